This design comes from an exercise in tuning for small area, a short achievable clock period and few clock cycles per item on the open sky130 flow, not from production work. RTL that was checked went through simulation tests only; none was proved equivalent to the original. Order is by start time. A run may have started before the one above it ended, and the first run may already hold edits. Some runs may be left out. An edit can pass the tests and still lose a function that they never use. Only the layout flow was run in runs 1 and 3; the RTL was not checked for function there.

==> design/flow/run.sh <==
#!/bin/bash
# synth_recipe.tcl (not shown) runs the flow's synth.tcl, then flattens the netlist and writes it again
# the make line also repeats each setting of config.mk as NAME=value (left out here)
make -C /OpenROAD-flow-scripts/flow DESIGN_CONFIG=/design/flow/config.mk WORK_HOME=/design/flow/orfs CLKGATE_MAP_FILE= SYNTH_SCRIPT=/design/flow/synth_recipe.tcl finish
==> design/flow/constraint.sdc <==
create_clock -name core_clock -period 130.0 [get_ports {clk}]
set_input_delay 26.0000 -clock core_clock [delete_from_list [all_inputs] [get_ports {clk}]]
set_output_delay 26.0000 -clock core_clock [all_outputs]
set_load 0.01 [all_outputs]
==> design/flow/config.mk <==
export PLATFORM = sky130hd
export DESIGN_NAME = md_unit
export DESIGN_NICKNAME = md_unit
export VERILOG_FILES = /design/flow/design.v
export SDC_FILE = /design/flow/constraint.sdc
export NUM_CORES = 4
export LEC_CHECK = 0
export CAP_MARGIN = 20
export CORE_MARGIN = 2
export CORE_UTILIZATION = 40
export SLEW_MARGIN = 20
==> design/flow/design.v <==
package mdu_pkg;
  localparam int CNT_W = 4;
  localparam int MULT_CYCLES_DEF = 5;
  localparam int DIV_CYCLES_DEF = 10;
  localparam logic [3:0] MD_NOP   = 4'd0;
  localparam logic [3:0] MD_MULT  = 4'd1;
  localparam logic [3:0] MD_MULTU = 4'd2;
  localparam logic [3:0] MD_DIV   = 4'd3;
  localparam logic [3:0] MD_DIVU  = 4'd4;
  localparam logic [3:0] MD_MTHI  = 4'd5;
  localparam logic [3:0] MD_MTLO  = 4'd6;
  localparam logic [3:0] MD_MADD  = 4'd7;
  localparam logic [3:0] MD_MADDU = 4'd8;
  localparam logic [3:0] MD_MSUB  = 4'd9;
  localparam logic [3:0] MD_MSUBU = 4'd10;
endpackage
  function automatic logic is_madd_op(input logic [3:0] op);
    is_madd_op = 1'b0;
  endfunction
  function automatic logic is_mul_op(input logic [3:0] op);
    is_mul_op = op == mdu_pkg::MD_MULT || op == mdu_pkg::MD_MULTU || is_madd_op(op);
  endfunction
  function automatic logic is_div_op(input logic [3:0] op);
    is_div_op = op == mdu_pkg::MD_DIV || op == mdu_pkg::MD_DIVU;
  endfunction
  function automatic logic is_signed_op(input logic [3:0] op);
    is_signed_op = op == mdu_pkg::MD_MULT || op == mdu_pkg::MD_DIV ||
                   op == mdu_pkg::MD_MADD || op == mdu_pkg::MD_MSUB;
  endfunction
module md_row (
  input  logic [32:0] a,
  input  logic [34:0] b,
  input  logic        cin,
  input  logic        div,
  input  logic        msel,
  output logic [34:0] o,
  output logic        sel
);
  logic [34:0] s;
  assign s = {a[32], a[32], a} + b + {34'd0, cin};
  assign sel = div ? ~s[34] : msel;
  assign o = sel ? s : {a[32], a[32], a};
endmodule
module md_lzc (
  input  logic [31:0] v,
  output logic [5:0]  n
);
  always_comb begin
    n = 6'd32;
    for (int i = 0; i < 32; i++) begin
      if (v[i]) n = 6'(31 - i);
    end
  end
endmodule
module md_unit (
  input  logic        clk,
  input  logic        reset_n,
  input  logic        start,
  input  logic [3:0]  op,
  input  logic [31:0] a,
  input  logic [31:0] b,
  output logic        busy,
  output logic [31:0] hi,
  output logic [31:0] lo
);
  function automatic logic is_madd_op(input logic [3:0] op);
    is_madd_op = 1'b0;
  endfunction
  function automatic logic is_mul_op(input logic [3:0] op);
    is_mul_op = op == mdu_pkg::MD_MULT || op == mdu_pkg::MD_MULTU || is_madd_op(op);
  endfunction
  function automatic logic is_div_op(input logic [3:0] op);
    is_div_op = op == mdu_pkg::MD_DIV || op == mdu_pkg::MD_DIVU;
  endfunction
  function automatic logic is_signed_op(input logic [3:0] op);
    is_signed_op = op == mdu_pkg::MD_MULT || op == mdu_pkg::MD_DIV ||
                   op == mdu_pkg::MD_MADD || op == mdu_pkg::MD_MSUB;
  endfunction
  localparam int K = 4;             
  localparam int NC = 32 / K;       
  localparam int NM = 16 / K;       
  localparam logic [1:0] S_MUL = 2'd0, S_DIV = 2'd1, S_FIX = 2'd2, S_MC = 2'd3;
  logic [1:0]  st;
  logic        first;
  logic [3:0]  cnt;
  logic [32:0] x;       
  logic        hx;
  logic        bprev;
  logic        sg;
  logic        mcorr;
  logic        qneg, rneg;
  logic        sgn_in;
  assign sgn_in = is_signed_op(op);
  logic        is_div, dfirst;
  assign is_div = st == S_DIV || st == S_FIX;
  assign dfirst = is_div && first;
  logic [31:0] nb_in, neg_lo, neg_nb;
  assign nb_in  = first ? x[31:0] : hi;
  assign neg_lo = -lo;
  assign neg_nb = -nb_in;
  logic        na, nd;
  logic [31:0] n_abs, d_abs;
  logic [5:0]  lzn, lzd;
  logic [6:0]  steps;         
  logic        q0;
  logic [3:0]  dcyc;          
  assign na = sg & lo[31];
  assign nd = sg & x[32];
  assign n_abs = na ? neg_lo : lo;
  assign d_abs = nd ? neg_nb : x[31:0];
  md_lzc u_lzn (.v(n_abs), .n(lzn));
  md_lzc u_lzd (.v(d_abs), .n(lzd));
  assign steps = {1'b0, lzd} - {1'b0, lzn} + 7'd1;
  assign q0 = steps[6] || steps == 7'd0 || n_abs == 32'd0;
  assign dcyc = 4'((steps + 7'(K - 1)) / K);
  logic [31:0] lo_e;      
  logic [32:0] bsrc;
  logic [32:0] ra [0:K];
  logic [34:0] ro [0:K-1];
  logic [K-1:0] rsel;
  logic [63:0] al;
  logic [2:0] dsh;       
  assign dsh = 3'(4'(NC) - dcyc);
  assign al = {32'd0, n_abs} << {dsh, 2'b00};
  assign lo_e = dfirst ? al[31:0] : lo;
  assign bsrc = dfirst ? ~{1'b0, d_abs} : x;
  assign ra[0] = dfirst ? {al[63:32], al[31]} : (is_div ? {hi, lo[31]} : {hx, hi});
  for (genvar i = 0; i < K; i++) begin : g_row
    logic b2, b1, b0;
    logic neg, two, nz;
    logic [34:0] rb;
    assign b2 = lo[2*i+1];
    assign b1 = lo[2*i];
    if (i == 0) begin : g_p0
      assign b0 = bprev;
    end else begin : g_pi
      assign b0 = lo[2*i-1];
    end
    always_comb begin
      if (is_div) begin
        neg = 1'b0; two = 1'b0; nz = 1'b0;
      end else if (st == S_MC) begin
        neg = 1'b0; two = 1'b0; nz = (i == 0);
      end else begin
        neg = b2 & ~(b1 & b0);
        two = (b2 & ~b1 & ~b0) | (~b2 & b1 & b0);
        nz  = ~((b2 & b1 & b0) | (~b2 & ~b1 & ~b0));
      end
    end
    assign rb = (two ? {bsrc[32], bsrc, 1'b0} : {bsrc[32], bsrc[32], bsrc}) ^ {35{neg}};
    md_row u_row (
      .a(ra[i]), .b(rb), .cin(is_div | neg), .div(is_div), .msel(nz), .o(ro[i]), .sel(rsel[i])
    );
    if (i < K - 1) begin : g_next
      assign ra[i+1] = is_div ? {ro[i][31:0], lo_e[30-i]} : ro[i][34:2];
    end else begin : g_end
      assign ra[i+1] = is_div ? {1'b0, ro[i][31:0]} : ro[i][34:2];
    end
  end
  logic [K-1:0]   qbits;
  logic [2*K-1:0] pbits;
  for (genvar i = 0; i < K; i++) begin : g_bits
    assign qbits[K-1-i] = rsel[i];
    assign pbits[2*i+1:2*i] = ro[i][1:0];
  end
  logic [32:0] acc_o;
  logic [31:0] lo_mul, lo_div;
  assign acc_o  = ra[K];
  assign lo_mul = {pbits, lo[31:2*K]};
  assign lo_div = {lo_e[31-K:0], qbits};
  logic [31:0] mrest_mask, mrest;
  logic        mdone;
  assign mrest_mask = 32'hFFFF_FFFF >> (6'((cnt + 4'd1) * 2 * K));
  assign mrest = lo_mul & mrest_mask;
  assign mdone = lo[2*K-1] ? (mrest == mrest_mask) : (mrest == 32'd0);
  logic [95:0] um;
  logic [63:0] al_m;
  assign um = {{31{acc_o[32]}}, acc_o, lo_mul};
  logic [1:0] msh;       
  assign msh = 2'd3 - cnt[1:0];
  logic [95:0] ums;
  assign ums = um >> {msh, 3'b000};
  assign al_m = ums[63:0];
  logic acc_go;
  assign acc_go = start && !busy;
  always_ff @(posedge clk) begin
    if (acc_go) begin
      if (is_mul_op(op)) begin
        x     <= {sgn_in & a[31], a};
        mcorr <= !sgn_in & b[31];
        hx    <= 1'b0;
        bprev <= 1'b0;
      end else if (is_div_op(op)) begin
        x     <= {sgn_in & b[31], b};
        sg    <= sgn_in;
      end
    end else if (busy) begin
      if (dfirst) begin
        x     <= ~{1'b0, d_abs};
        qneg  <= na ^ nd;
        rneg  <= na;
      end else if (st == S_MUL) begin
        hx    <= acc_o[32];
        bprev <= lo[2*K-1];
      end
    end
  end
  always_ff @(posedge clk or negedge reset_n) begin
    if (!reset_n) begin
      hi    <= '0;
      lo    <= '0;
      busy  <= 1'b0;
      st    <= S_MUL;
      first <= 1'b0;
      cnt   <= 4'd0;
    end else if (!busy) begin
      if (start) begin
        if (is_mul_op(op)) begin
          hi   <= '0;
          lo   <= b;
          busy <= 1'b1;
          st   <= S_MUL;
          cnt  <= 4'd0;
        end else if (is_div_op(op)) begin
          if (b != 32'd0) begin
            lo    <= a;
            busy  <= 1'b1;
            st    <= S_DIV;
            first <= 1'b1;
          end
        end else if (op == mdu_pkg::MD_MTHI) begin
          hi <= a;
        end else if (op == mdu_pkg::MD_MTLO) begin
          lo <= a;
        end
      end
    end else begin
      case (st)
        S_MUL: begin
          cnt <= cnt + 4'd1;
          if (mdone) begin
            {hi, lo} <= al_m;
            if (mcorr) st <= S_MC;
            else busy <= 1'b0;
          end else begin
            hi <= acc_o[31:0];
            lo <= lo_mul;
          end
        end
        S_MC: begin
          hi   <= ro[0][31:0];
          st   <= S_MUL;
          busy <= 1'b0;
        end
        S_DIV: begin
          first <= 1'b0;
          if (dfirst && q0) begin
            hi <= lo;
            lo <= '0;
            busy <= 1'b0;
          end else begin
            hi  <= ro[K-1][31:0];
            lo  <= lo_div;
            cnt <= dfirst ? 4'(NC + 1) - dcyc : cnt + 4'd1;
            if (dfirst ? dcyc == 4'd1 : cnt == 4'(NC - 1)) begin
              if (dfirst ? (na | nd) : (qneg | rneg)) st <= S_FIX;
              else busy <= 1'b0;
            end
          end
        end
        default: begin
          if (rneg) hi <= neg_nb;
          if (qneg) lo <= neg_lo;
          busy <= 1'b0;
        end
      endcase
    end
  end
endmodule
==> results of run 1 <==
## cell usage after synthesis, types with 37 or more instances
cell / count
o31ai_1: 54
a211oi_1: 75
and2_1: 46
o211ai_1: 85
nor2_1: 415
dfrtp_1: 72
a21oi_1: 431
nand4_1: 60
xnor2_1: 217
or3_1: 51
nor3_1: 123
a21o_1: 93
nand2_1: 660
clkbuf_1: 295
o22ai_1: 59
xor2_1: 106
and3_1: 60
o21a_1: 58
mux2i_1: 173
nor4_1: 41
buf_2: 37
o221ai_1: 51
a221oi_1: 39
edfxtp_1: 39
o21ai_0: 403
inv_1: 86
nand3_1: 107
buf_1: 46
a31oi_1: 97
ha_1: 157
## sequential cells by signal (all words and copies together) (netlist names), 2 cells and up
register	flops
cnt	4
hi	32
x	33
st	2
lo	32
## layout make-up
type                            instances  area [um^2]  area share [%]
Sequential cell                       111         2980           8.130
Clock inverter                          5        40.04          0.1092
Multi-Input combinational cell       4356        28670           78.20
Tap cell                             1070         1339           3.652
Clock buffer                           11        242.7          0.6622
Timing Repair Buffer                  353         3018           8.233
Antenna cell                            8        20.02         0.05461
Inverter                               93        350.3          0.9557
## worst max-delay path by stage
stage	from	to	slack, ps
after floorplan	op[2]	x[0]$_DFFE_PP_	100780
after global placement	op[1]	hi[22]$_DFFE_PN0P_	100790
after detailed placement	op[1]	hi[22]$_DFFE_PN0P_	100730
after CTS	op[1]	hi[22]$_DFFE_PN0P_	101120
after global routing	first$_DFFE_PN0P_	hi[10]$_DFFE_PN0P_	100150
final	first$_DFFE_PN0P_	hi[2]$_DFFE_PN0P_	100080
## layout by cell type, fill, tap and decap left out, drive strengths merged, types with 59 or more instances in the layout
cell / n
nor2: 418
and3: 60
buf: 219
nand2: 660
dfrtp: 72
xnor2: 222
nand3: 108
mux2i: 173
inv: 89
xor2: 107
a21oi: 434
clkdlybuf4s50: 134
a31oi: 98
nor3: 131
o22ai: 59
o21ai: 431
ha: 157
a21o: 93
a211oi: 81
nand4: 60
o211ai: 87
## per-layer routing
layer / vias to the layer above / global-route usage, %
met5: - / 1.531
met4: 18 / 42.71
met3: 1087 / 17.44
met2: 3901 / 70.56
met1: 20948 / 62.56
li1: 18619 / -
## logic make-up (layout without fill, tap and decap cells)
| kind of cell | after synthesis | after routing | synth area share (%) |
|---|---|---|---|
| fa+ha+maj | 166 | 166 | 6.441 |
| compound gates | 1873 | 1873 | 37.72 |
| other cells | 0 | 8 | 0 |
| buf+inv | 489 | 462 | 5.874 |
| xor+xnor | 329 | 329 | 8.858 |
| simple gates | 1775 | 1775 | 25.35 |
| flops | 111 | 111 | 8.929 |
| mux | 213 | 213 | 6.824 |
## worst max-delay path, delay by kind of cell, from the launching register on
family                   cells  cell delay (ps)
multiplexers                 3             1430
adder cells (fa/ha/maj)      8             3290
buffers and inverters        9             2790
AND/OR/NAND/NOR             15             5220
AO/OA/AOI/OAI               36            15730
flip-flops                   1              930
XOR/XNOR                     1              200
## per-stage QoR
step	std cells	hold slack, ps	setup WS [ps]	area (um^2)
2_1_floorplan	4956	471.4	100780	33290
4_1_cts	5997	565.6	101120	36590
5_1_grt	5999	595.7	100150	36640
3_5_place_dp	5981	545.4	100730	36300
6_report	6007	563.9	100080	36660
3_3_place_gp	5981	515.1	100790	36300
==> metrics.md, run 1 <==
| Metric | Value |
|---|---|
| Pre-Repair DR Iteration Count | 10 |
| DR WL met2 | 86.59 mm |
| TritonCTS clock tree | built |
| Yosys top cell area share | 7.441% |
| Reg2reg setup slack | 100080 ps |
| Reg2reg start | first$_DFFE_PN0P_ |
| Final Core Density | 44.57% |
| Required time of the critical path | 130320 ps |
| CP startpoint kind | register |
| Initial antenna violation count | 12 |
| # hold bufs at CTS | 0 |
| Total track usage | 50.84% |
| Worst reg2reg endpoint | hi[2]$_DFFE_PN0P_ |
| Main area contributors after synthesis | nand2_1 7.4%, a21oi_1 6.5%, o21ai_0 6.1%, ha_1 5.9%, xnor2_1 5.7% |
| Max Used Layer | met5 |
| Final Slew Violations | 0 |
| Final ANT Viol Nets | 0 |
| Port Buffers | 135 |
| Post-synth EDFFs | 39 |
| Hold Vio Cnt, Final | 0 |
| Area of the mapped netlist | 0.03329 mm^2 |
| Worst-path fanout max | 62 |
| Root Buffer | clkbuf_16 |
| Part of the cycle the worst path needs | 23.02% |
| Hpwl dp | 173.9 mm |
| Post-CTS Setup Bufs | 0 |
| Drt total wl | 226.5 mm |
| Die area | 0.08556 mm^2 |
| Count of final setup violators | 0 |
| Worst path max stage delay | 1190 ps |
| Slowest CP cell | a2111oi_2 |
| Worst Reg-to-Reg Cells | 72 |
| Crit path arrival time | 30240 ps |
| Synth area leader | nand2_1 |
| Share of cells above drive strength 1 | 9.109% |
| Num CTS Buffers | 9 |
| Row Count | 105 |
| Worst Hold Launch | cnt[3]$_DFFE_PN0P_ |
| Number of fill cells | 8763 |
| Worst Clk Skew | 18.05 ps |
| Clock Path Buffers | 2 |
| Htree depth | 3 |
| CP endpoint kind | register |
| Wl on met1 | 81.44 mm |
| Metal3 WL | 32.57 mm |
| Iter 0 DRT Violations | 8029 |
| Most frequent CP cell | buf_4 |
| Synth Register Bits | 111 |
| Critical path class | reg2reg |
| Sink Count | 111 |
| Cells after Synth | 4956 |
| Share of synthesized flip-flops with an asynchronous set or reset | 64.86% |
| Seq/Total Area, Yosys | 8.929% |
| DR DRC count | 0 |
| Worst skew pair latency | 410 ps |
| DR WL/cell | 37.71 um |
| Unrepaired setup endpoints after global routing | no |
| Hold depth | 2 |
| Vias in the first global route | 39.53k |
| Clock slew at reported path FFs | 90 ps |
| First-pass GRT wire length | 313.2 mm |
| Post-cts sizing count | 0 |
| Library cells used by synthesis | 123 |
| FMAX | 0.03342 GHz |
| Clock period minus final worst setup slack | 29920 ps |
| Area growth from synthesis to layout | 10.10% |
| I/O pins | 136 |
| Placer Congestion | 1.103 |
| Grt ovf | 0 |
| Die width | 292.5 um |
| Height of the die | 292.5 um |
| Worst-Margin Slew | 1378 ps |
| Most used DFF post-synth | dfrtp_1 |
| Worst Hold Path EP | cnt[3]$_DFFE_PN0P_ |
| HP Class | reg2reg |
| Synth Area per Inst | 6.718 um^2 |
| Largest net degree at the start of global routing | 129 |
| Outcome | no timing/DRC/antenna violations |
| TNS Setup | 0 ps |
| DR vias | 44.57k |
| Core area | 0.08224 mm^2 |
| Mapped Nets | 5193 |
| Slew HR | 7.136% |
| Vias per inst | 7.420 |
| Max Cap Viol | 0 |
| Initial cell density of the core | 40.48% |
| NumNets Final | 5161 |
| Synth Warn # | 5 |
Power of run 1 is not shown: default switching activity piles up to over one toggle a cycle in this logic, so the estimate is an artifact.
==> run 2: changes to the inputs <==
--- a/design/flow/design.v
+++ b/design/flow/design.v
@@ -47,8 +47,26 @@
 );
-  always_comb begin
-    n = 6'd32;
-    for (int i = 0; i < 32; i++) begin
-      if (v[i]) n = 6'(31 - i);
-    end
-  end
+  logic [15:0] z1;  logic [15:0] c1;
+  logic [7:0]  z2;  logic [15:0] c2;
+  logic [3:0]  z3;  logic [11:0] c3;
+  logic [1:0]  z4;  logic [7:0]  c4;
+  logic        z5;  logic [4:0]  c5;
+  for (genvar g = 0; g < 16; g++) begin : g_l1
+    assign z1[g] = ~v[2*g+1] & ~v[2*g];
+    assign c1[g] = ~v[2*g+1];
+  end
+  for (genvar g = 0; g < 8; g++) begin : g_l2
+    assign z2[g] = z1[2*g+1] & z1[2*g];
+    assign c2[2*g+1:2*g] = z1[2*g+1] ? {1'b1, c1[2*g]} : {1'b0, c1[2*g+1]};
+  end
+  for (genvar g = 0; g < 4; g++) begin : g_l3
+    assign z3[g] = z2[2*g+1] & z2[2*g];
+    assign c3[3*g+2:3*g] = z2[2*g+1] ? {1'b1, c2[4*g+1:4*g]} : {1'b0, c2[4*g+3:4*g+2]};
+  end
+  for (genvar g = 0; g < 2; g++) begin : g_l4
+    assign z4[g] = z3[2*g+1] & z3[2*g];
+    assign c4[4*g+3:4*g] = z3[2*g+1] ? {1'b1, c3[6*g+2:6*g]} : {1'b0, c3[6*g+5:6*g+3]};
+  end
+  assign z5 = z4[1] & z4[0];
+  assign c5 = z4[1] ? {1'b1, c4[3:0]} : {1'b0, c4[7:4]};
+  assign n = z5 ? 6'd32 : {1'b0, c5};
 endmodule
@@ -86,2 +104,3 @@
   logic [32:0] x;       
+  logic [31:0] areg;    
   logic        hx;
@@ -90,2 +109,3 @@
   logic        mcorr;
+  logic        dcin;
   logic        qneg, rneg;
@@ -96,8 +116,10 @@
   assign dfirst = is_div && first;
-  logic [31:0] nb_in, neg_lo, neg_nb;
-  assign nb_in  = first ? x[31:0] : hi;
-  assign neg_lo = -lo;
-  assign neg_nb = -nb_in;
-  logic        na, nd;
-  logic [31:0] n_abs, d_abs;
+  logic [31:0] na_in, cn_a, cn_hi;
+  logic        na_s;
+  assign na_in = first ? areg : lo;
+  assign na_s  = first ? na : qneg;
+  assign cn_a  = (na_in ^ {32{na_s}}) + {31'd0, na_s};
+  assign cn_hi = (hi ^ {32{rneg}}) + {31'd0, rneg};
+  logic        na, nd, dz;
+  logic [31:0] n_abs;
   logic [5:0]  lzn, lzd;
@@ -106,11 +128,17 @@
   logic [3:0]  dcyc;          
-  assign na = sg & lo[31];
-  assign nd = sg & x[32];
-  assign n_abs = na ? neg_lo : lo;
-  assign d_abs = nd ? neg_nb : x[31:0];
-  md_lzc u_lzn (.v(n_abs), .n(lzn));
-  md_lzc u_lzd (.v(d_abs), .n(lzd));
+  logic [63:0] al_d;
+  assign na = sg & areg[31];
+  assign nd = x[32];
+  assign dz = x[31:0] == 32'd0;
+  assign n_abs = cn_a;
+  logic [5:0] lzn_raw;
+  md_lzc u_lzn (.v(areg ^ {32{na}}), .n(lzn_raw));
+  assign lzn = lzn_raw - {5'd0, na};
+  md_lzc u_lzd (.v(x[31:0] ^ {32{nd}}), .n(lzd));
   assign steps = {1'b0, lzd} - {1'b0, lzn} + 7'd1;
-  assign q0 = steps[6] || steps == 7'd0 || n_abs == 32'd0;
-  assign dcyc = 4'((steps + 7'(K - 1)) / K);
+  assign q0 = steps[6] || steps == 7'd0;
+  assign dcyc = (steps > 7'd32) ? 4'(NC) : 4'((steps + 7'(K - 1)) / K);
+  logic [2:0] dsh;       
+  assign dsh = 3'(4'(NC) - dcyc);
+  assign al_d = {32'd0, n_abs} << {dsh, 2'b00};
   logic [31:0] lo_e;      
@@ -120,9 +148,7 @@
   logic [K-1:0] rsel;
-  logic [63:0] al;
-  logic [2:0] dsh;       
-  assign dsh = 3'(4'(NC) - dcyc);
-  assign al = {32'd0, n_abs} << {dsh, 2'b00};
-  assign lo_e = dfirst ? al[31:0] : lo;
-  assign bsrc = dfirst ? ~{1'b0, d_abs} : x;
-  assign ra[0] = dfirst ? {al[63:32], al[31]} : (is_div ? {hi, lo[31]} : {hx, hi});
+  logic        rcin;
+  assign lo_e = dfirst ? al_d[31:0] : lo;
+  assign bsrc = x ^ {33{dfirst & ~nd}};
+  assign rcin = dfirst ? ~nd : dcin;
+  assign ra[0] = dfirst ? {al_d[63:32], al_d[31]} : (is_div ? {hi, lo[31]} : {hx, hi});
   for (genvar i = 0; i < K; i++) begin : g_row
@@ -151,3 +177,4 @@
     md_row u_row (
-      .a(ra[i]), .b(rb), .cin(is_div | neg), .div(is_div), .msel(nz), .o(ro[i]), .sel(rsel[i])
+      .a(ra[i]), .b(rb), .cin(is_div ? rcin : neg), .div(is_div), .msel(nz), .o(ro[i]),
+      .sel(rsel[i])
     );
@@ -172,2 +199,3 @@
   logic        mdone;
+  logic [63:0] al_m;
   assign mrest_mask = 32'hFFFF_FFFF >> (6'((cnt + 4'd1) * 2 * K));
@@ -175,8 +203,6 @@
   assign mdone = lo[2*K-1] ? (mrest == mrest_mask) : (mrest == 32'd0);
-  logic [95:0] um;
-  logic [63:0] al_m;
+  logic [1:0]  msh;       
+  logic [95:0] um, ums;
+  assign msh = mdone ? 2'd3 - cnt[1:0] : 2'd0;
   assign um = {{31{acc_o[32]}}, acc_o, lo_mul};
-  logic [1:0] msh;       
-  assign msh = 2'd3 - cnt[1:0];
-  logic [95:0] ums;
   assign ums = um >> {msh, 3'b000};
@@ -185,2 +211,5 @@
   assign acc_go = start && !busy;
+  always_ff @(posedge clk) begin
+    areg <= a;
+  end
   always_ff @(posedge clk) begin
@@ -198,3 +227,4 @@
       if (dfirst) begin
-        x     <= ~{1'b0, d_abs};
+        x     <= bsrc;
+        dcin  <= ~nd;
         qneg  <= na ^ nd;
@@ -224,8 +254,5 @@
         end else if (is_div_op(op)) begin
-          if (b != 32'd0) begin
-            lo    <= a;
-            busy  <= 1'b1;
-            st    <= S_DIV;
-            first <= 1'b1;
-          end
+          busy  <= 1'b1;
+          st    <= S_DIV;
+          first <= 1'b1;
         end else if (op == mdu_pkg::MD_MTHI) begin
@@ -240,9 +267,6 @@
           cnt <= cnt + 4'd1;
+          {hi, lo} <= al_m;
           if (mdone) begin
-            {hi, lo} <= al_m;
             if (mcorr) st <= S_MC;
             else busy <= 1'b0;
-          end else begin
-            hi <= acc_o[31:0];
-            lo <= lo_mul;
           end
@@ -256,8 +280,10 @@
           first <= 1'b0;
-          if (dfirst && q0) begin
-            hi <= lo;
-            lo <= '0;
+          if (dfirst && dz) begin
+            busy <= 1'b0;
+          end else if (dfirst && q0) begin
+            hi   <= areg;
+            lo   <= '0;
             busy <= 1'b0;
           end else begin
-            hi  <= ro[K-1][31:0];
+            hi  <= ra[K][31:0];
             lo  <= lo_div;
@@ -271,4 +297,4 @@
         default: begin
-          if (rneg) hi <= neg_nb;
-          if (qneg) lo <= neg_lo;
+          hi <= cn_hi;
+          lo <= cn_a;
           busy <= 1'b0;
==> metrics.md, run 2 <==
| Metric | Value |
|---|---|
| Most frequent CP cell | a21oi_1 |
| DR WL/cell | 36.83 um (-2.3%) |
| DR DRC count | 0 (unchanged) |
| TNS Setup | 0 ps (unchanged) |
| HP Class | reg2reg |
| NumNets Final | 4894 (-5.2%) |
| Critical path class | in2reg |
| Row Count | 104 (-0.95%) |
| Iter 0 DRT Violations | 7020 (-13%) |
| Most common cell after layout, fill and taps aside | nand2_1 |
| Sink Count | 144 (+30%) |
| # hold bufs at CTS | 0 (unchanged) |
| Initial antenna violation count | 18 (+6) |
| Required time of the critical path | 130340 ps (+20 ps) |
| Post-cts sizing count | 0 (unchanged) |
| DR vias | 40.91k (-8.2%) |
| Slew HR | 11.28% (+4.1 points) |
| Post-CTS Setup Bufs | 0 (unchanged) |
| Slowest CP cell | clkdlybuf4s50_1 |
| Seq/Total Area, Yosys | 11.28% (+2.4 points) |
| I/O pins | 136 (unchanged) |
| Crit path arrival time | 28930 ps (-1310 ps) |
| Area growth from synthesis to layout | 10.05% (about the same) |
| CP endpoint kind | register |
| Clock slew at reported path FFs | 70 ps (-20 ps) |
| Height of the die | 288.1 um (-1.5%) |
| Most frequent cells in the layout | 582 x nand2_1, 460 x nor2_1, 386 x a21oi_1 |
| Synth Area per Inst | 6.854 um^2 (+2.0%) |
| Share of synthesized flip-flops with an asynchronous set or reset | 50.00% (-15 points) |
| Synth Register Bits | 144 (+30%) |
| Root Buffer | clkbuf_16 |
| Unrepaired setup endpoints after global routing | no |
| Vias in the first global route | 36.24k (-8.3%) |
| Top-count cell post-synth | nand2_1 |
| Share of cells above drive strength 1 | 7.991% (-1.1 points) |
| Hpwl dp | 160.4 mm (-7.8%) |
| Die width | 288.1 um (-1.5%) |
| Final Slew Violations | 0 (unchanged) |
| CP startpoint kind | input pin |
| Num CTS Buffers | 17 (+8) |
| Worst-Margin Slew | 1325 ps (-53.46 ps) |
| First-pass GRT wire length | 287.9 mm (-8.1%) |
| Synth Warn # | 4 (-1) |
| Pre-Repair DR Iteration Count | 10 (unchanged) |
| Htree depth | 4 (+1) |
| Yosys top cell area share | 6.812% (-0.63 points) |
| Critical path cell sequence | clkdlybuf4s50_1 -> nor2b_1 -> nand2b_1 -> a21oi_1 -> o21a_1 -> buf_4 -> nand2b_1 -> buf_4 -> a221o_1 -> a21oi_1 -> o31ai_1 -> a21oi_1 -> a21oi_1 |
| Cell area after layout | 0.03554 mm^2 (-3.1%) |
| Worst path max stage delay | 610 ps (-580 ps) |
| Drt total wl | 211.6 mm (-6.6%) |
| Family with the most delay on the worst path | compound AO/OA/AOI/OAI gates |
| Max FFs per register | 33 (unchanged) |
| Met2 Track Usage GR | 63.42% (-7.1 points) |
| Cells after Synth | 4711 (-4.9%) |
| Met1 Use GR | 64.56% (+2.0 points) |
| GRT met3 Usage | 24.37% (+6.9 points) |
| Top reg by flops | x |
| Worst-path fanout max | 27 (-56%) |
| Most used DFF post-synth | dfrtp_1 |
| Critical path buffers and inverters | 3 (-6) |
| Clock Path Buffers | 2 (unchanged) |
| Largest net degree at the start of global routing | 92 (-29%) |
| Initial cell density of the core | 40.22% (-0.27 points) |
| Post-DP Area | 0.03483 mm^2 (-4.1%) |
| Worst skew pair latency | 460 ps (+50 ps) |
| Worst Clk Skew | 18.53 ps (+0.4765 ps) |
| Peak-usage layer in the global routing report | met1 |
| Die area | 0.08301 mm^2 (-3.0%) |
| Most frequent cells after synthesis | 586 x nand2_1, 465 x nor2_1, 387 x a21oi_1, 294 x clkbuf_1, 288 x o21ai_0 |
| Count of final setup violators | 0 (unchanged) |
| Part of the cycle the worst path needs | 22.00% (-1.0 points) |
| Core area | 0.08029 mm^2 (-2.4%) |
| TritonCTS clock tree | built |
| Main area contributors after synthesis | nand2_1 6.8%, ha_1 6.2%, a21oi_1 6.0%, xor2_1 5.8%, dfrtp_1 5.6% |
| Grt ovf | 0 (unchanged) |
| Port Buffers | 135 (unchanged) |
| Library cells used by synthesis | 111 (-9.8%) |
| Clock period minus final worst setup slack | 28590 ps (-1330 ps) |
| Max Cap Viol | 0 (unchanged) |
| Area of the mapped netlist | 0.03229 mm^2 (-3.0%) |
| Post-synth EDFFs | 40 (+2.6%) |
| Hold Vio Cnt, Final | 0 (unchanged) |
| Outcome | no timing/DRC/antenna violations |
| Placer Congestion | 1.084 (-1.8%) |
| Final ANT Viol Nets | 0 (unchanged) |
| Total track usage | 49.19% (-1.6 points) |
| Synth area leader | nand2_1 |
| FMAX | 0.03497 GHz (+4.6%) |
| Vias per inst | 7.122 (-4.0%) |
| Mapped Nets | 4950 (-4.7%) |
==> run 2: logic make-up (layout without fill, tap and decap cells) <==
kind of cell / count (synthesis) / after routing / share of synthesized area [%]
compound gates: 1606 / 1606 / 33.60
xor+xnor: 366 / 366 / 9.974
fa+ha+maj: 168 / 168 / 6.719
buf+inv: 487 / 444 / 6.122
flops: 144 / 144 / 11.28
mux: 214 / 214 / 7.060
other cells: 0 / 17 / 0
simple gates: 1726 / 1726 / 25.24
==> run 2: final timing paths <==
kind,start,end,slack [ps],depth (start not counted)
min,cnt[3]$_DFFE_PN0P_,cnt[3]$_DFFE_PN0P_,560,2
max in group asynchronous,reset_n,first$_DFFE_PN0P_,103270,2
min reg2reg,cnt[3]$_DFFE_PN0P_,cnt[3]$_DFFE_PN0P_,560,2
max,op[1],hi[9]$_DFFE_PN0P_,101410,13
max reg2reg,sg$_DFFE_PP_,lo[25]$_DFFE_PN0P_,102420,77
min in group asynchronous,reset_n,lo[26]$_DFFE_PN0P_,25510,1
==> run 2: cell type report <==
cell class | count | area [um^2]
sequential | 144 | 3650
timing repair buffer | 299 | 2620
tap | 1060 | 1326
clock buffer | 18 | 439.2
inverter | 113 | 427.9
multi-input combinational | 4080 | 26880
fill | 8434 | 44750
clock inverter | 14 | 147.6
antenna | 17 | 42.54
==> run 2: worst reg2reg max path: cells and delay by family (launching register included) <==
kind	cells	cell delay [ps]
AND/OR/NAND/NOR	18	5200
flip-flops	1	400
adder cells (fa/ha/maj)	10	4150
AO/OA/AOI/OAI	35	12870
multiplexers	3	800
buffers and inverters	11	4090
==> run 2: per-layer routing <==
| layer | vias to the layer above | routed length [um] |
|---|---|---|
| met5 | - | 202 |
| met4 | 10 | 14960 |
| met3 | 640 | 34760 |
| met2 | 3202 | 78010 |
| met1 | 19663 | 83670 |
| li1 | 17399 | - |
==> run 2: metrics by stage <==
step	std cells	setup slack, ps	hold slack, ps	util (%)
global placement	5693	101070	541.1	43.38
finish	5745	101410	562.7	44.26
floorplan	4711	101560	492.1	-
global route	5729	101120	575.0	44.21
detailed placement	5693	101020	539.2	43.38
CTS	5725	101490	555.0	44.11
Testbench counts for the RTL of run 2, summed over its fixed seeds: cycles 282,255, ops 80,000.
Power of run 2 is left out for the same reason.
==> run 3: changes to the inputs <==
--- a/design/flow/design.v
+++ b/design/flow/design.v
@@ -99,3 +99,3 @@
   localparam int NM = 16 / K;       
-  localparam logic [1:0] S_MUL = 2'd0, S_DIV = 2'd1, S_FIX = 2'd2, S_MC = 2'd3;
+  localparam logic [1:0] S_MUL = 2'd0, S_DIV = 2'd1, S_MC = 2'd3;
   logic [1:0]  st;
@@ -114,10 +114,6 @@
   logic        is_div, dfirst;
-  assign is_div = st == S_DIV || st == S_FIX;
+  assign is_div = st == S_DIV;
   assign dfirst = is_div && first;
-  logic [31:0] na_in, cn_a, cn_hi;
-  logic        na_s;
-  assign na_in = first ? areg : lo;
-  assign na_s  = first ? na : qneg;
-  assign cn_a  = (na_in ^ {32{na_s}}) + {31'd0, na_s};
-  assign cn_hi = (hi ^ {32{rneg}}) + {31'd0, rneg};
+  logic [31:0] cn_a;
+  assign cn_a = (areg ^ {32{na}}) + {31'd0, na};
   logic        na, nd, dz;
@@ -139,3 +135,4 @@
   assign q0 = steps[6] || steps == 7'd0;
-  assign dcyc = (steps > 7'd32) ? 4'(NC) : 4'((steps + 7'(K - 1)) / K);
+  assign dcyc = (steps > 7'd32) ? 4'(NC) :
+                (steps <= 7'(K) && (na | nd)) ? 4'd2 : 4'((steps + 7'(K - 1)) / K);
   logic [2:0] dsh;       
@@ -193,3 +190,4 @@
   logic [32:0] acc_o;
-  logic [31:0] lo_mul, lo_div;
+  logic [31:0] lo_mul, lo_div, rem_o, quo_o;
+  logic        dlast;
   assign acc_o  = ra[K];
@@ -197,2 +195,5 @@
   assign lo_div = {lo_e[31-K:0], qbits};
+  assign dlast = !first && cnt == 4'(NC - 1);
+  assign rem_o = (ra[K][31:0] ^ {32{dlast & rneg}}) + {31'd0, dlast & rneg};
+  assign quo_o = (lo_div ^ {32{dlast & qneg}}) + {31'd0, dlast & qneg};
   logic [31:0] mrest_mask, mrest;
@@ -287,16 +288,9 @@
           end else begin
-            hi  <= ra[K][31:0];
-            lo  <= lo_div;
+            hi  <= rem_o;
+            lo  <= quo_o;
             cnt <= dfirst ? 4'(NC + 1) - dcyc : cnt + 4'd1;
-            if (dfirst ? dcyc == 4'd1 : cnt == 4'(NC - 1)) begin
-              if (dfirst ? (na | nd) : (qneg | rneg)) st <= S_FIX;
-              else busy <= 1'b0;
-            end
+            if (dfirst ? dcyc == 4'd1 : cnt == 4'(NC - 1)) busy <= 1'b0;
           end
         end
-        default: begin
-          hi <= cn_hi;
-          lo <= cn_a;
-          busy <= 1'b0;
-        end
+        default: ;
       endcase
==> design/flow/flow/run.sh (new file) <==
#!/bin/bash
set -uo pipefail
bash standard.sh "BUFFER_PORTS_ARGS=-buffer_cell sky130_fd_sc_hd__buf_4" SETUP_SLACK_MARGIN=102 finish > standard.log 2>&1
==> design/flow/standard.sh (new file) <==
#!/bin/bash
# synth_recipe.tcl (not shown) runs the flow's synth.tcl, then flattens the netlist and writes it again
# the make line also repeats each setting of config.mk as NAME=value (left out here)
make -C /OpenROAD-flow-scripts/flow DESIGN_CONFIG=/design/flow/config.mk WORK_HOME=/design/flow/orfs CLKGATE_MAP_FILE= SYNTH_SCRIPT=/design/flow/synth_recipe.tcl "${@:-finish}"
removed: design/flow/run.sh
==> metrics.md, run 3 <==
| Metric | Value |
|---|---|
| Multi-input gate area | 0.02792 mm^2 (+3.9%) |
| Number of fill cells | 8745 (+3.7%) |
| Critical path cell sequence | buf_4 -> nand2b_1 -> o21ai_0 -> nand2_1 -> nand2_2 -> o2111ai_1 -> a311o_1 -> a22oi_1 -> o31ai_1 |
| Final Slew Violations | 0 (unchanged) |
| Placer Congestion | 1.119 (+3.3%) |
| Root Buffer | clkbuf_16 |
| Final ANT Viol Nets | 0 (unchanged) |
| Post-synth EDFFs | 40 (unchanged) |
| TritonCTS clock tree | built |
| Slowest CP cell | o21ai_0 |
| Worst skew pair latency | 470 ps (about the same) |
| Max FFs per register | 33 (unchanged) |
| FMAX | 0.03570 GHz (+2.1%) |
| NumNets Final | 4967 (+1.5%) |
| Top reg by flops | x |
| Vias in the first global route | 36.69k (+1.2%) |
| CP endpoint kind | register |
| Max Cap Viol | 0 (unchanged) |
| Share of cells above drive strength 1 | 10.14% (+2.2 points) |
| Height of the die | 291.5 um (+1.2%) |
| Clock Path Buffers | 2 (unchanged) |
| Part of the cycle the worst path needs | 21.55% (-0.45 points) |
| Yosys top cell area share | 6.601% (-0.21 points) |
| Initial cell density of the core | 40.33% (+0.11 points) |
| Most used DFF post-synth | dfrtp_1 |
| Clock slew at reported path FFs | 70 ps (about the same) |
| Vias per inst | 7.248 (+1.8%) |
| Worst-path fanout max | 20 (-26%) |
| Most frequent cells after synthesis | 571 x nand2_1, 452 x nor2_1, 436 x a21oi_1, 293 x o21ai_0, 275 x clkbuf_1 |
| DR DRC count | 0 (unchanged) |
| Required time of the critical path | 130310 ps (-30 ps) |
| Core area | 0.08198 mm^2 (+2.1%) |
| TNS Setup | 0 ps (unchanged) |
| Die area | 0.08496 mm^2 (+2.3%) |
| Synth Area per Inst | 6.863 um^2 (+0.13%) |
| Critical path buffers and inverters | 1 (-2) |
| Hold Vio Cnt, Final | 0 (unchanged) |
| FF+latch area | 0.003645 mm^2 (-0.14%) |
| Grt ovf | 0 (unchanged) |
| Crit path arrival time | 28320 ps (-610 ps) |
| Most frequent cells in the layout | 566 x nand2_1, 436 x nor2_1, 428 x a21oi_1 |
| Worst-Margin Slew | 1385 ps (+59.97 ps) |
| Mapped Nets | 5054 (+2.1%) |
| Area of the mapped netlist | 0.03306 mm^2 (+2.4%) |
| Row Count | 105 (+0.96%) |
| Synth area leader | a21oi_1 |
| Port Buffers | 135 (unchanged) |
| HP Class | reg2reg |
| Main area contributors after synthesis | a21oi_1 6.6%, nand2_1 6.5%, mux2i_1 6.1%, ha_1 5.9%, xor2_1 5.9% |
| Initial antenna violation count | 18 (unchanged) |
| Worst Clk Skew | 16.67 ps (-1.866 ps) |
| Synth Register Bits | 144 (unchanged) |
| Post-DP Area | 0.03513 mm^2 (+0.85%) |
| Count of final setup violators | 0 (unchanged) |
| Num CTS Buffers | 17 (unchanged) |
| Clock period minus final worst setup slack | 28010 ps (-582.0 ps) |
| Top-count cell post-synth | nand2_1 |
| First-pass GRT wire length | 288.9 mm (+0.34%) |
| Most common cell after layout, fill and taps aside | nand2_1 |
| Worst path max stage delay | 540 ps (-70 ps) |
| DR vias | 42.26k (+3.3%) |
| DR WL/cell | 36.15 um (-1.9%) |
| Outcome | no timing/DRC/antenna violations |
| Synth Warn # | 4 (unchanged) |
| Iter 0 DRT Violations | 8059 (+15%) |
| I/O pins | 136 (unchanged) |
| Pre-Repair DR Iteration Count | 7 (-3) |
| Largest net degree at the start of global routing | 139 (+51%) |
| Seq/Total Area, Yosys | 11.02% (-0.26 points) |
| Slew HR | 7.115% (-4.2 points) |
| Cells after Synth | 4817 (+2.3%) |
| Total track usage | 47.33% (-1.9 points) |
| Library cells used by synthesis | 119 (+7.2%) |
| Family with the most delay on the worst path | compound AO/OA/AOI/OAI gates |
| CP startpoint kind | input pin |
| Cell area after layout | 0.03589 mm^2 (+1.0%) |
| Critical path class | in2reg |
| Area growth from synthesis to layout | 8.580% |
| Die width | 291.5 um (+1.2%) |
| Share of synthesized flip-flops with an asynchronous set or reset | 50.00% (unchanged) |
| Htree depth | 4 (unchanged) |
| Unrepaired setup endpoints after global routing | yes |
| Drt total wl | 210.7 mm (-0.41%) |
| Sink Count | 144 (unchanged) |
| Hpwl dp | 164.7 mm (+2.6%) |
[run 3: changes by cell type in the layout (fill, tap and decap cells not counted), moves of 22 or more]
cell	previous run	this run
xnor2_1	152	178
buf_4	162	258
a21oi_1	386	428
clkdlybuf4s50_1	134	0
nand2b_1	61	32
inv_1	106	82
a31oi_1	96	124
nor2_1	460	436
o221ai_1	47	24
and3_1	40	67
mux2i_1	178	200
[run 3: layout make-up]
cell class / count / area share, %
Inverter: 86 / 0.9168
Antenna cell: 17 / 0.1185
Clock buffer: 20 / 1.217
Clock inverter: 12 / 0.4357
Multi-Input combinational cell: 4218 / 77.79
Sequential cell: 144 / 10.15
Tap cell: 1070 / 3.730
Timing Repair Buffer: 263 / 5.640
[run 3: logic make-up (layout without fill, tap and decap cells)]
| family | after synthesis | in the layout | share of synthesized area (%) |
|---|---|---|---|
| mux | 240 | 240 | 7.619 |
| other cells | 0 | 17 | 0 |
| simple gates | 1751 | 1751 | 25.16 |
| fa+ha+maj | 166 | 166 | 6.487 |
| xor+xnor | 400 | 400 | 10.60 |
| buf+inv | 455 | 381 | 5.473 |
| flops | 144 | 144 | 11.02 |
| compound gates | 1661 | 1661 | 33.64 |
[run 3: per-stage QoR]
stage,hold WS (ps),cells,setup WS (ps),utilization [%]
6_report,538.2,5830,101990,43.79
5_1_grt,565.1,5816,101910,43.74
4_1_cts,526.4,5809,101890,43.59
3_5_place_dp,513.5,5777,101120,42.85
3_3_place_gp,515.7,5777,101190,42.84
2_1_floorplan,469.9,4817,102100,-
[run 3: path summary, 6_finish.rpt]
check	startpoint	slack (ps)	endpoint	depth (start not counted)
worst max-delay path	op[0]	101990	hi[18]$_DFFE_PN0P_	9
worst min-delay path	cnt[3]$_DFFE_PN0P_	540	cnt[3]$_DFFE_PN0P_	2
worst max register to register	areg[31]$_DFF_P_	102630	hi[18]$_DFFE_PN0P_	84
worst min register to register	cnt[3]$_DFFE_PN0P_	540	cnt[3]$_DFFE_PN0P_	2
max in group asynchronous	reset_n	103640	busy$_DFF_PN0_	2
min in group asynchronous	reset_n	25330	lo[1]$_DFFE_PN0P_	1
[run 3: repair_timing]
| action | CTS | global route |
|---|---|---|
| hold buffers | 0 | 0 |
| setup buffers | 0 | 1 |
| endpoints found under the hold margin | 0 | 0 |
| gates cloned | 0 | 1 |
| pin swaps | 0 | 1 |
| gates resized for setup | 4 | 17 |
| setup endpoints to repair | 10 | 66 |
[run 3: metal layers]
layer	vias up	routed length (um)	track usage, %
met4	10	14650	26.13
li1	17846	-	-
met5	-	66	1.418
met2	3635	79440	62.91
met3	659	34890	19.92
met1	20105	81690	63.29
[run 3: worst register-to-register path, delay by kind of cell, from the launching register on]
kind / cells / cell delay, ps
flip-flops: 1 / 310
multiplexers: 1 / 480
buffers and inverters: 14 / 4730
AND/OR/NAND/NOR: 26 / 7410
adder cells (fa/ha/maj): 11 / 4030
AO/OA/AOI/OAI: 32 / 10340
Power of run 3 is left out for the same reason.
==> run 4: changes to the inputs <==
--- a/design/flow/design.v
+++ b/design/flow/design.v
@@ -72,2 +72,20 @@
 endmodule
+module md_cneg (
+  input  logic [31:0] v,
+  input  logic        s,
+  output logic [31:0] o
+);
+  logic [31:0] p [0:5];    
+  assign p[0] = v;
+  for (genvar l = 0; l < 5; l++) begin : g_l
+    for (genvar i = 0; i < 32; i++) begin : g_b
+      if (i >= 2 ** l) begin : g_or
+        assign p[l+1][i] = p[l][i] | p[l][i-2**l];
+      end else begin : g_cp
+        assign p[l+1][i] = p[l][i];
+      end
+    end
+  end
+  assign o = v ^ ({p[5][30:0], 1'b0} & {32{s}});
+endmodule
 module md_unit (
@@ -117,3 +135,3 @@
   logic [31:0] cn_a;
-  assign cn_a = (areg ^ {32{na}}) + {31'd0, na};
+  md_cneg u_cna (.v(areg), .s(na), .o(cn_a));
   logic        na, nd, dz;
@@ -196,4 +214,4 @@
   assign dlast = !first && cnt == 4'(NC - 1);
-  assign rem_o = (ra[K][31:0] ^ {32{dlast & rneg}}) + {31'd0, dlast & rneg};
-  assign quo_o = (lo_div ^ {32{dlast & qneg}}) + {31'd0, dlast & qneg};
+  md_cneg u_cnr (.v(ra[K][31:0]), .s(dlast & rneg), .o(rem_o));
+  md_cneg u_cnq (.v(lo_div), .s(dlast & qneg), .o(quo_o));
   logic [31:0] mrest_mask, mrest;
==> design/flow/run.sh (new file) <==
#!/bin/bash
# synth_recipe.tcl (not shown) runs the flow's synth.tcl, then flattens the netlist and writes it again
# the make line also repeats each setting of config.mk as NAME=value (left out here)
make -C /OpenROAD-flow-scripts/flow DESIGN_CONFIG=/design/flow/config.mk WORK_HOME=/design/flow/orfs CLKGATE_MAP_FILE= SYNTH_SCRIPT=/design/flow/synth_recipe.tcl finish
removed: design/flow/flow/run.sh
removed: design/flow/standard.sh
==> metrics.md, run 4 <==
| Metric | Value |
|---|---|
| Slew HR | 11.43% (+4.3 points) |
| Vias in the first global route | 34.95k (-4.7%) |
| Unrepaired setup endpoints after global routing | no |
| Initial antenna violation count | 17 (-1) |
| Critical path class | reg2reg |
| Family with the most delay on the worst path | compound AO/OA/AOI/OAI gates |
| Simple-Gate Fraction of Synth Area | 24.29% (-0.87 points) |
| Placer Congestion | 1.145 (+2.3%) |
| Most frequent CP cell | buf_4 |
| Mapped Nets | 4797 (-5.1%) |
| Height of the die | 283.8 um (-2.6%) |
| Iter 0 DRT Violations | 6911 (-14%) |
| Yosys top cell area share | 7.023% (+0.42 points) |
| Drt total wl | 197.5 mm (-6.3%) |
| Synth area leader | nand2_1 |
| Area growth from synthesis to layout | 10.05% |
| I/O pins | 136 (unchanged) |
| DR DRC count | 0 (unchanged) |
| Count of final setup violators | 0 (unchanged) |
| Synth Register Bits | 144 (unchanged) |
| CP endpoint kind | register |
| Most common cell after layout, fill and taps aside | nand2_1 |
| Post-cts sizing count | 0 (-4) |
| FMAX | 0.03384 GHz (-5.2%) |
| DR vias | 39.74k (-6.0%) |
| Critical path buffers and inverters | 10 (+9) |
| Worst-path fanout max | 44 (+120%) |
| Most frequent cells in the layout | 585 x nand2_1, 428 x nor2_1, 402 x a21oi_1 |
| Post-DP Area | 0.03382 mm^2 (-3.7%) |
| Vias per inst | 7.145 (-1.4%) |
| Synth Area per Inst | 6.862 um^2 (about the same) |
| Sink Count | 144 (unchanged) |
| Worst path max stage delay | 930 ps (+390 ps) |
| Largest net degree at the start of global routing | 109 (-22%) |
| Crit path arrival time | 29930 ps (+1610 ps) |
| CP startpoint kind | register |
| DR WL/cell | 35.52 um (-1.7%) |
| Num CTS Buffers | 17 (unchanged) |
| Top-count cell post-synth | nand2_1 |
| Post-CTS Setup Bufs | 0 (unchanged) |
| Core area | 0.07747 mm^2 (-5.5%) |
| Main area contributors after synthesis | nand2_1 7.0%, a21oi_1 6.5%, xor2_1 6.3%, mux2i_1 6.2%, ha_1 6.1% |
| Worst Hold Launch | dcin$_DFFE_PP_ |
| Hold Vio Cnt, Final | 0 (unchanged) |
| TNS Setup | 0 ps (unchanged) |
| Number of fill cells | 8178 (-6.5%) |
| Htree depth | 4 (unchanged) |
| First-pass GRT wire length | 271.8 mm (-5.9%) |
| Final ANT Viol Nets | 0 (unchanged) |
| Share of cells above drive strength 1 | 7.585% (-2.6 points) |
| Area of the mapped netlist | 0.03132 mm^2 (-5.3%) |
| Fraction of the mapped netlist area in adder cells | 6.687% (+0.20 points) |
| HP Class | reg2reg |
| Cells after Synth | 4564 (-5.3%) |
| Row Count | 102 (-2.9%) |
| TritonCTS clock tree | built |
| Initial cell density of the core | 40.43% (+0.11 points) |
| Library cells used by synthesis | 110 (-7.6%) |
| Worst Clk Skew | 16.59 ps (-0.07130 ps) |
| Worst-Margin Slew | 1329 ps (-56.39 ps) |
| Compound-gate portion of the synthesized area | 33.58% (-0.063 points) |
| Hpwl dp | 151.8 mm (-7.8%) |
| Clock slew at reported path FFs | 80 ps (about the same) |
| Clock Path Buffers | 2 (unchanged) |
| Most used DFF post-synth | dfrtp_1 |
| Synth Warn # | 6 (+2) |
| Top reg by flops | x |
| Worst skew pair latency | 480 ps (about the same) |
| Cell area after layout | 0.03447 mm^2 (-4.0%) |
| Grt ovf | 0 (unchanged) |
| NumNets Final | 4729 (-4.8%) |
| Most frequent cells after synthesis | 586 x nand2_1, 438 x nor2_1, 407 x a21oi_1, 326 x o21ai_0, 264 x clkbuf_1 |
| Share of synthesized flip-flops with an asynchronous set or reset | 50.00% (unchanged) |
| Die area | 0.08055 mm^2 (-5.2%) |
| Multiplexer share of the synthesized area | 8.158% (+0.54 points) |
| Total track usage | 46.85% (-0.48 points) |
| Max Cap Viol | 0 (unchanged) |
| Largest family of logic cells by synthesized area | compound AO/OA/AOI/OAI gates |
| Post-synthesis xor/xnor area fraction | 9.867% (-0.73 points) |
| Seq/Total Area, Yosys | 11.63% (+0.61 points) |
| Clock period minus final worst setup slack | 29550 ps (+1539 ps) |
| Outcome | no timing/DRC/antenna violations |
| Worst setup path startpoint | sg$_DFFE_PP_ |
| Final Slew Violations | 0 (unchanged) |
| Post-synth EDFFs | 40 (unchanged) |
| Part of the cycle the worst path needs | 22.73% (+1.2 points) |
| Pre-Repair DR Iteration Count | 9 (+2) |
| Slowest CP cell | mux2i_1 |
| Required time of the critical path | 130380 ps (+70 ps) |
| Port Buffers | 135 (unchanged) |
| Reg2reg start | sg$_DFFE_PP_ |
| Die width | 283.8 um (-2.6%) |
| Max FFs per register | 33 (unchanged) |
| # hold bufs at CTS | 0 (unchanged) |
| Root Buffer | clkbuf_16 |
[run 4: layout make-up]
| cell class | count | area [um^2] | area share (%) |
|---|---|---|---|
| repair buffers | 279 | 2454 | 7.118 |
| flip-flops and latches | 144 | 3646 | 10.58 |
| diodes | 13 | 32.53 | 0.09438 |
| well taps | 1040 | 1301 | 3.775 |
| inverters | 86 | 322.8 | 0.9365 |
| clock inverters | 13 | 127.6 | 0.3703 |
| clock buffers | 19 | 452.9 | 1.314 |
| multi-input cells | 3968 | 26130 | 75.81 |
[run 4: final timing paths]
check	end	slack, ps	cells after the start
min in group asynchronous	lo[14]$_DFFE_PN0P_	25420	1
hold / removal	dcin$_DFFE_PP_	560	1
max in group asynchronous	hi[2]$_DFFE_PN0P_	103400	2
setup reg to reg	hi[24]$_DFFE_PN0P_	100450	81
setup / recovery	hi[24]$_DFFE_PN0P_	100450	81
hold reg to reg	dcin$_DFFE_PP_	560	1
[run 4: routing by layer]
layer / global-route usage, % / vias up / part of all wire (%)
li1: - / 16895 / -
met1: 61.28 / 18998 / 39
met2: 61.97 / 3168 / 38
met3: 20.27 / 661 / 16
met4: 29.39 / 18 / 7.4
met5: 0.5357 / - / 0.14
[run 4: through the flow]
step           cells  setup WS (ps)  util, %  hold WS, ps
2_1_floorplan   4564         101930        -        496.8
3_3_place_gp    5513         100900    43.61        530.8
3_5_place_dp    5514         100860    43.65        535.1
4_1_cts         5546         101330    44.40        561.2
5_1_grt         5549          99780    44.45        609.9
6_report        5562         100450    44.49        564.0
[run 4: cell families after synthesis]
kind of cell,after synthesis
xor+xnor,352
simple gates,1637
mux,230
compound gates,1587
flops,144
fa+ha+maj,162
buf+inv,452
Testbench counts for the RTL of run 4, summed over its fixed seeds: cycles 278,486, ops 80,000.
Power of run 4 is left out for the same reason.
==> run 5: changes to the inputs <==
--- a/design/flow/design.v
+++ b/design/flow/design.v
@@ -157,3 +157,8 @@
   assign dsh = 3'(4'(NC) - dcyc);
-  assign al_d = {32'd0, n_abs} << {dsh, 2'b00};
+  logic [31:0] rot1, rot2, rot3, dmask;
+  assign rot1 = dsh[0] ? {n_abs[27:0], n_abs[31:28]} : n_abs;
+  assign rot2 = dsh[1] ? {rot1[23:0], rot1[31:24]} : rot1;
+  assign rot3 = dsh[2] ? {rot2[15:0], rot2[31:16]} : rot2;
+  assign dmask = ~(32'hFFFF_FFFF << {dsh, 2'b00});
+  assign al_d = {rot3 & dmask, rot3 & ~dmask};
   logic [31:0] lo_e;      
==> design/flow/flow/run.sh (new file) <==
#!/bin/bash
set -uo pipefail
bash standard.sh "BUFFER_PORTS_ARGS=-buffer_cell sky130_fd_sc_hd__buf_4" SETUP_SLACK_MARGIN=102.5 finish > standard.log 2>&1
==> design/flow/standard.sh (new file) <==
#!/bin/bash
# synth_recipe.tcl (not shown) runs the flow's synth.tcl, then flattens the netlist and writes it again
# the make line also repeats each setting of config.mk as NAME=value (left out here)
make -C /OpenROAD-flow-scripts/flow DESIGN_CONFIG=/design/flow/config.mk WORK_HOME=/design/flow/orfs CLKGATE_MAP_FILE= SYNTH_SCRIPT=/design/flow/synth_recipe.tcl "${@:-finish}"
removed: design/flow/run.sh
==> metrics.md, run 5 <==
| Metric | Value |
|---|---|
| Outcome | no timing/DRC/antenna violations |
| Row Count | 103 (+0.98%) |
| # hold bufs at CTS | 0 (unchanged) |
| Most frequent cells in the layout | 518 x nand2_1, 460 x nor2_1, 441 x a21oi_1 |
| Cells after Synth | 4614 (+1.1%) |
| Port Buffers | 135 (unchanged) |
| Count of final setup violators | 0 (unchanged) |
| Final ANT Viol Nets | 0 (unchanged) |
| Sink Count | 144 (unchanged) |
| Seq/Total Area, Yosys | 11.54% (-0.097 points) |
| Iter 0 DRT Violations | 6794 (-1.7%) |
| Vias per inst | 7.153 (+0.11%) |
| CP startpoint kind | input pin |
| Area of the mapped netlist | 0.03158 mm^2 (+0.84%) |
| Required time of the critical path | 130330 ps (-50 ps) |
| Htree depth | 4 (unchanged) |
| Worst-path fanout max | 19 (-57%) |
| DR vias | 40.38k (+1.6%) |
| NumNets Final | 4807 (+1.6%) |
| Share of synthesized flip-flops with an asynchronous set or reset | 50.00% (unchanged) |
| Yosys top cell area share | 7.210% (+0.19 points) |
| Final Slew Violations | 0 (unchanged) |
| Grt ovf | 0 (unchanged) |
| Unrepaired setup endpoints after global routing | yes |
| Clock period minus final worst setup slack | 27560 ps (-1995 ps) |
| Synth Warn # | 6 (unchanged) |
| Critical path class | in2reg |
| CP endpoint kind | register |
| Initial antenna violation count | 20 (+3) |
| Worst skew pair latency | 460 ps (-20 ps) |
| Worst Clk Skew | 17.65 ps (+1.054 ps) |
| Crit path arrival time | 27880 ps (-2050 ps) |
| Hold depth | 2 (+1) |
| Synth area leader | a21oi_1 |
| DR DRC count | 0 (unchanged) |
| Library cells used by synthesis | 114 (+3.6%) |
| Hold Vio Cnt, Final | 0 (unchanged) |
| Main area contributors after synthesis | a21oi_1 7.2%, xor2_1 6.5%, mux2i_1 6.4%, nand2_1 6.2%, ha_1 6.1% |
| First-pass GRT wire length | 278.9 mm (+2.6%) |
| Post-synth EDFFs | 40 (unchanged) |
| Top-count cell post-synth | nand2_1 |
| Placer Congestion | 1.061 (-7.3%) |
| Height of the die | 285.0 um (+0.41%) |
| Reg2reg setup slack | 103130 ps (+2680 ps) |
| Core area | 0.07861 mm^2 (+1.5%) |
| Multi-input gate area | 0.02663 mm^2 (+1.9%) |
| Mapped Nets | 4848 (+1.1%) |
| Worst Reg-to-Reg Cells | 85 (+4.9%) |
| Vias in the first global route | 35.80k (+2.4%) |
| Pre-Repair DR Iteration Count | 6 (-3) |
| Max Cap Viol | 0 (unchanged) |
| Largest net degree at the start of global routing | 131 (+20%) |
| Part of the cycle the worst path needs | 21.20% (-1.5 points) |
| Number of fill cells | 8373 (+2.4%) |
| Most frequent cells after synthesis | 523 x nand2_1, 477 x nor2_1, 455 x a21oi_1, 284 x o21ai_0 |
| Die area | 0.08122 mm^2 (+0.83%) |
| Synth Register Bits | 144 (unchanged) |
| HP Class | reg2reg |
| Die width | 285.0 um (+0.41%) |
| FMAX | 0.03629 GHz (+7.2%) |
| Num CTS Buffers | 17 (unchanged) |
| Root Buffer | clkbuf_16 |
| Max FFs per register | 33 (unchanged) |
| Slew HR | 17.54% (+6.1 points) |
| FF+latch area | 0.003650 mm^2 (+0.10%) |
| Clock Path Buffers | 2 (unchanged) |
| Area growth from synthesis to layout | 10.79% |
| Worst-Margin Slew | 1203 ps (-126.0 ps) |
| Most used DFF post-synth | dfrtp_1 |
| Reg2reg start | areg[31]$_DFF_P_ |
| Initial cell density of the core | 40.18% (-0.26 points) |
| Most common cell after layout, fill and taps aside | nand2_1 |
| Total track usage | 47.67% (+0.82 points) |
| Top reg by flops | x |
| Clock slew at reported path FFs | 60 ps (-20 ps) |
| TritonCTS clock tree | built |
| Hpwl dp | 154.6 mm (+1.9%) |
| Drt total wl | 203.3 mm (+2.9%) |
| Share of cells above drive strength 1 | 11.47% (+3.9 points) |
| DR WL/cell | 36.01 um (+1.4%) |
| Worst Hold Launch | cnt[3]$_DFFE_PN0P_ |
| TNS Setup | 0 ps (unchanged) |
| Worst reg2reg endpoint | lo[16]$_DFFE_PN0P_ |
| Synth Area per Inst | 6.845 um^2 (-0.25%) |
| Worst Hold Path EP | cnt[3]$_DFFE_PN0P_ |
| I/O pins | 136 (unchanged) |
-- run 5: what timing repair did --
| action | 4_1_cts | 5_1_grt |
|---|---|---|
| pin swaps | 1 | 10 |
| setup endpoints to repair | 106 | 70 |
| setup buffers | 5 | 12 |
| gates cloned | 3 | 2 |
| gates resized for setup | 32 | 47 |
-- run 5: area by class of cell --
type	instances	area share (%)
clock buffers	22	1.355
diodes	9	0.06436
clock inverters	10	0.2467
inverters	93	1.005
repair buffers	300	7.030
well taps	1050	3.755
multi-input cells	4017	76.11
flip-flops and latches	144	10.43
-- run 5: worst max-delay path by stage --
stage | startpoint | endpoint | slack (ps)
after detailed placement | op[0] | lo[11]$_DFFE_PN0P_ | 101090
final | start | lo[25]$_DFFE_PN0P_ | 102440
after CTS | op[1] | hi[21]$_DFFE_PN0P_ | 102500
after global routing | op[1] | hi[21]$_DFFE_PN0P_ | 102400
after global placement | op[0] | lo[11]$_DFFE_PN0P_ | 101100
after floorplan | op[0] | hi[26]$_DFFE_PN0P_ | 102370
-- run 5: per-layer routing --
layer  part of all wire [%]  up-vias  GRT usage (%)
li1                       -    17095              -
met1                     39    19315          63.04
met2                     38     3282          64.90
met3                     16      669          18.53
met4                    7.3       18          28.08
met5                   0.13        -              0
-- run 5: critical path, cell delays in order --
cell and delay (ps):
buf_4 110, nor2b_4 170, nor2_2 90, a21oi_4 300, nand2_1 590, a221oi_1 470, a21oi_1 130
-- run 5: cells by family after synthesis --
kind of cell | Yosys count | synth area share [%]
multiplexers | 243 | 8.256
buffers and inverters | 454 | 5.772
AND/OR/NAND/NOR | 1655 | 24.57
AO/OA/AOI/OAI | 1595 | 33.21
flip-flops | 144 | 11.54
adder cells (fa/ha/maj) | 163 | 6.671
XOR/XNOR | 360 | 9.983
-- run 5: through the flow --
stage	instance area (um^2)	std cells	utilization (%)	setup slack, ps	hold slack [ps]
2_1_floorplan	31630	4614	-	102370	494.8
3_3_place_gp	33800	5581	42.99	101100	519.2
3_5_place_dp	33800	5581	42.99	101090	524.1
4_1_cts	34590	5621	44.00	102500	550.8
5_1_grt	34970	5636	44.48	102400	570.1
6_report	34990	5645	44.51	102440	555.2
Testbench counts for the RTL of run 5, summed over its fixed seeds: cycles 278,486, ops 80,000.
Power of run 5 is left out for the same reason.
==> run 6: changes to the inputs <==
--- a/design/flow/config.mk
+++ b/design/flow/config.mk
@@ -7,2 +7,3 @@
 export LEC_CHECK = 0
+export ABC_AREA = 1
 export CAP_MARGIN = 20
==> metrics.md, run 6 <==
| Metric | Value |
|---|---|
| I/O pins | 136 (unchanged) |
| Placer Congestion | 1.110 (+4.6%) |
| Synth area leader | nand2_1 |
| Die area | 0.07927 mm^2 (-2.4%) |
| Share of synthesized flip-flops with an asynchronous set or reset | 50.00% (unchanged) |
| Total track usage | 46.26% (-1.4 points) |
| Top reg by flops | x |
| Worst path max stage delay | 850 ps (+260 ps) |
| Required time of the critical path | 104000 ps (-26330 ps) |
| Clock slew at reported path FFs | 70 ps (about the same) |
| Clock Path Buffers | 2 (unchanged) |
| Post-DP Area | 0.03262 mm^2 (-3.5%) |
| Worst-Margin Slew | 1103 ps (-100.0 ps) |
| First-pass GRT wire length | 261.6 mm (-6.2%) |
| Most common cell after layout, fill and taps aside | nand2_1 |
| Part of the cycle the worst path needs | 21.20% (about the same) |
| GRT met3 Usage | 12.84% (-5.7 points) |
| Critical path cell sequence | buf_4 |
| Crit path arrival time | 1560 ps (-26320 ps) |
| Initial cell density of the core | 40.50% (+0.33 points) |
| Yosys top cell area share | 20.88% (+14 points) |
| Area growth from synthesis to layout | 8.958% |
| Vias per inst | 6.101 (-15%) |
| Slowest CP cell | dfrtp_1 |
| Cell area after layout | 0.03357 mm^2 (-4.1%) |
| Clock period minus final worst setup slack | 27560 ps (+1.000 ps) |
| Top-count cell post-synth | nand2_1 |
| Largest net degree at the start of global routing | 143 (+9.2%) |
| DR vias | 40.21k (-0.42%) |
| Final Core Density | 44.13% (-0.38 points) |
| Most used DFF post-synth | dfrtp_1 |
| Hpwl dp | 152.3 mm (-1.5%) |
| Port Buffers | 135 (unchanged) |
| Unrepaired setup endpoints after global routing | no |
| Cells after Synth | 5538 (+20%) |
| Met1 Use GR | 57.98% (-5.1 points) |
| Final ANT Viol Nets | 0 (unchanged) |
| NumNets Final | 5767 (+20%) |
| Peak-usage layer in the global routing report | met2 |
| Critical path buffers and inverters | 1 (unchanged) |
| DR WL/cell | 28.67 um (-20%) |
| Root Buffer | clkbuf_16 |
| TritonCTS clock tree | built |
| Row Count | 101 (-1.9%) |
| Seq/Total Area, Yosys | 11.82% (+0.29 points) |
| CP startpoint kind | register |
| Grt ovf | 0 (unchanged) |
| Vias in the first global route | 35.89k (+0.26%) |
| Outcome | no timing/DRC/antenna violations |
| Max FFs per register | 33 (unchanged) |
| Post-synth EDFFs | 40 (unchanged) |
| Worst skew pair latency | 470 ps (about the same) |
| Initial antenna violation count | 20 (unchanged) |
| # hold bufs at CTS | 0 (unchanged) |
| Pre-Repair DR Iteration Count | 9 (+3) |
| DR DRC count | 0 (unchanged) |
| Synth Warn # | 6 (unchanged) |
| Slew HR | 26.50% (+9.0 points) |
| TNS Setup | 0 ps (unchanged) |
| Hold Vio Cnt, Final | 0 (unchanged) |
| Iter 0 DRT Violations | 6010 (-12%) |
| Synth Area per Inst | 5.564 um^2 (-19%) |
| HP Class | reg2reg |
| Library cells used by synthesis | 65 (-43%) |
| Met2 Track Usage GR | 67.54% (+2.6 points) |
| Critical path class | reg2out |
| Mapped Nets | 5772 (+19%) |
| Share of cells above drive strength 1 | 6.978% (-4.5 points) |
| CP endpoint kind | output port |
| Final Slew Violations | 0 (unchanged) |
| Htree depth | 4 (unchanged) |
| Most frequent cells after synthesis | 1714 x nand2_1, 770 x nand3_1, 523 x inv_1, 421 x nor2_1, 381 x o21ai_0 |
| Main area contributors after synthesis | nand2_1 21%, nand3_1 13%, xor2_1 6.9%, inv_1 6.4%, ha_1 6.3% |
| Most frequent cells in the layout | 1712 x nand2_1, 769 x nand3_1, 522 x inv_1 |
| Core area | 0.07608 mm^2 (-3.2%) |
| Count of final setup violators | 0 (unchanged) |
| FMAX | 0.03629 GHz (about the same) |
| Max Cap Viol | 0 (unchanged) |
| Synth Register Bits | 144 (unchanged) |
| Num CTS Buffers | 17 (unchanged) |
| Family with the most delay on the worst path | flip-flops |
| Sink Count | 144 (unchanged) |
| Worst-path fanout max | 6 (-13) |
| Die width | 281.5 um (-1.2%) |
| Worst Clk Skew | 22.78 ps (+5.128 ps) |
| Height of the die | 281.5 um (-1.2%) |
| Area of the mapped netlist | 0.03081 mm^2 (-2.4%) |
| Drt total wl | 188.9 mm (-7.1%) |
==> run 6: cell types whose count changed in the layout (fill, tap and decap cells not counted), sizes merged, moves of 103 or more <==
cell,before,now
inv,93,538
nand3,137,782
nand2,524,1731
a21oi,456,297
o21ai,316,419
mux2i,202,0
==> run 6: final cells by class <==
| class | count | area, um^2 |
|---|---|---|
| diodes | 14 | 35.03 |
| clock buffers | 19 | 475.5 |
| clock inverters | 13 | 195.2 |
| fillers | 8717 | 42500 |
| inverters | 540 | 2041 |
| multi-input cells | 4605 | 24120 |
| flip-flops and latches | 144 | 3645 |
| well taps | 1030 | 1289 |
| repair buffers | 224 | 1765 |
| repair inverters | 1 | 7.507 |
==> run 6: repair_timing <==
item	CTS	global route
setup buffers	7	3
gates cloned	1	2
pin swaps	1	1
endpoints found under the setup margin	96	102
gates resized for setup	9	16
==> run 6: layer usage <==
metal	vias to the layer above	routed length (um)
li1	18377	-
met3	589	22960
met5	-	92
met2	2631	77010
met4	8	16440
met1	18603	72420
==> run 6: path summary, 6_finish.rpt <==
check / start / to / slack [ps] / cells after the start
max in group asynchronous: reset_n / busy$_DFF_PN0_ / 103350 / 2
worst max-delay path: lo[1]$_DFFE_PN0P_ / lo[1] / 102440 / 1
worst min-delay path: cnt[2]$_DFFE_PN0P_ / cnt[2]$_DFFE_PN0P_ / 570 / 2
worst min register to register: cnt[2]$_DFFE_PN0P_ / cnt[2]$_DFFE_PN0P_ / 570 / 2
min in group asynchronous: reset_n / cnt[2]$_DFFE_PN0P_ / 25330 / 1
worst max register to register: areg[31]$_DFF_P_ / lo[31]$_DFFE_PN0P_ / 106220 / 110
==> run 6: per-stage QoR <==
step	std cells	setup slack, ps	hold WS (ps)
6_report	6590	102440	572.2
3_5_place_dp	6531	101040	557.3
3_3_place_gp	6531	101020	532.7
2_1_floorplan	5538	102530	496.7
5_1_grt	6578	102490	606.3
4_1_cts	6571	102500	574.0
==> run 6: kinds of logic (layout without fill, tap and decap cells) <==
logic type | count (synthesis) | after routing | synth area share (%)
XOR/XNOR | 305 | 305 | 8.670
flip-flops | 144 | 144 | 11.82
buffers and inverters | 790 | 797 | 10.35
other | 0 | 14 | 0
AO/OA/AOI/OAI | 996 | 996 | 18.78
adder cells (fa/ha/maj) | 163 | 163 | 6.838
AND/OR/NAND/NOR | 3140 | 3141 | 43.54
Power of run 6 is left out for the same reason.
==> run 7: changes to the inputs <==
==> design/flow/flow/run.sh (replaced) <==
#!/bin/bash
set -uo pipefail
bash standard.sh "BUFFER_PORTS_ARGS=-buffer_cell sky130_fd_sc_hd__buf_4" SETUP_SLACK_MARGIN=103.2 finish > standard.log 2>&1
==> metrics.md, run 7 <==
| Metric | Value |
|---|---|
| Outcome | no timing/DRC/antenna violations |
| Num CTS Buffers | 17 (unchanged) |
| Crit path arrival time | 27540 ps (+25980 ps) |
| Wl on met1 | 76.62 mm (+5.8%) |
| Vias in the first global route | 36.56k (+1.8%) |
| Most frequent cells in the layout | 1666 x nand2_1, 759 x nand3_1, 509 x inv_1 |
| Initial antenna violation count | 13 (-35%) |
| First-pass GRT wire length | 270.1 mm (+3.2%) |
| Clock period minus final worst setup slack | 27200 ps (-360.0 ps) |
| Part of the cycle the worst path needs | 20.92% (-0.28 points) |
| Cells after Synth | 5538 (unchanged) |
| Slew HR | 18.09% (-8.4 points) |
| Final Slew Violations | 0 (unchanged) |
| Cell area after layout | 0.03630 mm^2 (+8.1%) |
| Yosys top cell area share | 20.88% (unchanged) |
| Sink Count | 144 (unchanged) |
| Max Cap Viol | 0 (unchanged) |
| Htree depth | 4 (unchanged) |
| TNS Setup | 0 ps (unchanged) |
| Synth Area per Inst | 5.564 um^2 (unchanged) |
| Share of synthesized flip-flops with an asynchronous set or reset | 50.00% (unchanged) |
| Library cells used by synthesis | 65 (unchanged) |
| Row Count | 101 (unchanged) |
| Post-synth EDFFs | 40 (unchanged) |
| DR DRC count | 0 (unchanged) |
| Most frequent cells after synthesis | 1714 x nand2_1, 770 x nand3_1, 523 x inv_1, 421 x nor2_1, 381 x o21ai_0 |
| Hpwl dp | 149.8 mm (-1.7%) |
| Slowest CP cell | nor3_4 |
| Pre-Repair DR Iteration Count | 8 (-1) |
| Final ANT Viol Nets | 0 (unchanged) |
| Post-DP Area | 0.03287 mm^2 (+0.74%) |
| Worst-path fanout max | 7 (+1) |
| DR WL/cell | 29.03 um (+1.3%) |
| Most common cell after layout, fill and taps aside | nand2_1 |
| Count of final setup violators | 0 (unchanged) |
| Worst skew pair latency | 480 ps (about the same) |
| Metal3 WL | 27.76 mm (+21%) |
| CP endpoint kind | register |
| Total track usage | 47.62% (+1.4 points) |
| Most used DFF post-synth | dfrtp_1 |
| Clock slew at reported path FFs | 80 ps (about the same) |
| Core area | 0.07608 mm^2 (unchanged) |
| Worst Clk Skew | 19.55 ps (-3.227 ps) |
| HP Class | reg2reg |
| Vias per inst | 6.206 (+1.7%) |
| DR WL met2 | 74.71 mm (-3.0%) |
| Seq/Total Area, Yosys | 11.82% (unchanged) |
| Mapped Nets | 5772 (unchanged) |
| Die area | 0.07927 mm^2 (unchanged) |
| Max FFs per register | 33 (unchanged) |
| Area of the mapped netlist | 0.03081 mm^2 (unchanged) |
| Placer Congestion | 1.072 (-3.4%) |
| Share of cells above drive strength 1 | 12.64% (+5.7 points) |
| Worst path max stage delay | 260 ps (-590 ps) |
| Initial cell density of the core | 40.50% (unchanged) |
| Number of fill cells | 8431 (-3.3%) |
| Root Buffer | clkbuf_16 |
| Top-count cell post-synth | nand2_1 |
| Drt total wl | 194.7 mm (+3.1%) |
| Largest net degree at the start of global routing | 139 (-2.8%) |
| CP startpoint kind | input pin |
| FMAX | 0.03677 GHz (+1.3%) |
| Max Used Layer | met5 |
| Synth Register Bits | 144 (unchanged) |
| Critical path class | in2reg |
| DR vias | 41.62k (+3.5%) |
| Required time of the critical path | 130340 ps (+26340 ps) |
| Height of the die | 281.5 um (unchanged) |
| Grt ovf | 0 (unchanged) |
| Hold Vio Cnt, Final | 0 (unchanged) |
| Die width | 281.5 um (unchanged) |
| Top reg by flops | x |
| Critical path cell sequence | buf_6 -> clkinvlp_4 -> buf_12 -> o21ai_2 -> inv_2 -> nor3_4 -> buf_12 -> clkinv_8 -> a221oi_2 -> a22oi_1 |
| Worst-Margin Slew | 1213 ps (+110.2 ps) |
| Iter 0 DRT Violations | 6670 (+11%) |
| I/O pins | 136 (unchanged) |
| Most frequent CP cell | buf_12 |
| Unrepaired setup endpoints after global routing | yes |
| Area growth from synthesis to layout | 17.80% |
| Clock Path Buffers | 2 (unchanged) |
| Final Core Density | 47.71% (+3.6 points) |
| Main area contributors after synthesis | nand2_1 21%, nand3_1 13%, xor2_1 6.9%, inv_1 6.4%, ha_1 6.3% |
| Synth area leader | nand2_1 |
| NumNets Final | 5892 (+2.2%) |
| Port Buffers | 135 (unchanged) |
| TritonCTS clock tree | built |
| Synth Warn # | 6 (unchanged) |
==> run 7: cell type report <==
class | count | area, um^2 | share of cell area [%]
multi-input combinational | 4609 | 25060 | 69.04
inverter | 540 | 2125 | 5.853
tap | 1030 | 1289 | 3.551
clock buffer | 18 | 429.2 | 1.182
timing repair buffer | 336 | 3367 | 9.276
timing repair inverter | 10 | 181.4 | 0.4998
antenna | 5 | 12.51 | 0.03447
clock inverter | 14 | 128.9 | 0.3551
sequential | 144 | 3706 | 10.21
==> run 7: layer usage <==
metal / track usage, % / vias up
met3: 17.47 / 653
li1: - / 18657
met2: 66.00 / 2943
met1: 61.89 / 19353
met4: 29.39 / 10
met5: 1.587 / -
==> run 7: logic make-up (layout without fill, tap and decap cells) <==
logic type,Yosys count,after routing,synth area share (%)
AOI/OAI and AO/OA,996,996,18.78
other,0,5,0
DFF,144,144,11.82
buffers and inverters,790,918,10.35
adders and majority gates,163,163,6.838
and+or+nand+nor,3140,3145,43.54
xor gates and xnor gates,305,305,8.670
==> run 7: repair_timing <==
action	4_1_cts	5_1_grt
endpoints found under the setup margin	208	207
cloned	22	3
setup buffers	85	33
pin swaps	65	56
hold buffers	0	0
resized for setup	292	86
==> run 7: worst paths after layout <==
check	cells past startpoint	slack, ps	end	startpoint
min in group asynchronous	1	25360	cnt[1]$_DFFE_PN0P_	reset_n
hold / removal	2	550	cnt[2]$_DFFE_PN0P_	cnt[2]$_DFFE_PN0P_
hold reg to reg	2	550	cnt[2]$_DFFE_PN0P_	cnt[2]$_DFFE_PN0P_
setup / recovery	10	102800	lo[31]$_DFFE_PN0P_	start
max in group asynchronous	2	103330	hi[25]$_DFFE_PN0P_	reset_n
setup reg to reg	112	104270	lo[11]$_DFFE_PN0P_	areg[31]$_DFF_P_
==> run 7: metrics by stage <==
stage	std cells	hold slack (ps)	worst slack (ps)
after CTS	6665	559.1	102850
after global placement	6526	539.7	101190
after floorplan	5538	496.7	102740
after detailed placement	6526	542.5	101170
after global routing	6701	575.6	102760
final	6706	550.2	102800
==> run 7: worst max-delay path: cells and delay by family <==
kind	cells	cell delay [ps]
compound gates	3	400
buf+inv	6	850
simple gates	1	260
Power of run 7 is left out for the same reason.
==> run 8: changes to the inputs <==
--- a/design/flow/design.v
+++ b/design/flow/design.v
@@ -38,4 +38,28 @@
 );
-  logic [34:0] s;
-  assign s = {a[32], a[32], a} + b + {34'd0, cin};
+  localparam int W = 35;
+  logic [W-1:0] aa, p0, g, p, c;
+  logic [W-1:0] s;
+  always_comb begin
+    aa = {a[32], a[32], a};
+    p0 = aa ^ b;
+    g = aa & b;
+    g[0] = g[0] | (p0[0] & cin);
+    p = p0;
+    g = g | (p & (g << 1) & 35'h2AAAAAAAA);
+    p = p & ((p << 1) | ~35'h2AAAAAAAA);
+    g = g | (p & (g << 2) & 35'h088888888);
+    p = p & ((p << 2) | ~35'h088888888);
+    g = g | (p & (g << 4) & 35'h080808080);
+    p = p & ((p << 4) | ~35'h080808080);
+    g = g | (p & (g << 8) & 35'h080008000);
+    p = p & ((p << 8) | ~35'h080008000);
+    g = g | (p & (g << 16) & 35'h080000000);
+    p = p & ((p << 16) | ~35'h080000000);
+    g = g | (p & (g << 8) & 35'h000800000);
+    g = g | (p & (g << 4) & 35'h008080800);
+    g = g | (p & (g << 2) & 35'h222222220);
+    g = g | (p & (g << 1) & 35'h555555554);
+    c = {g[W-2:0], cin};
+    s = p0 ^ c;
+  end
   assign sel = div ? ~s[34] : msel;
@@ -77,14 +101,10 @@
 );
-  logic [31:0] p [0:5];    
-  assign p[0] = v;
-  for (genvar l = 0; l < 5; l++) begin : g_l
-    for (genvar i = 0; i < 32; i++) begin : g_b
-      if (i >= 2 ** l) begin : g_or
-        assign p[l+1][i] = p[l][i] | p[l][i-2**l];
-      end else begin : g_cp
-        assign p[l+1][i] = p[l][i];
-      end
+  logic [31:0] p;          
+  always_comb begin
+    p = v;
+    for (int l = 0; l < 5; l++) begin
+      p = p | (p << (2 ** l));
     end
   end
-  assign o = v ^ ({p[5][30:0], 1'b0} & {32{s}});
+  assign o = v ^ ({p[30:0], 1'b0} & {32{s}});
 endmodule
==> design/flow/flow/run.sh (replaced) <==
#!/bin/bash
set -uo pipefail
bash standard.sh "BUFFER_PORTS_ARGS=-buffer_cell sky130_fd_sc_hd__buf_4" SETUP_SLACK_MARGIN=102.5 finish > standard.log 2>&1
==> metrics.md, run 8 <==
| Metric | Value |
|---|---|
| Hold depth | 2 (unchanged) |
| Vias in the first global route | 32.02k (-12%) |
| Compound-gate portion of the synthesized area | 17.04% (-1.7 points) |
| Outcome | no timing/DRC/antenna violations |
| CP startpoint kind | input pin |
| Vias per inst | 6.101 (-1.7%) |
| Clock period minus final worst setup slack | 27410 ps (+215.0 ps) |
| CP endpoint kind | register |
| Placer Congestion | 1.055 (-1.6%) |
| Most used DFF post-synth | dfrtp_1 |
| Die area | 0.07597 mm^2 (-4.2%) |
| HP Class | reg2reg |
| Top-count cell post-synth | nand2_1 |
| Die width | 275.6 um (-2.1%) |
| Worst Clk Skew | 16.41 ps (-3.140 ps) |
| Row Count | 99 (-2.0%) |
| Worst-path fanout max | 64 (+57) |
| Mapped Nets | 5296 (-8.2%) |
| Max FFs per register | 33 (unchanged) |
| Part of the cycle the worst path needs | 21.09% (+0.17 points) |
| Core area | 0.07296 mm^2 (-4.1%) |
| Worst Hold Launch | mcorr$_DFFE_PP_ |
| Count of final setup violators | 0 (unchanged) |
| Main area contributors after synthesis | nand2_1 18%, nand3_1 12%, inv_1 6.6%, ha_1 6.3%, xor2_1 6.3% |
| Clock slew at reported path FFs | 80 ps (about the same) |
| Share of cells above drive strength 1 | 8.686% (-4.0 points) |
| Worst Hold Path EP | busy$_DFF_PN0_ |
| Height of the die | 275.6 um (-2.1%) |
| Largest net degree at the start of global routing | 158 (+14%) |
| Most frequent cells in the layout | 1423 x nand2_1, 713 x nand3_1, 517 x inv_1 |
| Area growth from synthesis to layout | 8.263% |
| Library cells used by synthesis | 68 (+4.6%) |
| Top reg by flops | x |
| Critical path class | in2reg |
| Num CTS Buffers | 17 (unchanged) |
| Unrepaired setup endpoints after global routing | no |
| DR vias | 36.27k (-13%) |
| Required time of the critical path | 130350 ps (about the same) |
| Post-DP Area | 0.03108 mm^2 (-5.4%) |
| Root Buffer | clkbuf_16 |
| Clock Path Buffers | 2 (unchanged) |
| Most frequent cells after synthesis | 1426 x nand2_1, 713 x nand3_1, 520 x inv_1, 312 x nor2_1, 287 x o21ai_0 |
| Initial cell density of the core | 40.45% (-0.052 points) |
| First-pass GRT wire length | 231.6 mm (-14%) |
| Multiplexer share of the synthesized area | 0.03392% (+0.034 points) |
| Port Buffers | 135 (unchanged) |
| FMAX | 0.03648 GHz (-0.78%) |
| Fraction of the mapped netlist area in adder cells | 11.27% (+4.4 points) |
| Reg2reg start | sg$_DFFE_PP_ |
| Most common cell after layout, fill and taps aside | nand2_1 |
| Synth area leader | nand2_1 |
| Cell area after layout | 0.03195 mm^2 (-12%) |
| Iter 0 DRT Violations | 5625 (-16%) |
| Yosys top cell area share | 18.14% (-2.7 points) |
| Largest family of logic cells by synthesized area | simple AND/OR/NAND/NOR gates |
| Post-synth EDFFs | 40 (unchanged) |
| Final Slew Violations | 0 (unchanged) |
| Worst reg2reg endpoint | hi[31]$_DFFE_PN0P_ |
| # hold bufs at CTS | 0 (unchanged) |
| Htree depth | 4 (unchanged) |
| Max Cap Viol | 0 (unchanged) |
| TritonCTS clock tree | built |
| Slew HR | 20.58% (+2.5 points) |
| DR DRC count | 0 (unchanged) |
| Post-synthesis xor/xnor area fraction | 7.979% (-0.69 points) |
| Simple-Gate Fraction of Synth Area | 40.19% (-3.3 points) |
| Share of synthesized flip-flops with an asynchronous set or reset | 50.00% (unchanged) |
| Initial antenna violation count | 8 (-5) |
| Hpwl dp | 131.8 mm (-12%) |
| Grt ovf | 0 (unchanged) |
| Drt total wl | 164.1 mm (-16%) |
| Worst skew pair latency | 470 ps (about the same) |
| TNS Setup | 0 ps (unchanged) |
| Seq/Total Area, Yosys | 12.35% (+0.52 points) |
| Synth Area per Inst | 5.899 um^2 (+6.0%) |
| Worst Reg-to-Reg Cells | 119 (+6.3%) |
| Sink Count | 144 (unchanged) |
| Hold Vio Cnt, Final | 0 (unchanged) |
| Final ANT Viol Nets | 0 (unchanged) |
| Total track usage | 42.33% (-5.3 points) |
| Synth Warn # | 6 (unchanged) |
| Pre-Repair DR Iteration Count | 9 (+1) |
| Crit path arrival time | 27760 ps (+220 ps) |
| DR WL/cell | 27.60 um (-4.9%) |
| Worst-Margin Slew | 1191 ps (-21.34 ps) |
| I/O pins | 136 (unchanged) |
| NumNets Final | 5265 (-11%) |
| Synth Register Bits | 144 (unchanged) |
| Area of the mapped netlist | 0.02951 mm^2 (-4.2%) |
| Reg2reg setup slack | 104960 ps (+690 ps) |
| Cells after Synth | 5003 (-9.7%) |
-- run 8: cell count changes in the layout (fill, tap and decap cells not counted), moves of 23 or more --
cell / change
buf_6: -91
xor2_1: -30
fa_1: +64
dfrtp_2: -49
o21ai_0: -93
o21ai_1: +25
or2_2: +32
nor2_1: -90
nand2_1: -243
dfrtp_1: +49
a21oi_1: -50
nand3_1: -46
a221oi_1: +23
-- run 8: worst max path at each step --
stage                           to  startpoint  slack, ps
2_1_floorplan   hi[10]$_DFFE_PN0P_       op[3]     102510
3_3_place_gp    hi[12]$_DFFE_PN0P_       op[3]     101290
3_5_place_dp     hi[2]$_DFFE_PN0P_       op[3]     101250
4_1_cts        bprev$_SDFFCE_PP0P_       start     102490
5_1_grt         lo[30]$_DFFE_PN0P_       op[3]     102510
6_report        lo[30]$_DFFE_PN0P_       op[3]     102590
-- run 8: layer usage --
metal	vias up	routed length, um	track usage [%]	share of wire, %
met3	405	19920	10.22	12
met4	8	10470	22.42	6.4
met5	-	111	0	0.068
met2	2334	66500	60.36	41
met1	17036	67090	58.55	41
li1	16486	-	-	-
-- run 8: cell type report --
type | instances | area, um^2
flip-flops and latches | 144 | 3645
repair inverters | 2 | 15.01
inverters | 548 | 2082
fillers | 8114 | 41010
clock inverters | 9 | 105.1
well taps | 959 | 1200
repair buffers | 205 | 1629
multi-input cells | 4054 | 22740
diodes | 1 | 2.502
clock buffers | 23 | 531.8
-- run 8: what timing repair did --
action                                  CTS  global route
endpoints found under the setup margin  103            72
gates cloned                              2             0
setup buffers                             5             5
resized for setup                        14            12
-- run 8: cells by family after synthesis --
kind of cell | after synthesis
and+or+nand+nor | 2710
AOI/OAI and AO/OA | 853
buffers and inverters | 805
xor gates and xnor gates | 268
adders and majority gates | 222
DFF | 144
muxes | 1
-- run 8: worst max-delay path, cell delays in order --
cell and delay [ps]:
buf_4 120, nor2_1 110, inv_1 60, nor2_1 120
nand2_1 190, nand2_4 170, o2111ai_4 150, buf_8 260
a221oi_1 390, a21boi_1 110
-- run 8: per-stage QoR --
stage,hold slack [ps],worst slack [ps],cells,util [%]
after detailed placement,519.0,101250,5900,42.60
after global routing,609.0,102510,5944,43.79
after global placement,537.7,101290,5899,42.57
final,568.0,102590,5945,43.79
after CTS,561.0,102490,5939,43.63
after floorplan,474.4,102510,5003,-
Testbench counts for the RTL of run 8, summed over its fixed seeds: cycles 278,486, ops 80,000.
Power of run 8 is left out for the same reason.
==> run 9: changes to the inputs <==
--- a/design/flow/config.mk
+++ b/design/flow/config.mk
@@ -12 +12,2 @@
 export SLEW_MARGIN = 20
+export TNS_END_PERCENT = 5
==> metrics.md, run 9 <==
| Metric | Value |
|---|---|
| Outcome | no timing/DRC/antenna violations |
| Worst Clk Skew | 15.04 ps (-1.371 ps) |
| Share of synthesized flip-flops with an asynchronous set or reset | 50.00% (unchanged) |
| Cell area after layout | 0.03189 mm^2 (-0.19%) |
| Reg2reg setup slack | 104960 ps (about the same) |
| Total track usage | 42.32% (about the same) |
| Pre-Repair DR Iteration Count | 6 (-3) |
| DR WL met2 | 66.11 mm (-0.59%) |
| Largest net degree at the start of global routing | 158 (unchanged) |
| DR DRC count | 0 (unchanged) |
| Critical path class | in2reg |
| Top-count cell post-synth | nand2_1 |
| Worst Hold Path EP | busy$_DFF_PN0_ |
| Clock Path Buffers | 2 (unchanged) |
| Hold depth | 2 (unchanged) |
| Top reg by flops | x |
| Hpwl dp | 131.8 mm (unchanged) |
| Grt ovf | 0 (unchanged) |
| # hold bufs at CTS | 0 (unchanged) |
| Initial antenna violation count | 6 (-2) |
| DR WL/cell | 27.63 um (+0.12%) |
| Drt total wl | 164.2 mm (about the same) |
| Synth Area per Inst | 5.899 um^2 (unchanged) |
| Most frequent cells in the layout | 1423 x nand2_1, 713 x nand3_1, 518 x inv_1 |
| Area of the mapped netlist | 0.02951 mm^2 (unchanged) |
| Die width | 275.6 um (unchanged) |
| Yosys top cell area share | 18.14% (unchanged) |
| Unrepaired setup endpoints after global routing | yes |
| Part of the cycle the worst path needs | 21.21% (+0.12 points) |
| Cells after Synth | 5003 (unchanged) |
| Library cells used by synthesis | 68 (unchanged) |
| Iter 0 DRT Violations | 5166 (-8.2%) |
| Most common cell after layout, fill and taps aside | nand2_1 |
| Required time of the critical path | 130140 ps (-210 ps) |
| Mapped Nets | 5296 (unchanged) |
| FF+latch area | 0.003645 mm^2 (unchanged) |
| Synth Register Bits | 144 (unchanged) |
| DR vias | 36.03k (-0.67%) |
| Synth Warn # | 6 (unchanged) |
| FMAX | 0.03627 GHz (-0.57%) |
| Antenna cell count | 0 (-1) |
| Max FFs per register | 33 (unchanged) |
| Hold Vio Cnt, Final | 0 (unchanged) |
| Height of the die | 275.6 um (unchanged) |
| Share of cells above drive strength 1 | 8.569% (-0.12 points) |
| Area growth from synthesis to layout | 8.060% |
| Clock slew at reported path FFs | 70 ps (about the same) |
| HP Class | reg2reg |
| Clock period minus final worst setup slack | 27570 ps (+157.0 ps) |
| Initial cell density of the core | 40.45% (unchanged) |
| Seq/Total Area, Yosys | 12.35% (unchanged) |
| Worst Hold Launch | mcorr$_DFFE_PP_ |
| Wl on met1 | 67.81 mm (+1.1%) |
| Synth area leader | nand2_1 |
| Slew HR | 22.01% (+1.4 points) |
| Worst skew pair latency | 470 ps (about the same) |
| Core area | 0.07296 mm^2 (unchanged) |
| Worst-Margin Slew | 1170 ps (-21.52 ps) |
| Worst Reg-to-Reg Cells | 120 (+0.84%) |
| Final ANT Viol Nets | 0 (unchanged) |
| Post-synth EDFFs | 40 (unchanged) |
| Reg2reg start | sg$_DFFE_PP_ |
| Worst-path fanout max | 22 (-66%) |
| Die area | 0.07597 mm^2 (unchanged) |
| I/O pins | 136 (unchanged) |
| Crit path arrival time | 27710 ps (-50 ps) |
| NumNets Final | 5263 (-0.038%) |
| Final Slew Violations | 0 (unchanged) |
| TNS Setup | 0 ps (unchanged) |
| CP startpoint kind | input pin |
| Main area contributors after synthesis | nand2_1 18%, nand3_1 12%, inv_1 6.6%, ha_1 6.3%, xor2_1 6.3% |
| TritonCTS clock tree | built |
| Metal3 WL | 19.47 mm (-2.3%) |
| Root Buffer | clkbuf_16 |
| Multi-input gate area | 0.02272 mm^2 (-0.11%) |
| Most frequent cells after synthesis | 1426 x nand2_1, 713 x nand3_1, 520 x inv_1, 312 x nor2_1, 287 x o21ai_0 |
| Count of final setup violators | 0 (unchanged) |
| Most used DFF post-synth | dfrtp_1 |
| Placer Congestion | 1.055 (unchanged) |
| First-pass GRT wire length | 231.5 mm (about the same) |
| Num CTS Buffers | 17 (unchanged) |
| Number of fill cells | 8121 (+0.086%) |
| Post-DP Area | 0.03108 mm^2 (unchanged) |
| Htree depth | 4 (unchanged) |
| CP endpoint kind | register |
| Vias in the first global route | 32.02k (+0.0062%) |
| Final Core Density | 43.71% (-0.082 points) |
| Vias per inst | 6.063 (-0.62%) |
| Row Count | 99 (unchanged) |
| Max Used Layer | met5 |
| Worst reg2reg endpoint | hi[31]$_DFFE_PN0P_ |
| Sink Count | 144 (unchanged) |
| Max Cap Viol | 0 (unchanged) |
| Port Buffers | 135 (unchanged) |
run 9: cell counts after synthesis:
Identical to the previous run, type by type.
run 9: cell type report:
type,count,share of cell area [%]
multi-input combinational,4054,71.23
sequential,144,11.43
inverter,548,6.513
timing repair buffer,203,5.022
tap,959,3.763
clock buffer,23,1.667
clock inverter,9,0.3296
timing repair inverter,2,0.04708
run 9: logic make-up after synthesis:
logic type	Yosys count	synth area share, %
and+or+nand+nor	2710	40.19
adders and majority gates	222	11.27
xor gates and xnor gates	268	7.979
muxes	1	0.03392
DFF	144	12.35
buffers and inverters	805	11.14
AOI/OAI and AO/OA	853	17.04
run 9: timing repair:
action | in CTS | in global routing
setup endpoints to repair | 103 | 95
setup buffers | 5 | 3
gates cloned | 2 | 0
hold endpoints to repair | 0 | 0
gates resized for setup | 11 | 4
run 9: layer usage:
layer	up-vias	track usage [%]
met1	16861	58.70
met4	4	23.33
met5	-	0
met3	383	9.883
li1	16487	-
met2	2290	59.97
run 9: worst max-delay path by stage:
stage | startpoint | endpoint | slack [ps] | depth (start not counted)
after floorplan | op[3] | hi[10]$_DFFE_PN0P_ | 102510 | 12
after global placement | op[3] | hi[12]$_DFFE_PN0P_ | 101290 | 13
after detailed placement | op[3] | hi[2]$_DFFE_PN0P_ | 101250 | 13
after CTS | op[3] | x[13]$_DFFE_PP_ | 102440 | 9
after global routing | start | bprev$_SDFFCE_PP0P_ | 102310 | 8
final | start | bprev$_SDFFCE_PP0P_ | 102430 | 8
run 9: through the flow:
step                      setup slack [ps]  hold WS, ps  instances
final                               102430        564.5       5942
after global routing                102310        609.0       5942
after CTS                           102440        561.0       5939
after detailed placement            101250        519.0       5900
after global placement              101290        537.7       5899
after floorplan                     102510        474.4       5003
run 9: critical path, cell delays in order:
cell and delay [ps]:
buf_4 80, inv_1 60, nor2_2 70, buf_4 320, clkinv_2 360, nor2_1 230
inv_1 310, o21ai_0 270
Power of run 9 is left out for the same reason.
==> run 10: changes to the inputs <==
==> design/flow/flow/run.sh (replaced) <==
#!/bin/bash
set -uo pipefail
bash standard.sh "BUFFER_PORTS_ARGS=-buffer_cell sky130_fd_sc_hd__buf_1" SETUP_SLACK_MARGIN=102.5 finish > standard.log 2>&1
--- a/design/flow/config.mk
+++ b/design/flow/config.mk
@@ -12,2 +12 @@
 export SLEW_MARGIN = 20
-export TNS_END_PERCENT = 5
==> metrics.md, run 10 <==
| Metric | Value |
|---|---|
| Area of the mapped netlist | 0.02951 mm^2 (unchanged) |
| Slowest CP cell | clkinvlp_4 |
| Die area | 0.07597 mm^2 (unchanged) |
| FMAX | 0.03651 GHz (+0.65%) |
| Final ANT Viol Nets | 0 (unchanged) |
| Htree depth | 4 (unchanged) |
| Most frequent cells after synthesis | 1426 x nand2_1, 713 x nand3_1, 520 x inv_1, 312 x nor2_1, 287 x o21ai_0 |
| Critical path buffers and inverters | 6 (+1) |
| Final Slew Violations | 0 (unchanged) |
| Sink Count | 144 (unchanged) |
| Number of fill cells | 8113 (-0.099%) |
| Vias per inst | 6.062 (about the same) |
| Hold Vio Cnt, Final | 0 (unchanged) |
| Iter 0 DRT Violations | 5697 (+10%) |
| Critical path cell sequence | buf_1 -> inv_1 -> nor2_2 -> buf_8 -> inv_8 -> nor2_2 -> buf_6 -> clkinvlp_4 -> o21ai_0 |
| Post-synth EDFFs | 40 (unchanged) |
| Yosys top cell area share | 18.14% (unchanged) |
| Mapped Nets | 5296 (unchanged) |
| Root Buffer | clkbuf_16 |
| I/O pins | 136 (unchanged) |
| Crit path arrival time | 27520 ps (-190 ps) |
| TritonCTS clock tree | built |
| DR WL/cell | 27.06 um (-2.1%) |
| Seq/Total Area, Yosys | 12.35% (unchanged) |
| DR DRC count | 0 (unchanged) |
| Slew HR | 18.71% (-3.3 points) |
| Outcome | no timing/DRC/antenna violations |
| Most common cell after layout, fill and taps aside | nand2_1 |
| Placer Congestion | 1.074 (+1.8%) |
| Most frequent CP cell | nor2_2 |
| Worst-path fanout max | 22 (unchanged) |
| Critical path class | in2reg |
| Core area | 0.07296 mm^2 (unchanged) |
| Multiplexer share of the synthesized area | 0.03392% (unchanged) |
| Row Count | 99 (unchanged) |
| Worst path max stage delay | 240 ps (-120 ps) |
| Largest family of logic cells by synthesized area | simple AND/OR/NAND/NOR gates |
| Most used DFF post-synth | dfrtp_1 |
| Pre-Repair DR Iteration Count | 8 (+2) |
| Part of the cycle the worst path needs | 21.07% (-0.14 points) |
| Clock period minus final worst setup slack | 27390 ps (-179.0 ps) |
| Total track usage | 41.44% (-0.88 points) |
| Unrepaired setup endpoints after global routing | no |
| Multi-input gate area | 0.02270 mm^2 (about the same) |
| Synth Area per Inst | 5.899 um^2 (unchanged) |
| Drt total wl | 161.0 mm (-1.9%) |
| Required time of the critical path | 130130 ps (about the same) |
| NumNets Final | 5268 (+0.095%) |
| Count of final setup violators | 0 (unchanged) |
| Fraction of the mapped netlist area in adder cells | 11.27% (unchanged) |
| Clock slew at reported path FFs | 70 ps (about the same) |
| First-pass GRT wire length | 226.6 mm (-2.1%) |
| Library cells used by synthesis | 68 (unchanged) |
| # hold bufs at CTS | 0 (unchanged) |
| Area growth from synthesis to layout | 6.215% |
| Post-synthesis xor/xnor area fraction | 7.979% (unchanged) |
| Compound-gate portion of the synthesized area | 17.04% (unchanged) |
| Largest net degree at the start of global routing | 146 (-7.6%) |
| HP Class | reg2reg |
| Family with the most delay on the worst path | buffers and inverters |
| Hpwl dp | 129.2 mm (-2.0%) |
| Top-count cell post-synth | nand2_1 |
| CP endpoint kind | register |
| Initial cell density of the core | 40.45% (unchanged) |
| FF+latch area | 0.003645 mm^2 (unchanged) |
| Num CTS Buffers | 17 (unchanged) |
| Die width | 275.6 um (unchanged) |
| Worst-Margin Slew | 1207 ps (+36.78 ps) |
| TNS Setup | 0 ps (unchanged) |
| Max FFs per register | 33 (unchanged) |
| Share of synthesized flip-flops with an asynchronous set or reset | 50.00% (unchanged) |
| Main area contributors after synthesis | nand2_1 18%, nand3_1 12%, inv_1 6.6%, ha_1 6.3%, xor2_1 6.3% |
| Port Buffers | 135 (unchanged) |
| Most frequent cells in the layout | 1422 x nand2_1, 713 x nand3_1, 517 x inv_1 |
| DR vias | 36.07k (+0.12%) |
| Synth Warn # | 6 (unchanged) |
| Synth area leader | nand2_1 |
| Worst skew pair latency | 470 ps (about the same) |
| Synth Register Bits | 144 (unchanged) |
| Vias in the first global route | 31.73k (-0.90%) |
| CP startpoint kind | input pin |
| Worst Clk Skew | 14.63 ps (-0.4059 ps) |
| Height of the die | 275.6 um (unchanged) |
| Initial antenna violation count | 9 (+3) |
| Simple-Gate Fraction of Synth Area | 40.19% (unchanged) |
| Max Cap Viol | 0 (unchanged) |
| Top reg by flops | x |
| Share of cells above drive strength 1 | 5.894% (-2.7 points) |
| Clock Path Buffers | 2 (unchanged) |
| Grt ovf | 0 (unchanged) |
| Cells after Synth | 5003 (unchanged) |
## run 10: final timing paths
| check | from | to | slack [ps] | cells past startpoint |
|---|---|---|---|---|
| setup / recovery | start | bprev$_SDFFCE_PP0P_ | 102610 | 9 |
| hold / removal | dcin$_DFFE_PP_ | dcin$_DFFE_PP_ | 570 | 2 |
| setup reg to reg | sg$_DFFE_PP_ | lo[31]$_DFFE_PN0P_ | 104600 | 118 |
| hold reg to reg | dcin$_DFFE_PP_ | dcin$_DFFE_PP_ | 570 | 2 |
| max in group asynchronous | reset_n | busy$_DFF_PN0_ | 103350 | 2 |
| min in group asynchronous | reset_n | lo[26]$_DFFE_PN0P_ | 25500 | 1 |
## run 10: per-stage QoR
stage | cell area (um^2) | instances | hold WS [ps] | setup WS, ps | util (%)
2_1_floorplan | 29530 | 5003 | 474.4 | 102510 | -
3_3_place_gp | 30540 | 5899 | 542.4 | 101240 | 41.86
3_5_place_dp | 30540 | 5899 | 538.5 | 101200 | 41.87
4_1_cts | 31250 | 5940 | 565.2 | 102430 | 42.83
5_1_grt | 31340 | 5948 | 631.2 | 102480 | 42.96
6_report | 31350 | 5950 | 574.5 | 102610 | 42.96
## run 10: per-layer routing
metal / global-route usage, % / wire length, um / vias up
met4: 22.52 / 10670 / 8
met3: 10.74 / 20280 / 392
li1: - / - / 16504
met2: 58.23 / 63950 / 2357
met5: 0 / 43 / -
met1: 57.37 / 66090 / 16806
## run 10: cell families (layout without fill, tap and decap cells)
| group | after synthesis | in the layout |
|---|---|---|
| AO/OA/AOI/OAI | 853 | 853 |
| XOR/XNOR | 268 | 268 |
| adder cells (fa/ha/maj) | 222 | 222 |
| buffers and inverters | 805 | 790 |
| flip-flops | 144 | 144 |
| multiplexers | 1 | 1 |
| other | 0 | 3 |
| AND/OR/NAND/NOR | 2710 | 2710 |
## run 10: layout make-up
| type | instances | share of cell area [%] |
|---|---|---|
| clock buffers | 21 | 1.473 |
| diodes | 3 | 0.02395 |
| repair buffers | 207 | 3.509 |
| inverters | 548 | 6.650 |
| repair inverters | 3 | 0.06386 |
| clock inverters | 11 | 0.4031 |
| multi-input cells | 4054 | 72.42 |
| flip-flops and latches | 144 | 11.63 |
| well taps | 959 | 3.828 |
## run 10: timing repair
item	in CTS	in global routing
cloned	2	2
setup buffers	7	5
setup endpoints to repair	82	92
gates resized for setup	16	10
pin swaps	0	1
## run 10: tightest hold or removal path, cell delays in order (launching register included)
cell and delay (ps):
edfxtp_1 340, nand2_1 70, nand2_1 60
Power of run 10 is left out for the same reason.
==> run 11: changes to the inputs <==
--- a/design/flow/design.v
+++ b/design/flow/design.v
@@ -110,2 +110,16 @@
 endmodule
+module md_cneg_r (
+  input  logic [31:0] v,
+  input  logic        s,
+  output logic [31:0] o
+);
+  logic [31:0] p;          
+  always_comb begin
+    p[0] = 1'b0;
+    for (int i = 1; i < 32; i++) begin
+      p[i] = p[i-1] | (s & v[i-1]);
+    end
+  end
+  assign o = v ^ p;
+endmodule
 module md_unit (
@@ -239,4 +253,4 @@
   assign dlast = !first && cnt == 4'(NC - 1);
-  md_cneg u_cnr (.v(ra[K][31:0]), .s(dlast & rneg), .o(rem_o));
-  md_cneg u_cnq (.v(lo_div), .s(dlast & qneg), .o(quo_o));
+  md_cneg_r u_cnr (.v(ra[K][31:0]), .s(dlast & rneg), .o(rem_o));
+  md_cneg_r u_cnq (.v(lo_div), .s(dlast & qneg), .o(quo_o));
   logic [31:0] mrest_mask, mrest;
==> design/flow/flow/run.sh (replaced) <==
#!/bin/bash
set -uo pipefail
bash standard.sh "BUFFER_PORTS_ARGS=-buffer_cell sky130_fd_sc_hd__buf_4" SETUP_SLACK_MARGIN=102.5 finish > standard.log 2>&1
==> metrics.md, run 11 <==
| Metric | Value |
|---|---|
| Outcome | no timing/DRC/antenna violations |
| Sink Count | 144 (unchanged) |
| Core area | 0.06751 mm^2 (-7.5%) |
| Height of the die | 265.7 um (-3.6%) |
| Hold Vio Cnt, Final | 0 (unchanged) |
| Root Buffer | clkbuf_16 |
| Synth area leader | nand2_1 |
| Final ANT Viol Nets | 0 (unchanged) |
| Required time of the critical path | 104000 ps (-26130 ps) |
| Critical Path Stages | 1 (-8) |
| Synth Area per Inst | 6.188 um^2 (+4.9%) |
| Final Worst Setup Slack | 102550 ps (-64.00 ps) |
| Slew HR | 20.88% (+2.2 points) |
| Max Cap Viol | 0 (unchanged) |
| Area growth from synthesis to layout | 8.870% |
| NumNets Final | 4720 (-10%) |
| Unrepaired setup endpoints after global routing | no |
| Clock Path Buffers | 2 (unchanged) |
| Area of the mapped netlist | 0.02739 mm^2 (-7.2%) |
| Max FFs per register | 33 (unchanged) |
| Most frequent cells after synthesis | 1085 x nand2_1, 481 x inv_1, 469 x o21ai_0, 319 x nand3_1, 290 x nor2_1 |
| Pre-Repair DR Iteration Count | 9 (+1) |
| TritonCTS clock tree | built |
| # hold bufs at CTS | 0 (unchanged) |
| Vias per inst | 6.127 (+1.1%) |
| Crit path arrival time | 1450 ps (-26070 ps) |
| HP Class | reg2reg |
| Synth Warn # | 7 (+1) |
| Critical path buffers and inverters | 1 (-5) |
| Die area | 0.07059 mm^2 (-7.1%) |
| Port Buffers | 135 (unchanged) |
| Most frequent cells in the layout | 1082 x nand2_1, 476 x inv_1, 466 x o21ai_0 |
| Critical path cell sequence | buf_4 |
| Final Slew Violations | 0 (unchanged) |
| Clock period minus final worst setup slack | 27450 ps (+64.00 ps) |
| Total track usage | 43.12% (+1.7 points) |
| Top reg by flops | x |
| Post-synth EDFFs | 40 (unchanged) |
| Critical path class | reg2out |
| Share of cells above drive strength 1 | 9.890% (+4.0 points) |
| CP startpoint kind | register |
| Vias in the first global route | 29.34k (-7.5%) |
| Hold depth | 2 (unchanged) |
| Count of final setup violators | 0 (unchanged) |
| Placed instance count | 5258 (-11%) |
| Row Count | 95 (-4.0%) |
| Worst-path fanout max | 7 (-68%) |
| DR vias | 32.60k (-9.6%) |
| Mapped Nets | 4721 (-11%) |
| Worst path max stage delay | 770 ps (+530 ps) |
| Worst Clk Skew | 16.61 ps (+1.978 ps) |
| Slowest CP cell | dfrtp_1 |
| Worst skew pair latency | 460 ps (about the same) |
| CP endpoint kind | output port |
| Cells after Synth | 4427 (-12%) |
| Top-count cell post-synth | nand2_1 |
| Yosys top cell area share | 14.87% (-3.3 points) |
| Seq/Total Area, Yosys | 13.30% (+0.95 points) |
| DR DRC count | 0 (unchanged) |
| Initial cell density of the core | 40.57% (+0.12 points) |
| Most common cell after layout, fill and taps aside | nand2_1 |
| Worst Reg-to-Reg Cells | 121 (+2.5%) |
| Largest net degree at the start of global routing | 78 (-47%) |
| I/O pins | 136 (unchanged) |
| Initial antenna violation count | 14 (+5) |
| Htree depth | 4 (unchanged) |
| FMAX | 0.03642 GHz (-0.23%) |
| Iter 0 DRT Violations | 4568 (-20%) |
| Die width | 265.7 um (-3.6%) |
| Finished Layout Cells | 5320 (-11%) |
| Grt ovf | 0 (unchanged) |
| Share of synthesized flip-flops with an asynchronous set or reset | 50.00% (unchanged) |
| Drt total wl | 156.1 mm (-3.1%) |
| Hpwl dp | 125.7 mm (-2.7%) |
| Placer Congestion | 1.087 (+1.2%) |
| Most used DFF post-synth | dfrtp_1 |
| Worst-Margin Slew | 1179 ps (-27.74 ps) |
| Num CTS Buffers | 17 (unchanged) |
| First-pass GRT wire length | 217.8 mm (-3.9%) |
| Main area contributors after synthesis | nand2_1 15%, o21ai_0 8.6%, xor2_1 7.5%, ha_1 6.9%, inv_1 6.6% |
| Library cells used by synthesis | 73 (+7.4%) |
| Part of the cycle the worst path needs | 21.12% (+0.049 points) |
| Clock slew at reported path FFs | 60 ps (about the same) |
| Family with the most delay on the worst path | flip-flops |
| Synth Register Bits | 144 (unchanged) |
| Setup WS pre-CTS | 100920 ps (-281.0 ps) |
| DR WL/cell | 29.34 um (+8.4%) |
| TNS Setup | 0 ps (unchanged) |
## run 11: cell types whose count changed after synthesis, sizes merged, moves of 42 or more
cell   change
buf       -42
inv       -43
nand2    -352
nand3    -379
o21ai    +178
o22ai     +45
## run 11: path summary, 6_finish.rpt
| kind | start | end | slack [ps] |
|---|---|---|---|
| max | lo[0]$_DFFE_PN0P_ | lo[0] | 102550 |
| min | cnt[3]$_DFFE_PN0P_ | cnt[3]$_DFFE_PN0P_ | 550 |
| max reg2reg | sg$_DFFE_PP_ | hi[6]$_DFFE_PN0P_ | 103970 |
| min reg2reg | cnt[3]$_DFFE_PN0P_ | cnt[3]$_DFFE_PN0P_ | 550 |
| max in group asynchronous | reset_n | hi[28]$_DFFE_PN0P_ | 103370 |
| min in group asynchronous | reset_n | cnt[0]$_DFFE_PN0P_ | 25440 |
## run 11: metal layers
layer	wire (um)	GRT usage (%)	vias to the layer above
met3	19440	11.45	425
met2	62820	61.38	2031
li1	-	-	14842
met5	8	0	-
met1	62610	57.70	15296
met4	11230	26.72	2
## run 11: metrics by stage
step | hold WS [ps] | area (um^2) | util [%]
3_5_place_dp | 531.7 | 29020 | 42.99
5_1_grt | 585.9 | 29800 | 44.14
3_3_place_gp | 534.3 | 29020 | 42.98
4_1_cts | 550.7 | 29730 | 44.04
2_1_floorplan | 473.5 | 27430 | -
6_report | 550.0 | 29820 | 44.17
## run 11: area by class of cell
class	count	area, um^2
antenna	8	20.02
clock buffer	22	444.2
clock inverter	10	80.08
fill	7354	37690
inverter	513	1956
multi-input combinational	3524	20860
sequential	144	3645
tap	873	1092
timing repair buffer	220	1684
timing repair inverter	6	38.79
## run 11: what timing repair did
item,4_1_cts,5_1_grt
gates cloned,5,2
endpoints found under the setup margin,93,88
setup buffers,12,3
resized for setup,14,7
pin swaps,3,1
## run 11: cell families (layout without fill, tap and decap cells)
logic type,Yosys count,after routing,share of synthesized area [%]
AO/OA/AOI/OAI,1074,1074,22.89
XOR/XNOR,288,288,9.208
adder cells (fa/ha/maj),223,223,12.19
buffers and inverters,760,771,11.09
flip-flops,144,144,13.30
multiplexers,3,3,0.1096
other,0,8,0
AND/OR/NAND/NOR,1935,1936,31.21
Testbench counts for the RTL of run 11, summed over its fixed seeds: cycles 278,486, ops 80,000.
Power of run 11 is left out for the same reason.
==> run 12: changes to the inputs <==
--- a/design/flow/design.v
+++ b/design/flow/design.v
@@ -104,5 +104,11 @@
     p = v;
-    for (int l = 0; l < 5; l++) begin
-      p = p | (p << (2 ** l));
-    end
+    p = p | ((p << 1) & 32'hAAAAAAAA);
+    p = p | ((p << 2) & 32'h88888888);
+    p = p | ((p << 4) & 32'h80808080);
+    p = p | ((p << 8) & 32'h80008000);
+    p = p | ((p << 16) & 32'h80000000);
+    p = p | ((p << 8) & 32'h00800000);
+    p = p | ((p << 4) & 32'h08080800);
+    p = p | ((p << 2) & 32'h22222220);
+    p = p | ((p << 1) & 32'h55555554);
   end
==> design/flow/flow/run.sh (replaced) <==
#!/bin/bash
set -uo pipefail
bash standard.sh "BUFFER_PORTS_ARGS=-buffer_cell sky130_fd_sc_hd__buf_1" SETUP_SLACK_MARGIN=102.5 finish > standard.log 2>&1
==> metrics.md, run 12 <==
| Metric | Value |
|---|---|
| Die area | 0.06985 mm^2 (-1.1%) |
| Placer Congestion | 1.069 (-1.7%) |
| Worst setup path startpoint | busy$_DFF_PN0_ |
| Cells after Synth | 4366 (-1.4%) |
| Critical path buffers and inverters | 1 (unchanged) |
| CP startpoint kind | register |
| HP Class | reg2reg |
| Share of cells above drive strength 1 | 6.855% (-3.0 points) |
| Clock period minus final worst setup slack | 27470 ps (+12.00 ps) |
| Yosys top cell area share | 15.72% (+0.85 points) |
| Crit path arrival time | 1470 ps (+20 ps) |
| Htree depth | 4 (unchanged) |
| Max FFs per register | 33 (unchanged) |
| Most used DFF post-synth | dfrtp_1 |
| Post-synth EDFFs | 40 (unchanged) |
| Required time of the critical path | 104000 ps (about the same) |
| Top-count cell post-synth | nand2_1 |
| Finished Layout Cells | 5241 (-1.5%) |
| Worst path max stage delay | 750 ps (-20 ps) |
| Clock slew at reported path FFs | 70 ps (about the same) |
| Final Slew Violations | 0 (unchanged) |
| Synth area leader | nand2_1 |
| TNS Setup | 0 ps (unchanged) |
| Largest net degree at the start of global routing | 140 (+79%) |
| Slew HR | 14.40% (-6.5 points) |
| TritonCTS clock tree | built |
| Initial antenna violation count | 18 (+4) |
| DR WL/cell | 27.97 um (-4.7%) |
| Main area contributors after synthesis | nand2_1 16%, o21ai_0 8.9%, xor2_1 8.0%, ha_1 6.9%, dfrtp_1 6.6% |
| Root Buffer | clkbuf_16 |
| Port Buffers | 135 (unchanged) |
| NumNets Final | 4643 (-1.6%) |
| Die width | 264.3 um (-0.53%) |
| Reg2reg start | sg$_DFFE_PP_ |
| Grt ovf | 0 (unchanged) |
| Synth Register Bits | 144 (unchanged) |
| Slowest CP cell | dfrtp_4 |
| Reg2reg setup slack | 103780 ps (-190 ps) |
| Final ANT Viol Nets | 0 (unchanged) |
| Worst skew pair latency | 480 ps (+20 ps) |
| Cell area after layout | 0.02912 mm^2 (-2.4%) |
| Iter 0 DRT Violations | 4403 (-3.6%) |
| Placed instance count | 5185 (-1.4%) |
| Family with the most delay on the worst path | flip-flops |
| Area of the mapped netlist | 0.02710 mm^2 (-1.1%) |
| Row Count | 95 (unchanged) |
| Initial cell density of the core | 40.35% (-0.22 points) |
| Unrepaired setup endpoints after global routing | yes |
| Pre-Repair DR Iteration Count | 7 (-2) |
| Critical path cell sequence | buf_1 |
| Share of synthesized flip-flops with an asynchronous set or reset | 50.00% (unchanged) |
| Part of the cycle the worst path needs | 21.13% (about the same) |
| Most frequent cells in the layout | 1133 x nand2_1, 475 x o21ai_0, 436 x inv_1 |
| Height of the die | 264.3 um (-0.53%) |
| Count of final setup violators | 0 (unchanged) |
| Hpwl dp | 118.4 mm (-5.8%) |
| DR vias | 31.93k (-2.1%) |
| DR DRC count | 0 (unchanged) |
| Vias in the first global route | 28.24k (-3.7%) |
| Sink Count | 144 (unchanged) |
| Max Cap Viol | 0 (unchanged) |
| Worst Hold Launch | dcin$_DFFE_PP_ |
| Post-DP Area | 0.02813 mm^2 (-3.1%) |
| Hold Vio Cnt, Final | 0 (unchanged) |
| Core area | 0.06716 mm^2 (-0.53%) |
| CP endpoint kind | output port |
| Seq/Total Area, Yosys | 13.44% (+0.14 points) |
| Mapped Nets | 4660 (-1.3%) |
| Library cells used by synthesis | 74 (+1.4%) |
| Worst-path fanout max | 35 (+28) |
| First-pass GRT wire length | 204.2 mm (-6.2%) |
| Most frequent cells after synthesis | 1135 x nand2_1, 481 x o21ai_0, 441 x inv_1, 282 x nor2_1, 277 x nand3_1 |
| Synth Area per Inst | 6.207 um^2 (+0.31%) |
| Critical path class | reg2out |
| Worst Clk Skew | 13.11 ps (-3.501 ps) |
| Vias per inst | 6.092 (-0.58%) |
| Top reg by flops | x |
| # hold bufs at CTS | 0 (unchanged) |
| Worst-Margin Slew | 1271 ps (+91.74 ps) |
| Number of fill cells | 7323 (-0.42%) |
| Outcome | no timing/DRC/antenna violations |
| Drt total wl | 146.6 mm (-6.1%) |
| Synth Warn # | 7 (unchanged) |
| FMAX | 0.03641 GHz (about the same) |
| Num CTS Buffers | 17 (unchanged) |
| I/O pins | 136 (unchanged) |
| Area growth from synthesis to layout | 7.447% |
| Most common cell after layout, fill and taps aside | nand2_1 |
| Clock Path Buffers | 2 (unchanged) |
| Total track usage | 40.69% (-2.4 points) |
## run 12: cell types whose count changed in the layout (fill, tap and decap cells not counted), moves of 11 or more
cell | previous run | this run
a211oi_1 | 40 | 24
a21oi_1 | 183 | 167
a221oi_1 | 20 | 36
a31oi_1 | 44 | 33
buf_1 | 0 | 133
buf_4 | 217 | 59
inv_1 | 476 | 436
nand2_1 | 1082 | 1133
nand3_1 | 318 | 276
nor2_1 | 283 | 272
o21ai_1 | 56 | 80
o22ai_1 | 66 | 44
xor2_1 | 234 | 247
## run 12: cell type report
type | instances | area, um^2 | area share (%)
antenna | 6 | 15.01 | 0.05156
timing repair inverter | 3 | 22.52 | 0.07734
sequential | 144 | 3647 | 12.53
inverter | 476 | 1822 | 6.256
clock buffer | 19 | 454.2 | 1.560
clock inverter | 13 | 175.2 | 0.6016
multi-input combinational | 3504 | 20750 | 71.27
timing repair buffer | 203 | 1139 | 3.910
tap | 873 | 1092 | 3.751
## run 12: what timing repair did
action                                  in CTS  in global routing
gates resized for setup                     23                 13
endpoints found under the setup margin     105                 63
setup buffers                                7                  4
hold endpoints to repair                     0                  0
pin swaps                                    3                  1
gates cloned                                 3                  3
## run 12: routing by layer
layer,track usage (%),vias up,part of all wire (%)
li1,-,14555,-
met1,54.57,14896,40
met2,57.77,2041,40
met3,12.34,413,13
met4,22.64,22,6.8
met5,0,-,0.16
## run 12: worst paths after layout
check                                          end  depth (start not counted)
worst max-delay path                          busy                          1
worst min-delay path                dcin$_DFFE_PP_                          2
worst max register to register   hi[3]$_DFFE_PN0P_                        115
worst min register to register      dcin$_DFFE_PP_                          2
max in group asynchronous           busy$_DFF_PN0_                          2
min in group asynchronous       lo[30]$_DFFE_PN0P_                          1
## run 12: metrics by stage
step | hold slack [ps] | util [%] | setup WS, ps
CTS | 567.1 | 43.10 | 102540
global route | 604.3 | 43.34 | 102490
floorplan | 472.8 | - | 102520
global placement | 549.1 | 41.87 | 100740
detailed placement | 552.3 | 41.88 | 100760
finish | 569.4 | 43.36 | 102530
## run 12: worst register-to-register path, delay by kind of cell (launching register included)
family | cells | cell delay [ps]
fa+ha+maj | 11 | 4250
flops | 1 | 520
compound gates | 29 | 7880
xor+xnor | 2 | 350
simple gates | 56 | 8210
buf+inv | 17 | 4840
## run 12: cells by family (layout without fill, tap and decap cells)
| family | count (synthesis) | in the layout | synth area share, % |
|---|---|---|---|
| multiplexers | 7 | 7 | 0.2586 |
| buffers and inverters | 719 | 714 | 10.58 |
| AND/OR/NAND/NOR | 1933 | 1934 | 31.45 |
| adder cells (fa/ha/maj) | 223 | 223 | 12.32 |
| flip-flops | 144 | 144 | 13.44 |
| AO/OA/AOI/OAI | 1044 | 1044 | 22.38 |
| other | 0 | 6 | 0 |
| XOR/XNOR | 296 | 296 | 9.566 |
Testbench counts for the RTL of run 12, summed over its fixed seeds: cycles 278,486, ops 80,000.
Power of run 12 is left out for the same reason.
==> run 13: changes to the inputs <==
--- a/design/flow/design.v
+++ b/design/flow/design.v
@@ -184,4 +184,4 @@
   assign na = sg & areg[31];
-  assign nd = x[32];
-  assign dz = x[31:0] == 32'd0;
+  assign nd = ~dcin;
+  assign dz = dcin && x[31:0] == 32'hFFFF_FFFF;
   assign n_abs = cn_a;
@@ -190,3 +190,3 @@
   assign lzn = lzn_raw - {5'd0, na};
-  md_lzc u_lzd (.v(x[31:0] ^ {32{nd}}), .n(lzd));
+  md_lzc u_lzd (.v(~x[31:0]), .n(lzd));
   assign steps = {1'b0, lzd} - {1'b0, lzn} + 7'd1;
@@ -210,4 +210,4 @@
   assign lo_e = dfirst ? al_d[31:0] : lo;
-  assign bsrc = x ^ {33{dfirst & ~nd}};
-  assign rcin = dfirst ? ~nd : dcin;
+  assign bsrc = x;
+  assign rcin = dcin;
   assign ra[0] = dfirst ? {al_d[63:32], al_d[31]} : (is_div ? {hi, lo[31]} : {hx, hi});
@@ -286,3 +286,4 @@
       end else if (is_div_op(op)) begin
-        x     <= {sgn_in & b[31], b};
+        x     <= {1'b1, b ^ {32{~(sgn_in & b[31])}}};
+        dcin  <= ~(sgn_in & b[31]);
         sg    <= sgn_in;
@@ -291,4 +292,2 @@
       if (dfirst) begin
-        x     <= bsrc;
-        dcin  <= ~nd;
         qneg  <= na ^ nd;
==> metrics.md, run 13 <==
| Metric | Value |
|---|---|
| Outcome | no timing/DRC/antenna violations |
| Worst reg2reg endpoint | hi[24]$_DFFE_PN0P_ |
| Total track usage | 42.20% (+1.5 points) |
| Worst Reg-to-Reg Cells | 111 (-3.5%) |
| I/O pins | 136 (unchanged) |
| Most frequent cells in the layout | 1034 x nand2_1, 463 x o21ai_0, 445 x inv_1 |
| Seq/Total Area, Yosys | 13.82% (+0.37 points) |
| Worst Clk Skew | 16.69 ps (+3.585 ps) |
| Synth area leader | nand2_1 |
| Worst Hold Path EP | cnt[3]$_DFFE_PN0P_ |
| Area of the mapped netlist | 0.02637 mm^2 (-2.7%) |
| Die area | 0.06800 mm^2 (-2.7%) |
| Critical path class | reg2out |
| Hold depth | 2 (unchanged) |
| Synth Warn # | 7 (unchanged) |
| Vias in the first global route | 28.03k (-0.76%) |
| Largest net degree at the start of global routing | 134 (-4.3%) |
| Reg2reg start | x[29]$_DFFE_PP_ |
| Clock slew at reported path FFs | 70 ps (about the same) |
| Row Count | 94 (-1.1%) |
| Htree depth | 4 (unchanged) |
| Count of final setup violators | 0 (unchanged) |
| Reg2reg setup slack | 103950 ps (+170 ps) |
| Share of synthesized flip-flops with an asynchronous set or reset | 50.00% (unchanged) |
| Mapped Nets | 4462 (-4.2%) |
| Most used DFF post-synth | dfrtp_1 |
| Most common cell after layout, fill and taps aside | nand2_1 |
| Worst skew pair latency | 470 ps (about the same) |
| Share of cells above drive strength 1 | 7.865% (+1.0 points) |
| Final Slew Violations | 0 (unchanged) |
| Main area contributors after synthesis | nand2_1 15%, xor2_1 9.1%, o21ai_0 8.8%, ha_1 7.2%, dfrtp_1 6.8% |
| Number of fill cells | 7251 (-0.98%) |
| Grt ovf | 0 (unchanged) |
| Clock period minus final worst setup slack | 27430 ps (-37.00 ps) |
| DR vias | 30.59k (-4.2%) |
| CP startpoint kind | register |
| Max FFs per register | 33 (unchanged) |
| Slowest CP cell | dfrtp_1 |
| DR DRC count | 0 (unchanged) |
| Part of the cycle the worst path needs | 21.10% (-0.028 points) |
| Most frequent cells after synthesis | 1039 x nand2_1, 464 x o21ai_0, 446 x inv_1, 278 x nand3_1, 273 x xor2_1 |
| Top reg by flops | x |
| NumNets Final | 4465 (-3.8%) |
| Final Worst Setup Slack | 102570 ps (+37.00 ps) |
| DR WL/cell | 29.27 um (+4.6%) |
| TNS Setup | 0 ps (unchanged) |
| Core area | 0.06551 mm^2 (-2.5%) |
| Iter 0 DRT Violations | 4144 (-5.9%) |
| Post-synth EDFFs | 40 (unchanged) |
| Hpwl dp | 119.6 mm (+1.0%) |
| Required time of the critical path | 104000 ps (about the same) |
| Critical path buffers and inverters | 1 (unchanged) |
| Initial antenna violation count | 6 (-12) |
| Family with the most delay on the worst path | flip-flops |
| Synth Area per Inst | 6.329 um^2 (+2.0%) |
| Library cells used by synthesis | 78 (+5.4%) |
| Height of the die | 260.8 um (-1.3%) |
| Num CTS Buffers | 17 (unchanged) |
| Slew HR | 14.99% (+0.59 points) |
| Critical path cell sequence | buf_1 |
| Worst Hold Launch | cnt[3]$_DFFE_PN0P_ |
| First-pass GRT wire length | 204.1 mm (about the same) |
| Pre-Repair DR Iteration Count | 6 (-1) |
| Clock Path Buffers | 2 (unchanged) |
| TritonCTS clock tree | built |
| Port Buffers | 135 (unchanged) |
| Synth Register Bits | 144 (unchanged) |
| Die width | 260.8 um (-1.3%) |
| Root Buffer | clkbuf_16 |
| Sink Count | 144 (unchanged) |
| Unrepaired setup endpoints after global routing | no |
| Cells after Synth | 4167 (-4.6%) |
| Worst-Margin Slew | 1268 ps (-3.059 ps) |
| Final ANT Viol Nets | 0 (unchanged) |
| Worst-path fanout max | 4 (-89%) |
| Hold Vio Cnt, Final | 0 (unchanged) |
| Yosys top cell area share | 14.79% (-0.93 points) |
| Vias per inst | 6.055 (-0.60%) |
| CP endpoint kind | output port |
| Max Cap Viol | 0 (unchanged) |
| Crit path arrival time | 1430 ps (-40 ps) |
| Area growth from synthesis to layout | 7.610% |
| FMAX | 0.03646 GHz (+0.14%) |
| HP Class | reg2reg |
| Worst path max stage delay | 740 ps (about the same) |
| Top-count cell post-synth | nand2_1 |
| Placer Congestion | 1.038 (-2.9%) |
| Setup WS pre-CTS | 101440 ps (+681.0 ps) |
| Drt total wl | 147.9 mm (+0.87%) |
| Initial cell density of the core | 40.26% (-0.098 points) |
## run 13: changes by cell type after synthesis, moves of 21 or more
cell,delta
nand2_1,-96
xor2_1,+25
nor2_1,-78
nand2_2,+24
clkbuf_1,-21
o22ai_1,+21
## run 13: kinds of logic (layout without fill, tap and decap cells)
kind of cell	after synthesis	count (layout)	synth area share (%)
and+or+nand+nor	1782	1786	30.15
AOI/OAI and AO/OA	1000	1000	22.03
buffers and inverters	700	712	10.75
xor gates and xnor gates	313	313	10.40
adders and majority gates	224	224	12.71
DFF	144	144	13.82
muxes	4	4	0.1518
other	0	5	0
## run 13: worst max path at each step
stage	start	end	slack [ps]	cells past startpoint
2_1_floorplan	op[3]	hi[30]$_DFFE_PN0P_	102470	11
3_3_place_gp	op[0]	hi[29]$_DFFE_PN0P_	101460	11
3_5_place_dp	op[0]	hi[0]$_DFFE_PN0P_	101440	11
4_1_cts	op[0]	x[2]$_DFFE_PP_	102490	7
5_1_grt	op[0]	hi[0]$_DFFE_PN0P_	102510	11
6_report	hi[8]$_DFFE_PN0P_	hi[8]	102570	1
## run 13: cell type report
| cell class | instances | area [um^2] | share of cell area, % |
|---|---|---|---|
| well taps | 864 | 1081 | 3.809 |
| repair buffers | 206 | 1150 | 4.052 |
| clock buffers | 17 | 425.4 | 1.499 |
| flip-flops and latches | 144 | 3645 | 12.84 |
| multi-input cells | 3327 | 20070 | 70.73 |
| inverters | 474 | 1803 | 6.353 |
| clock inverters | 15 | 190.2 | 0.6702 |
| diodes | 5 | 12.51 | 0.04409 |
## run 13: metal layers
layer	up-vias	wire length, um	GRT usage, %
met5	-	14	0
met4	2	10360	25.44
met3	325	13340	5.818
met2	1786	63610	65.46
met1	14574	60560	55.56
li1	13905	-	-
## run 13: per-stage QoR
stage	utilization (%)	instance area, um^2	instances	hold slack [ps]
finish	43.32	28380	5052	555.7
global route	43.30	28370	5047	584.5
CTS	42.94	28130	5028	560.7
detailed placement	41.89	27440	4993	540.5
global placement	41.88	27440	4993	510.9
floorplan	-	26420	4167	480.6
## run 13: tightest hold or removal path, stage by stage, from the launching register on
cell	delay, ps
dfrtp_1	390
nand2_1	70
nand2_1	60
## run 13: what timing repair did
item / in CTS / in global routing
cloned: 1 / 5
pin swaps: 1 / 5
hold buffers: 0 / 0
gates resized for setup: 10 / 14
setup endpoints to repair: 66 / 107
setup buffers: 2 / 13
Testbench counts for the RTL of run 13, summed over its fixed seeds: cycles 278,486, ops 80,000.
Power of run 13 is left out for the same reason.
==> run 14: changes to the inputs <==
--- a/design/flow/config.mk
+++ b/design/flow/config.mk
@@ -10,3 +10,3 @@
 export CORE_MARGIN = 2
-export CORE_UTILIZATION = 40
+export CORE_UTILIZATION = 52
 export SLEW_MARGIN = 20
==> metrics.md, run 14 <==
| Metric | Value |
|---|---|
| Most frequent CP cell | a21oi_1 |
| Synth Area per Inst | 6.329 um^2 (unchanged) |
| Largest net degree at the start of global routing | 191 (+43%) |
| Most frequent cells in the layout | 1033 x nand2_1, 464 x o21ai_0, 444 x inv_1 |
| Slew HR | 24.29% (+9.3 points) |
| Top-count cell post-synth | nand2_1 |
| Most used DFF post-synth | dfrtp_1 |
| Worst-Margin Slew | 1124 ps (-143.7 ps) |
| Total track usage | 50.13% (+7.9 points) |
| I/O pins | 136 (unchanged) |
| Initial cell density of the core | 52.67% (+12 points) |
| Cells after Synth | 4167 (unchanged) |
| Top reg by flops | x |
| Unrepaired setup endpoints after global routing | no |
| Area growth from synthesis to layout | 5.907% |
| Iter 0 DRT Violations | 4866 (+17%) |
| Count of final setup violators | 0 (unchanged) |
| TNS Setup | 0 ps (unchanged) |
| Sink Count | 144 (unchanged) |
| Synth Register Bits | 144 (unchanged) |
| TritonCTS clock tree | built |
| Yosys top cell area share | 14.79% (unchanged) |
| First-pass GRT wire length | 193.2 mm (-5.3%) |
| CP startpoint kind | input pin |
| Core area | 0.05007 mm^2 (-24%) |
| Drt total wl | 135.6 mm (-8.3%) |
| Row Count | 82 (-13%) |
| CP endpoint kind | register |
| Clock slew at reported path FFs | 70 ps (about the same) |
| DR vias | 31.18k (+1.9%) |
| Critical path buffers and inverters | 4 (+3) |
| Vias in the first global route | 28.30k (+0.97%) |
| Post-synth EDFFs | 40 (unchanged) |
| Num CTS Buffers | 17 (unchanged) |
| Final ANT Viol Nets | 0 (unchanged) |
| Main area contributors after synthesis | nand2_1 15%, xor2_1 9.1%, o21ai_0 8.8%, ha_1 7.2%, dfrtp_1 6.8% |
| Hold Vio Cnt, Final | 0 (unchanged) |
| Height of the die | 229.2 um (-12%) |
| Die area | 0.05253 mm^2 (-23%) |
| Share of synthesized flip-flops with an asynchronous set or reset | 50.00% (unchanged) |
| Slowest CP cell | clkbuf_16 |
| # hold bufs at CTS | 0 (unchanged) |
| Worst Clk Skew | 9.624 ps (-7.071 ps) |
| DR DRC count | 0 (unchanged) |
| HP Class | reg2reg |
| Crit path arrival time | 27740 ps (+26310 ps) |
| Family with the most delay on the worst path | simple AND/OR/NAND/NOR gates |
| Part of the cycle the worst path needs | 21.11% (about the same) |
| Share of cells above drive strength 1 | 7.486% (-0.38 points) |
| Most frequent cells after synthesis | 1039 x nand2_1, 464 x o21ai_0, 446 x inv_1, 278 x nand3_1, 273 x xor2_1 |
| Critical path class | in2reg |
| Synth area leader | nand2_1 |
| Final Slew Violations | 0 (unchanged) |
| Port Buffers | 135 (unchanged) |
| Mapped Nets | 4462 (unchanged) |
| Library cells used by synthesis | 78 (unchanged) |
| Initial antenna violation count | 14 (+8) |
| NumNets Final | 4450 (-0.34%) |
| Hpwl dp | 108.7 mm (-9.1%) |
| Placer Congestion | 1.152 (+11%) |
| Grt ovf | 0 (unchanged) |
| Critical path cell sequence | buf_1 -> nor2_1 -> nor2_2 -> nand2_4 -> nand2_8 -> clkinvlp_4 -> o21ai_0 -> nand4_1 -> clkbuf_16 -> inv_1 -> nand3_1 -> a21oi_1 -> a21oi_1 |
| Worst-path fanout max | 16 (+12) |
| Max FFs per register | 33 (unchanged) |
| Die width | 229.2 um (-12%) |
| Required time of the critical path | 130290 ps (+26290 ps) |
| Worst path max stage delay | 260 ps (-480 ps) |
| Outcome | no timing/DRC/antenna violations |
| Reg2reg setup slack | 103360 ps (-590 ps) |
| Clock period minus final worst setup slack | 27450 ps (+18.00 ps) |
| DR WL/cell | 27.97 um (-4.4%) |
| Max Cap Viol | 0 (unchanged) |
| Area of the mapped netlist | 0.02637 mm^2 (unchanged) |
| FMAX | 0.03643 GHz (about the same) |
| Htree depth | 4 (unchanged) |
| Most common cell after layout, fill and taps aside | nand2_1 |
| Clock Path Buffers | 2 (unchanged) |
| Pre-Repair DR Iteration Count | 7 (+1) |
| Seq/Total Area, Yosys | 13.82% (unchanged) |
| Root Buffer | clkbuf_16 |
| Synth Warn # | 7 (unchanged) |
| Worst skew pair latency | 430 ps (-40 ps) |
| Vias per inst | 6.433 (+6.2%) |
[run 14: cell counts after synthesis]
Identical to the previous run, type by type.
[run 14: cell families (layout without fill, tap and decap cells)]
| family | after synthesis | in the layout | share of synthesized area (%) |
|---|---|---|---|
| simple gates | 1782 | 1784 | 30.15 |
| buf+inv | 700 | 699 | 10.75 |
| fa+ha+maj | 224 | 224 | 12.71 |
| other cells | 0 | 6 | 0 |
| flops | 144 | 144 | 13.82 |
| mux | 4 | 4 | 0.1518 |
| xor+xnor | 313 | 313 | 10.40 |
| compound gates | 1000 | 1000 | 22.03 |
[run 14: layout make-up]
type | instances | area (um^2)
Fill cell | 5086 | 22140
Clock inverter | 14 | 110.1
Inverter | 474 | 1798
Antenna cell | 6 | 15.01
Clock buffer | 18 | 429.2
Timing Repair inverter | 1 | 7.507
Timing Repair Buffer | 192 | 1047
Multi-Input combinational cell | 3325 | 20040
Tap cell | 672 | 840.8
Sequential cell | 144 | 3645
[run 14: worst paths after layout]
kind,cells past startpoint,to,start
worst max-delay path,13,lo[17]$_DFFE_PN0P_,op[1]
worst max register to register,111,hi[8]$_DFFE_PN0P_,x[13]$_DFFE_PP_
worst min-delay path,2,cnt[3]$_DFFE_PN0P_,cnt[3]$_DFFE_PN0P_
worst min register to register,2,cnt[3]$_DFFE_PN0P_,cnt[3]$_DFFE_PN0P_
max in group asynchronous,2,busy$_DFF_PN0_,reset_n
min in group asynchronous,2,cnt[0]$_DFFE_PN0P_,reset_n
[run 14: worst reg2reg max path, delay by kind of cell, from the launching register on]
| family | cells | cell delay, ps |
|---|---|---|
| XOR/XNOR | 2 | 420 |
| adder cells (fa/ha/maj) | 11 | 4440 |
| buffers and inverters | 19 | 4690 |
| AND/OR/NAND/NOR | 60 | 10980 |
| flip-flops | 1 | 650 |
| AO/OA/AOI/OAI | 19 | 5330 |
[run 14: stage by stage]
| step | setup slack (ps) | cell area, um^2 | cells | util, % | hold slack (ps) |
|---|---|---|---|---|---|
| 6_report | 102550 | 27930 | 4846 | 55.78 | 556.7 |
| 5_1_grt | 102420 | 27910 | 4840 | 55.75 | 586.5 |
| 4_1_cts | 102490 | 27720 | 4826 | 55.37 | 549.7 |
| 3_5_place_dp | 101190 | 27110 | 4790 | 54.14 | 534.5 |
| 3_3_place_gp | 101170 | 27110 | 4790 | 54.14 | 506.3 |
| 2_1_floorplan | 102470 | 26420 | 4167 | - | 480.6 |
[run 14: timing repair]
item                                    CTS  global route
resized for setup                         9            10
endpoints found under the setup margin   93            92
cloned                                    2             3
pin swaps                                 1             4
setup buffers                             2             9
[run 14: routing by layer]
layer  wire (um)  up-vias  share of wire [%]  global-route usage [%]
met4       13290       16                9.8                   39.16
met3       18000      550                 13                   13.76
met1       49800    14434                 37                   63.04
met5         110        -              0.081                       0
met2       54370     2285                 40                   72.32
li1            -    13890                  -                       -
Power of run 14 is left out for the same reason.
==> run 15: changes to the inputs <==
--- a/design/flow/design.v
+++ b/design/flow/design.v
@@ -193,4 +193,3 @@
   assign q0 = steps[6] || steps == 7'd0;
-  assign dcyc = (steps > 7'd32) ? 4'(NC) :
-                (steps <= 7'(K) && (na | nd)) ? 4'd2 : 4'((steps + 7'(K - 1)) / K);
+  assign dcyc = (steps > 7'd32) ? 4'(NC) : 4'((steps + 7'(K - 1)) / K);
   logic [2:0] dsh;       
@@ -258,5 +257,8 @@
   assign lo_div = {lo_e[31-K:0], qbits};
-  assign dlast = !first && cnt == 4'(NC - 1);
-  md_cneg_r u_cnr (.v(ra[K][31:0]), .s(dlast & rneg), .o(rem_o));
-  md_cneg_r u_cnq (.v(lo_div), .s(dlast & qneg), .o(quo_o));
+  logic        srem, squo;
+  assign dlast = first ? dcyc == 4'd1 : cnt == 4'(NC - 1);
+  assign srem  = dlast & (first ? na : rneg);
+  assign squo  = dlast & (first ? na ^ nd : qneg);
+  md_cneg_r u_cnr (.v(ra[K][31:0]), .s(srem), .o(rem_o));
+  md_cneg_r u_cnq (.v(lo_div), .s(squo), .o(quo_o));
   logic [31:0] mrest_mask, mrest;
@@ -353,3 +355,3 @@
             cnt <= dfirst ? 4'(NC + 1) - dcyc : cnt + 4'd1;
-            if (dfirst ? dcyc == 4'd1 : cnt == 4'(NC - 1)) busy <= 1'b0;
+            if (dlast) busy <= 1'b0;
           end
--- a/design/flow/config.mk
+++ b/design/flow/config.mk
@@ -10,3 +10,3 @@
 export CORE_MARGIN = 2
-export CORE_UTILIZATION = 52
+export CORE_UTILIZATION = 40
 export SLEW_MARGIN = 20
==> metrics.md, run 15 <==
| Metric | Value |
|---|---|
| Height of the die | 262.1 um (+14%) |
| Port Buffers | 135 (unchanged) |
| Cells after Synth | 4171 (+0.096%) |
| NumNets Final | 4473 (+0.52%) |
| Die area | 0.06868 mm^2 (+31%) |
| Hold Vio Cnt, Final | 0 (unchanged) |
| Hold depth | 2 (unchanged) |
| Reg2reg setup slack | 104090 ps (+730 ps) |
| Most frequent cells in the layout | 1010 x nand2_1, 454 x o21ai_0, 425 x inv_1 |
| Reg2reg start | areg[31]$_DFF_P_ |
| Part of the cycle the worst path needs | 21.19% (+0.080 points) |
| Placer Congestion | 1.061 (-7.9%) |
| Core area | 0.06586 mm^2 (+32%) |
| Slowest CP cell | a221oi_4 |
| Worst Reg-to-Reg Cells | 125 (+13%) |
| Yosys top cell area share | 14.36% (-0.43 points) |
| Slew HR | 16.49% (-7.8 points) |
| Num CTS Buffers | 17 (unchanged) |
| Largest net degree at the start of global routing | 140 (-27%) |
| Post-synth EDFFs | 40 (unchanged) |
| Worst path max stage delay | 320 ps (+60 ps) |
| FMAX | 0.03630 GHz (-0.38%) |
| Clock Path Buffers | 2 (unchanged) |
| First-pass GRT wire length | 197.8 mm (+2.3%) |
| Mapped Nets | 4465 (+0.067%) |
| Synth Register Bits | 144 (unchanged) |
| Count of final setup violators | 0 (unchanged) |
| Vias per inst | 6.015 (-6.5%) |
| Area of the mapped netlist | 0.02664 mm^2 (+1.0%) |
| Top-count cell post-synth | nand2_1 |
| Sink Count | 144 (unchanged) |
| Worst Hold Launch | mcorr$_DFFE_PP_ |
| HP Class | reg2reg |
| Grt ovf | 0 (unchanged) |
| DR DRC count | 0 (unchanged) |
| Pre-Repair DR Iteration Count | 6 (-1) |
| DR WL/cell | 27.90 um (-0.25%) |
| Most common cell after layout, fill and taps aside | nand2_1 |
| Area growth from synthesis to layout | 7.858% |
| Family with the most delay on the worst path | buffers and inverters |
| Worst Clk Skew | 11.86 ps (+2.237 ps) |
| Iter 0 DRT Violations | 3863 (-21%) |
| Most frequent cells after synthesis | 1019 x nand2_1, 456 x o21ai_0, 431 x inv_1, 261 x xor2_1, 250 x nand3_1 |
| Most used DFF post-synth | dfrtp_1 |
| TritonCTS clock tree | built |
| Clock period minus final worst setup slack | 27550 ps (+104.0 ps) |
| DR vias | 30.41k (-2.4%) |
| Critical path class | in2reg |
| Share of synthesized flip-flops with an asynchronous set or reset | 50.00% (unchanged) |
| CP startpoint kind | input pin |
| Final ANT Viol Nets | 0 (unchanged) |
| Outcome | no timing/DRC/antenna violations |
| Most frequent CP cell | nand2_4 |
| Final Worst Setup Slack | 102450 ps (-104.0 ps) |
| Synth Warn # | 7 (unchanged) |
| CP endpoint kind | register |
| Antenna cell count | 0 (-6) |
| I/O pins | 136 (unchanged) |
| Htree depth | 4 (unchanged) |
| Total track usage | 40.22% (-9.9 points) |
| Worst reg2reg endpoint | hi[15]$_DFFE_PN0P_ |
| Max FFs per register | 33 (unchanged) |
| Initial cell density of the core | 40.44% (-12 points) |
| Hpwl dp | 112.7 mm (+3.7%) |
| Worst Hold Path EP | busy$_DFF_PN0_ |
| Max Cap Viol | 0 (unchanged) |
| Die width | 262.1 um (+14%) |
| Critical path cell sequence | buf_8 -> nor2_4 -> inv_2 -> nor2_4 -> nand2_4 -> nand2_4 -> clkinvlp_4 -> a221oi_4 -> nand2_4 -> buf_6 -> buf_12 -> buf_12 -> a21oi_1 -> a21oi_1 |
| Final Slew Violations | 0 (unchanged) |
| Worst skew pair latency | 440 ps (about the same) |
| Seq/Total Area, Yosys | 13.68% (-0.14 points) |
| Setup WS pre-CTS | 101390 ps (+202.0 ps) |
| Drt total wl | 141.1 mm (+4.1%) |
| Synth Area per Inst | 6.386 um^2 (+0.91%) |
| Main area contributors after synthesis | nand2_1 14%, xor2_1 8.6%, o21ai_0 8.6%, ha_1 7.0%, dfrtp_1 6.8% |
| Worst-Margin Slew | 1242 ps (+118.4 ps) |
| Root Buffer | clkbuf_16 |
| Crit path arrival time | 27860 ps (+120 ps) |
| Vias in the first global route | 27.88k (-1.5%) |
| Library cells used by synthesis | 74 (-5.1%) |
| Initial antenna violation count | 6 (-8) |
| Synth area leader | nand2_1 |
| Worst-path fanout max | 6 (-10) |
| Top reg by flops | x |
| Critical path buffers and inverters | 6 (+2) |
| Clock slew at reported path FFs | 70 ps (about the same) |
| Unrepaired setup endpoints after global routing | yes |
| Share of cells above drive strength 1 | 9.375% (+1.9 points) |
| Row Count | 94 (+15%) |
| Required time of the critical path | 130310 ps (+20 ps) |
| TNS Setup | 0 ps (unchanged) |
-- run 15: cell families (layout without fill, tap and decap cells) --
kind of cell / count (synthesis) / after routing / synth area share [%]
fa+ha+maj: 223 / 223 / 12.53
flops: 144 / 144 / 13.68
compound gates: 1027 / 1027 / 22.23
simple gates: 1774 / 1776 / 30.16
mux: 8 / 8 / 0.3006
buf+inv: 692 / 711 / 11.14
xor+xnor: 303 / 303 / 9.962
-- run 15: how the worst max path moves through the flow --
stage | end | cells after the start | startpoint
final | hi[8]$_DFFE_PN0P_ | 14 | op[3]
after global routing | hi[2]$_DFFE_PN0P_ | 15 | op[3]
after CTS | lo[29]$_DFFE_PN0P_ | 11 | op[2]
after global placement | x[12]$_DFFE_PP_ | 8 | op[0]
after detailed placement | x[12]$_DFFE_PP_ | 8 | op[0]
after floorplan | x[20]$_DFFE_PP_ | 7 | op[1]
-- run 15: metal layers --
layer	global-route usage, %	up-vias	wire length, um
met4	27.61	4	11910
met2	59.84	1803	58270
li1	-	13929	-
met5	0	-	23
met1	52.96	14283	56200
met3	7.002	395	14680
-- run 15: repair_timing --
item / 4_1_cts / 5_1_grt
pin swaps: 7 / 10
setup endpoints to repair: 125 / 115
gates cloned: 4 / 6
setup buffers: 18 / 9
gates resized for setup: 27 / 47
hold endpoints to repair: 0 / 0
hold buffers: 0 / 0
-- run 15: metrics by stage --
step                util, %  cell area, um^2  cells  hold WS [ps]
CTS                   43.11            28400   5041         531.7
global route          43.62            28730   5056         589.9
global placement      41.71            27470   4987         536.7
finish                43.62            28730   5056         533.6
detailed placement    41.71            27470   4987         517.8
floorplan                 -            26690   4171         480.6
-- run 15: layout make-up --
| cell class | count | area (um^2) |
|---|---|---|
| clock buffer | 20 | 457.9 |
| clock inverter | 12 | 107.6 |
| fill | 7275 | 37130 |
| inverter | 460 | 1774 |
| multi-input combinational | 3337 | 20290 |
| sequential | 144 | 3645 |
| tap | 864 | 1081 |
| timing repair buffer | 218 | 1369 |
| timing repair inverter | 1 | 5.005 |
-- run 15: worst register-to-register path: cells and delay by family (launching register included) --
family | cells | cell delay, ps
AND/OR/NAND/NOR | 72 | 11240
flip-flops | 1 | 600
adder cells (fa/ha/maj) | 13 | 5000
XOR/XNOR | 1 | 200
buffers and inverters | 23 | 4400
AO/OA/AOI/OAI | 16 | 4350
Testbench counts for the RTL of run 15, summed over its fixed seeds: cycles 276,448, ops 80,000.
Power of run 15 is left out for the same reason.
==> run 16: changes to the inputs <==
--- a/design/flow/design.v
+++ b/design/flow/design.v
@@ -187,5 +187,3 @@
   assign n_abs = cn_a;
-  logic [5:0] lzn_raw;
-  md_lzc u_lzn (.v(areg ^ {32{na}}), .n(lzn_raw));
-  assign lzn = lzn_raw - {5'd0, na};
+  md_lzc u_lzn (.v(n_abs), .n(lzn));
   md_lzc u_lzd (.v(~x[31:0]), .n(lzd));
==> metrics.md, run 16 <==
| Metric | Value |
|---|---|
| Row Count | 94 (unchanged) |
| Synth Area per Inst | 6.178 um^2 (-3.3%) |
| Share of cells above drive strength 1 | 7.492% (-1.9 points) |
| Worst-Margin Slew | 1146 ps (-96.44 ps) |
| Yosys top cell area share | 16.25% (+1.9 points) |
| Slew HR | 23.15% (+6.7 points) |
| Max Cap Viol | 0 (unchanged) |
| TritonCTS clock tree | built |
| Clock Path Buffers | 2 (unchanged) |
| Largest net degree at the start of global routing | 74 (-47%) |
| Library cells used by synthesis | 72 (-2.7%) |
| Worst Clk Skew | 11.60 ps (-0.2594 ps) |
| Num CTS Buffers | 17 (unchanged) |
| TNS Setup | 0 ps (unchanged) |
| Clock slew at reported path FFs | 70 ps (about the same) |
| NumNets Final | 4548 (+1.7%) |
| Final ANT Viol Nets | 0 (unchanged) |
| Max Used Layer | met5 |
| Vias in the first global route | 27.50k (-1.4%) |
| I/O pins | 136 (unchanged) |
| Most frequent cells after synthesis | 1140 x nand2_1, 498 x o21ai_0, 452 x inv_1, 303 x nand3_1, 238 x nor2_1 |
| Slowest CP cell | dfrtp_1 |
| Crit path arrival time | 1500 ps (-26360 ps) |
| Initial cell density of the core | 40.20% (-0.24 points) |
| Wl on met1 | 55.05 mm (-2.0%) |
| Height of the die | 260.6 um (-0.56%) |
| Cells after Synth | 4263 (+2.2%) |
| Most frequent cells in the layout | 1134 x nand2_1, 496 x o21ai_0, 446 x inv_1 |
| Worst path max stage delay | 840 ps (+520 ps) |
| Main area contributors after synthesis | nand2_1 16%, o21ai_0 9.5%, xor2_1 7.5%, ha_1 6.9%, dfrtp_1 6.8% |
| Simple-Gate Fraction of Synth Area | 31.78% (+1.6 points) |
| DR WL met2 | 57.24 mm (-1.8%) |
| Total track usage | 39.60% (-0.62 points) |
| Sink Count | 144 (unchanged) |
| Pre-Repair DR Iteration Count | 7 (+1) |
| Synth Warn # | 7 (unchanged) |
| Post-synthesis xor/xnor area fraction | 8.547% (-1.4 points) |
| Port Buffers | 135 (unchanged) |
| Most common cell after layout, fill and taps aside | nand2_1 |
| Largest family of logic cells by synthesized area | simple AND/OR/NAND/NOR gates |
| Critical path cell sequence | buf_1 |
| First-pass GRT wire length | 194.2 mm (-1.8%) |
| Compound-gate portion of the synthesized area | 22.04% (-0.19 points) |
| Vias per inst | 5.999 (-0.27%) |
| Area of the mapped netlist | 0.02634 mm^2 (-1.1%) |
| DR vias | 30.82k (+1.3%) |
| Placer Congestion | 1.076 (+1.4%) |
| Worst-path fanout max | 6 (unchanged) |
| Metal3 WL | 14.53 mm (-1.0%) |
| Multiplexer share of the synthesized area | 0.2280% (-0.073 points) |
| Family with the most delay on the worst path | flip-flops |
| CP endpoint kind | output port |
| Required time of the critical path | 104000 ps (-26310 ps) |
| Critical path buffers and inverters | 1 (-5) |
| Most used DFF post-synth | dfrtp_1 |
| Grt ovf | 0 (unchanged) |
| CP startpoint kind | register |
| Critical path class | reg2out |
| Synth area leader | nand2_1 |
| Max FFs per register | 33 (unchanged) |
| Core area | 0.06551 mm^2 (-0.54%) |
| Root Buffer | clkbuf_16 |
| DR WL/cell | 26.85 um (-3.8%) |
| Die width | 260.6 um (-0.56%) |
| Top-count cell post-synth | nand2_1 |
| Fraction of the mapped netlist area in adder cells | 12.49% (-0.047 points) |
| Synth Register Bits | 144 (unchanged) |
| Count of final setup violators | 0 (unchanged) |
| Mapped Nets | 4553 (+2.0%) |
| FMAX | 0.03636 GHz (+0.17%) |
| Iter 0 DRT Violations | 4120 (+6.7%) |
| Htree depth | 4 (unchanged) |
| Clock period minus final worst setup slack | 27500 ps (-48.00 ps) |
| Seq/Total Area, Yosys | 13.83% (+0.16 points) |
| Initial antenna violation count | 5 (-1) |
| HP Class | reg2reg |
| Outcome | no timing/DRC/antenna violations |
| Worst skew pair latency | 440 ps (about the same) |
| Part of the cycle the worst path needs | 21.16% (-0.037 points) |
| Die area | 0.06791 mm^2 (-1.1%) |
| Share of synthesized flip-flops with an asynchronous set or reset | 50.00% (unchanged) |
| Area growth from synthesis to layout | 7.668% |
| Drt total wl | 137.9 mm (-2.2%) |
| Final Core Density | 43.28% (-0.34 points) |
| Post-synth EDFFs | 40 (unchanged) |
| Top reg by flops | x |
| Final Slew Violations | 0 (unchanged) |
| Unrepaired setup endpoints after global routing | no |
| Hold Vio Cnt, Final | 0 (unchanged) |
| Hpwl dp | 110.4 mm (-2.0%) |
| DR DRC count | 0 (unchanged) |
## run 16: cell types whose count changed in the layout (fill, tap and decap cells not counted), sizes merged, moves of 6 or more
cell	before	now
nand3	309	341
buf	212	203
a22oi	30	22
inv	451	469
a221oi	25	13
a21oi	182	172
xor2	261	225
or2	38	32
nand2	1069	1181
o21ai	541	555
o211ai	29	45
xnor2	42	32
o21a	13	4
## run 16: cells by family (layout without fill, tap and decap cells)
logic type	count (synthesis)	in the layout
AO/OA/AOI/OAI	1016	1016
XOR/XNOR	257	257
adder cells (fa/ha/maj)	219	219
buffers and inverters	709	715
flip-flops	144	144
multiplexers	6	6
other	0	2
AND/OR/NAND/NOR	1912	1914
## run 16: cell type report
cell class	count	area, um^2
Multi-Input combinational cell	3412	19960
Inverter	473	1814
Timing Repair Buffer	209	1210
Timing Repair inverter	1	7.507
Tap cell	864	1081
Clock buffer	17	425.4
Sequential cell	144	3645
Fill cell	7143	37150
Antenna cell	2	5.005
Clock inverter	15	203.9
## run 16: worst paths after layout
check                              startpoint                 end  slack, ps  cells past startpoint
setup / recovery            lo[7]$_DFFE_PN0P_               lo[7]     102500                      1
hold / removal             cnt[3]$_DFFE_PN0P_  cnt[3]$_DFFE_PN0P_        590                      2
setup reg to reg              x[31]$_DFFE_PP_  hi[15]$_DFFE_PN0P_     103950                    108
hold reg to reg            cnt[3]$_DFFE_PN0P_  cnt[3]$_DFFE_PN0P_        590                      2
max in group asynchronous             reset_n  hi[22]$_DFFE_PN0P_     103480                      2
min in group asynchronous             reset_n      busy$_DFF_PN0_      25380                      1
## run 16: per-layer routing
layer	vias up	global-route usage (%)
met1	14404	52.42
met5	-	0
met3	352	7.129
li1	14177	-
met2	1881	58.83
met4	4	26.21
## run 16: through the flow
| stage | cell area (um^2) | hold slack (ps) | setup WS [ps] | cells |
|---|---|---|---|---|
| floorplan | 26360 | 481.8 | 102500 | 4263 |
| global placement | 27250 | 563.8 | 101250 | 5077 |
| detailed placement | 27250 | 585.9 | 101240 | 5077 |
| CTS | 28060 | 594.7 | 102430 | 5118 |
| global route | 28350 | 621.0 | 102460 | 5135 |
| finish | 28360 | 592.0 | 102500 | 5137 |
## run 16: repair_timing
item | in CTS | in global routing
hold buffers | 0 | 0
endpoints found under the setup margin | 114 | 126
pin swaps | 2 | 7
gates resized for setup | 19 | 30
gates cloned | 2 | 4
setup buffers | 7 | 13
Testbench counts for the RTL of run 16, summed over its fixed seeds: cycles 275,439, ops 80,000.
Power of run 16 is left out for the same reason.
==> run 17: changes to the inputs <==
--- a/design/flow/design.v
+++ b/design/flow/design.v
@@ -162,3 +162,2 @@
   logic [32:0] x;       
-  logic [31:0] areg;    
   logic        hx;
@@ -175,4 +174,4 @@
   logic [31:0] cn_a;
-  md_cneg u_cna (.v(areg), .s(na), .o(cn_a));
-  logic        na, nd, dz;
+  md_cneg u_cna (.v(lo), .s(na), .o(cn_a));
+  logic        na, nd;
   logic [31:0] n_abs;
@@ -183,5 +182,4 @@
   logic [63:0] al_d;
-  assign na = sg & areg[31];
+  assign na = sg & lo[31];
   assign nd = ~dcin;
-  assign dz = dcin && x[31:0] == 32'hFFFF_FFFF;
   assign n_abs = cn_a;
@@ -276,5 +274,2 @@
   always_ff @(posedge clk) begin
-    areg <= a;
-  end
-  always_ff @(posedge clk) begin
     if (acc_go) begin
@@ -317,5 +312,8 @@
         end else if (is_div_op(op)) begin
-          busy  <= 1'b1;
-          st    <= S_DIV;
-          first <= 1'b1;
+          if (b != 32'd0) begin
+            lo    <= a;
+            busy  <= 1'b1;
+            st    <= S_DIV;
+            first <= 1'b1;
+          end
         end else if (op == mdu_pkg::MD_MTHI) begin
@@ -343,6 +341,4 @@
           first <= 1'b0;
-          if (dfirst && dz) begin
-            busy <= 1'b0;
-          end else if (dfirst && q0) begin
-            hi   <= areg;
+          if (dfirst && q0) begin
+            hi   <= lo;
             lo   <= '0;
==> metrics.md, run 17 <==
| Metric | Value |
|---|---|
| Synth Area per Inst | 6.139 um^2 (-0.63%) |
| Wl on met1 | 53.80 mm (-2.3%) |
| Post-DP Area | 0.02665 mm^2 (-2.2%) |
| Worst reg2reg endpoint | hi[8]$_DFFE_PN0P_ |
| Pre-Repair DR Iteration Count | 6 (-1) |
| Library cells used by synthesis | 73 (+1.4%) |
| Clock slew at reported path FFs | 80 ps (about the same) |
| Worst path max stage delay | 890 ps (+50 ps) |
| Largest registers | x x33, hi x32, lo x32 |
| Most frequent cells after synthesis | 1098 x nand2_1, 489 x o21ai_0, 398 x inv_1, 300 x nand3_1, 231 x xor2_1 |
| Most used DFF post-synth | dfrtp_1 |
| TNS Setup | 0 ps (unchanged) |
| Post-synth EDFFs | 40 (unchanged) |
| Mapped Nets | 4461 (-2.0%) |
| Crit path arrival time | 1520 ps (+20 ps) |
| Port Buffers | 135 (unchanged) |
| Hpwl dp | 108.5 mm (-1.8%) |
| CP endpoint kind | output port |
| Final ANT Viol Nets | 0 (unchanged) |
| Worst skew pair latency | 390 ps (-50 ps) |
| Family with the most delay on the worst path | flip-flops |
| Synth area leader | nand2_1 |
| Critical path class | reg2out |
| DR WL met2 | 54.23 mm (-5.2%) |
| # hold bufs at CTS | 0 (unchanged) |
| Critical Path Stages | 1 (unchanged) |
| Die area | 0.06605 mm^2 (-2.7%) |
| Final Slew Violations | 0 (unchanged) |
| Max Cap Viol | 0 (unchanged) |
| Area growth from synthesis to layout | 7.931% |
| Main area contributors after synthesis | nand2_1 16%, o21ai_0 9.6%, xor2_1 7.9%, ha_1 7.1%, dfrtp_1 7.0% |
| DR vias | 30.65k (-0.54%) |
| Worst Reg-to-Reg Cells | 121 (+12%) |
| Core area | 0.06320 mm^2 (-3.5%) |
| Most common cell after layout, fill and taps aside | nand2_1 |
| Num CTS Buffers | 9 (-8) |
| Synth Register Bits | 112 (-22%) |
| First-pass GRT wire length | 193.1 mm (-0.57%) |
| Share of synthesized flip-flops with an asynchronous set or reset | 64.29% (+14 points) |
| Htree depth | 3 (-1) |
| Setup WS pre-CTS | 101430 ps (+195.0 ps) |
| Height of the die | 257.0 um (-1.4%) |
| Clock period minus final worst setup slack | 27520 ps (+13.00 ps) |
| DR DRC count | 0 (unchanged) |
| Initial antenna violation count | 5 (unchanged) |
| Largest net degree at the start of global routing | 85 (+15%) |
| Critical path cell sequence | buf_1 |
| Outcome | no timing/DRC/antenna violations |
| Max Used Layer | met5 |
| Count of final setup violators | 0 (unchanged) |
| NumNets Final | 4451 (-2.1%) |
| Slowest CP cell | dfrtp_1 |
| Total track usage | 39.64% (about the same) |
| Worst Hold Launch | mcorr$_DFFE_PP_ |
| Root Buffer | clkbuf_16 |
| Synth Warn # | 7 (unchanged) |
| Metal3 WL | 16.50 mm (+14%) |
| Worst Clk Skew | 9.311 ps (-2.290 ps) |
| I/O pins | 136 (unchanged) |
| Grt ovf | 0 (unchanged) |
| Slew HR | 31.54% (+8.4 points) |
| Sink Count | 112 (-22%) |
| Top-count cell post-synth | nand2_1 |
| Most frequent cells in the layout | 1094 x nand2_1, 485 x o21ai_0, 394 x inv_1 |
| Initial cell density of the core | 40.52% (+0.32 points) |
| Required time of the critical path | 104000 ps (about the same) |
| Reg2reg start | lo[31]$_DFFE_PN0P_ |
| Worst-Margin Slew | 1016 ps (-129.6 ps) |
| Seq/Total Area, Yosys | 11.73% (-2.1 points) |
| Top reg by flops | x |
| Cell area after layout | 0.02764 mm^2 (-2.5%) |
| HP Class | reg2reg |
| Drt total wl | 135.4 mm (-1.8%) |
| Die width | 257.0 um (-1.4%) |
| Vias in the first global route | 27.76k (+0.96%) |
| CP startpoint kind | register |
| Unrepaired setup endpoints after global routing | yes |
| Cells after Synth | 4171 (-2.2%) |
| CP Capture Point | lo[24] |
| Reg2reg setup slack | 104020 ps (+70 ps) |
| Clock Path Buffers | 2 (unchanged) |
| Max FFs per register | 33 (unchanged) |
| Yosys top cell area share | 16.10% (-0.15 points) |
| Hold Vio Cnt, Final | 0 (unchanged) |
| Vias per inst | 6.112 (+1.9%) |
| Placer Congestion | 1.136 (+5.6%) |
| Worst-path fanout max | 11 (+5) |
| Final Worst Setup Slack | 102480 ps (-13.00 ps) |
| Share of cells above drive strength 1 | 8.137% (+0.64 points) |
| Worst setup path startpoint | lo[24]$_DFFE_PN0P_ |
| Iter 0 DRT Violations | 4238 (+2.9%) |
| Row Count | 92 (-2.1%) |
| Critical path buffers and inverters | 1 (unchanged) |
| FMAX | 0.03634 GHz (about the same) |
| DR WL/cell | 27.00 um (+0.56%) |
| Area of the mapped netlist | 0.02561 mm^2 (-2.8%) |
| TritonCTS clock tree | built |
| Part of the cycle the worst path needs | 21.17% (about the same) |
[run 17: cell count changes after synthesis, sizes merged, moves of 9 or more]
cell,change
nand2,-35
nor2,-9
o21ai,+18
o22ai,-33
a32oi,+10
inv,-44
a211oi,-9
dfxtp,-32
nand3,-27
a22oi,+10
[run 17: layout make-up]
class | instances | area [um^2]
Multi-Input combinational cell | 3389 | 20260
Fill cell | 6932 | 35560
Sequential cell | 112 | 3004
Tap cell | 846 | 1059
Clock inverter | 7 | 91.34
Timing Repair Buffer | 217 | 1300
Inverter | 430 | 1672
Clock buffer | 9 | 225.2
Timing Repair inverter | 2 | 13.76
Antenna cell | 3 | 7.507
[run 17: routing by layer]
layer / vias to the layer above / track usage, %
li1: 13933 / -
met5: - / 0
met1: 14339 / 52.16
met2: 1944 / 57.47
met4: 4 / 24.81
met3: 431 / 10.30
[run 17: cell families (layout without fill, tap and decap cells)]
family / after synthesis / count (layout) / synth area share [%]
buf+inv: 672 / 665 / 10.65
simple gates: 1865 / 1866 / 32.29
compound gates: 1034 / 1035 / 23.26
mux: 6 / 6 / 0.2346
fa+ha+maj: 219 / 219 / 12.84
xor+xnor: 263 / 263 / 8.996
flops: 112 / 112 / 11.73
other cells: 0 / 3 / 0
[run 17: worst min-delay path by stage]
stage	cells past startpoint	slack, ps	to
6_report	2	530	busy$_DFF_PN0_
5_1_grt	2	560	busy$_DFF_PN0_
4_1_cts	2	540	busy$_DFF_PN0_
3_5_place_dp	2	520	busy$_DFF_PN0_
3_3_place_gp	2	510	busy$_DFF_PN0_
2_1_floorplan	2	470	busy$_DFF_PN0_
[run 17: repair_timing]
action	4_1_cts	5_1_grt
resized for setup	31	66
cloned	4	4
pin swaps	3	17
setup buffers	4	12
setup endpoints to repair	115	75
[run 17: metrics by stage]
step	utilization, %	std cells	hold slack [ps]
6_report	43.73	5015	534.0
3_5_place_dp	42.17	4972	521.2
5_1_grt	43.73	5014	555.1
4_1_cts	43.02	4996	539.0
3_3_place_gp	42.17	4972	514.8
2_1_floorplan	-	4171	473.4
Testbench counts for the RTL of run 17, summed over its fixed seeds: cycles 275,439, ops 80,000.
Power of run 17 is left out for the same reason.
==> run 18: changes to the inputs <==
--- a/design/flow/config.mk
+++ b/design/flow/config.mk
@@ -8,5 +8,5 @@
 export ABC_AREA = 1
-export CAP_MARGIN = 20
+export CAP_MARGIN = 5
 export CORE_MARGIN = 2
 export CORE_UTILIZATION = 40
-export SLEW_MARGIN = 20
+export SLEW_MARGIN = 5
==> metrics.md, run 18 <==
| Metric | Value |
|---|---|
| Part of the cycle the worst path needs | 21.17% (about the same) |
| Finished Layout Cells | 5015 (unchanged) |
| CP endpoint kind | output port |
| Largest registers | x x33, hi x32, lo x32 |
| HP Class | reg2reg |
| Synth area leader | nand2_1 |
| Pre-Repair DR Iteration Count | 7 (+1) |
| Row Count | 92 (unchanged) |
| Post-synth EDFFs | 40 (unchanged) |
| Drt total wl | 135.4 mm (about the same) |
| Synth Warn # | 7 (unchanged) |
| Core area | 0.06320 mm^2 (unchanged) |
| TNS Setup | 0 ps (unchanged) |
| Grt ovf | 0 (unchanged) |
| # hold bufs at CTS | 0 (unchanged) |
| Num CTS Buffers | 9 (unchanged) |
| Placer Congestion | 1.136 (unchanged) |
| Met2 Track Usage GR | 57.47% (unchanged) |
| Port Buffers | 135 (unchanged) |
| Die width | 257.0 um (unchanged) |
| I/O pins | 136 (unchanged) |
| NumNets Final | 4451 (unchanged) |
| Top reg by flops | x |
| Area growth from synthesis to layout | 7.911% (about the same) |
| Critical path buffers and inverters | 1 (unchanged) |
| FF+latch area | 0.003004 mm^2 (unchanged) |
| Worst Clk Skew | 6.835 ps (-2.476 ps) |
| Share of synthesized flip-flops with an asynchronous set or reset | 64.29% (unchanged) |
| DR DRC count | 0 (unchanged) |
| Main area contributors after synthesis | nand2_1 16%, o21ai_0 9.6%, xor2_1 7.9%, ha_1 7.1%, dfrtp_1 7.0% |
| Area of the mapped netlist | 0.02561 mm^2 (unchanged) |
| Most frequent cells after synthesis | 1098 x nand2_1, 489 x o21ai_0, 398 x inv_1, 300 x nand3_1, 231 x xor2_1 |
| DR vias | 30.73k (+0.27%) |
| Family with the most delay on the worst path | flip-flops |
| Met1 Use GR | 52.16% (unchanged) |
| Max FFs per register | 33 (unchanged) |
| Hold Vio Cnt, Final | 0 (unchanged) |
| Final ANT Viol Nets | 0 (unchanged) |
| Peak-usage layer in the global routing report | met2 |
| Largest net degree at the start of global routing | 85 (unchanged) |
| TritonCTS clock tree | built |
| Critical path class | reg2out |
| GRT met3 Usage | 10.30% (unchanged) |
| FMAX | 0.03633 GHz (about the same) |
| Initial cell density of the core | 40.52% (unchanged) |
| Crit path arrival time | 1520 ps (about the same) |
| Root Buffer | clkbuf_16 |
| Critical path cell sequence | buf_1 |
| Vias per inst | 6.128 (+0.27%) |
| Most frequent cells in the layout | 1094 x nand2_1, 485 x o21ai_0, 394 x inv_1 |
| Initial antenna violation count | 5 (unchanged) |
| Die area | 0.06605 mm^2 (unchanged) |
| Count of final setup violators | 0 (unchanged) |
| Share of cells above drive strength 1 | 8.113% (-0.024 points) |
| Seq/Total Area, Yosys | 11.73% (unchanged) |
| Iter 0 DRT Violations | 4448 (+5.0%) |
| Synth Area per Inst | 6.139 um^2 (unchanged) |
| Hpwl dp | 108.5 mm (unchanged) |
| Height of the die | 257.0 um (unchanged) |
| Worst-Margin Slew | 1353 ps (+337.1 ps) |
| Max Cap Viol | 0 (unchanged) |
| DR WL/cell | 27.00 um (about the same) |
| Placed instance count | 4972 (unchanged) |
| Slew HR | 9.237% (-22 points) |
| Htree depth | 3 (unchanged) |
| Clock slew at reported path FFs | 90 ps (about the same) |
| Sink Count | 112 (unchanged) |
| Worst-path fanout max | 10 (-1) |
| Most common cell after layout, fill and taps aside | nand2_1 |
| Cells after Synth | 4171 (unchanged) |
| Synth Register Bits | 112 (unchanged) |
| Total track usage | 39.64% (unchanged) |
| Unrepaired setup endpoints after global routing | yes |
| Multi-input gate area | 0.02026 mm^2 (about the same) |
| Slowest CP cell | dfrtp_1 |
| CP startpoint kind | register |
| Worst skew pair latency | 380 ps (about the same) |
| Mapped Nets | 4461 (unchanged) |
| Clock period minus final worst setup slack | 27520 ps (+7.000 ps) |
| Yosys top cell area share | 16.10% (unchanged) |
| Vias in the first global route | 27.76k (unchanged) |
| Outcome | no timing/DRC/antenna violations |
| Library cells used by synthesis | 73 (unchanged) |
| Final Slew Violations | 0 (unchanged) |
| Number of fill cells | 6933 (+0.014%) |
| Required time of the critical path | 104000 ps (about the same) |
| Clock Path Buffers | 2 (unchanged) |
| First-pass GRT wire length | 193.1 mm (unchanged) |
| Worst path max stage delay | 910 ps (+20 ps) |
| Top-count cell post-synth | nand2_1 |
| Most used DFF post-synth | dfrtp_1 |
run 18: cell count changes in the layout (fill, tap and decap cells not counted):
cell	before	now
a211oi_2	3	2
a211oi_1	9	10
run 18: cells by family after synthesis:
logic type,synth area share (%)
mux,0.2346
simple gates,32.29
compound gates,23.26
fa+ha+maj,12.84
buf+inv,10.65
flops,11.73
xor+xnor,8.996
run 18: what timing repair did:
action,in CTS,in global routing
setup buffers,4,12
resized for setup,31,66
cloned,4,4
hold endpoints to repair,0,0
setup endpoints to repair,115,75
pin swaps,3,17
run 18: cell type report:
cell class,count,share of cell area (%)
multi-input combinational,3389,73.32
sequential,112,10.87
inverter,430,6.050
timing repair buffer,217,4.705
tap,846,3.831
clock buffer,9,0.8151
clock inverter,7,0.3306
timing repair inverter,2,0.04981
antenna,3,0.02717
run 18: worst min-delay path: stages, from the launching register on:
cell and delay (ps):
edfxtp_1 360, o21ai_0 90, nand2_1 50
run 18: layer usage:
metal  vias to the layer above  wire (um)  share of wire (%)
li1                      13931          -                  -
met1                     14389      53170                 39
met2                      1979      54310                 40
met3                       431      17210                 13
met4                         4      10670                7.9
met5                         -         23              0.017
run 18: stage by stage:
step / worst slack (ps) / hold WS [ps] / instance area, um^2 / utilization (%)
after floorplan: 102500 / 473.4 / 25640 / -
after detailed placement: 101430 / 521.2 / 26650 / 42.17
after global placement: 101510 / 514.8 / 26650 / 42.17
after global routing: 102470 / 555.1 / 27630 / 43.72
after CTS: 102490 / 539.0 / 27190 / 43.02
final: 102480 / 534.7 / 27630 / 43.72
run 18: worst paths after layout:
| path | startpoint | to | slack, ps | cells past startpoint |
|---|---|---|---|---|
| worst max-delay path | lo[18]$_DFFE_PN0P_ | lo[18] | 102480 | 1 |
| worst min-delay path | mcorr$_DFFE_PP_ | busy$_DFF_PN0_ | 530 | 2 |
| worst max register to register | lo[31]$_DFFE_PN0P_ | hi[8]$_DFFE_PN0P_ | 103980 | 121 |
| worst min register to register | mcorr$_DFFE_PP_ | busy$_DFF_PN0_ | 530 | 2 |
| max in group asynchronous | reset_n | hi[4]$_DFFE_PN0P_ | 103370 | 2 |
| min in group asynchronous | reset_n | st[0]$_DFFE_PN0P_ | 25470 | 1 |
Power of run 18 is left out for the same reason.

## what the ideal ports hide
In the flow no input, the clock included, has a driving cell. The finished layouts below were timed again as built, in two steps. Step 1 (the two cells are an assumption about what drives the block):
set clk [get_ports {clk}]
set_driving_cell -lib_cell sky130_fd_sc_hd__clkbuf_16 $clk
set_driving_cell -lib_cell sky130_fd_sc_hd__buf_2 [delete_from_list [all_inputs] $clk]
Step 2 times the ports against the registers' clock, not the clock port: input delays grow and output delays shrink by t, the midpoint of the rising clock arrivals with the driver on. Three values: ideal ports, drivers, drivers and shift; two values: the first two.
run | t, ns | slack for setup (ns) | worst setup path at the end | latest minus earliest clock arrival (ns)
run 1 | 0.457 | 100.076 / 100.076 / 100.076 | register to register | 0.019 / 0.019
run 2 | 0.512 | 101.406 / 101.444 / 100.932 | input to register | 0.019 / 0.019
run 3 | 0.525 | 101.988 / 102.027 / 101.502 | input to register | 0.018 / 0.018
run 4 | 0.533 | 100.449 / 100.449 / 100.449 | register to register | 0.016 / 0.016
run 5 | 0.515 | 102.444 / 102.415 / 101.960 | input to register | 0.017 / 0.018
run 6 | 0.520 | 102.443 / 102.385 / 102.068 | input to register | 0.023 / 0.023
run 7 | 0.514 | 102.803 / 102.780 / 102.294 | input to register | 0.019 / 0.019
run 8 | 0.538 | 102.588 / 102.549 / 102.100 | input to register | 0.016 / 0.017
run 9 | 0.534 | 102.431 / 102.469 / 101.935 | input to register | 0.015 / 0.015
run 10 | 0.536 | 102.610 / 102.567 / 102.121 | input to register | 0.014 / 0.015
run 11 | 0.506 | 102.546 / 102.490 / 102.070 | input to register | 0.017 / 0.017
run 12 | 0.544 | 102.534 / 102.468 / 102.074 | input to register | 0.014 / 0.014
run 13 | 0.514 | 102.571 / 102.514 / 102.153 | input to register | 0.017 / 0.017
run 14 | 0.472 | 102.553 / 102.558 / 102.107 | input to register | 0.009 / 0.010
run 15 | 0.480 | 102.449 / 102.458 / 101.978 | input to register | 0.011 / 0.012
run 16 | 0.486 | 102.497 / 102.449 / 102.108 | input to register | 0.012 / 0.012
run 17 | 0.428 | 102.484 / 102.438 / 102.109 | input to register | 0.009 / 0.009
run 18 | 0.427 | 102.477 / 102.431 / 102.109 | input to register | 0.007 / 0.007
After both steps setup and hold are still met in every run listed. The setup slack of run 7, which loses most, moves by -0.023 ns with the drivers and by -0.509 ns with both steps.
